Context: an optimization exercise on an open-source flow, tuned for small area, a short achievable clock period and few clock cycles per item. The choices shown serve that exercise and are no tape-out recipe.
Where RTL was checked, it was by simulation tests only, not by an equivalence proof against the original.
Runs are listed by start time; runs that overlapped did not see each other's results, and the first one shown may already differ from the original design.
The series may have gaps, and a smaller design here may also do less where the tests do not look.
Only the layout flow was run in runs 2 and 4 to 6; the RTL was not checked for function there.

==> flow/design.v <==
package cepq_pkg;
    localparam logic ACT_PUSH = 1'b0;
    localparam logic ACT_POP  = 1'b1;
    localparam logic [2:0] ST_INSERTED  = 3'd0;
    localparam logic [2:0] ST_COALESCED = 3'd1;
    localparam logic [2:0] ST_DROPPED   = 3'd2;
    localparam logic [2:0] ST_POPPED    = 3'd3;
    localparam logic [2:0] ST_EMPTY     = 3'd4;
    typedef struct packed {
        logic        action;
        logic [2:0]  priority_req;
        logic [2:0]  msg_type;
        logic [15:0] item_id;
    } t_req;
    typedef struct packed {
        logic [2:0]  status;
        logic [2:0]  out_priority;
        logic [2:0]  out_type;
        logic [15:0] out_item_id;
        logic [4:0]  occupancy;
        logic        stay_awake;
    } t_rsp;
    typedef struct packed {
        logic [2:0]  prio;
        logic [2:0]  msg_type;
        logic [15:0] item_id;
    } t_entry;
    typedef struct packed {
        logic   insert;
        logic   pop;
        t_entry entry;
    } t_cell_ctrl;
endpackage
module cepq_cell (
    input  logic                   i_clk,
    input  cepq_pkg::t_cell_ctrl   i_ctrl,
    input  logic                   i_occupied,
    input  logic                   i_at_tail,
    input  logic                   i_left_gt,
    input  cepq_pkg::t_entry       i_left_entry,
    input  cepq_pkg::t_entry       i_right_entry,
    output cepq_pkg::t_entry       o_entry,
    output logic                   o_gt,
    output logic                   o_match
);
    cepq_pkg::t_entry r_entry;
    cepq_pkg::t_entry n_entry;
    assign o_gt    = i_occupied && (r_entry.prio > i_ctrl.entry.prio);
    assign o_match = i_occupied && (r_entry == i_ctrl.entry);
    assign o_entry = r_entry;
    always_comb begin
        n_entry = r_entry;
        priority if (i_ctrl.pop) begin
            n_entry = i_right_entry;
        end else if (i_ctrl.insert) begin
            priority if (i_left_gt) begin
                n_entry = i_left_entry;
            end else if (o_gt || i_at_tail) begin
                n_entry = i_ctrl.entry;
            end else begin
                n_entry = r_entry;
            end
        end else begin
            n_entry = r_entry;
        end
    end
    always_ff @(posedge i_clk) begin
        r_entry <= n_entry;
    end
endmodule
module coalescing_priority_event_queue #(
    parameter int QUEUE_DEPTH = 16
) (
    input  logic              i_clk,
    input  logic              i_rst_n,
    input  logic              i_req_valid,
    output logic              o_req_stall,
    input  logic [22:0]       i_req,
    output logic              o_rsp_valid,
    input  logic              i_rsp_stall,
    output logic [30:0]       o_rsp
);
    cepq_pkg::t_req          w_req;
    assign w_req = i_req;
    localparam int CW = $clog2(QUEUE_DEPTH + 1);
    logic [CW-1:0] r_count, n_count;
    logic          r_awake, n_awake;
    logic          r_rsp_valid;
    cepq_pkg::t_rsp          r_rsp, n_rsp;
    logic          w_accept;
    logic          w_dup;
    logic          w_full;
    logic          w_empty;
    cepq_pkg::t_cell_ctrl    w_ctrl;
    cepq_pkg::t_entry        w_req_entry;
    logic [21:0]             w_entry [QUEUE_DEPTH];
    cepq_pkg::t_entry        w_head;
    logic [QUEUE_DEPTH-1:0] w_gt;
    logic [QUEUE_DEPTH-1:0] w_match;
    logic [31:0]   w_cnt_ext;
    assign o_req_stall = r_rsp_valid && i_rsp_stall;
    assign w_accept    = i_req_valid && !o_req_stall;
    assign w_req_entry.prio     = w_req.priority_req;
    assign w_req_entry.msg_type = w_req.msg_type;
    assign w_req_entry.item_id  = w_req.item_id;
    assign w_dup   = |w_match;
    assign w_full  = (r_count == CW'(QUEUE_DEPTH));
    assign w_empty = (r_count == '0);
    assign w_ctrl.entry  = w_req_entry;
    assign w_ctrl.insert = w_accept && (w_req.action == cepq_pkg::ACT_PUSH) && !w_dup && !w_full;
    assign w_ctrl.pop    = w_accept && (w_req.action == cepq_pkg::ACT_POP) && !w_empty;
    for (genvar g = 0; g < QUEUE_DEPTH; g++) begin : g_cell
        cepq_pkg::t_entry w_left;
        cepq_pkg::t_entry w_right;
        logic   w_left_gt;
        if (g == 0) begin : g_head
            assign w_left    = w_req_entry;
            assign w_left_gt = 1'b0;
        end else begin : g_mid
            assign w_left    = w_entry[g-1];
            assign w_left_gt = w_gt[g-1];
        end
        if (g == QUEUE_DEPTH - 1) begin : g_tail
            assign w_right = w_entry[g];
        end else begin : g_body
            assign w_right = w_entry[g+1];
        end
        cepq_cell u_cell (
            .i_clk         (i_clk),
            .i_ctrl        (w_ctrl),
            .i_occupied    (CW'(g) < r_count),
            .i_at_tail     (CW'(g) == r_count),
            .i_left_gt     (w_left_gt),
            .i_left_entry  (w_left),
            .i_right_entry (w_right),
            .o_entry       (w_entry[g]),
            .o_gt          (w_gt[g]),
            .o_match       (w_match[g])
        );
    end
    assign w_head    = w_entry[0];
    assign w_cnt_ext = 32'(n_count);
    always_comb begin
        n_count = r_count;
        n_awake = r_awake;
        n_rsp   = '0;
        unique case (w_req.action)
            cepq_pkg::ACT_PUSH: begin
                n_awake = 1'b1;
                priority if (w_dup) begin
                    n_rsp.status = cepq_pkg::ST_COALESCED;
                end else if (w_full) begin
                    n_rsp.status = cepq_pkg::ST_DROPPED;
                end else begin
                    n_rsp.status = cepq_pkg::ST_INSERTED;
                    n_count      = r_count + CW'(1);
                end
            end
            cepq_pkg::ACT_POP: begin
                if (w_empty) begin
                    n_rsp.status = cepq_pkg::ST_EMPTY;
                    n_awake      = 1'b0;
                end else begin
                    n_rsp.status       = cepq_pkg::ST_POPPED;
                    n_rsp.out_priority = w_head.prio;
                    n_rsp.out_type     = w_head.msg_type;
                    n_rsp.out_item_id  = w_head.item_id;
                    n_count            = r_count - CW'(1);
                end
            end
            default: begin
                n_rsp.status = cepq_pkg::ST_EMPTY;
            end
        endcase
        n_rsp.occupancy  = w_cnt_ext[4:0];
        n_rsp.stay_awake = n_awake;
    end
    always_ff @(posedge i_clk) begin
        if (!i_rst_n) begin
            r_count     <= '0;
            r_awake     <= 1'b0;
            r_rsp_valid <= 1'b0;
        end else begin
            if (w_accept) begin
                r_count     <= n_count;
                r_awake     <= n_awake;
                r_rsp_valid <= 1'b1;
            end else if (!i_rsp_stall) begin
                r_rsp_valid <= 1'b0;
            end
        end
    end
    always_ff @(posedge i_clk) begin
        if (w_accept) begin
            r_rsp <= n_rsp;
        end
    end
    assign o_rsp_valid = r_rsp_valid;
    assign o_rsp       = 31'(r_rsp);
endmodule
==> flow/run.sh <==
#!/bin/bash
# synth_recipe.tcl (not shown) runs the flow's synth.tcl, then flattens the netlist and writes it again
# the make line also repeats each setting of config.mk as NAME=value (left out here)
make -C /OpenROAD-flow-scripts/flow DESIGN_CONFIG=/design/flow/config.mk WORK_HOME=/design/flow/orfs CLKGATE_MAP_FILE= SYNTH_SCRIPT=/design/flow/synth_recipe.tcl finish
==> flow/config.mk <==
export PLATFORM = sky130hd
export DESIGN_NAME = coalescing_priority_event_queue
export DESIGN_NICKNAME = coalescing_priority_event_queue
export VERILOG_FILES = /design/flow/design.v
export SDC_FILE = /design/flow/constraint.sdc
export NUM_CORES = 4
export LEC_CHECK = 0
export CAP_MARGIN = 20
export CORE_MARGIN = 2
export CORE_UTILIZATION = 40
export SLEW_MARGIN = 20
==> flow/constraint.sdc <==
create_clock -name core_clock -period 3.6 [get_ports {i_clk}]
set_input_delay 0.7200 -clock core_clock [delete_from_list [all_inputs] [get_ports {i_clk}]]
set_output_delay 0.7200 -clock core_clock [all_outputs]
set_load 0.01 [all_outputs]
==> qor.csv, run 1 <==
stage,metric,value,unit
worst_setup_path,critPathTopFamily,compound AO/OA/AOI/OAI gates,
synthesis,synth-edff-count,383,
worst_setup_path,r2r-start,r_count[0]$_SDFFE_PN0P_,
clock_tree,cts_max_level,2,
floorplan,die_x,256,um
cells_and_area,nets,2911,
worst_setup_path,cp.depth,13,
synthesis,ys_seq_area_share,45.8,%
cells_and_area,syn2layout_area_growth,25.0,%
sta,rsz0062_at_grt,no,
synthesis,synth_nets,2569,
clock_tree,clk_latency,0.61,ns
global_route,grt_pass1_wl,137000,um
floorplan,core_area,0.0630,mm2
worst_setup_path,rrSetupSlack,0.17,ns
synthesis,yosysUniqueCellTypes,64,
cells_and_area,nFillCells,5701,
sta,hold_viol,0,
route,drt-wirelength-per-cell,25.1,um
route,via_per_inst,5.82,
route,drc_errors,0,
sta,fmax,0.290,GHz
outcome,status,timing/DRC/antenna clean,
worst_setup_path,cp_num_buf_inv,4,
worst_setup_path,critPathKind,primary input to flip-flop,
synthesis,synthArstFlopShare,0,%
flow_run,drv_cap,0,
floorplan,initial_core_util,40.3,%
floorplan,boundaryPins,60,
global_route,grt_max_degree,228,
clock_tree,clkSlewWorstSetupHoldPaths,0.06,ns
synthesis,syn_area,0.0254,mm2
worst_setup_path,slowest_stage,a21oi_4,
sta,fin_crit,3.45,ns
place,hpwl,68700,um
route,drt_first_pass_iters,6,
clock_tree,cts_tree,built,
synthesis,ys.warnings.count,3,
worst_setup_path,crit_end,g_cell[6].u_cell.r_entry[13]$_DFFE_PP_,
worst_setup_path,worstRegToRegCells,10,
floorplan,rows,92,
sta,finalSetupViolations,0,
worst_setup_path,path_cells,"dlygate4sd2_1, clkinvlp_4, buf_4, ha_1, nand3_2, nor4_1, and4_1, a32oi_2, and4_4, nand3_2, o21a_4, clkbuf_16, a21oi_4",
global_route,track_usage,27.7,%
worst_setup_path,cpMostUsedCell,nand3_2,
synthesis,synth_top_cell_by_area,edfxtp_1,
sta,skew,0.0359,ns
worst_setup_path,worstPathMaxFanout,22,
worst_setup_path,r2r_end,g_cell[12].u_cell.r_entry[6]$_DFFE_PP_,
place,io_buffer_count,59,
route,ant_nets,0,
clock_tree,ctsHoldBuffers,0,
synthesis,avgSynthCellArea,10.2,um2
sta,tightest_slew,1.18,ns
global_route,grt_pass1_vias,21500,
sta,slew-limit-headroom,21.0,%
synthesis,synthTopCellsByArea,"edfxtp_1 45%, mux2i_1 12%, xor2_1 7.4%",
route,via_count,21600,
floorplan,die_area,0.0655,mm2
worst_setup_path,arrival,3.65,ns
clock_tree,clock-sinks,390,
synthesis,synth.top_cell.area_share,45.3,%
clock_tree,clockRootBuffer,clkbuf_16,
worst_setup_path,startpoint,i_req[21],
sta,fin_crit_sh,95.8,%
global_route,antenna_found_initial,1,
cells_and_area,drive_above_1_share,21.1,%
clock_tree,clockBufferDepth,3,
synthesis,ys.flop_type,edfxtp_1,
worst_setup_path,crit_required,3.81,ns
worst_setup_path,crit_path_start_kind,primary input,
worst_setup_path,crit_path_end_kind,flip-flop,
cells_and_area,insertedDiodeCount,0,
route,drtIter0Drc,2491,
cells_and_area,utilization,50.4,%
synthesis,ys_ff_latch,390,
place,gp_congestion,1.03,
worst_setup_path,slowest_delay,0.52,ns
sta,finalMaxSlewViolations,0,
floorplan,fp.dieH,256,um
route,totalWireLength,93200,um
clock_tree,cts_buffers,45,
global_route,grt-ovfl-total,0,
synthesis,synth_cells,2489,
min_path,hp-class,flip-flop to flip-flop,
==> worst min-delay path by stage <==
stage	from	cells after the start	end	slack, ns
floorplan	r_awake$_SDFFE_PN0P_	1	r_awake$_SDFFE_PN0P_	0.47
detailed placement	r_awake$_SDFFE_PN0P_	1	r_awake$_SDFFE_PN0P_	0.53
finish	r_awake$_SDFFE_PN0P_	1	r_awake$_SDFFE_PN0P_	0.53
global placement	r_awake$_SDFFE_PN0P_	1	r_awake$_SDFFE_PN0P_	0.48
CTS	r_awake$_SDFFE_PN0P_	1	r_awake$_SDFFE_PN0P_	0.55
global route	r_awake$_SDFFE_PN0P_	1	r_awake$_SDFFE_PN0P_	0.57
==> sequential cells by signal (all words and copies together) (netlist names) <==
register,count
g_cell.u_cell.r_entry,352
r_awake,1
r_count,5
r_rsp,31
r_rsp_valid,1
==> kinds of logic (layout without fill, tap and decap cells) <==
group	count (synthesis)	in the layout	synth area share (%)
flops	390	390	45.8
mux	327	327	13.0
simple gates	746	754	14.0
fa+ha+maj	53	53	2.61
buf+inv	238	601	4.81
xor+xnor	307	307	10.6
compound gates	428	432	9.14
==> area by class of cell <==
type / count / area, um2 / share of cell area [%]
inverter: 40 / 158 / 0.497
timing repair buffer: 481 / 4340 / 13.7
clock buffer: 54 / 1160 / 3.65
tap: 846 / 1060 / 3.33
clock inverter: 26 / 294 / 0.926
sequential: 390 / 11600 / 36.7
multi-input combinational: 1873 / 13100 / 41.3
==> layer usage <==
metal	global-route usage, %	wire length, um
met1	35.9	37600
met2	46.2	44200
met3	4.59	7470
met4	11.0	3830
met5	0	11
==> Yosys cell counts (14+ instances only) <==
cell type / instances
xor2_1: 215
mux2i_1: 306
buf_4: 14
edfxtp_1: 383
ha_1: 53
nor2_1: 59
a21oi_1: 37
xnor2_1: 91
inv_1: 38
nand3_1: 26
buf_6: 21
nand2_1: 408
nor4_1: 98
and2_1: 25
o21ai_0: 334
mux2_2: 21
buf_2: 69
nand4_1: 63
clkbuf_1: 85
==> timing repair <==
action	4_1_cts	5_1_grt
pin swaps	11	2
gates resized for setup	22	30
setup endpoints to repair	330	319
gates cloned	11	3
setup buffers	16	6
==> cell usage in the layout, fill, tap and decap left out, types with 47 or more instances in the layout <==
cell type | netlist | final
nand2_1 | 408 | 408
edfxtp_1 | 383 | 383
buf_4 | 14 | 367
o21ai_0 | 334 | 334
mux2i_1 | 306 | 306
xor2_1 | 215 | 215
nor4_1 | 98 | 96
xnor2_1 | 91 | 91
nand4_1 | 63 | 63
buf_12 | 2 | 50
ha_1 | 53 | 47
clkbuf_16 | 0 | 47
==> worst register-to-register path: cells and delay by family, from the launching register on <==
family | cells | cell delay [ns]
fa+ha+maj | 1 | 0.23
buf+inv | 3 | 0.62
simple gates | 5 | 0.83
compound gates | 1 | 1.09
flops | 1 | 0.36
==> stage by stage <==
stage          setup TNS, ns  area [um2]  setup slack (ns)  hold WS [ns]  instances
4_1_cts                -2.08       31400           -0.0527         0.546       3701
3_5_place_dp         -310.95       29600             -1.09         0.527       3594
2_1_floorplan          -4.43       25500           -0.0403         0.472       2489
3_3_place_gp         -282.74       29600             -1.01         0.479       3594
5_1_grt                    0       31800            0.0120         0.569       3710
6_report                   0       31800             0.150         0.534       3710
Testbench counts, summed over its fixed seeds: cycles 32,008, requests 32,000.
Power of run 1 is not shown: the default activity estimate is doubtful for this run.
==> inputs of run 2 (changes only) <==
==> flow/design.v (replaced) <==
package cepq_pkg;
    localparam logic ACT_PUSH = 1'b0;
    localparam logic ACT_POP  = 1'b1;
    localparam logic [2:0] ST_INSERTED  = 3'd0;
    localparam logic [2:0] ST_COALESCED = 3'd1;
    localparam logic [2:0] ST_DROPPED   = 3'd2;
    localparam logic [2:0] ST_POPPED    = 3'd3;
    localparam logic [2:0] ST_EMPTY     = 3'd4;
    typedef struct packed {
        logic        action;
        logic [2:0]  priority_req;
        logic [2:0]  msg_type;
        logic [15:0] item_id;
    } t_req;
    typedef struct packed {
        logic [2:0]  status;
        logic [2:0]  out_priority;
        logic [2:0]  out_type;
        logic [15:0] out_item_id;
        logic [4:0]  occupancy;
        logic        stay_awake;
    } t_rsp;
    typedef struct packed {
        logic [2:0]  prio;
        logic [2:0]  msg_type;
        logic [15:0] item_id;
    } t_entry;
    typedef struct packed {
        logic   insert;
        logic   pop;
        t_entry entry;
    } t_cell_ctrl;
    function automatic logic prio_gt(input logic [2:0] a, input logic [2:0] b);
        prio_gt = (a[2] & ~b[2])
                | (~(a[2] ^ b[2]) & ((a[1] & ~b[1]) | (~(a[1] ^ b[1]) & a[0] & ~b[0])));
    endfunction
endpackage
module cepq_cell (
    input  logic                   i_clk,
    input  logic                   i_en,
    input  logic                   i_take_right,
    input  logic                   i_take_new,
    input  cepq_pkg::t_entry       i_left_entry,
    input  cepq_pkg::t_entry       i_right_entry,
    input  cepq_pkg::t_entry       i_new_entry,
    input  cepq_pkg::t_entry       i_cmp_entry,
    output cepq_pkg::t_entry       o_entry,
    output logic                   o_eq,
    output logic                   o_gt
);
    cepq_pkg::t_entry r_entry;
    assign o_entry = r_entry;
    assign o_eq    = (r_entry == i_cmp_entry);
    assign o_gt    = cepq_pkg::prio_gt(r_entry.prio, i_cmp_entry.prio);
    always_ff @(posedge i_clk) begin
        if (i_en) begin
            if (i_take_right)    r_entry <= i_right_entry;
            else if (i_take_new) r_entry <= i_new_entry;
            else                 r_entry <= i_left_entry;
        end
    end
endmodule
module coalescing_priority_event_queue #(
    parameter int QUEUE_DEPTH = 16
) (
    input  logic              i_clk,
    input  logic              i_rst_n,
    input  logic              i_req_valid,
    output logic              o_req_stall,
    input  logic [22:0]       i_req,
    output logic              o_rsp_valid,
    input  logic              i_rsp_stall,
    output logic [30:0]       o_rsp
);
    localparam int N  = QUEUE_DEPTH;
    localparam int CW = $clog2(QUEUE_DEPTH + 1);
    logic                 r_a_valid;
    cepq_pkg::t_req       r_a;
    cepq_pkg::t_entry     w_a_entry;
    logic [N-1:0]         r_occ;
    logic [CW-1:0]        r_cnt;
    logic                 r_awake;
    logic                 r_q_valid;
    logic                 r_q_ins;       
    logic                 r_q_pop;       
    logic                 r_q_popst;     
    logic [N-1:0]         r_q_ge;        
    cepq_pkg::t_entry     r_q_entry;
    logic [2:0]           r_q_status;
    logic [CW-1:0]        r_q_occ;
    logic                 r_q_awake;
    logic                 r_rsp_valid;
    cepq_pkg::t_rsp       r_rsp;
    logic w_rsp_free, w_q_free, w_a_free, w_a_move;
    assign w_rsp_free  = !r_rsp_valid || !i_rsp_stall;
    assign w_q_free    = !r_q_valid || w_rsp_free;
    assign w_a_free    = !r_a_valid || w_q_free;
    assign w_a_move    = r_a_valid && w_q_free;
    assign o_req_stall = !w_a_free;
    assign w_a_entry.prio     = r_a.priority_req;
    assign w_a_entry.msg_type = r_a.msg_type;
    assign w_a_entry.item_id  = r_a.item_id;
    logic [21:0]      w_entry [N];
    logic [N-1:0]     w_eq, w_gt;
    for (genvar g = 0; g < N; g++) begin : g_cell
        logic [21:0] w_left, w_right;
        logic        w_first;
        if (g == 0) begin : g_head
            assign w_left  = r_q_entry;
            assign w_first = r_q_ge[0];
        end else begin : g_mid
            assign w_left  = w_entry[g-1];
            assign w_first = r_q_ge[g] && !r_q_ge[g-1];
        end
        if (g == N - 1) begin : g_tail
            assign w_right = w_entry[g];
        end else begin : g_body
            assign w_right = w_entry[g+1];
        end
        cepq_cell u_cell (
            .i_clk         (i_clk),
            .i_en          (r_q_pop || (r_q_ins && r_q_ge[g])),
            .i_take_right  (r_q_pop),
            .i_take_new    (w_first),
            .i_left_entry  (w_left),
            .i_right_entry (w_right),
            .i_new_entry   (r_q_entry),
            .i_cmp_entry   (w_a_entry),
            .o_entry       (w_entry[g]),
            .o_eq          (w_eq[g]),
            .o_gt          (w_gt[g])
        );
    end
    cepq_pkg::t_entry w_q_e;
    logic         w_eq_q, w_gt_q;
    logic [N-1:0] w_live, w_gtn, w_ge;
    logic         w_dup, w_full, w_empty, w_push, w_ins, w_pop;
    logic [2:0]   w_status;
    logic [N-1:0] w_occ_n;
    logic [CW-1:0] w_cnt_n;
    logic         w_awake_n;
    assign w_q_e  = r_q_entry;
    assign w_eq_q = (w_q_e == w_a_entry);
    assign w_gt_q = cepq_pkg::prio_gt(w_q_e.prio, w_a_entry.prio);
    always_comb begin
        for (int g = 0; g < N; g++) begin
            if (r_q_pop) begin
                w_live[g] = (g >= 1) ? r_occ[(g >= 1) ? g-1 : 0] : 1'b0;
                w_gtn[g]  = (g < N-1) ? w_gt[(g < N-1) ? g+1 : 0] : 1'b0;
            end else if (r_q_ins) begin
                w_live[g] = (g < N-1) ? r_occ[(g < N-1) ? g+1 : 0] : 1'b0;
                if (!r_q_ge[g])
                    w_gtn[g] = w_gt[g];
                else if (g == 0 || !r_q_ge[(g >= 1) ? g-1 : 0])
                    w_gtn[g] = w_gt_q;
                else
                    w_gtn[g] = w_gt[(g >= 1) ? g-1 : 0];
            end else begin
                w_live[g] = r_occ[g];
                w_gtn[g]  = w_gt[g];
            end
            w_ge[g] = w_gtn[g] || !r_occ[g];
        end
    end
    assign w_dup   = |(w_eq & w_live) || (r_q_ins && w_eq_q);
    assign w_full  = r_occ[N-1];
    assign w_empty = !r_occ[0];
    assign w_push  = (r_a.action == cepq_pkg::ACT_PUSH);
    assign w_ins   = w_push && !w_dup && !w_full;
    assign w_pop   = !w_push && !w_empty;
    always_comb begin
        if (w_push) begin
            if (w_dup)       w_status = cepq_pkg::ST_COALESCED;
            else if (w_full) w_status = cepq_pkg::ST_DROPPED;
            else             w_status = cepq_pkg::ST_INSERTED;
        end else begin
            if (w_empty)     w_status = cepq_pkg::ST_EMPTY;
            else             w_status = cepq_pkg::ST_POPPED;
        end
        if (w_ins) begin
            w_occ_n = {r_occ[N-2:0], 1'b1};
            w_cnt_n = r_cnt + CW'(1);
        end else if (w_pop) begin
            w_occ_n = {1'b0, r_occ[N-1:1]};
            w_cnt_n = r_cnt - CW'(1);
        end else begin
            w_occ_n = r_occ;
            w_cnt_n = r_cnt;
        end
        if (w_push)       w_awake_n = 1'b1;
        else if (w_empty) w_awake_n = 1'b0;
        else              w_awake_n = r_awake;
    end
    always_ff @(posedge i_clk) begin
        if (!i_rst_n) begin
            r_a_valid   <= 1'b0;
            r_q_valid   <= 1'b0;
            r_q_ins     <= 1'b0;
            r_q_pop     <= 1'b0;
            r_rsp_valid <= 1'b0;
            r_occ       <= '0;
            r_cnt       <= '0;
            r_awake     <= 1'b0;
        end else begin
            if (w_a_free) r_a_valid <= i_req_valid;
            if (w_q_free) r_q_valid <= r_a_valid;
            r_q_ins <= w_a_move && w_ins;
            r_q_pop <= w_a_move && w_pop;
            if (w_rsp_free) r_rsp_valid <= r_q_valid;
            if (w_a_move) begin
                r_occ   <= w_occ_n;
                r_cnt   <= w_cnt_n;
                r_awake <= w_awake_n;
            end
        end
    end
    always_ff @(posedge i_clk) begin
        if (w_a_free) r_a <= i_req;
        if (w_q_free) begin
            r_q_entry  <= w_a_entry;
            r_q_ge     <= w_ge;
            r_q_status <= w_status;
            r_q_popst  <= w_pop;
            r_q_occ    <= w_cnt_n;
            r_q_awake  <= w_awake_n;
        end else if (r_q_pop) begin
            r_q_entry  <= w_entry[0];
        end
    end
    cepq_pkg::t_entry w_popped;
    assign w_popped = !r_q_popst ? '0 : r_q_pop ? w_entry[0] : r_q_entry;
    always_ff @(posedge i_clk) begin
        if (w_rsp_free) begin
            r_rsp.status       <= r_q_status;
            r_rsp.out_priority <= w_popped.prio;
            r_rsp.out_type     <= w_popped.msg_type;
            r_rsp.out_item_id  <= w_popped.item_id;
            r_rsp.occupancy    <= r_q_occ;
            r_rsp.stay_awake   <= r_q_awake;
        end
    end
    assign o_rsp_valid = r_rsp_valid;
    assign o_rsp       = 31'(r_rsp);
endmodule
==> qor.csv, run 2 <==
stage,metric,value,unit,change
sta,finalMaxSlewViolations,0,,unchanged
min_path,min_path_cells,0,,was 1
synthesis,synth_top_cell_by_area,edfxtp_1,,unchanged
clock_tree,cts_max_level,2,,unchanged
cells_and_area,final_cell_mix,"432 x edfxtp_1, 405 x nand2_1, 357 x o21ai_0",,"was 408 x nand2_1, 383 x edfxtp_1, 367 x buf_4"
floorplan,die_area,0.0730,mm2,was 0.0655 mm2
floorplan,boundaryPins,60,,unchanged
worst_setup_path,arrival,3.92,ns,was 3.65 ns
route,drt-wirelength-per-cell,24.6,um,was 25.1 um
route,totalWireLength,88600,um,was 93200 um
route,ant_nets,0,,unchanged
min_path,hp-class,flip-flop to flip-flop,,unchanged
cells_and_area,mostFrequentLayoutCell,edfxtp_1,,was nand2_1
cells_and_area,largest_reg_flops,352,,unchanged
clock_tree,clk_latency,0.62,ns,was 0.61 ns
worst_setup_path,crit_path_start_kind,flip-flop,,was primary input
worst_setup_path,crit_required,4.11,ns,was 3.81 ns
sta,setup-tns-final,0,ns,unchanged
synthesis,synth_cells,2656,,was 2489
synthesis,avgSynthCellArea,10.7,um2,was 10.2 um2
sta,fin_crit_sh,94.7,%,was 95.8%
min_path,min_to,r_rsp[29]$_DFFE_PP_,,was r_awake$_SDFFE_PN0P_
outcome,status,timing/DRC/antenna clean,,unchanged
worst_setup_path,rrSetupSlack,0.19,ns,was 0.17 ns
global_route,track_usage,23.7,%,was 27.7%
flow_run,drv_cap,0,,unchanged
sta,finalSetupViolations,0,,unchanged
cells_and_area,largestRegisters,"g_cell.u_cell.r_entry (352), r_rsp (31), r_a (23)",,"was g_cell.u_cell.r_entry (352), r_rsp (31), r_count (5)"
cells_and_area,top_register,g_cell.u_cell.r_entry,,unchanged
synthesis,ys.warnings.count,3,,unchanged
floorplan,die_x,270,um,was 256 um
sta,skew,0.0236,ns,was 0.0359 ns
worst_setup_path,startpoint,r_a[20]$_DFFE_PN_,,was i_req[21]
clock_tree,cts_buffers,54,,was 45
floorplan,initial_core_util,40.4,%,was 40.3%
route,via_per_inst,5.88,,was 5.82
synthesis,ys.flop_type,edfxtp_1,,unchanged
min_path,min_from,r_q_status[1]$_DFFE_PP_,,was r_awake$_SDFFE_PN0P_
clock_tree,post_cts_buffers,0,,was 16
synthesis,synthArstFlopShare,0,%,unchanged
floorplan,fp.dieH,270,um,was 256 um
sta,hold_viol,0,,unchanged
clock_tree,clockRootBuffer,clkbuf_16,,unchanged
route,drt_first_pass_iters,8,,was 6
clock_tree,clock-sinks,481,,was 390
clock_tree,clkSlewWorstSetupHoldPaths,0.06,ns,about the same
worst_setup_path,r2r_end,r_occ[14]$_SDFFE_PN0P_,,was g_cell[12].u_cell.r_entry[6]$_DFFE_PP_
synthesis,synth-edff-count,432,,was 383
route,drc_errors,0,,unchanged
place,hpwl,62800,um,was 68700 um
clock_tree,cts_tree,built,,unchanged
sta,fin_crit,3.41,ns,was 3.45 ns
synthesis,synth.top_cell.area_share,45.8,%,was 45.3%
cells_and_area,syn2layout_area_growth,11.8,%,was 25.0%
route,drtIter0Drc,2370,,was 2491
synthesis,ys_seq_area_share,49.2,%,was 45.8%
clock_tree,clockBufferDepth,3,,unchanged
synthesis,yosysUniqueCellTypes,56,,was 64
synthesis,ys_top_cells_by_count,"432 x edfxtp_1, 407 x nand2_1, 357 x o21ai_0",,"was 408 x nand2_1, 383 x edfxtp_1, 334 x o21ai_0"
global_route,antenna_found_initial,0,,was 1
sta,fmax,0.293,GHz,was 0.290 GHz
route,via_count,21200,,was 21600
synthesis,synth_nets,2719,,was 2569
place,gp_congestion,1.01,,was 1.03
cells_and_area,nets,2681,,was 2911
sta,tightest_slew,1.20,ns,was 1.18 ns
place,io_buffer_count,59,,unchanged
synthesis,synth.most_common_cell,edfxtp_1,,was nand2_1
worst_setup_path,r2r-start,r_a[20]$_DFFE_PN_,,was r_count[0]$_SDFFE_PN0P_
sta,slew-limit-headroom,20.0,%,was 21.0%
worst_setup_path,critPathKind,flip-flop to flip-flop,,was primary input to flip-flop
floorplan,core_area,0.0701,mm2,was 0.0630 mm2
sta,rsz0062_at_grt,no,,unchanged
floorplan,rows,97,,was 92
synthesis,ys_ff_latch,481,,was 390
synthesis,syn_area,0.0284,mm2,was 0.0254 mm2
cells_and_area,nFillCells,6636,,was 5701
worst_setup_path,crit_path_end_kind,flip-flop,,unchanged
cells_and_area,drive_above_1_share,9.43,%,was 21.1%
global_route,grt_pass1_wl,133000,um,was 137000 um
global_route,grt_pass1_vias,20900,,was 21500
global_route,grt-ovfl-total,0,,unchanged
global_route,grt_max_degree,281,,was 228
synthesis,synthTopCellsByArea,"edfxtp_1 46%, mux2i_1 12%, o21ai_0 6.3%",,"was edfxtp_1 45%, mux2i_1 12%, xor2_1 7.4%"
worst_setup_path,worstRegToRegCells,10,,unchanged
worst_setup_path,worstPathMaxFanout,38,,was 22
## run 2: cell types whose count changed in the layout (fill, tap and decap cells not counted), sizes merged, moves of 22 or more
cell / change
dfxtp: +42
clkbuf: +22
mux2: +25
xnor2: +56
inv: -25
buf: -342
o21ai: +23
nor4: -54
edfxtp: +49
nor2: -50
mux2i: +43
## run 2: timing repair
| item | 4_1_cts | 5_1_grt |
|---|---|---|
| endpoints found under the setup margin | 0 | 6 |
| gates resized for setup | 0 | 2 |
| hold buffers | 0 | 0 |
## run 2: metrics by stage
stage	setup slack (ns)	cell area, um2	utilization [%]	cells	hold slack (ns)
2_1_floorplan	0.927	28400	-	2656	0.400
3_3_place_gp	0.115	29800	42.5	3499	0.402
3_5_place_dp	0.0519	29800	42.5	3499	0.407
4_1_cts	0.0320	31600	45.1	3598	0.421
5_1_grt	0.0833	31700	45.2	3601	0.434
6_report	0.191	31700	45.2	3602	0.420
## run 2: per-layer routing
layer	global-route usage, %	vias to the layer above	part of all wire (%)
li1	-	9461	-
met5	0	-	0
met2	36.8	894	45
met3	5.10	116	8.6
met4	5.44	0	1.9
met1	33.7	10700	44
## run 2: how the worst max path moves through the flow
| stage | to | slack [ns] | depth (start not counted) |
|---|---|---|---|
| after floorplan | r_q_occ[3]$_DFFE_PP_ | 0.93 | 11 |
| after global placement | r_occ[14]$_SDFFE_PN0P_ | 0.12 | 8 |
| after detailed placement | r_occ[14]$_SDFFE_PN0P_ | 0.05 | 8 |
| after CTS | r_occ[14]$_SDFFE_PN0P_ | 0.03 | 8 |
| after global routing | r_occ[14]$_SDFFE_PN0P_ | 0.08 | 10 |
| final | r_occ[14]$_SDFFE_PN0P_ | 0.19 | 10 |
## run 2: area by class of cell
class | instances | area (um2) | share of cell area [%]
multi-input cells | 1911 | 13200 | 41.6
clock inverters | 21 | 170 | 0.537
repair buffers | 156 | 1520 | 4.80
well taps | 940 | 1180 | 3.71
diodes | 1 | 2.50 | 0.00790
clock buffers | 78 | 1640 | 5.17
inverters | 14 | 52.6 | 0.166
flip-flops and latches | 481 | 14000 | 44.0
## run 2: cells by family (layout without fill, tap and decap cells)
group                    after synthesis  after routing  share of synthesized area [%]
XOR/XNOR                             344            344                           10.6
multiplexers                         395            395                           14.1
AND/OR/NAND/NOR                      646            646                           10.4
adder cells (fa/ha/maj)               36             36                           1.59
AO/OA/AOI/OAI                        490            490                           9.63
flip-flops                           481            481                           49.2
other                                  0              1                              0
buffers and inverters                264            269                           4.37
## run 2: worst max-delay path, cell delays in order, from the launching register on
cell      delay [ns]
edfxtp_1        0.40
inv_1           0.16
buf_4           0.27
ha_1            0.29
nand3_1         0.15
or4_1           0.14
o22ai_1         0.10
nor4b_2         0.65
and3_4          0.57
o21a_1          0.23
mux2_2          0.33
Power of run 2 is not shown: the default activity estimate is doubtful for this run.
==> inputs of run 3 (changes only) <==
--- a/flow/design.v
+++ b/flow/design.v
@@ -39,4 +39,5 @@
     input  logic                   i_clk,
-    input  logic                   i_en,
+    input  logic                   i_take_hold,
     input  logic                   i_take_right,
+    input  logic                   i_take_left,
     input  logic                   i_take_new,
@@ -55,7 +56,6 @@
     always_ff @(posedge i_clk) begin
-        if (i_en) begin
-            if (i_take_right)    r_entry <= i_right_entry;
-            else if (i_take_new) r_entry <= i_new_entry;
-            else                 r_entry <= i_left_entry;
-        end
+        r_entry <= ({22{i_take_hold}}  & r_entry)
+                 | ({22{i_take_right}} & i_right_entry)
+                 | ({22{i_take_left}}  & i_left_entry)
+                 | ({22{i_take_new}}   & i_new_entry);
     end
@@ -79,3 +79,2 @@
     cepq_pkg::t_entry     w_a_entry;
-    logic [N-1:0]         r_occ;
     logic [CW-1:0]        r_cnt;
@@ -85,13 +84,7 @@
     logic                 r_q_pop;       
-    logic                 r_q_popst;     
     logic [N-1:0]         r_q_ge;        
-    cepq_pkg::t_entry     r_q_entry;
+    cepq_pkg::t_entry     r_q_entry;     
     logic [2:0]           r_q_status;
-    logic [CW-1:0]        r_q_occ;
-    logic                 r_q_awake;
-    logic                 r_rsp_valid;
-    cepq_pkg::t_rsp       r_rsp;
-    logic w_rsp_free, w_q_free, w_a_free, w_a_move;
-    assign w_rsp_free  = !r_rsp_valid || !i_rsp_stall;
-    assign w_q_free    = !r_q_valid || w_rsp_free;
+    logic w_q_free, w_a_free, w_a_move;
+    assign w_q_free    = !r_q_valid || !i_rsp_stall;
     assign w_a_free    = !r_a_valid || w_q_free;
@@ -106,12 +99,14 @@
         logic [21:0] w_left, w_right;
-        logic        w_first;
+        logic        w_take_left, w_take_new;
         if (g == 0) begin : g_head
-            assign w_left  = r_q_entry;
-            assign w_first = r_q_ge[0];
+            assign w_left      = '0;
+            assign w_take_left = 1'b0;
+            assign w_take_new  = r_q_ins && r_q_ge[0];
         end else begin : g_mid
-            assign w_left  = w_entry[g-1];
-            assign w_first = r_q_ge[g] && !r_q_ge[g-1];
+            assign w_left      = w_entry[g-1];
+            assign w_take_left = r_q_ins && r_q_ge[g-1];
+            assign w_take_new  = r_q_ins && r_q_ge[g] && !r_q_ge[g-1];
         end
         if (g == N - 1) begin : g_tail
-            assign w_right = w_entry[g];
+            assign w_right = '0;
         end else begin : g_body
@@ -121,5 +116,6 @@
             .i_clk         (i_clk),
-            .i_en          (r_q_pop || (r_q_ins && r_q_ge[g])),
+            .i_take_hold   (!r_q_pop && !(r_q_ins && r_q_ge[g])),
             .i_take_right  (r_q_pop),
-            .i_take_new    (w_first),
+            .i_take_left   (w_take_left),
+            .i_take_new    (w_take_new),
             .i_left_entry  (w_left),
@@ -133,3 +129,2 @@
     end
-    cepq_pkg::t_entry w_q_e;
     logic         w_eq_q, w_gt_q;
@@ -138,8 +133,7 @@
     logic [2:0]   w_status;
-    logic [N-1:0] w_occ_n;
-    logic [CW-1:0] w_cnt_n;
+    logic [CW-1:0] w_cnt_n, w_cnt_inc, w_cnt_dec;
     logic         w_awake_n;
-    assign w_q_e  = r_q_entry;
-    assign w_eq_q = (w_q_e == w_a_entry);
-    assign w_gt_q = cepq_pkg::prio_gt(w_q_e.prio, w_a_entry.prio);
+    cepq_pkg::t_entry w_head;
+    assign w_eq_q = (r_q_entry == w_a_entry);
+    assign w_gt_q = cepq_pkg::prio_gt(r_q_entry.prio, w_a_entry.prio);
     always_comb begin
@@ -147,6 +141,6 @@
             if (r_q_pop) begin
-                w_live[g] = (g >= 1) ? r_occ[(g >= 1) ? g-1 : 0] : 1'b0;
+                w_live[g] = (g >= 1) && (CW'(g) <= r_cnt);
                 w_gtn[g]  = (g < N-1) ? w_gt[(g < N-1) ? g+1 : 0] : 1'b0;
             end else if (r_q_ins) begin
-                w_live[g] = (g < N-1) ? r_occ[(g < N-1) ? g+1 : 0] : 1'b0;
+                w_live[g] = (CW'(g + 1) < r_cnt);
                 if (!r_q_ge[g])
@@ -158,14 +152,21 @@
             end else begin
-                w_live[g] = r_occ[g];
+                w_live[g] = (CW'(g) < r_cnt);
                 w_gtn[g]  = w_gt[g];
             end
-            w_ge[g] = w_gtn[g] || !r_occ[g];
-        end
-    end
-    assign w_dup   = |(w_eq & w_live) || (r_q_ins && w_eq_q);
-    assign w_full  = r_occ[N-1];
-    assign w_empty = !r_occ[0];
-    assign w_push  = (r_a.action == cepq_pkg::ACT_PUSH);
-    assign w_ins   = w_push && !w_dup && !w_full;
-    assign w_pop   = !w_push && !w_empty;
+            w_ge[g] = w_gtn[g] || !(CW'(g) < r_cnt);
+        end
+    end
+    always_comb begin
+        if (r_q_pop)                  w_head = w_entry[1];
+        else if (r_q_ins && r_q_ge[0]) w_head = r_q_entry;
+        else                          w_head = w_entry[0];
+    end
+    assign w_dup     = |(w_eq & w_live) || (r_q_ins && w_eq_q);
+    assign w_full    = (r_cnt == CW'(N));
+    assign w_empty   = (r_cnt == '0);
+    assign w_push    = (r_a.action == cepq_pkg::ACT_PUSH);
+    assign w_ins     = w_push && !w_dup && !w_full;
+    assign w_pop     = !w_push && !w_empty;
+    assign w_cnt_inc = r_cnt + CW'(1);
+    assign w_cnt_dec = r_cnt - CW'(1);
     always_comb begin
@@ -179,12 +180,5 @@
         end
-        if (w_ins) begin
-            w_occ_n = {r_occ[N-2:0], 1'b1};
-            w_cnt_n = r_cnt + CW'(1);
-        end else if (w_pop) begin
-            w_occ_n = {1'b0, r_occ[N-1:1]};
-            w_cnt_n = r_cnt - CW'(1);
-        end else begin
-            w_occ_n = r_occ;
-            w_cnt_n = r_cnt;
-        end
+        if (w_ins)      w_cnt_n = w_cnt_inc;
+        else if (w_pop) w_cnt_n = w_cnt_dec;
+        else            w_cnt_n = r_cnt;
         if (w_push)       w_awake_n = 1'b1;
@@ -195,10 +189,8 @@
         if (!i_rst_n) begin
-            r_a_valid   <= 1'b0;
-            r_q_valid   <= 1'b0;
-            r_q_ins     <= 1'b0;
-            r_q_pop     <= 1'b0;
-            r_rsp_valid <= 1'b0;
-            r_occ       <= '0;
-            r_cnt       <= '0;
-            r_awake     <= 1'b0;
+            r_a_valid <= 1'b0;
+            r_q_valid <= 1'b0;
+            r_q_ins   <= 1'b0;
+            r_q_pop   <= 1'b0;
+            r_cnt     <= '0;
+            r_awake   <= 1'b0;
         end else begin
@@ -208,5 +200,3 @@
             r_q_pop <= w_a_move && w_pop;
-            if (w_rsp_free) r_rsp_valid <= r_q_valid;
             if (w_a_move) begin
-                r_occ   <= w_occ_n;
                 r_cnt   <= w_cnt_n;
@@ -218,27 +208,12 @@
         if (w_a_free) r_a <= i_req;
+        r_q_ge <= w_ge;
         if (w_q_free) begin
-            r_q_entry  <= w_a_entry;
-            r_q_ge     <= w_ge;
+            r_q_entry  <= w_push ? w_a_entry : w_head;
             r_q_status <= w_status;
-            r_q_popst  <= w_pop;
-            r_q_occ    <= w_cnt_n;
-            r_q_awake  <= w_awake_n;
-        end else if (r_q_pop) begin
-            r_q_entry  <= w_entry[0];
-        end
-    end
-    cepq_pkg::t_entry w_popped;
-    assign w_popped = !r_q_popst ? '0 : r_q_pop ? w_entry[0] : r_q_entry;
-    always_ff @(posedge i_clk) begin
-        if (w_rsp_free) begin
-            r_rsp.status       <= r_q_status;
-            r_rsp.out_priority <= w_popped.prio;
-            r_rsp.out_type     <= w_popped.msg_type;
-            r_rsp.out_item_id  <= w_popped.item_id;
-            r_rsp.occupancy    <= r_q_occ;
-            r_rsp.stay_awake   <= r_q_awake;
-        end
-    end
-    assign o_rsp_valid = r_rsp_valid;
-    assign o_rsp       = 31'(r_rsp);
+        end
+    end
+    logic w_popst;
+    assign w_popst = (r_q_status == cepq_pkg::ST_POPPED);
+    assign o_rsp_valid = r_q_valid;
+    assign o_rsp       = {r_q_status, r_q_entry & {22{w_popst}}, 5'(r_cnt), r_awake};
 endmodule
--- a/flow/config.mk
+++ b/flow/config.mk
@@ -10,2 +10,3 @@
 export CORE_UTILIZATION = 40
+export SETUP_SLACK_MARGIN = 1.6
 export SLEW_MARGIN = 20
==> qor.csv, run 3 <==
stage,metric,value,unit,change
floorplan,core_area,0.0600,mm2,was 0.0701 mm2
sta,hold_viol,0,,unchanged
sta,tightest_slew,1.10,ns,was 1.20 ns
global_route,grt_pass1_vias,23200,,was 20900
global_route,antenna_found_initial,1,,was 0
synthesis,ys.warnings.count,3,,unchanged
cells_and_area,ff_latch_area,0.00903,mm2,was 0.0140 mm2
flow_run,drv_cap,0,,unchanged
clock_tree,clockRootBuffer,clkbuf_16,,unchanged
place,gp_congestion,0.938,,was 1.01
synthesis,ys_ff_latch,426,,was 481
clock_tree,ctsHoldBuffers,0,,unchanged
route,drt-wirelength-per-cell,27.8,um,was 24.6 um
worst_setup_path,crit_end,r_cnt[3]$_SDFFE_PN0P_,,was r_occ[14]$_SDFFE_PN0P_
cells_and_area,nets,2987,,was 2681
min_path,hp-class,flip-flop to flip-flop,,unchanged
cells_and_area,mostFrequentLayoutCell,nand2_1,,was edfxtp_1
sta,slew-limit-headroom,27.0,%,was 20.0%
cells_and_area,largestRegisters,"g_cell.u_cell.r_entry (352), r_a (23), r_q_entry (22)",,"was g_cell.u_cell.r_entry (352), r_rsp (31), r_a (23)"
synthesis,synth.most_common_cell,nand2_1,,was edfxtp_1
route,via_per_inst,6.47,,was 5.88
sta,fin_crit_sh,82.8,%,was 94.7%
route,via_count,24200,,was 21200
sta,fin_ws,0.621,ns,was 0.191 ns
cells_and_area,drive_above_1_share,15.5,%,was 9.43%
clock_tree,clockBufferDepth,3,,unchanged
synthesis,synth_cells,2920,,was 2656
synthesis,avgSynthCellArea,8.27,um2,was 10.7 um2
sta,setup-tns-final,0,ns,unchanged
worst_setup_path,crit_path_start_kind,flip-flop,,unchanged
synthesis,synth_top_cell_by_area,dfxtp_1,,was edfxtp_1
worst_setup_path,worstRegToRegCells,11,,was 10
worst_setup_path,rrSetupSlack,0.62,ns,was 0.19 ns
place,hpwl,65500,um,was 62800 um
global_route,grt-ovfl-total,0,,unchanged
clock_tree,cts_max_level,2,,unchanged
clock_tree,clk_latency,0.61,ns,was 0.62 ns
synthesis,ys_seq_area_share,37.3,%,was 49.2%
worst_setup_path,startpoint,r_a[18]$_DFFE_PN_,,was r_a[20]$_DFFE_PN_
cells_and_area,largest_reg_flops,352,,unchanged
synthesis,ys_top_cells_by_count,"715 x nand2_1, 378 x dfxtp_1, 281 x o21ai_0",,"was 432 x edfxtp_1, 407 x nand2_1, 357 x o21ai_0"
clock_tree,cts_buffers,48,,was 54
floorplan,boundaryPins,60,,unchanged
worst_setup_path,critPathKind,flip-flop to flip-flop,,unchanged
worst_setup_path,worstPathMaxFanout,6,,was 38
worst_setup_path,crit_path_end_kind,flip-flop,,unchanged
route,totalWireLength,104000,um,was 88600 um
sta,fmax,0.336,GHz,was 0.293 GHz
floorplan,fp.dieH,250,um,was 270 um
clock_tree,clock-sinks,426,,was 481
synthesis,synth-edff-count,48,,was 432
global_route,track_usage,31.7,%,was 23.7%
clock_tree,cts_tree,built,,unchanged
outcome,status,timing/DRC/antenna clean,,unchanged
cells_and_area,syn2layout_area_growth,20.4,%,was 11.8%
worst_setup_path,r2r-start,r_a[18]$_DFFE_PN_,,was r_a[20]$_DFFE_PN_
worst_setup_path,arrival,3.48,ns,was 3.92 ns
route,drc_errors,0,,unchanged
sta,skew,0.0212,ns,was 0.0236 ns
global_route,grt_max_degree,135,,was 281
worst_setup_path,crit_required,4.10,ns,was 4.11 ns
synthesis,synth_nets,2986,,was 2719
floorplan,die_area,0.0624,mm2,was 0.0730 mm2
sta,fin_crit,2.98,ns,was 3.41 ns
route,drt_first_pass_iters,9,,was 8
route,drtIter0Drc,3378,,was 2370
cells_and_area,top_register,g_cell.u_cell.r_entry,,unchanged
sta,rsz0062_at_grt,yes,,was no
floorplan,rows,90,,was 97
floorplan,initial_core_util,40.2,%,was 40.4%
clock_tree,clkSlewWorstSetupHoldPaths,0.06,ns,about the same
worst_setup_path,r2r_end,r_cnt[3]$_SDFFE_PN0P_,,was r_occ[14]$_SDFFE_PN0P_
global_route,grt_pass1_wl,151000,um,was 133000 um
route,ant_nets,0,,unchanged
synthesis,synth.top_cell.area_share,31.3,%,was 45.8%
synthesis,synthTopCellsByArea,"dfxtp_1 31%, nand2_1 11%, a221o_1 10%",,"was edfxtp_1 46%, mux2i_1 12%, o21ai_0 6.3%"
place,io_buffer_count,59,,unchanged
synthesis,synthArstFlopShare,0,%,unchanged
synthesis,ys.flop_type,dfxtp_1,,was edfxtp_1
sta,finalMaxSlewViolations,0,,unchanged
sta,whs,0.480,ns,was 0.420 ns
floorplan,die_x,250,um,was 270 um
synthesis,yosysUniqueCellTypes,66,,was 56
cells_and_area,nFillCells,5711,,was 6636
cells_and_area,final_cell_mix,"705 x nand2_1, 370 x dfxtp_1, 259 x o21ai_0",,"was 432 x edfxtp_1, 405 x nand2_1, 357 x o21ai_0"
min_path,min_from,r_awake$_SDFFE_PN0P_,,was r_q_status[1]$_DFFE_PP_
place,pre_cts_slack,0.220,ns,was 0.0519 ns
synthesis,syn_area,0.0242,mm2,was 0.0284 mm2
sta,finalSetupViolations,0,,unchanged
cells_and_area,multi_input_area,0.0147,mm2,was 0.0132 mm2
cells_and_area,stdcell_count,3741,,was 3602
place,dp.cells,3569,,was 3499
cells_and_area,insertedDiodeCount,0,,was 1
[run 3: metal layers]
metal	routed length (um)	track usage [%]	share of wire (%)
met4	6750	19.2	6.5
met2	46200	49.7	44
met1	40100	40.3	39
met3	10900	6.29	10
met5	9	0	0.0087
[run 3: cell type report]
cell class / count / share of cell area [%]
Sequential cell: 426 / 31.0
Timing Repair Buffer: 240 / 9.02
Clock inverter: 14 / 0.465
Inverter: 35 / 0.477
Tap cell: 782 / 3.36
Multi-Input combinational cell: 2170 / 50.6
Clock buffer: 74 / 5.02
[run 3: logic make-up (layout without fill, tap and decap cells)]
logic type | count (synthesis) | after routing | share of synthesized area, %
compound gates | 767 | 768 | 23.8
fa+ha+maj | 39 | 39 | 2.02
mux | 34 | 34 | 1.43
flops | 426 | 426 | 37.3
simple gates | 989 | 989 | 17.5
buf+inv | 325 | 363 | 5.57
xor+xnor | 340 | 340 | 12.3
[run 3: critical path, stage by stage (launching register included)]
cell and delay [ns]:
edfxtp_1 0.46, buf_4 0.21, xnor2_1 0.31, nand4_1 0.14, nor4_1 0.63, a22oi_1 0.23
o311ai_2 0.18, nor3_4 0.13, nand2_2 0.12, buf_4 0.13, a21oi_4 0.06, o221a_2 0.27
[run 3: how the worst min path moves through the flow]
stage,to,slack (ns),cells past startpoint
after CTS,g_cell[0].u_cell.r_entry[1]$_DFF_P_,0.49,2
after detailed placement,r_awake$_SDFFE_PN0P_,0.48,2
after global placement,g_cell[0].u_cell.r_entry[10]$_DFF_P_,0.47,2
after floorplan,g_cell[0].u_cell.r_entry[20]$_DFF_P_,0.45,2
final,r_awake$_SDFFE_PN0P_,0.48,2
after global routing,g_cell[0].u_cell.r_entry[13]$_DFF_P_,0.51,2
[run 3: repair_timing]
| action | in CTS | in global routing |
|---|---|---|
| endpoints found under the setup margin | 284 | 147 |
| setup buffers | 48 | 26 |
| gates resized for setup | 285 | 100 |
| pin swaps | 42 | 40 |
| cloned | 8 | 2 |
[run 3: stage by stage]
stage	util [%]	cell area (um2)
after global placement	42.6	25600
final	48.5	29100
after detailed placement	42.6	25600
after global routing	48.5	29100
after CTS	47.2	28400
after floorplan	-	24300
Testbench counts for the RTL of run 3, summed over its fixed seeds: cycles 32,016, requests 32,000.
Power of run 3 is not shown: the default activity estimate is doubtful for this run.
==> inputs of run 4 (changes only) <==
--- a/flow/design.v
+++ b/flow/design.v
@@ -79,14 +79,28 @@
     cepq_pkg::t_entry     w_a_entry;
+    logic                 r_b_valid;
+    logic                 r_b_push;
+    cepq_pkg::t_entry     r_b_entry;
+    logic [N-1:0]         r_b_eq;        
+    logic                 r_b_eq_head;   
+    logic                 r_b_eq_next;   
+    logic                 r_b_eq_ins;    
+    logic [N-1:0]         r_b_gt;        
+    logic                 r_b_gt_next;   
+    logic                 r_q_ins;       
+    logic                 r_q_pop;       
+    logic                 r_q_do_ins;    
+    logic                 r_q_do_pop;    
+    logic [N-1:0]         r_q_ge;        
+    cepq_pkg::t_entry     r_q_entry;     
+    cepq_pkg::t_entry     r_q_popped;    
+    logic                 r_q_valid;     
+    logic [2:0]           r_q_status;
     logic [CW-1:0]        r_cnt;
     logic                 r_awake;
-    logic                 r_q_valid;
-    logic                 r_q_ins;       
-    logic                 r_q_pop;       
-    logic [N-1:0]         r_q_ge;        
-    cepq_pkg::t_entry     r_q_entry;     
-    logic [2:0]           r_q_status;
-    logic w_q_free, w_a_free, w_a_move;
-    assign w_q_free    = !r_q_valid || !i_rsp_stall;
-    assign w_a_free    = !r_a_valid || w_q_free;
-    assign w_a_move    = r_a_valid && w_q_free;
+    logic w_room, w_b_free, w_b_move, w_a_free, w_a_move;
+    assign w_room      = !r_q_valid || !i_rsp_stall;
+    assign w_b_free    = !r_b_valid || w_room;
+    assign w_b_move    = r_b_valid && w_room;
+    assign w_a_free    = !r_a_valid || w_b_free;
+    assign w_a_move    = r_a_valid && w_b_free;
     assign o_req_stall = !w_a_free;
@@ -103,7 +117,7 @@
             assign w_take_left = 1'b0;
-            assign w_take_new  = r_q_ins && r_q_ge[0];
+            assign w_take_new  = r_q_do_ins && r_q_ge[0];
         end else begin : g_mid
             assign w_left      = w_entry[g-1];
-            assign w_take_left = r_q_ins && r_q_ge[g-1];
-            assign w_take_new  = r_q_ins && r_q_ge[g] && !r_q_ge[g-1];
+            assign w_take_left = r_q_do_ins && r_q_ge[g-1];
+            assign w_take_new  = r_q_do_ins && r_q_ge[g] && !r_q_ge[g-1];
         end
@@ -116,4 +130,4 @@
             .i_clk         (i_clk),
-            .i_take_hold   (!r_q_pop && !(r_q_ins && r_q_ge[g])),
-            .i_take_right  (r_q_pop),
+            .i_take_hold   (!r_q_do_pop && !(r_q_do_ins && r_q_ge[g])),
+            .i_take_right  (r_q_do_pop),
             .i_take_left   (w_take_left),
@@ -130,4 +144,33 @@
     logic         w_eq_q, w_gt_q;
-    logic [N-1:0] w_live, w_gtn, w_ge;
-    logic         w_dup, w_full, w_empty, w_push, w_ins, w_pop;
+    logic [N-1:0] w_bn_eq, w_bn_gt;
+    logic         w_bn_eq_head;
+    assign w_eq_q = (r_q_entry == w_a_entry);
+    assign w_gt_q = cepq_pkg::prio_gt(r_q_entry.prio, w_a_entry.prio);
+    always_comb begin
+        for (int g = 0; g < N; g++) begin
+            if (r_q_do_pop) begin
+                w_bn_eq[g] = w_eq[g] && (g >= 2) && (CW'(g) <= r_cnt);
+                w_bn_gt[g] = (g < N-1) ? w_gt[(g < N-1) ? g+1 : 0] : 1'b0;
+            end else if (r_q_do_ins) begin
+                w_bn_eq[g] = w_eq[g] && (CW'(g + 2) <= r_cnt) && (g >= 1 || r_q_ge[0]);
+                if (!r_q_ge[g])
+                    w_bn_gt[g] = w_gt[g];
+                else if (g == 0 || !r_q_ge[(g >= 1) ? g-1 : 0])
+                    w_bn_gt[g] = w_gt_q;
+                else
+                    w_bn_gt[g] = w_gt[(g >= 1) ? g-1 : 0];
+            end else begin
+                w_bn_eq[g] = w_eq[g] && (g >= 1) && (CW'(g) < r_cnt);
+                w_bn_gt[g] = w_gt[g];
+            end
+        end
+        if (r_q_do_pop)
+            w_bn_eq_head = w_eq[1] && (r_cnt != '0);
+        else if (r_q_do_ins && r_q_ge[0])
+            w_bn_eq_head = w_eq_q;
+        else
+            w_bn_eq_head = w_eq[0] && (r_cnt != '0);
+    end
+    logic [N-1:0] w_gtn, w_ge;
+    logic         w_dup, w_full, w_empty, w_ins, w_pop;
     logic [2:0]   w_status;
@@ -136,4 +179,2 @@
     cepq_pkg::t_entry w_head;
-    assign w_eq_q = (r_q_entry == w_a_entry);
-    assign w_gt_q = cepq_pkg::prio_gt(r_q_entry.prio, w_a_entry.prio);
     always_comb begin
@@ -141,15 +182,12 @@
             if (r_q_pop) begin
-                w_live[g] = (g >= 1) && (CW'(g) <= r_cnt);
-                w_gtn[g]  = (g < N-1) ? w_gt[(g < N-1) ? g+1 : 0] : 1'b0;
+                w_gtn[g] = (g < N-1) ? r_b_gt[(g < N-1) ? g+1 : 0] : 1'b0;
             end else if (r_q_ins) begin
-                w_live[g] = (CW'(g + 1) < r_cnt);
                 if (!r_q_ge[g])
-                    w_gtn[g] = w_gt[g];
+                    w_gtn[g] = r_b_gt[g];
                 else if (g == 0 || !r_q_ge[(g >= 1) ? g-1 : 0])
-                    w_gtn[g] = w_gt_q;
+                    w_gtn[g] = r_b_gt_next;
                 else
-                    w_gtn[g] = w_gt[(g >= 1) ? g-1 : 0];
+                    w_gtn[g] = r_b_gt[(g >= 1) ? g-1 : 0];
             end else begin
-                w_live[g] = (CW'(g) < r_cnt);
-                w_gtn[g]  = w_gt[g];
+                w_gtn[g] = r_b_gt[g];
             end
@@ -159,12 +197,11 @@
     always_comb begin
-        if (r_q_pop)                  w_head = w_entry[1];
-        else if (r_q_ins && r_q_ge[0]) w_head = r_q_entry;
-        else                          w_head = w_entry[0];
-    end
-    assign w_dup     = |(w_eq & w_live) || (r_q_ins && w_eq_q);
+        if (r_q_do_pop)                   w_head = w_entry[1];
+        else if (r_q_do_ins && r_q_ge[0]) w_head = r_q_entry;
+        else                              w_head = w_entry[0];
+    end
+    assign w_dup     = (|r_b_eq) || r_b_eq_ins || (r_b_eq_head && !r_q_pop) || (r_b_eq_next && r_q_ins);
     assign w_full    = (r_cnt == CW'(N));
     assign w_empty   = (r_cnt == '0);
-    assign w_push    = (r_a.action == cepq_pkg::ACT_PUSH);
-    assign w_ins     = w_push && !w_dup && !w_full;
-    assign w_pop     = !w_push && !w_empty;
+    assign w_ins     = r_b_push && !w_dup && !w_full;
+    assign w_pop     = !r_b_push && !w_empty;
     assign w_cnt_inc = r_cnt + CW'(1);
@@ -172,3 +209,3 @@
     always_comb begin
-        if (w_push) begin
+        if (r_b_push) begin
             if (w_dup)       w_status = cepq_pkg::ST_COALESCED;
@@ -183,3 +220,3 @@
         else            w_cnt_n = r_cnt;
-        if (w_push)       w_awake_n = 1'b1;
+        if (r_b_push)     w_awake_n = 1'b1;
         else if (w_empty) w_awake_n = 1'b0;
@@ -189,14 +226,21 @@
         if (!i_rst_n) begin
-            r_a_valid <= 1'b0;
-            r_q_valid <= 1'b0;
-            r_q_ins   <= 1'b0;
-            r_q_pop   <= 1'b0;
-            r_cnt     <= '0;
-            r_awake   <= 1'b0;
+            r_a_valid  <= 1'b0;
+            r_b_valid  <= 1'b0;
+            r_q_ins    <= 1'b0;
+            r_q_pop    <= 1'b0;
+            r_q_do_ins <= 1'b0;
+            r_q_do_pop <= 1'b0;
+            r_cnt      <= '0;
+            r_awake    <= 1'b0;
+            r_q_valid  <= 1'b0;
         end else begin
             if (w_a_free) r_a_valid <= i_req_valid;
-            if (w_q_free) r_q_valid <= r_a_valid;
-            r_q_ins <= w_a_move && w_ins;
-            r_q_pop <= w_a_move && w_pop;
-            if (w_a_move) begin
+            if (w_b_free) begin
+                r_b_valid <= r_a_valid;
+                r_q_ins   <= w_b_move && w_ins;
+                r_q_pop   <= w_b_move && w_pop;
+            end
+            r_q_do_ins <= w_b_move && w_ins;
+            r_q_do_pop <= w_b_move && w_pop;
+            if (w_b_move) begin
                 r_cnt   <= w_cnt_n;
@@ -204,2 +248,3 @@
             end
+            if (w_room) r_q_valid <= r_b_valid;
         end
@@ -208,12 +253,21 @@
         if (w_a_free) r_a <= i_req;
-        r_q_ge <= w_ge;
-        if (w_q_free) begin
-            r_q_entry  <= w_push ? w_a_entry : w_head;
-            r_q_status <= w_status;
-        end
-    end
-    logic w_popst;
-    assign w_popst = (r_q_status == cepq_pkg::ST_POPPED);
+        if (w_b_free) begin
+            r_b_push    <= (r_a.action == cepq_pkg::ACT_PUSH);
+            r_b_entry   <= w_a_entry;
+            r_b_eq      <= w_bn_eq;
+            r_b_eq_head <= w_bn_eq_head;
+            r_b_eq_next <= (r_b_entry == w_a_entry);
+            r_b_eq_ins  <= w_eq_q && r_q_do_ins && !r_q_ge[0];
+            r_b_gt      <= w_bn_gt;
+            r_b_gt_next <= cepq_pkg::prio_gt(r_b_entry.prio, w_a_entry.prio);
+            r_q_ge      <= w_ge;
+            r_q_entry   <= r_b_entry;
+        end
+        if (w_room) begin
+            r_q_popped  <= w_pop ? w_head : '0;
+            r_q_status  <= w_status;
+        end
+    end
     assign o_rsp_valid = r_q_valid;
-    assign o_rsp       = {r_q_status, r_q_entry & {22{w_popst}}, 5'(r_cnt), r_awake};
+    assign o_rsp       = {r_q_status, r_q_popped, 5'(r_cnt), r_awake};
 endmodule
--- a/flow/config.mk
+++ b/flow/config.mk
@@ -9,4 +9,4 @@
 export CORE_MARGIN = 2
-export CORE_UTILIZATION = 40
-export SETUP_SLACK_MARGIN = 1.6
+export CORE_UTILIZATION = 55
+export SETUP_SLACK_MARGIN = 1.7
 export SLEW_MARGIN = 20
==> qor.csv, run 4 <==
stage,metric,value,unit,change
worst_setup_path,rrSetupSlack,1.40,ns,was 0.62 ns
synthesis,syn_area,0.0272,mm2,was 0.0242 mm2
worst_setup_path,crit_path_end_kind,flip-flop,,unchanged
worst_setup_path,arrival,2.70,ns,was 3.48 ns
cells_and_area,nets,3201,,was 2987
synthesis,synth.top_cell.area_share,26.9,%,was 31.3%
route,drtIter0Drc,3901,,was 3378
place,io_buffer_count,59,,unchanged
route,drc_errors,0,,unchanged
cells_and_area,final_cell_mix,"700 x nand2_1, 356 x dfxtp_1, 248 x o21ai_0",,"was 705 x nand2_1, 370 x dfxtp_1, 259 x o21ai_0"
min_path,min_from,r_b_entry[8]$_DFFE_PP_,,was r_awake$_SDFFE_PN0P_
synthesis,synth_top_cell_by_area,dfxtp_1,,unchanged
floorplan,fp.dieH,226,um,was 250 um
clock_tree,cts_buffers,56,,was 48
worst_setup_path,worstRegToRegCells,7,,was 11
route,drt-wirelength-per-cell,26.6,um,was 27.8 um
clock_tree,clockRootBuffer,clkbuf_16,,unchanged
cells_and_area,syn2layout_area_growth,22.8,%,was 20.4%
synthesis,synth_nets,3124,,was 2986
synthesis,ys_top_cells_by_count,"717 x nand2_1, 365 x dfxtp_1, 284 x o21ai_0",,"was 715 x nand2_1, 378 x dfxtp_1, 281 x o21ai_0"
route,via_count,25900,,was 24200
sta,skew,0.0307,ns,was 0.0212 ns
worst_setup_path,r2r-start,r_a[2]$_DFFE_PN_,,was r_a[18]$_DFFE_PN_
synthesis,synthTopCellsByArea,"dfxtp_1 27%, edfxtp_1 16%, nand2_1 9.9%",,"was dfxtp_1 31%, nand2_1 11%, a221o_1 10%"
cells_and_area,top_register,g_cell.u_cell.r_entry,,unchanged
sta,fmax,0.455,GHz,was 0.336 GHz
worst_setup_path,crit_path_start_kind,flip-flop,,unchanged
synthesis,synth_cells,3056,,was 2920
clock_tree,clk_latency,0.64,ns,was 0.61 ns
global_route,grt_pass1_wl,150000,um,was 151000 um
floorplan,die_area,0.0512,mm2,was 0.0624 mm2
global_route,grt-ovfl-total,0,,unchanged
floorplan,initial_core_util,55.7,%,was 40.2%
worst_setup_path,slowest_delay,0.50,ns,was 0.63 ns
outcome,status,timing/DRC/antenna clean,,unchanged
synthesis,synthArstFlopShare,0,%,unchanged
sta,finalMaxSlewViolations,0,,unchanged
cells_and_area,largestRegisters,"g_cell.u_cell.r_entry (352), r_a (23)",,"was g_cell.u_cell.r_entry (352), r_a (23), r_q_entry (22)"
synthesis,ys.warnings.count,3,,unchanged
synthesis,ys_ff_latch,510,,was 426
global_route,grt_pass1_vias,23900,,was 23200
synthesis,synth-edff-count,145,,was 48
min_path,min_path_cells,0,,was 2
route,ant_nets,0,,unchanged
global_route,grt_max_degree,139,,was 135
worst_setup_path,path_cells,"buf_4, buf_6, xor2_1, nor4_4, nand4_1, nor4_2, buf_4",,"was buf_4, xnor2_1, nand4_1, nor4_1, a22oi_1, o311ai_2, nor3_4, nand2_2, buf_4, a21oi_4, o221a_2"
cells_and_area,mostFrequentLayoutCell,nand2_1,,unchanged
global_route,track_usage,38.2,%,was 31.7%
worst_setup_path,worstPathMaxFanout,3,,was 6
cells_and_area,drive_above_1_share,18.8,%,was 15.5%
route,totalWireLength,102000,um,was 104000 um
sta,finalSetupViolations,0,,unchanged
clock_tree,cts_tree,built,,unchanged
synthesis,avgSynthCellArea,8.90,um2,was 8.27 um2
clock_tree,clockBufferDepth,3,,unchanged
place,gp_congestion,0.936,,was 0.938
clock_tree,cts_max_level,2,,unchanged
sta,fin_crit,2.20,ns,was 2.98 ns
flow_run,drv_cap,0,,unchanged
clock_tree,clkSlewWorstSetupHoldPaths,0.06,ns,about the same
sta,slew-limit-headroom,34.8,%,was 27.0%
min_path,hp-class,flip-flop to flip-flop,,unchanged
worst_setup_path,slowest_stage,edfxtp_1,,was nor4_1
sta,tightest_slew,0.978,ns,was 1.10 ns
cells_and_area,insertedDiodeCount,0,,unchanged
synthesis,synth.most_common_cell,nand2_1,,unchanged
synthesis,ys.flop_type,dfxtp_1,,unchanged
synthesis,yosysUniqueCellTypes,60,,was 66
sta,rsz0062_at_grt,yes,,unchanged
route,drt_first_pass_iters,9,,unchanged
route,via_per_inst,6.73,,was 6.47
min_path,min_to,r_q_entry[8]$_DFFE_PP_,,was r_awake$_SDFFE_PN0P_
global_route,antenna_found_initial,2,,was 1
sta,fin_crit_sh,61.1,%,was 82.8%
synthesis,ys_seq_area_share,42.9,%,was 37.3%
worst_setup_path,crit_required,4.10,ns,about the same
place,hpwl,67700,um,was 65500 um
worst_setup_path,critPathKind,flip-flop to flip-flop,,unchanged
worst_setup_path,cpMostUsedCell,buf_4,,unchanged
worst_setup_path,r2r_end,r_b_eq_next$_DFFE_PP_,,was r_cnt[3]$_SDFFE_PN0P_
floorplan,rows,81,,was 90
sta,setup-tns-final,0,ns,unchanged
cells_and_area,largest_reg_flops,352,,unchanged
sta,hold_viol,0,,unchanged
floorplan,die_x,226,um,was 250 um
clock_tree,clock-sinks,510,,was 426
floorplan,core_area,0.0488,mm2,was 0.0600 mm2
floorplan,boundaryPins,60,,unchanged
==> run 4: metrics by stage <==
stage               utilization [%]  hold WS [ns]  std cells  worst slack (ns)  instance area [um2]
finish                         68.4         0.472       3845              1.40                33400
global route                   68.4         0.481       3845              1.38                33400
CTS                            65.6         0.474       3787              1.46                32000
detailed placement             58.2         0.452       3586             0.763                28400
global placement               58.2         0.454       3586             0.730                28400
floorplan                         -         0.421       3056             0.873                27400
==> run 4: cells by family after synthesis <==
group	synth area share, %
AO/OA/AOI/OAI	22.3
XOR/XNOR	11.6
adder cells (fa/ha/maj)	1.89
buffers and inverters	5.02
flip-flops	42.9
multiplexers	0.814
AND/OR/NAND/NOR	15.5
==> run 4: layout make-up <==
cell class / instances / area (um2)
clock buffers: 80 / 1580
clock inverters: 26 / 240
fillers: 3888 / 15500
inverters: 53 / 218
multi-input cells: 2196 / 15700
flip-flops and latches: 510 / 11700
well taps: 664 / 831
repair buffers: 316 / 3130
==> run 4: how the worst max path moves through the flow <==
| stage | start | endpoint |
|---|---|---|
| 3_3_place_gp | i_rsp_stall | o_req_stall |
| 5_1_grt | r_a[17]$_DFFE_PN_ | r_b_eq_ins$_DFFE_PP_ |
| 3_5_place_dp | i_rsp_stall | o_req_stall |
| 6_report | r_a[2]$_DFFE_PN_ | r_b_eq_next$_DFFE_PP_ |
| 2_1_floorplan | i_rsp_stall | r_b_entry[0]$_DFFE_PP_ |
| 4_1_cts | r_a[0]$_DFFE_PN_ | r_b_eq[8]$_DFFE_PP_ |
==> run 4: worst max-delay path, delay by kind of cell (launching register included) <==
kind / cells / cell delay [ns]
XOR/XNOR: 1 / 0.16
buffers and inverters: 3 / 0.47
flip-flops: 1 / 0.50
AND/OR/NAND/NOR: 3 / 0.93
==> run 4: routing by layer <==
metal / global-route usage (%) / routed length (um) / vias up
met5: 0 / 9 / -
met4: 11.5 / 3250 / 2
met3: 7.88 / 11700 / 185
met2: 57.5 / 45000 / 1654
met1: 55.2 / 42200 / 12700
li1: - / - / 11300
==> run 4: timing repair <==
action | in CTS | in global routing
resized for setup | 359 | 164
pin swaps | 64 | 88
hold endpoints to repair | 0 | 0
setup buffers | 88 | 55
gates cloned | 7 | 3
hold buffers | 0 | 0
endpoints found under the setup margin | 398 | 254
Power of run 4 is not shown: the default activity estimate is doubtful for this run.
==> inputs of run 5 (changes only) <==
--- a/flow/design.v
+++ b/flow/design.v
@@ -76,4 +76,3 @@
     localparam int CW = $clog2(QUEUE_DEPTH + 1);
-    logic                 r_a_valid;
-    cepq_pkg::t_req       r_a;
+    cepq_pkg::t_req       w_a;
     cepq_pkg::t_entry     w_a_entry;
@@ -99,3 +98,3 @@
     logic                 r_awake;
-    logic w_room, w_b_free, w_b_move, w_a_free, w_a_move;
+    logic w_room, w_b_free, w_b_move;
     assign w_room      = !r_q_valid || !i_rsp_stall;
@@ -103,8 +102,7 @@
     assign w_b_move    = r_b_valid && w_room;
-    assign w_a_free    = !r_a_valid || w_b_free;
-    assign w_a_move    = r_a_valid && w_b_free;
-    assign o_req_stall = !w_a_free;
-    assign w_a_entry.prio     = r_a.priority_req;
-    assign w_a_entry.msg_type = r_a.msg_type;
-    assign w_a_entry.item_id  = r_a.item_id;
+    assign o_req_stall = !w_b_free;
+    assign w_a = i_req;
+    assign w_a_entry.prio     = w_a.priority_req;
+    assign w_a_entry.msg_type = w_a.msg_type;
+    assign w_a_entry.item_id  = w_a.item_id;
     logic [21:0]      w_entry [N];
@@ -226,3 +224,2 @@
         if (!i_rst_n) begin
-            r_a_valid  <= 1'b0;
             r_b_valid  <= 1'b0;
@@ -236,5 +233,4 @@
         end else begin
-            if (w_a_free) r_a_valid <= i_req_valid;
             if (w_b_free) begin
-                r_b_valid <= r_a_valid;
+                r_b_valid <= i_req_valid;
                 r_q_ins   <= w_b_move && w_ins;
@@ -252,5 +248,4 @@
     always_ff @(posedge i_clk) begin
-        if (w_a_free) r_a <= i_req;
         if (w_b_free) begin
-            r_b_push    <= (r_a.action == cepq_pkg::ACT_PUSH);
+            r_b_push    <= (w_a.action == cepq_pkg::ACT_PUSH);
             r_b_entry   <= w_a_entry;
--- a/flow/config.mk
+++ b/flow/config.mk
@@ -9,4 +9,4 @@
 export CORE_MARGIN = 2
-export CORE_UTILIZATION = 55
-export SETUP_SLACK_MARGIN = 1.7
+export CORE_UTILIZATION = 50
+export SETUP_SLACK_MARGIN = 1.8
 export SLEW_MARGIN = 20
==> qor.csv, run 5 <==
stage,metric,value,unit,change
clock_tree,cts_buffers,55,,was 56
global_route,grt_pass1_wl,164000,um,was 150000 um
synthesis,ys_seq_area_share,41.2,%,was 42.9%
clock_tree,clockBufferDepth,3,,unchanged
global_route,grt-ovfl-total,0,,unchanged
cells_and_area,ff_latch_area,0.0110,mm2,was 0.0117 mm2
route,ant_nets,0,,unchanged
worst_setup_path,rrSetupSlack,1.60,ns,was 1.40 ns
worst_setup_path,crit_required,4.05,ns,was 4.10 ns
floorplan,die_area,0.0551,mm2,was 0.0512 mm2
sta,skew,0.0144,ns,was 0.0307 ns
synthesis,ys_ff_latch,486,,was 510
synthesis,synth_nets,3113,,was 3124
route,drt_first_pass_iters,10,,was 9
route,via_count,26600,,was 25900
synthesis,synth.top_cell.area_share,27.4,%,was 26.9%
synthesis,synth-edff-count,122,,was 145
route,totalWireLength,113000,um,was 102000 um
floorplan,die_x,235,um,was 226 um
cells_and_area,nFillCells,4240,,was 3888
synthesis,synth_top_cell_by_area,dfxtp_1,,unchanged
synthesis,yosysUniqueCellTypes,57,,was 60
floorplan,boundaryPins,60,,unchanged
clock_tree,clock-sinks,486,,was 510
worst_setup_path,worstPathMaxFanout,7,,was 3
worst_setup_path,slowest_stage,dfxtp_4,,was edfxtp_1
global_route,grt_pass1_vias,24600,,was 23900
synthesis,synth_cells,3045,,was 3056
global_route,antenna_found_initial,1,,was 2
sta,rsz0062_at_grt,yes,,unchanged
cells_and_area,nets,3274,,was 3201
floorplan,fp.dieH,235,um,was 226 um
route,drtIter0Drc,4296,,was 3901
sta,tightest_slew,0.746,ns,was 0.978 ns
cells_and_area,drive_above_1_share,22.9,%,was 18.8%
min_path,min_to,r_b_entry[20]$_DFFE_PN_,,was r_q_entry[8]$_DFFE_PP_
worst_setup_path,crit_path_end_kind,flip-flop,,unchanged
cells_and_area,final_cell_mix,"704 x nand2_1, 345 x dfxtp_1, 253 x o21ai_0",,"was 700 x nand2_1, 356 x dfxtp_1, 248 x o21ai_0"
min_path,hp-class,primary input to flip-flop,,was flip-flop to flip-flop
cells_and_area,multi_input_area,0.0158,mm2,was 0.0157 mm2
cells_and_area,insertedDiodeCount,0,,unchanged
clock_tree,clockRootBuffer,clkbuf_16,,unchanged
cells_and_area,top_register,g_cell.u_cell.r_entry,,unchanged
clock_tree,clkSlewWorstSetupHoldPaths,0.06,ns,about the same
synthesis,avgSynthCellArea,8.73,um2,was 8.90 um2
synthesis,ys_top_cells_by_count,"721 x nand2_1, 364 x dfxtp_1, 295 x o21ai_0",,"was 717 x nand2_1, 365 x dfxtp_1, 284 x o21ai_0"
cells_and_area,largest_reg_flops,352,,unchanged
min_path,min_path_cells,1,,was 0
global_route,grt_max_degree,98,,was 139
sta,setup-tns-final,0,ns,unchanged
sta,slew-limit-headroom,50.2,%,was 34.8%
worst_setup_path,crit_path_start_kind,flip-flop,,unchanged
worst_setup_path,cp_num_buf_inv,2,,was 3
worst_setup_path,cpMostUsedCell,buf_6,,was buf_4
place,hpwl,67300,um,was 67700 um
place,gp_congestion,0.919,,was 0.936
worst_setup_path,slowest_delay,0.39,ns,was 0.50 ns
route,drc_errors,0,,unchanged
worst_setup_path,critPathTopFamily,simple AND/OR/NAND/NOR gates,,unchanged
outcome,status,timing/DRC/antenna clean,,unchanged
flow_run,drv_cap,0,,unchanged
global_route,track_usage,38.7,%,was 38.2%
worst_setup_path,r2r_end,r_b_eq[15]$_DFFE_PN_,,was r_b_eq_next$_DFFE_PP_
route,drt-wirelength-per-cell,28.7,um,was 26.6 um
synthesis,syn_area,0.0266,mm2,was 0.0272 mm2
cells_and_area,syn2layout_area_growth,29.0,%,was 22.8%
worst_setup_path,worstRegToRegCells,7,,unchanged
clock_tree,cts_tree,built,,unchanged
sta,fin_crit_sh,55.6,%,was 61.1%
worst_setup_path,arrival,2.46,ns,was 2.70 ns
synthesis,synth.most_common_cell,nand2_1,,unchanged
floorplan,core_area,0.0526,mm2,was 0.0488 mm2
synthesis,ys.warnings.count,3,,unchanged
clock_tree,clk_latency,0.62,ns,was 0.64 ns
synthesis,ys.flop_type,dfxtp_1,,unchanged
sta,hold_viol,0,,unchanged
sta,fin_crit,2.00,ns,was 2.20 ns
floorplan,rows,84,,was 81
synthesis,synthArstFlopShare,0,%,unchanged
worst_setup_path,r2r-start,r_cnt[1]$_SDFFE_PN0P_,,was r_a[2]$_DFFE_PN_
sta,finalMaxSlewViolations,0,,unchanged
worst_setup_path,critPathKind,flip-flop to flip-flop,,unchanged
min_path,min_from,i_req[20],,was r_b_entry[8]$_DFFE_PP_
clock_tree,cts_max_level,2,,unchanged
sta,fmax,0.499,GHz,was 0.455 GHz
cells_and_area,mostFrequentLayoutCell,nand2_1,,unchanged
worst_setup_path,path_cells,"buf_6, buf_6, and2_2, a21oi_4, nor3_1, nand4_1, a21oi_1",,"was buf_4, buf_6, xor2_1, nor4_4, nand4_1, nor4_2, buf_4"
sta,finalSetupViolations,0,,unchanged
floorplan,initial_core_util,50.6,%,was 55.7%
synthesis,synthTopCellsByArea,"dfxtp_1 27%, edfxtp_1 14%, nand2_1 10%",,"was dfxtp_1 27%, edfxtp_1 16%, nand2_1 9.9%"
route,via_per_inst,6.75,,was 6.73
place,io_buffer_count,59,,unchanged
==> run 5: worst max path at each step <==
stage,slack (ns),depth (start not counted),endpoint,from
2_1_floorplan,1.14,2,o_req_stall,i_rsp_stall
3_3_place_gp,0.21,8,r_b_gt[14]$_DFFE_PN_,i_req[20]
3_5_place_dp,0.17,8,r_b_gt[14]$_DFFE_PN_,i_req[20]
4_1_cts,1.64,7,r_b_eq[14]$_DFFE_PN_,r_cnt[0]$_SDFFE_PN0P_
5_1_grt,1.57,7,r_b_eq[14]$_DFFE_PN_,r_cnt[0]$_SDFFE_PN0P_
6_report,1.60,7,r_b_eq[15]$_DFFE_PN_,r_cnt[1]$_SDFFE_PN0P_
==> run 5: per-layer routing <==
metal,wire length (um),track usage (%),vias up
li1,-,-,11500
met1,44800,53.6,13000
met2,47800,56.9,1824
met3,14700,10.4,309
met4,5810,16.2,2
met5,9,0,-
==> run 5: timing repair <==
action                     4_1_cts  5_1_grt
pin swaps                      104       64
hold buffers                     0        0
setup endpoints to repair      455      314
setup buffers                  159       59
gates resized for setup        512      190
gates cloned                    18        6
==> run 5: stage by stage <==
stage / instances / cell area, um2 / hold WS, ns / setup WS (ns) / utilization [%]
after floorplan: 3045 / 26900 / 0.431 / 1.14 / -
after global placement: 3595 / 28000 / 0.453 / 0.214 / 53.2
after detailed placement: 3595 / 28000 / 0.446 / 0.168 / 53.2
after CTS: 3874 / 32800 / 0.260 / 1.64 / 62.5
after global routing: 3939 / 34300 / 0.270 / 1.57 / 65.3
final: 3939 / 34300 / 0.281 / 1.60 / 65.3
==> run 5: kinds of logic (layout without fill, tap and decap cells) <==
group           Yosys count  after routing  synth area share (%)
fa+ha+maj                41             41                  1.93
flops                   486            486                  41.2
xor+xnor                357            357                  11.8
mux                      22             22                 0.828
buf+inv                 349            553                  5.47
compound gates          817            817                  22.9
simple gates            973            975                  15.9
==> run 5: final cells by class <==
type,count,area share [%]
Multi-Input combinational cell,2212,46.0
Timing Repair Buffer,405,13.3
Tap cell,688,2.51
Sequential cell,486,32.0
Inverter,46,0.554
Clock inverter,22,0.824
Clock buffer,80,4.73
Power of run 5 is not shown: the default activity estimate is doubtful for this run.
==> inputs of run 6 (changes only) <==
--- a/flow/config.mk
+++ b/flow/config.mk
@@ -10,3 +10,3 @@
 export CORE_UTILIZATION = 50
-export SETUP_SLACK_MARGIN = 1.8
+export SETUP_SLACK_MARGIN = 1.6
 export SLEW_MARGIN = 20
==> qor.csv, run 6 <==
stage,metric,value,unit,change
outcome,status,timing/DRC/antenna clean,,unchanged
cells_and_area,utilization,60.7,%,was 65.3%
floorplan,die_x,235,um,unchanged
sta,setup-tns-final,0,ns,unchanged
cells_and_area,ff_latch_area,0.0110,mm2,about the same
synthesis,avgSynthCellArea,8.73,um2,unchanged
sta,fin_crit_sh,57.9,%,was 55.6%
clock_tree,ctsHoldBuffers,0,,unchanged
cells_and_area,drive_above_1_share,15.6,%,was 22.9%
route,drc_errors,0,,unchanged
cells_and_area,insertedDiodeCount,0,,unchanged
global_route,grt_pass1_wl,154000,um,was 164000 um
synthesis,ys.flop_type,dfxtp_1,,unchanged
worst_setup_path,critPathKind,flip-flop to flip-flop,,unchanged
route,via_count,25600,,was 26600
clock_tree,cts_buffers,54,,was 55
sta,rsz0062_at_grt,yes,,unchanged
sta,slew-limit-headroom,25.4,%,was 50.2%
global_route,grt_pass1_vias,23600,,was 24600
synthesis,synth-edff-count,122,,unchanged
cells_and_area,nFillCells,4455,,was 4240
clock_tree,cts_max_level,2,,unchanged
cells_and_area,syn2layout_area_growth,20.0,%,was 29.0%
route,totalWireLength,104000,um,was 113000 um
global_route,track_usage,35.7,%,was 38.7%
sta,skew,0.0297,ns,was 0.0144 ns
cells_and_area,final_cell_mix,"711 x nand2_1, 353 x dfxtp_1, 270 x o21ai_0",,"was 704 x nand2_1, 345 x dfxtp_1, 253 x o21ai_0"
cells_and_area,stdcell_area,0.0319,mm2,was 0.0343 mm2
flow_run,drv_cap,0,,unchanged
synthesis,ys.warnings.count,3,,unchanged
place,io_buffer_count,59,,unchanged
min_path,hp-class,primary input to flip-flop,,unchanged
synthesis,synth.top_cell.area_share,27.4,%,unchanged
floorplan,die_area,0.0551,mm2,unchanged
worst_setup_path,cp_num_buf_inv,2,,unchanged
worst_setup_path,crit_path_end_kind,flip-flop,,unchanged
worst_setup_path,crit_path_start_kind,flip-flop,,unchanged
synthesis,ys_ff_latch,486,,unchanged
synthesis,synth_cells,3045,,unchanged
cells_and_area,mostFrequentLayoutCell,nand2_1,,unchanged
floorplan,fp.dieH,235,um,unchanged
place,dpl_cell_area,0.0280,mm2,about the same
worst_setup_path,worstPathMaxFanout,102,,was 7
synthesis,synth_nets,3113,,unchanged
cells_and_area,top_register,g_cell.u_cell.r_entry,,unchanged
place,hpwl,69400,um,was 67300 um
clock_tree,clk_latency,0.64,ns,was 0.62 ns
route,via_per_inst,6.69,,was 6.75
sta,finalSetupViolations,0,,unchanged
route,ant_nets,0,,unchanged
cells_and_area,multi_input_area,0.0151,mm2,was 0.0158 mm2
worst_setup_path,slowest_stage,dfxtp_4,,unchanged
synthesis,ys_top_cells_by_count,"721 x nand2_1, 364 x dfxtp_1, 295 x o21ai_0",,unchanged
worst_setup_path,crit_required,4.12,ns,was 4.05 ns
synthesis,ys_seq_area_share,41.2,%,unchanged
sta,finalMaxSlewViolations,0,,unchanged
sta,tightest_slew,1.12,ns,was 0.746 ns
synthesis,syn_area,0.0266,mm2,unchanged
clock_tree,clock-sinks,486,,unchanged
floorplan,initial_core_util,50.6,%,unchanged
floorplan,core_area,0.0526,mm2,unchanged
worst_setup_path,slowest_delay,0.61,ns,was 0.39 ns
sta,fmax,0.479,GHz,was 0.499 GHz
worst_setup_path,path_cells,"buf_12, buf_4, o21ai_0, a221o_1",,"was buf_6, buf_6, and2_2, a21oi_4, nor3_1, nand4_1, a21oi_1"
place,gp_congestion,0.979,,was 0.919
global_route,grt_max_degree,113,,was 98
clock_tree,clockBufferDepth,3,,unchanged
synthesis,synth.most_common_cell,nand2_1,,unchanged
worst_setup_path,arrival,2.60,ns,was 2.46 ns
sta,fin_crit,2.09,ns,was 2.00 ns
clock_tree,cts_tree,built,,unchanged
synthesis,yosysUniqueCellTypes,57,,unchanged
route,drt-wirelength-per-cell,27.0,um,was 28.7 um
global_route,grt-ovfl-total,0,,unchanged
cells_and_area,nets,3167,,was 3274
sta,hold_viol,0,,unchanged
cells_and_area,largest_reg_flops,352,,unchanged
synthesis,synth_top_cell_by_area,dfxtp_1,,unchanged
floorplan,rows,84,,unchanged
sta,whs,0.351,ns,was 0.281 ns
floorplan,boundaryPins,60,,unchanged
route,drt_first_pass_iters,9,,was 10
worst_setup_path,critPathTopFamily,buffers and inverters,,was simple AND/OR/NAND/NOR gates
clock_tree,clkSlewWorstSetupHoldPaths,0.06,ns,about the same
global_route,antenna_found_initial,1,,unchanged
route,drtIter0Drc,4418,,was 4296
clock_tree,clockRootBuffer,clkbuf_16,,unchanged
synthesis,synthTopCellsByArea,"dfxtp_1 27%, edfxtp_1 14%, nand2_1 10%",,unchanged
synthesis,synthArstFlopShare,0,%,unchanged
==> run 6: cells by family (layout without fill, tap and decap cells) <==
logic type               count (synthesis)  count (layout)  share of synthesized area, %
AO/OA/AOI/OAI                          817             817                          22.9
buffers and inverters                  349             448                          5.47
AND/OR/NAND/NOR                        973             973                          15.9
adder cells (fa/ha/maj)                 41              41                          1.93
flip-flops                             486             486                          41.2
multiplexers                            22              22                         0.828
XOR/XNOR                               357             357                          11.8
==> run 6: routing by layer <==
layer | share of wire, % | global-route usage, %
met5 | 0.013 | 0
met4 | 2.7 | 10.2
met3 | 13 | 7.61
met2 | 42 | 51.4
met1 | 42 | 53.4
==> run 6: what timing repair did <==
item                       4_1_cts  5_1_grt
setup endpoints to repair      320      136
setup buffers                   82       38
gates resized for setup        230      117
pin swaps                       36       45
gates cloned                     3        4
==> run 6: final timing paths <==
path,from,to,slack (ns),depth (start not counted)
worst min register to register,r_b_entry[9]$_DFFE_PN_,r_q_entry[9]$_DFFE_PN_,0.48,0
worst min-delay path,i_req[21],r_b_entry[21]$_DFFE_PN_,0.35,1
worst max register to register,r_q_do_pop$_SDFF_PN0_,g_cell[5].u_cell.r_entry[18]$_DFF_P_,1.51,4
worst max-delay path,r_q_do_pop$_SDFF_PN0_,g_cell[5].u_cell.r_entry[18]$_DFF_P_,1.51,4
==> run 6: final cells by class <==
cell class	count	area share (%)
inverters	46	0.596
multi-input cells	2210	47.2
well taps	688	2.70
flip-flops and latches	486	34.4
repair buffers	301	9.47
clock inverters	18	0.584
clock buffers	83	5.06
==> run 6: worst reg2reg max path: cells and delay by family (launching register included) <==
family	cells	cell delay, ns
buffers and inverters	2	0.91
DFF	1	0.61
AOI/OAI and AO/OA	2	0.46
==> run 6: through the flow <==
stage | cells | setup WS [ns]
floorplan | 3045 | 1.14
global placement | 3603 | 0.279
detailed placement | 3603 | 0.248
CTS | 3789 | 1.42
global route | 3832 | 1.49
finish | 3832 | 1.51
Power of run 6 is not shown: the default activity estimate is doubtful for this run.
==> inputs of run 7 (changes only) <==
--- a/flow/design.v
+++ b/flow/design.v
@@ -47,2 +47,3 @@
     input  cepq_pkg::t_entry       i_cmp_entry,
+    input  logic [2:0]             i_cmp_prio,
     output cepq_pkg::t_entry       o_entry,
@@ -54,3 +55,3 @@
     assign o_eq    = (r_entry == i_cmp_entry);
-    assign o_gt    = cepq_pkg::prio_gt(r_entry.prio, i_cmp_entry.prio);
+    assign o_gt    = cepq_pkg::prio_gt(r_entry.prio, i_cmp_prio);
     always_ff @(posedge i_clk) begin
@@ -85,4 +86,2 @@
     logic                 r_b_eq_ins;    
-    logic [N-1:0]         r_b_gt;        
-    logic                 r_b_gt_next;   
     logic                 r_q_ins;       
@@ -97,2 +96,4 @@
     logic [CW-1:0]        r_cnt;
+    logic [N-1:0]         r_occ;         
+    logic [N:0]           w_occ;
     logic                 r_awake;
@@ -136,2 +137,3 @@
             .i_cmp_entry   (w_a_entry),
+            .i_cmp_prio    (r_b_entry.prio),
             .o_entry       (w_entry[g]),
@@ -141,7 +143,7 @@
     end
-    logic         w_eq_q, w_gt_q;
-    logic [N-1:0] w_bn_eq, w_bn_gt;
+    assign w_occ = {1'b0, r_occ};
+    logic         w_eq_q;
+    logic [N-1:0] w_bn_eq;
     logic         w_bn_eq_head;
     assign w_eq_q = (r_q_entry == w_a_entry);
-    assign w_gt_q = cepq_pkg::prio_gt(r_q_entry.prio, w_a_entry.prio);
     always_comb begin
@@ -149,15 +151,7 @@
             if (r_q_do_pop) begin
-                w_bn_eq[g] = w_eq[g] && (g >= 2) && (CW'(g) <= r_cnt);
-                w_bn_gt[g] = (g < N-1) ? w_gt[(g < N-1) ? g+1 : 0] : 1'b0;
+                w_bn_eq[g] = w_eq[g] && (g >= 2) && w_occ[(g >= 1) ? g-1 : 0];
             end else if (r_q_do_ins) begin
-                w_bn_eq[g] = w_eq[g] && (CW'(g + 2) <= r_cnt) && (g >= 1 || r_q_ge[0]);
-                if (!r_q_ge[g])
-                    w_bn_gt[g] = w_gt[g];
-                else if (g == 0 || !r_q_ge[(g >= 1) ? g-1 : 0])
-                    w_bn_gt[g] = w_gt_q;
-                else
-                    w_bn_gt[g] = w_gt[(g >= 1) ? g-1 : 0];
+                w_bn_eq[g] = w_eq[g] && w_occ[(g < N) ? g+1 : N] && (g >= 1 || r_q_ge[0]);
             end else begin
-                w_bn_eq[g] = w_eq[g] && (g >= 1) && (CW'(g) < r_cnt);
-                w_bn_gt[g] = w_gt[g];
+                w_bn_eq[g] = w_eq[g] && (g >= 1) && w_occ[g];
             end
@@ -165,3 +159,3 @@
         if (r_q_do_pop)
-            w_bn_eq_head = w_eq[1] && (r_cnt != '0);
+            w_bn_eq_head = w_eq[1] && w_occ[0];
         else if (r_q_do_ins && r_q_ge[0])
@@ -169,3 +163,3 @@
         else
-            w_bn_eq_head = w_eq[0] && (r_cnt != '0);
+            w_bn_eq_head = w_eq[0] && w_occ[0];
     end
@@ -177,17 +171,19 @@
     cepq_pkg::t_entry w_head;
+    logic w_gt_q;
+    assign w_gt_q = cepq_pkg::prio_gt(r_q_entry.prio, r_b_entry.prio);
     always_comb begin
         for (int g = 0; g < N; g++) begin
-            if (r_q_pop) begin
-                w_gtn[g] = (g < N-1) ? r_b_gt[(g < N-1) ? g+1 : 0] : 1'b0;
-            end else if (r_q_ins) begin
+            if (r_q_do_pop) begin
+                w_gtn[g] = (g < N-1) ? w_gt[(g < N-1) ? g+1 : 0] : 1'b0;
+            end else if (r_q_do_ins) begin
                 if (!r_q_ge[g])
-                    w_gtn[g] = r_b_gt[g];
+                    w_gtn[g] = w_gt[g];
                 else if (g == 0 || !r_q_ge[(g >= 1) ? g-1 : 0])
-                    w_gtn[g] = r_b_gt_next;
+                    w_gtn[g] = w_gt_q;
                 else
-                    w_gtn[g] = r_b_gt[(g >= 1) ? g-1 : 0];
+                    w_gtn[g] = w_gt[(g >= 1) ? g-1 : 0];
             end else begin
-                w_gtn[g] = r_b_gt[g];
-            end
-            w_ge[g] = w_gtn[g] || !(CW'(g) < r_cnt);
+                w_gtn[g] = w_gt[g];
+            end
+            w_ge[g] = w_gtn[g] || !w_occ[g];
         end
@@ -200,8 +196,17 @@
     assign w_dup     = (|r_b_eq) || r_b_eq_ins || (r_b_eq_head && !r_q_pop) || (r_b_eq_next && r_q_ins);
-    assign w_full    = (r_cnt == CW'(N));
-    assign w_empty   = (r_cnt == '0);
+    assign w_full    = w_occ[N-1];
+    assign w_empty   = !w_occ[0];
     assign w_ins     = r_b_push && !w_dup && !w_full;
     assign w_pop     = !r_b_push && !w_empty;
-    assign w_cnt_inc = r_cnt + CW'(1);
-    assign w_cnt_dec = r_cnt - CW'(1);
+    always_comb begin
+        logic all_one, all_zero;
+        all_one  = 1'b1;
+        all_zero = 1'b1;
+        for (int i = 0; i < CW; i++) begin
+            w_cnt_inc[i] = r_cnt[i] ^ all_one;
+            w_cnt_dec[i] = r_cnt[i] ^ all_zero;
+            all_one  = all_one & r_cnt[i];
+            all_zero = all_zero & !r_cnt[i];
+        end
+    end
     always_comb begin
@@ -230,2 +235,3 @@
             r_cnt      <= '0;
+            r_occ      <= '0;
             r_awake    <= 1'b0;
@@ -242,2 +248,4 @@
                 r_cnt   <= w_cnt_n;
+                if (w_ins)      r_occ <= {r_occ[N-2:0], 1'b1};
+                else if (w_pop) r_occ <= {1'b0, r_occ[N-1:1]};
                 r_awake <= w_awake_n;
@@ -255,7 +263,5 @@
             r_b_eq_ins  <= w_eq_q && r_q_do_ins && !r_q_ge[0];
-            r_b_gt      <= w_bn_gt;
-            r_b_gt_next <= cepq_pkg::prio_gt(r_b_entry.prio, w_a_entry.prio);
-            r_q_ge      <= w_ge;
-            r_q_entry   <= r_b_entry;
-        end
+        end
+        r_q_ge    <= w_ge;
+        r_q_entry <= r_b_entry;
         if (w_room) begin
==> qor.csv, run 7 <==
stage,metric,value,unit,change
outcome,status,timing/DRC/antenna clean,,unchanged
clock_tree,clock-sinks,485,,was 486
flow_run,drv_cap,0,,unchanged
cells_and_area,insertedDiodeCount,0,,unchanged
worst_setup_path,critPathTopFamily,compound AO/OA/AOI/OAI gates,,was buffers and inverters
worst_setup_path,arrival,2.64,ns,was 2.60 ns
synthesis,ys_seq_area_share,40.2,%,was 41.2%
min_path,hp-class,flip-flop to flip-flop,,was primary input to flip-flop
route,drt_first_pass_iters,7,,was 9
synthesis,yosysUniqueCellTypes,58,,was 57
floorplan,rows,83,,was 84
clock_tree,cts_buffers,54,,unchanged
route,via_count,25200,,was 25600
floorplan,die_area,0.0535,mm2,was 0.0551 mm2
global_route,use_met3,8.90,%,was 7.61%
place,gp_congestion,0.986,,was 0.979
synthesis,ys_top_cells_by_count,"717 x nand2_1, 418 x dfxtp_1, 301 x o21ai_0",,"was 721 x nand2_1, 364 x dfxtp_1, 295 x o21ai_0"
floorplan,initial_core_util,50.5,%,was 50.6%
synthesis,ys.flop_type,dfxtp_1,,unchanged
global_route,grt-ovfl-total,0,,unchanged
global_route,antenna_found_initial,1,,unchanged
global_route,top_usage_layer,met2,,was met1
sta,rsz0062_at_grt,yes,,unchanged
cells_and_area,final_cell_mix,"711 x nand2_1, 409 x dfxtp_1, 287 x o21ai_0",,"was 711 x nand2_1, 353 x dfxtp_1, 270 x o21ai_0"
synthesis,avgSynthCellArea,8.63,um2,was 8.73 um2
sta,hold_viol,0,,unchanged
worst_setup_path,path_cells,"clkinvlp_4, buf_8, buf_4, ha_4, a31o_4, a21oi_4, buf_6, o22ai_2, a211oi_2, o21ai_1",,"was buf_12, buf_4, o21ai_0, a221o_1"
synthesis,synth_nets,3053,,was 3113
route,drc_errors,0,,unchanged
sta,fin_crit,2.16,ns,was 2.09 ns
cells_and_area,largest_reg_flops,352,,unchanged
worst_setup_path,worstPathMaxFanout,7,,was 102
cells_and_area,drive_above_1_share,15.2,%,was 15.6%
sta,skew,0.0236,ns,was 0.0297 ns
sta,fin_crit_sh,60.0,%,was 57.9%
floorplan,die_x,231,um,was 235 um
cells_and_area,mostFrequentLayoutCell,nand2_1,,unchanged
clock_tree,clkSlewWorstSetupHoldPaths,0.06,ns,about the same
worst_setup_path,crit_path_start_kind,flip-flop,,unchanged
worst_setup_path,critPathKind,flip-flop to flip-flop,,unchanged
place,hpwl,70800,um,was 69400 um
synthesis,synthTopCellsByArea,"dfxtp_1 32%, nand2_1 10%, a221o_1 10%",,"was dfxtp_1 27%, edfxtp_1 14%, nand2_1 10%"
worst_setup_path,crit_required,4.08,ns,was 4.12 ns
sta,finalMaxSlewViolations,0,,unchanged
route,drt-wirelength-per-cell,29.6,um,was 27.0 um
route,totalWireLength,111000,um,was 104000 um
synthesis,syn_area,0.0258,mm2,was 0.0266 mm2
global_route,grt_max_degree,169,,was 113
sta,fmax,0.463,GHz,was 0.479 GHz
worst_setup_path,slowest_delay,0.42,ns,was 0.61 ns
synthesis,ys.warnings.count,3,,unchanged
route,drtIter0Drc,3723,,was 4418
floorplan,core_area,0.0512,mm2,was 0.0526 mm2
global_route,grt.met1_usage,50.4,%,was 53.4%
clock_tree,clk_latency,0.64,ns,about the same
synthesis,synth.top_cell.area_share,32.4,%,was 27.4%
route,ant_nets,0,,unchanged
cells_and_area,top_register,g_cell.u_cell.r_entry,,unchanged
synthesis,synth_top_cell_by_area,dfxtp_1,,unchanged
global_route,track_usage,39.8,%,was 35.7%
worst_setup_path,cp_num_buf_inv,4,,was 2
sta,setup-tns-final,0,ns,unchanged
synthesis,ys_ff_latch,485,,was 486
worst_setup_path,crit_path_end_kind,flip-flop,,unchanged
clock_tree,ctsHoldBuffers,0,,unchanged
clock_tree,clockRootBuffer,clkbuf_16,,unchanged
cells_and_area,syn2layout_area_growth,19.0,%,was 20.0%
synthesis,synthArstFlopShare,0,%,unchanged
sta,tightest_slew,0.752,ns,was 1.12 ns
synthesis,synth.most_common_cell,nand2_1,,unchanged
cells_and_area,nets,3095,,was 3167
worst_setup_path,slowest_stage,edfxtp_1,,was dfxtp_4
sta,slew-limit-headroom,49.9,%,was 25.4%
synthesis,synth-edff-count,67,,was 122
global_route,grt_pass1_wl,159000,um,was 154000 um
global_route,grt_pass1_vias,23700,,was 23600
clock_tree,cts_tree,built,,unchanged
floorplan,fp.dieH,231,um,was 235 um
global_route,met2_usage,62.3,%,was 51.4%
route,via_per_inst,6.70,,was 6.69
sta,finalSetupViolations,0,,unchanged
clock_tree,cts_max_level,2,,unchanged
synthesis,synth_cells,2992,,was 3045
clock_tree,clockBufferDepth,3,,unchanged
floorplan,boundaryPins,60,,unchanged
place,io_buffer_count,59,,unchanged
run 7: cell count changes in the layout (fill, tap and decap cells not counted), moves of 23 or more:
| cell | delta |
|---|---|
| dfxtp_1 | +56 |
| buf_4 | -23 |
| nor4_1 | +33 |
| edfxtp_1 | -55 |
| xnor2_1 | +73 |
| a21oi_1 | -44 |
| a222oi_1 | -35 |
| a221o_1 | +29 |
run 7: cell families (layout without fill, tap and decap cells):
group	count (synthesis)	after routing	share of synthesized area [%]
compound gates	802	803	23.4
xor+xnor	401	401	13.6
fa+ha+maj	34	34	1.65
buf+inv	324	407	5.10
flops	485	485	40.2
mux	14	14	0.543
simple gates	932	933	15.5
run 7: worst paths after layout:
path	cells after the start	end	slack, ns	from
min reg2reg	0	r_q_entry[14]$_DFF_P_	0.39	r_b_entry[14]$_DFFE_PN_
min	0	r_q_entry[14]$_DFF_P_	0.39	r_b_entry[14]$_DFFE_PN_
max	10	r_q_ge[10]$_DFF_P_	1.44	r_b_entry[20]$_DFFE_PN_
max reg2reg	10	r_q_ge[10]$_DFF_P_	1.44	r_b_entry[20]$_DFFE_PN_
run 7: routing by layer:
layer | part of all wire, % | wire length, um
met5 | 0 | 0
met4 | 7.0 | 7770
met3 | 11 | 12400
met2 | 44 | 49200
met1 | 38 | 42000
run 7: per-stage QoR:
stage	setup slack, ns	cell area [um2]	hold slack (ns)	util (%)	std cells
finish	1.44	30700	0.390	60.0	3757
global route	1.36	30700	0.394	60.0	3757
CTS	1.43	30000	0.383	58.6	3712
detailed placement	0.520	27200	0.374	53.2	3561
global placement	0.593	27200	0.374	53.2	3561
floorplan	1.51	25900	0.368	-	2992
run 7: timing repair:
| action | CTS | global route |
|---|---|---|
| resized for setup | 221 | 94 |
| endpoints found under the setup margin | 449 | 126 |
| gates cloned | 2 | 2 |
| hold endpoints to repair | 0 | 0 |
| setup buffers | 50 | 43 |
| pin swaps | 75 | 56 |
run 7: layout make-up:
class                           count  area (um2)
Clock buffer                       83        1640
Clock inverter                     16        91.3
Fill cell                        4493       20500
Inverter                           33         143
Multi-Input combinational cell   2185       15000
Sequential cell                   485       10400
Tap cell                          680         851
Timing Repair Buffer              275        2660
Testbench counts for the RTL of run 7, summed over its fixed seeds: cycles 32,016, requests 32,000.
Power of run 7 is not shown: the default activity estimate is doubtful for this run.
==> inputs of run 8 (changes only) <==
--- a/flow/design.v
+++ b/flow/design.v
@@ -103,3 +103,4 @@
     assign w_b_move    = r_b_valid && w_room;
-    assign o_req_stall = !w_b_free;
+    logic r_both_valid;
+    assign o_req_stall = r_both_valid && i_rsp_stall;
     assign w_a = i_req;
@@ -238,2 +239,3 @@
             r_q_valid  <= 1'b0;
+            r_both_valid <= 1'b0;
         end else begin
@@ -253,2 +255,4 @@
             if (w_room) r_q_valid <= r_b_valid;
+            r_both_valid <= (w_b_free ? i_req_valid : r_b_valid)
+                         && (w_room ? r_b_valid : r_q_valid);
         end
==> qor.csv, run 8 <==
stage,metric,value,unit,change
outcome,status,timing/DRC/antenna clean,,unchanged
clock_tree,clkSlewWorstSetupHoldPaths,0.06,ns,about the same
cells_and_area,ff_latch_area,0.0104,mm2,about the same
sta,finalSetupViolations,0,,unchanged
cells_and_area,stdcell_count,3743,,was 3757
cells_and_area,syn2layout_area_growth,21.0,%,was 19.0%
route,drt_first_pass_iters,11,,was 7
sta,finalMaxSlewViolations,0,,unchanged
synthesis,synth_cells,2942,,was 2992
cells_and_area,drive_above_1_share,15.8,%,was 15.2%
clock_tree,cts_tree,built,,unchanged
synthesis,yosysUniqueCellTypes,59,,was 58
place,hpwl,69500,um,was 70800 um
global_route,grt_pass1_wl,158000,um,was 159000 um
synthesis,ys_top_cells_by_count,"715 x nand2_1, 419 x dfxtp_1, 246 x o21ai_0",,"was 717 x nand2_1, 418 x dfxtp_1, 301 x o21ai_0"
global_route,met2_usage,61.2,%,was 62.3%
route,drt-wirelength-per-cell,30.1,um,was 29.6 um
clock_tree,clockRootBuffer,clkbuf_16,,unchanged
sta,skew,0.0172,ns,was 0.0236 ns
synthesis,synth-edff-count,67,,unchanged
global_route,antenna_found_initial,3,,was 1
synthesis,synth_top_cell_by_area,dfxtp_1,,unchanged
cells_and_area,largest_reg_flops,352,,unchanged
floorplan,initial_core_util,50.3,%,was 50.5%
floorplan,die_x,230,um,was 231 um
cells_and_area,final_cell_mix,"705 x nand2_1, 412 x dfxtp_1, 240 x o21ai_0",,"was 711 x nand2_1, 409 x dfxtp_1, 287 x o21ai_0"
sta,hold_viol,0,,unchanged
route,via_per_inst,6.81,,was 6.70
place,gp_congestion,1.00,,was 0.986
synthesis,syn_area,0.0256,mm2,was 0.0258 mm2
synthesis,ys_ff_latch,486,,was 485
place,io_buffer_count,59,,unchanged
worst_setup_path,crit_path_start_kind,flip-flop,,unchanged
clock_tree,clockBufferDepth,3,,unchanged
clock_tree,cts_buffers,54,,unchanged
worst_setup_path,arrival,2.65,ns,was 2.64 ns
cells_and_area,nFillCells,4327,,was 4493
global_route,grt-ovfl-total,0,,unchanged
synthesis,synth.most_common_cell,nand2_1,,unchanged
place,dp.cells,3506,,was 3561
global_route,use_met3,9.66,%,was 8.90%
route,drtIter0Drc,4409,,was 3723
synthesis,synthTopCellsByArea,"dfxtp_1 33%, nand2_1 10%, a221o_1 8.5%",,"was dfxtp_1 32%, nand2_1 10%, a221o_1 10%"
sta,rsz0062_at_grt,yes,,unchanged
sta,fin_crit,2.13,ns,was 2.16 ns
route,via_count,25500,,was 25200
floorplan,core_area,0.0510,mm2,was 0.0512 mm2
worst_setup_path,critPathTopFamily,simple AND/OR/NAND/NOR gates,,was compound AO/OA/AOI/OAI gates
synthesis,ys.warnings.count,3,,unchanged
global_route,top_usage_layer,met2,,unchanged
cells_and_area,mostFrequentLayoutCell,nand2_1,,unchanged
flow_run,drv_cap,0,,unchanged
worst_setup_path,slowest_delay,0.52,ns,was 0.42 ns
worst_setup_path,crit_path_end_kind,flip-flop,,unchanged
synthesis,synthArstFlopShare,0,%,unchanged
min_path,hp-class,flip-flop to flip-flop,,unchanged
cells_and_area,multi_input_area,0.0148,mm2,was 0.0150 mm2
route,drc_errors,0,,unchanged
worst_setup_path,path_cells,"nor4_4, nand4_4, buf_6, nor4_4, buf_6, a41oi_2, xnor2_1, and2_1",,"was clkinvlp_4, buf_8, buf_4, ha_4, a31o_4, a21oi_4, buf_6, o22ai_2, a211oi_2, o21ai_1"
clock_tree,clk_latency,0.64,ns,about the same
worst_setup_path,crit_required,4.12,ns,was 4.08 ns
cells_and_area,top_register,g_cell.u_cell.r_entry,,unchanged
sta,setup-tns-final,0,ns,unchanged
route,totalWireLength,113000,um,was 111000 um
global_route,grt_max_degree,71,,was 169
sta,tightest_slew,1.16,ns,was 0.752 ns
floorplan,fp.dieH,230,um,was 231 um
worst_setup_path,worstPathMaxFanout,6,,was 7
global_route,grt_pass1_vias,23400,,was 23700
floorplan,rows,83,,unchanged
floorplan,die_area,0.0531,mm2,was 0.0535 mm2
synthesis,synth.top_cell.area_share,32.7,%,was 32.4%
route,ant_nets,0,,unchanged
worst_setup_path,critPathKind,flip-flop to flip-flop,,unchanged
worst_setup_path,slowest_stage,edfxtp_1,,unchanged
global_route,track_usage,39.9,%,was 39.8%
synthesis,avgSynthCellArea,8.72,um2,was 8.63 um2
synthesis,synth_nets,3003,,was 3053
worst_setup_path,cp_num_buf_inv,2,,was 4
sta,fin_crit_sh,59.3,%,was 60.0%
synthesis,ys.flop_type,dfxtp_1,,unchanged
cells_and_area,nets,3076,,was 3095
floorplan,boundaryPins,60,,unchanged
clock_tree,clock-sinks,486,,was 485
synthesis,ys_seq_area_share,40.5,%,was 40.2%
sta,fmax,0.469,GHz,was 0.463 GHz
sta,slew-limit-headroom,22.4,%,was 49.9%
clock_tree,cts_max_level,2,,unchanged
global_route,grt.met1_usage,50.2,%,was 50.4%
[run 8: kinds of logic (layout without fill, tap and decap cells)]
kind of cell | Yosys count | count (layout) | synth area share [%]
and+or+nand+nor | 935 | 935 | 15.7
DFF | 486 | 486 | 40.5
xor gates and xnor gates | 401 | 401 | 13.7
other | 0 | 5 | 0
AOI/OAI and AO/OA | 757 | 758 | 22.7
adders and majority gates | 34 | 34 | 1.66
muxes | 14 | 14 | 0.546
buffers and inverters | 315 | 430 | 5.11
[run 8: layer usage]
layer  up-vias  wire (um)
li1      10900          -
met2      1937      49600
met5         -          0
met3       492      13600
met4         0       8270
met1     12200      41300
[run 8: path summary, 6_finish.rpt]
path | endpoint | cells past startpoint | slack (ns) | start
max | r_cnt[3]$_SDFFE_PN0P_ | 8 | 1.47 | r_b_eq[2]$_DFFE_PN_
min | r_q_entry[6]$_DFF_P_ | 0 | 0.39 | r_b_entry[6]$_DFFE_PN_
max reg2reg | r_cnt[3]$_SDFFE_PN0P_ | 8 | 1.47 | r_b_eq[2]$_DFFE_PN_
min reg2reg | r_q_entry[6]$_DFF_P_ | 0 | 0.39 | r_b_entry[6]$_DFFE_PN_
[run 8: area by class of cell]
type,instances,share of cell area (%)
timing repair buffer,299,9.82
clock inverter,8,0.210
inverter,32,0.411
multi-input combinational,2142,47.6
clock buffer,91,5.57
antenna,5,0.0403
tap,680,2.74
sequential,486,33.6
[run 8: repair_timing]
| item | CTS | global route |
|---|---|---|
| pin swaps | 60 | 61 |
| gates cloned | 5 | 1 |
| setup endpoints to repair | 473 | 223 |
| setup buffers | 65 | 62 |
| hold buffers | 0 | 0 |
| resized for setup | 183 | 130 |
[run 8: stage by stage]
stage | utilization (%) | hold WS (ns) | instance area, um2 | setup slack, ns
after global placement | 52.9 | 0.371 | 27000 | 0.579
after CTS | 58.7 | 0.382 | 29900 | 1.48
after global routing | 60.8 | 0.384 | 31000 | 1.40
after detailed placement | 52.9 | 0.377 | 27000 | 0.499
final | 60.9 | 0.386 | 31000 | 1.47
after floorplan | - | 0.368 | 25700 | 1.60
Testbench counts for the RTL of run 8, summed over its fixed seeds: cycles 32,016, requests 32,000.
Power of run 8 is not shown: the default activity estimate is doubtful for this run.
==> inputs of run 9 (changes only) <==
--- a/flow/config.mk
+++ b/flow/config.mk
@@ -10,3 +10,3 @@
 export CORE_UTILIZATION = 50
-export SETUP_SLACK_MARGIN = 1.6
+export SETUP_SLACK_MARGIN = 1.45
 export SLEW_MARGIN = 20
==> qor.csv, run 9 <==
stage,metric,value,unit,change
outcome,status,timing/DRC/antenna clean,,unchanged
sta,hold_viol,0,,unchanged
min_path,min_path_cells,0,,unchanged
synthesis,synth_nets,3003,,unchanged
synthesis,synth-edff-count,67,,unchanged
worst_setup_path,crit_path_start_kind,flip-flop,,unchanged
synthesis,synth_cells,2942,,unchanged
synthesis,avgSynthCellArea,8.72,um2,unchanged
floorplan,rows,83,,unchanged
worst_setup_path,arrival,2.67,ns,was 2.65 ns
global_route,grt-ovfl-total,0,,unchanged
global_route,grt_pass1_wl,156000,um,was 158000 um
clock_tree,clock-sinks,486,,unchanged
route,ant_nets,0,,unchanged
place,dp.cells,3518,,was 3506
min_path,hp-class,flip-flop to flip-flop,,unchanged
sta,slew-limit-headroom,26.7,%,was 22.4%
clock_tree,clk_latency,0.63,ns,was 0.64 ns
clock_tree,clockRootBuffer,clkbuf_16,,unchanged
synthesis,ys.warnings.count,3,,unchanged
worst_setup_path,crit_required,4.09,ns,was 4.12 ns
route,via_count,24800,,was 25500
place,hpwl,71000,um,was 69500 um
sta,fmax,0.458,GHz,was 0.469 GHz
place,gp_congestion,0.975,,was 1.00
sta,tightest_slew,1.09,ns,was 1.16 ns
cells_and_area,final_cell_mix,"710 x nand2_1, 413 x dfxtp_1, 242 x o21ai_0",,"was 705 x nand2_1, 412 x dfxtp_1, 240 x o21ai_0"
route,via_per_inst,6.70,,was 6.81
worst_setup_path,worstRegToRegCells,9,,was 8
worst_setup_path,rrSetupSlack,1.42,ns,was 1.47 ns
synthesis,ys_ff_latch,486,,unchanged
synthesis,yosysUniqueCellTypes,59,,unchanged
cells_and_area,drive_above_1_share,12.6,%,was 15.8%
synthesis,ys_seq_area_share,40.5,%,unchanged
clock_tree,clockBufferDepth,3,,unchanged
global_route,grt_pass1_vias,22900,,was 23400
clock_tree,ctsHoldBuffers,0,,unchanged
worst_setup_path,critPathKind,flip-flop to flip-flop,,unchanged
synthesis,ys.flop_type,dfxtp_1,,unchanged
cells_and_area,syn2layout_area_growth,17.1,%,was 21.0%
sta,fin_crit,2.18,ns,was 2.13 ns
synthesis,synthArstFlopShare,0,%,unchanged
synthesis,syn_area,0.0256,mm2,unchanged
clock_tree,cts_buffers,54,,unchanged
global_route,top_usage_layer,met2,,unchanged
global_route,track_usage,39.6,%,was 39.9%
global_route,grt_max_degree,162,,was 71
sta,setup-tns-final,0,ns,unchanged
global_route,use_met3,8.14,%,was 9.66%
global_route,met2_usage,61.4,%,was 61.2%
synthesis,synthTopCellsByArea,"dfxtp_1 33%, nand2_1 10%, a221o_1 8.5%",,unchanged
min_path,min_from,r_b_entry[6]$_DFFE_PN_,,unchanged
sta,whs,0.386,ns,about the same
floorplan,initial_core_util,50.3,%,unchanged
global_route,antenna_found_initial,0,,was 3
sta,skew,0.00947,ns,was 0.0172 ns
worst_setup_path,r2r_end,r_q_ge[9]$_DFF_P_,,was r_cnt[3]$_SDFFE_PN0P_
route,drtIter0Drc,4052,,was 4409
sta,finalMaxSlewViolations,0,,unchanged
worst_setup_path,worstPathMaxFanout,5,,was 6
clock_tree,cts_tree,built,,unchanged
floorplan,boundaryPins,60,,unchanged
synthesis,synth_top_cell_by_area,dfxtp_1,,unchanged
sta,rsz0062_at_grt,yes,,unchanged
cells_and_area,largest_reg_flops,352,,unchanged
cells_and_area,top_register,g_cell.u_cell.r_entry,,unchanged
global_route,grt.met1_usage,50.4,%,was 50.2%
floorplan,die_x,230,um,unchanged
route,totalWireLength,109000,um,was 113000 um
synthesis,ys_top_cells_by_count,"715 x nand2_1, 419 x dfxtp_1, 246 x o21ai_0",,unchanged
route,drt_first_pass_iters,10,,was 11
route,drt-wirelength-per-cell,29.6,um,was 30.1 um
sta,fin_crit_sh,60.6,%,was 59.3%
cells_and_area,nets,3030,,was 3076
worst_setup_path,r2r-start,r_b_entry[20]$_DFFE_PN_,,was r_b_eq[2]$_DFFE_PN_
floorplan,fp.dieH,230,um,unchanged
cells_and_area,stdcell_count,3694,,was 3743
min_path,min_to,r_q_entry[6]$_DFF_P_,,unchanged
floorplan,core_area,0.0510,mm2,unchanged
place,io_buffer_count,59,,unchanged
sta,finalSetupViolations,0,,unchanged
floorplan,die_area,0.0531,mm2,unchanged
cells_and_area,mostFrequentLayoutCell,nand2_1,,unchanged
synthesis,synth.top_cell.area_share,32.7,%,unchanged
worst_setup_path,crit_path_end_kind,flip-flop,,unchanged
route,drc_errors,0,,unchanged
clock_tree,clkSlewWorstSetupHoldPaths,0.06,ns,about the same
cells_and_area,insertedDiodeCount,0,,was 5
flow_run,drv_cap,0,,unchanged
synthesis,synth.most_common_cell,nand2_1,,unchanged
clock_tree,cts_max_level,2,,unchanged
run 9: changes by cell type in the layout (fill, tap and decap cells not counted), moves of 7 or more:
cell,before,now
a31o_2,7,16
a31o_4,10,1
buf_4,164,150
buf_6,34,8
clkbuf_1,20,7
clkdlybuf4s15_1,18,0
clkdlybuf4s50_1,5,13
clkinv_2,7,14
dlygate4sd2_1,5,35
ha_1,22,33
ha_4,12,1
nor4_1,61,69
nor4_2,17,9
run 9: cells by family after synthesis:
| kind of cell | synth area share, % |
|---|---|
| buffers and inverters | 5.11 |
| muxes | 0.546 |
| DFF | 40.5 |
| and+or+nand+nor | 15.7 |
| AOI/OAI and AO/OA | 22.7 |
| adders and majority gates | 1.66 |
| xor gates and xnor gates | 13.7 |
run 9: timing repair:
item	CTS	global route
hold endpoints to repair	0	0
resized for setup	74	81
cloned	0	2
setup buffers	28	45
setup endpoints to repair	292	95
pin swaps	3	37
run 9: metrics by stage:
stage / utilization [%] / setup WS (ns) / cell area [um2]
2_1_floorplan: - / 1.48 / 25700
3_3_place_gp: 53.0 / 0.643 / 27000
3_5_place_dp: 53.0 / 0.561 / 27000
4_1_cts: 57.4 / 1.16 / 29300
5_1_grt: 58.9 / 1.33 / 30000
6_report: 58.9 / 1.42 / 30000
run 9: final cells by class:
class	count	area (um2)
well taps	680	851
repair buffers	253	2470
fillers	4552	21000
multi-input cells	2142	14300
clock inverters	26	269
inverters	32	124
clock buffers	75	1630
flip-flops and latches	486	10400
run 9: routing by layer:
metal	vias to the layer above	share of wire [%]
li1	10800	-
met1	11900	38
met2	1696	45
met3	402	11
met4	0	6.8
met5	-	0
run 9: worst max-delay path, cell delays in order, from the launching register on:
cell and delay [ns]:
edfxtp_1 0.41, clkinvlp_4 0.14, buf_12 0.16, buf_12 0.14, ha_1 0.28, a31o_2 0.27, a21oi_4 0.17, o22ai_1 0.08
a211oi_1 0.27, o21ai_1 0.10
run 9: worst max-delay path by stage:
stage                                 start                     end  slack (ns)  cells past startpoint
finish              r_b_entry[20]$_DFFE_PN_       r_q_ge[9]$_DFF_P_        1.42                      9
floorplan                       i_rsp_stall  r_b_entry[0]$_DFFE_PN_        1.48                      2
detailed placement                i_req[16]    r_b_eq[10]$_DFFE_PN_        0.56                      7
global placement                  i_req[16]    r_b_eq[10]$_DFFE_PN_        0.64                      7
CTS                             i_rsp_stall             o_req_stall        1.16                      3
global route        r_b_entry[20]$_DFFE_PN_       r_q_ge[9]$_DFF_P_        1.33                      9
Power of run 9 is not shown: the default activity estimate is doubtful for this run.
==> inputs of run 10 (changes only) <==
--- a/flow/design.v
+++ b/flow/design.v
@@ -81,7 +81,7 @@
     logic                 r_b_push;
+    logic [2:0]           r_b_prio_n;    
     cepq_pkg::t_entry     r_b_entry;
-    logic [N-1:0]         r_b_eq;        
+    logic [N/4-1:0]       r_b_eq;        
     logic                 r_b_eq_head;   
     logic                 r_b_eq_next;   
-    logic                 r_b_eq_ins;    
     logic                 r_q_ins;       
@@ -138,3 +138,3 @@
             .i_cmp_entry   (w_a_entry),
-            .i_cmp_prio    (r_b_entry.prio),
+            .i_cmp_prio    (~r_b_prio_n),
             .o_entry       (w_entry[g]),
@@ -196,3 +196,3 @@
     end
-    assign w_dup     = (|r_b_eq) || r_b_eq_ins || (r_b_eq_head && !r_q_pop) || (r_b_eq_next && r_q_ins);
+    assign w_dup     = (|r_b_eq) || (r_b_eq_head && !r_q_pop) || (r_b_eq_next && r_q_ins);
     assign w_full    = w_occ[N-1];
@@ -263,6 +263,8 @@
             r_b_entry   <= w_a_entry;
-            r_b_eq      <= w_bn_eq;
+            r_b_prio_n  <= ~w_a_entry.prio;
+            for (int j = 0; j < N/4; j++)
+                r_b_eq[j] <= |w_bn_eq[4*j +: 4]
+                          || (j == 0 && w_eq_q && r_q_do_ins && !r_q_ge[0]);
             r_b_eq_head <= w_bn_eq_head;
             r_b_eq_next <= (r_b_entry == w_a_entry);
-            r_b_eq_ins  <= w_eq_q && r_q_do_ins && !r_q_ge[0];
         end
--- a/flow/config.mk
+++ b/flow/config.mk
@@ -10,3 +10,3 @@
 export CORE_UTILIZATION = 50
-export SETUP_SLACK_MARGIN = 1.45
+export SETUP_SLACK_MARGIN = 1.6
 export SLEW_MARGIN = 20
==> qor.csv, run 10 <==
stage,metric,value,unit,change
synthesis,ys_top_cells_by_count,"717 x nand2_1, 419 x dfxtp_1, 280 x o21ai_0",,"was 715 x nand2_1, 419 x dfxtp_1, 246 x o21ai_0"
clock_tree,clock-sinks,476,,was 486
synthesis,synth_top_cell_by_area,dfxtp_1,,unchanged
outcome,status,timing/DRC/antenna clean,,unchanged
worst_setup_path,slowest_stage,dfxtp_1,,was edfxtp_1
route,via_count,24800,,about the same
sta,skew,0.0282,ns,was 0.00947 ns
synthesis,ys.warnings.count,3,,unchanged
worst_setup_path,worstPathMaxFanout,4,,was 5
sta,fin_crit_sh,56.7,%,was 60.6%
sta,fmax,0.490,GHz,was 0.458 GHz
global_route,track_usage,39.8,%,was 39.6%
worst_setup_path,crit_path_start_kind,flip-flop,,unchanged
place,hpwl,73600,um,was 71000 um
floorplan,rows,82,,was 83
synthesis,ys_ff_latch,476,,was 486
route,drt-wirelength-per-cell,29.8,um,was 29.6 um
worst_setup_path,crit_required,3.95,ns,was 4.09 ns
floorplan,core_area,0.0504,mm2,was 0.0510 mm2
route,ant_nets,0,,unchanged
place,gp_congestion,1.00,,was 0.975
sta,hold_viol,0,,unchanged
cells_and_area,drive_above_1_share,12.3,%,was 12.6%
clock_tree,clk_latency,0.64,ns,was 0.63 ns
route,drt_first_pass_iters,8,,was 10
route,via_per_inst,6.77,,was 6.70
synthesis,synthArstFlopShare,0,%,unchanged
cells_and_area,top_register,g_cell.u_cell.r_entry,,unchanged
cells_and_area,largest_reg_flops,352,,unchanged
synthesis,synth-edff-count,57,,was 67
cells_and_area,stdcell_area,0.0295,mm2,was 0.0300 mm2
cells_and_area,mostFrequentLayoutCell,nand2_1,,unchanged
clock_tree,clockBufferDepth,3,,unchanged
clock_tree,clockRootBuffer,clkbuf_16,,unchanged
global_route,grt_pass1_vias,22600,,was 22900
synthesis,avgSynthCellArea,8.63,um2,was 8.72 um2
synthesis,synthTopCellsByArea,"dfxtp_1 33%, nand2_1 11%, a221o_1 8.5%",,"was dfxtp_1 33%, nand2_1 10%, a221o_1 8.5%"
worst_setup_path,rrSetupSlack,1.56,ns,was 1.42 ns
floorplan,fp.dieH,230,um,about the same
synthesis,ys_seq_area_share,39.5,%,was 40.5%
cells_and_area,final_cell_mix,"708 x nand2_1, 408 x dfxtp_1, 276 x o21ai_0",,"was 710 x nand2_1, 413 x dfxtp_1, 242 x o21ai_0"
clock_tree,clkSlewWorstSetupHoldPaths,0.06,ns,about the same
global_route,grt.met1_usage,58.8,%,was 50.4%
sta,tightest_slew,1.01,ns,was 1.09 ns
global_route,grt_pass1_wl,158000,um,was 156000 um
worst_setup_path,critPathKind,flip-flop to flip-flop,,unchanged
synthesis,syn_area,0.0256,mm2,about the same
worst_setup_path,slowest_delay,0.66,ns,was 0.41 ns
clock_tree,cts_max_level,2,,unchanged
sta,fin_crit,2.04,ns,was 2.18 ns
floorplan,die_x,230,um,about the same
cells_and_area,insertedDiodeCount,0,,unchanged
synthesis,yosysUniqueCellTypes,55,,was 59
place,dpl_cell_area,0.0267,mm2,was 0.0270 mm2
worst_setup_path,arrival,2.39,ns,was 2.67 ns
route,drtIter0Drc,4187,,was 4052
sta,finalSetupViolations,0,,unchanged
place,io_buffer_count,59,,unchanged
global_route,grt_max_degree,112,,was 162
route,totalWireLength,109000,um,about the same
cells_and_area,syn2layout_area_growth,15.3,%,was 17.1%
synthesis,synth.most_common_cell,nand2_1,,unchanged
worst_setup_path,crit_path_end_kind,flip-flop,,unchanged
synthesis,synth_cells,2965,,was 2942
cells_and_area,nets,3014,,was 3030
synthesis,synth.top_cell.area_share,32.8,%,was 32.7%
global_route,grt-ovfl-total,0,,unchanged
route,drc_errors,0,,unchanged
global_route,use_met3,10.3,%,was 8.14%
global_route,met2_usage,55.8,%,was 61.4%
synthesis,synth_nets,3026,,was 3003
floorplan,boundaryPins,60,,unchanged
sta,slew-limit-headroom,32.6,%,was 26.7%
sta,rsz0062_at_grt,yes,,unchanged
worst_setup_path,path_cells,"xor2_1, nor4_1, nand3_1, nor3_1, a41oi_1, o2111ai_1",,"was clkinvlp_4, buf_12, buf_12, ha_1, a31o_2, a21oi_4, o22ai_1, a211oi_1, o21ai_1"
floorplan,initial_core_util,50.8,%,was 50.3%
sta,finalMaxSlewViolations,0,,unchanged
cells_and_area,utilization,58.5,%,was 58.9%
clock_tree,cts_tree,built,,unchanged
global_route,antenna_found_initial,1,,was 0
min_path,hp-class,flip-flop to flip-flop,,unchanged
synthesis,ys.flop_type,dfxtp_1,,unchanged
global_route,top_usage_layer,met1,,was met2
flow_run,drv_cap,0,,unchanged
floorplan,die_area,0.0530,mm2,was 0.0531 mm2
sta,setup-tns-final,0,ns,unchanged
clock_tree,cts_buffers,53,,was 54
-- run 10: changes by cell type after synthesis, moves of 18 or more --
| cell | change |
|---|---|
| clkbuf_1 | -32 |
| buf_4 | +18 |
| nor4_1 | -21 |
| o211a_1 | +25 |
| buf_2 | +26 |
| o21ai_0 | +34 |
-- run 10: cell type report --
| type | count | area [um2] |
|---|---|---|
| Sequential cell | 476 | 10100 |
| Timing Repair Buffer | 231 | 2340 |
| Clock buffer | 82 | 1690 |
| Fill cell | 4555 | 20900 |
| Clock inverter | 18 | 92.6 |
| Tap cell | 672 | 841 |
| Inverter | 33 | 124 |
| Multi-Input combinational cell | 2158 | 14300 |
-- run 10: per-stage QoR --
| step | hold WS (ns) | setup slack, ns | instances |
|---|---|---|---|
| 2_1_floorplan | 0.368 | 1.61 | 2965 |
| 3_5_place_dp | 0.378 | 0.282 | 3517 |
| 6_report | 0.390 | 1.56 | 3670 |
| 4_1_cts | 0.389 | 1.52 | 3647 |
| 3_3_place_gp | 0.372 | 0.283 | 3516 |
| 5_1_grt | 0.403 | 1.57 | 3670 |
-- run 10: metal layers --
metal	vias to the layer above	share of wire (%)
li1	10700	-
met1	12100	43
met2	1738	40
met3	236	13
met4	2	3.8
met5	-	0.012
-- run 10: critical path: cells and delay by family, from the launching register on --
| kind | cells | cell delay, ns |
|---|---|---|
| flip-flops | 1 | 0.66 |
| AO/OA/AOI/OAI | 2 | 0.47 |
| XOR/XNOR | 1 | 0.41 |
| AND/OR/NAND/NOR | 3 | 0.23 |
-- run 10: kinds of logic after synthesis --
group	Yosys count	synth area share (%)
XOR/XNOR	400	13.7
AO/OA/AOI/OAI	767	22.9
adder cells (fa/ha/maj)	34	1.66
AND/OR/NAND/NOR	940	15.7
buffers and inverters	332	5.91
flip-flops	476	39.5
multiplexers	16	0.631
-- run 10: path summary, 6_finish.rpt --
path                                                      startpoint  cells after the start              endpoint
worst max-delay path            g_cell[2].u_cell.r_entry[10]$_DFF_P_                      6   r_b_eq[0]$_DFFE_PN_
worst min-delay path                          r_b_entry[1]$_DFFE_PN_                      0  r_q_entry[1]$_DFF_P_
worst max register to register  g_cell[2].u_cell.r_entry[10]$_DFF_P_                      6   r_b_eq[0]$_DFFE_PN_
worst min register to register                r_b_entry[1]$_DFFE_PN_                      0  r_q_entry[1]$_DFF_P_
-- run 10: timing repair --
item	in CTS	in global routing
endpoints found under the setup margin	327	250
cloned	2	3
setup buffers	28	20
gates resized for setup	168	74
hold buffers	0	0
pin swaps	10	16
hold endpoints to repair	0	0
Testbench counts for the RTL of run 10, summed over its fixed seeds: cycles 32,016, requests 32,000.
Power of run 10 is not shown: the default activity estimate is doubtful for this run.
==> inputs of run 11 (changes only) <==
--- a/flow/config.mk
+++ b/flow/config.mk
@@ -10,3 +10,3 @@
 export CORE_UTILIZATION = 50
-export SETUP_SLACK_MARGIN = 1.6
+export SETUP_SLACK_MARGIN = 1.5
 export SLEW_MARGIN = 20
==> qor.csv, run 11 <==
stage,metric,value,unit,change
synthesis,synth.most_common_cell,nand2_1,,unchanged
worst_setup_path,crit_path_end_kind,flip-flop,,unchanged
route,drtIter0Drc,4249,,was 4187
route,drc_errors,0,,unchanged
cells_and_area,nFillCells,4582,,was 4555
synthesis,synthTopCellsByArea,"dfxtp_1 33%, nand2_1 11%, a221o_1 8.5%",,unchanged
sta,skew,0.0325,ns,was 0.0282 ns
synthesis,ys_top_cells_by_count,"717 x nand2_1, 419 x dfxtp_1, 280 x o21ai_0",,unchanged
synthesis,ys.warnings.count,3,,unchanged
sta,setup-tns-final,0,ns,unchanged
synthesis,synthArstFlopShare,0,%,unchanged
min_path,min_from,r_b_entry[1]$_DFFE_PN_,,unchanged
floorplan,core_area,0.0504,mm2,unchanged
worst_setup_path,startpoint,r_q_do_ins$_SDFF_PN0_,,was g_cell[2].u_cell.r_entry[10]$_DFF_P_
clock_tree,cts_max_level,2,,unchanged
sta,finalMaxSlewViolations,0,,unchanged
synthesis,synth.top_cell.area_share,32.8,%,unchanged
sta,fin_ws,1.51,ns,was 1.56 ns
place,gp_congestion,1.00,,unchanged
place,dpl_cell_area,0.0267,mm2,unchanged
clock_tree,clk_latency,0.64,ns,about the same
cells_and_area,final_cell_mix,"713 x nand2_1, 411 x dfxtp_1, 276 x o21ai_0",,"was 708 x nand2_1, 408 x dfxtp_1, 276 x o21ai_0"
cells_and_area,insertedDiodeCount,0,,unchanged
sta,tightest_slew,1.03,ns,was 1.01 ns
synthesis,synth-edff-count,57,,unchanged
cells_and_area,top_register,g_cell.u_cell.r_entry,,unchanged
sta,finalSetupViolations,0,,unchanged
outcome,status,timing/DRC/antenna clean,,unchanged
global_route,grt_pass1_wl,157000,um,was 158000 um
worst_setup_path,arrival,2.66,ns,was 2.39 ns
clock_tree,clkSlewWorstSetupHoldPaths,0.06,ns,about the same
flow_run,drv_cap,0,,unchanged
global_route,grt_pass1_vias,22600,,about the same
route,via_per_inst,6.76,,was 6.77
synthesis,synth_cells,2965,,unchanged
min_path,hp-class,flip-flop to flip-flop,,unchanged
min_path,min_to,r_q_entry[1]$_DFF_P_,,unchanged
synthesis,synth_top_cell_by_area,dfxtp_1,,unchanged
route,drt-wirelength-per-cell,29.6,um,was 29.8 um
cells_and_area,nets,3006,,was 3014
route,drt_first_pass_iters,8,,unchanged
synthesis,syn_area,0.0256,mm2,unchanged
floorplan,die_area,0.0530,mm2,unchanged
floorplan,initial_core_util,50.8,%,unchanged
clock_tree,clockBufferDepth,3,,unchanged
synthesis,ys_ff_latch,476,,unchanged
global_route,antenna_found_initial,1,,unchanged
synthesis,synth_nets,3026,,unchanged
place,io_buffer_count,59,,unchanged
floorplan,fp.dieH,230,um,unchanged
worst_setup_path,crit_required,4.17,ns,was 3.95 ns
global_route,track_usage,39.7,%,was 39.8%
worst_setup_path,crit_path_start_kind,flip-flop,,unchanged
synthesis,avgSynthCellArea,8.63,um2,unchanged
route,totalWireLength,109000,um,about the same
floorplan,rows,82,,unchanged
worst_setup_path,worstRegToRegCells,4,,was 6
route,ant_nets,0,,unchanged
cells_and_area,largest_reg_flops,352,,unchanged
sta,slew-limit-headroom,31.2,%,was 32.6%
synthesis,yosysUniqueCellTypes,55,,unchanged
sta,hold_viol,0,,unchanged
worst_setup_path,r2r-start,r_q_do_ins$_SDFF_PN0_,,was g_cell[2].u_cell.r_entry[10]$_DFF_P_
worst_setup_path,critPathKind,flip-flop to flip-flop,,unchanged
clock_tree,clock-sinks,476,,unchanged
global_route,grt-ovfl-total,0,,unchanged
floorplan,die_x,230,um,unchanged
synthesis,ys_seq_area_share,39.5,%,unchanged
cells_and_area,mostFrequentLayoutCell,nand2_1,,unchanged
cells_and_area,drive_above_1_share,11.0,%,was 12.3%
cells_and_area,syn2layout_area_growth,13.9,%,was 15.3%
clock_tree,clockRootBuffer,clkbuf_16,,unchanged
min_path,min_path_cells,0,,unchanged
worst_setup_path,r2r_end,g_cell[11].u_cell.r_entry[5]$_DFF_P_,,was r_b_eq[0]$_DFFE_PN_
global_route,grt_max_degree,112,,unchanged
sta,fin_crit_sh,58.1,%,was 56.7%
synthesis,ys.flop_type,dfxtp_1,,unchanged
cells_and_area,stdcell_area,0.0291,mm2,was 0.0295 mm2
place,pre_cts_slack,0.282,ns,unchanged
clock_tree,ctsHoldBuffers,0,,unchanged
sta,fin_crit,2.09,ns,was 2.04 ns
sta,fmax,0.479,GHz,was 0.490 GHz
worst_setup_path,worstPathMaxFanout,24,,was 4
place,hpwl,73600,um,unchanged
sta,rsz0062_at_grt,yes,,unchanged
clock_tree,cts_buffers,53,,unchanged
worst_setup_path,rrSetupSlack,1.51,ns,was 1.56 ns
floorplan,boundaryPins,60,,unchanged
route,via_count,24700,,was 24800
clock_tree,cts_tree,built,,unchanged
run 11: cell types whose count changed in the layout (fill, tap and decap cells not counted), sizes merged:
| cell | delta |
|---|---|
| clkbuf | -7 |
| dlymetal6s2s | -2 |
| clkdlybuf4s50 | +3 |
| dlygate4sd2 | +33 |
| clkdlybuf4s15 | -27 |
| buf | -8 |
run 11: repair_timing:
action                                  in CTS  in global routing
cloned                                       2                  1
setup buffers                               15                 27
pin swaps                                    3                  8
endpoints found under the setup margin     200                140
resized for setup                          104                 42
run 11: routing by layer:
layer | track usage, % | wire [um]
met1 | 58.7 | 46000
met2 | 55.0 | 43700
met3 | 10.5 | 14800
met4 | 14.3 | 4020
met5 | 0 | 13
run 11: through the flow:
step / cells / util (%) / hold slack, ns
floorplan: 2965 / - / 0.368
global placement: 3516 / 53.0 / 0.372
detailed placement: 3517 / 53.0 / 0.378
CTS: 3634 / 57.1 / 0.389
global route: 3662 / 57.9 / 0.403
finish: 3662 / 57.9 / 0.386
run 11: worst max path at each step:
stage | endpoint | slack [ns]
CTS | r_b_eq[3]$_DFFE_PN_ | 1.50
floorplan | r_b_eq[0]$_DFFE_PN_ | 1.61
finish | g_cell[11].u_cell.r_entry[5]$_DFF_P_ | 1.51
global route | g_cell[11].u_cell.r_entry[5]$_DFF_P_ | 1.45
global placement | r_b_eq[3]$_DFFE_PN_ | 0.28
detailed placement | r_b_eq[3]$_DFFE_PN_ | 0.28
run 11: kinds of logic after synthesis:
family / after synthesis / share of synthesized area, %
buffers and inverters: 332 / 5.91
and+or+nand+nor: 940 / 15.7
xor gates and xnor gates: 400 / 13.7
AOI/OAI and AO/OA: 767 / 22.9
DFF: 476 / 39.5
adders and majority gates: 34 / 1.66
muxes: 16 / 0.631
run 11: worst max-delay path: stages (launching register included):
cell and delay [ns]:
dfxtp_4 0.51, nand2_1 0.66, nor2_1 0.29, buf_4 0.33
a221o_1 0.22
run 11: final cells by class:
cell class	instances	area (um2)	area share, %
clock inverters	18	92.6	0.318
repair buffers	223	2100	7.20
well taps	672	841	2.88
flip-flops and latches	476	10100	34.7
multi-input cells	2158	14200	48.7
inverters	33	124	0.425
clock buffers	82	1690	5.81
Power of run 11 is not shown: the default activity estimate is doubtful for this run.
==> inputs of run 12 (changes only) <==
--- a/flow/config.mk
+++ b/flow/config.mk
@@ -10,3 +10,3 @@
 export CORE_UTILIZATION = 50
-export SETUP_SLACK_MARGIN = 1.5
+export SETUP_SLACK_MARGIN = 1.7
 export SLEW_MARGIN = 20
==> qor.csv, run 12 <==
stage,metric,value,unit,change
floorplan,fp.dieH,230,um,unchanged
cells_and_area,nFillCells,4470,,was 4582
clock_tree,clk_latency,0.63,ns,was 0.64 ns
synthesis,ys_seq_area_share,39.5,%,unchanged
synthesis,ys.flop_type,dfxtp_1,,unchanged
min_path,hp-class,flip-flop to flip-flop,,unchanged
sta,setup-tns-final,0,ns,unchanged
min_path,min_path_cells,0,,unchanged
global_route,grt_max_degree,161,,was 112
cells_and_area,final_cell_mix,"707 x nand2_1, 406 x dfxtp_1, 272 x o21ai_0",,"was 713 x nand2_1, 411 x dfxtp_1, 276 x o21ai_0"
cells_and_area,syn2layout_area_growth,17.0,%,was 13.9%
worst_setup_path,crit_required,3.95,ns,was 4.17 ns
clock_tree,ctsHoldBuffers,0,,unchanged
sta,fin_ws,1.60,ns,was 1.51 ns
synthesis,synth_nets,3026,,unchanged
synthesis,synthTopCellsByArea,"dfxtp_1 33%, nand2_1 11%, a221o_1 8.5%",,unchanged
clock_tree,clkSlewWorstSetupHoldPaths,0.07,ns,was 0.06 ns
clock_tree,cts_max_level,2,,unchanged
global_route,grt_pass1_wl,158000,um,was 157000 um
place,pre_cts_slack,0.535,ns,was 0.282 ns
place,io_buffer_count,59,,unchanged
route,via_per_inst,6.80,,was 6.76
sta,fin_crit_sh,55.5,%,was 58.1%
worst_setup_path,cpMostUsedCell,o2111ai_1,,
sta,finalMaxSlewViolations,0,,unchanged
floorplan,initial_core_util,50.8,%,unchanged
worst_setup_path,worstRegToRegCells,7,,was 4
sta,finalSetupViolations,0,,unchanged
floorplan,core_area,0.0504,mm2,unchanged
place,dp.cells,3502,,was 3517
route,drc_errors,0,,unchanged
clock_tree,clockRootBuffer,clkbuf_16,,unchanged
cells_and_area,top_register,g_cell.u_cell.r_entry,,unchanged
route,drtIter0Drc,4317,,was 4249
route,ant_nets,0,,unchanged
cells_and_area,drive_above_1_share,14.7,%,was 11.0%
global_route,track_usage,39.8,%,was 39.7%
synthesis,synth-edff-count,57,,unchanged
floorplan,die_x,230,um,unchanged
cells_and_area,largest_reg_flops,352,,unchanged
synthesis,ys_top_cells_by_count,"717 x nand2_1, 419 x dfxtp_1, 280 x o21ai_0",,unchanged
worst_setup_path,rrSetupSlack,1.60,ns,was 1.51 ns
sta,rsz0062_at_grt,yes,,unchanged
global_route,grt-ovfl-total,0,,unchanged
cells_and_area,nets,3042,,was 3006
worst_setup_path,arrival,2.35,ns,was 2.66 ns
sta,slew-limit-headroom,34.0,%,was 31.2%
worst_setup_path,slowest_stage,dfxtp_4,,was nand2_1
synthesis,avgSynthCellArea,8.63,um2,unchanged
outcome,status,timing/DRC/antenna clean,,unchanged
worst_setup_path,crit_path_start_kind,flip-flop,,unchanged
worst_setup_path,worstPathMaxFanout,11,,was 24
route,totalWireLength,110000,um,was 109000 um
synthesis,synth.most_common_cell,nand2_1,,unchanged
synthesis,yosysUniqueCellTypes,55,,unchanged
sta,fin_crit,2.00,ns,was 2.09 ns
place,gp_congestion,0.956,,was 1.00
global_route,grt_pass1_vias,23000,,was 22600
clock_tree,cts_buffers,53,,unchanged
sta,tightest_slew,0.990,ns,was 1.03 ns
synthesis,synthArstFlopShare,0,%,unchanged
clock_tree,clock-sinks,476,,unchanged
worst_setup_path,critPathKind,flip-flop to flip-flop,,unchanged
place,hpwl,68900,um,was 73600 um
clock_tree,cts_tree,built,,unchanged
route,drt-wirelength-per-cell,29.9,um,was 29.6 um
synthesis,ys.warnings.count,3,,unchanged
global_route,antenna_found_initial,1,,unchanged
synthesis,syn_area,0.0256,mm2,unchanged
synthesis,synth_top_cell_by_area,dfxtp_1,,unchanged
synthesis,synth.top_cell.area_share,32.8,%,unchanged
worst_setup_path,path_cells,"buf_6, mux2i_1, nand2_1, o2111ai_1, nor4_2, a41oi_1, o2111ai_1",,"was nand2_1, nor2_1, buf_4, a221o_1"
sta,hold_viol,0,,unchanged
synthesis,synth_cells,2965,,unchanged
floorplan,boundaryPins,60,,unchanged
worst_setup_path,crit_path_end_kind,flip-flop,,unchanged
sta,skew,0.0300,ns,was 0.0325 ns
floorplan,rows,82,,unchanged
sta,fmax,0.501,GHz,was 0.479 GHz
flow_run,drv_cap,0,,unchanged
route,via_count,25100,,was 24700
floorplan,die_area,0.0530,mm2,unchanged
clock_tree,clockBufferDepth,3,,unchanged
synthesis,ys_ff_latch,476,,unchanged
route,drt_first_pass_iters,10,,was 8
cells_and_area,mostFrequentLayoutCell,nand2_1,,unchanged
cells_and_area,stdcell_count,3696,,was 3662
worst_setup_path,slowest_delay,0.47,ns,was 0.66 ns
==> run 12: changes by cell type in the layout (fill, tap and decap cells not counted), sizes merged <==
cell           before  now
inv                35   33
dlymetal6s2s        1    0
clkdlybuf4s50       6    3
bufbuf              1    4
bufinv              0    2
clkinv             16   10
diode               0    1
clkdlybuf4s15      10    5
clkinvlp            0    5
buf               163  229
clkbuf             86   94
dlygate4sd2        38    4
==> run 12: critical path, delay by kind of cell (launching register included) <==
| kind | cells | cell delay (ns) |
|---|---|---|
| and+or+nand+nor | 2 | 0.17 |
| DFF | 1 | 0.47 |
| AOI/OAI and AO/OA | 3 | 0.55 |
| buffers and inverters | 1 | 0.26 |
| muxes | 1 | 0.28 |
==> run 12: routing by layer <==
layer / wire [um] / vias to the layer above / track usage, %
li1: - / 10800 / -
met5: 0 / - / 0
met4: 5160 / 0 / 17.4
met2: 44800 / 1899 / 55.6
met1: 45100 / 12200 / 57.2
met3: 15300 / 273 / 10.4
==> run 12: final cells by class <==
type	instances	area (um2)	area share, %
Tap cell	672	841	2.81
Clock buffer	80	1670	5.58
Antenna cell	1	2.50	0.00836
Sequential cell	476	10100	33.9
Multi-Input combinational cell	2158	14400	48.1
Inverter	33	128	0.427
Clock inverter	17	146	0.489
Timing Repair Buffer	259	2610	8.72
==> run 12: path summary, 6_finish.rpt <==
| path | startpoint | endpoint |
|---|---|---|
| setup / recovery | r_q_do_ins$_SDFF_PN0_ | r_b_eq[0]$_DFFE_PN_ |
| hold / removal | r_b_entry[1]$_DFFE_PN_ | r_q_entry[1]$_DFF_P_ |
| setup reg to reg | r_q_do_ins$_SDFF_PN0_ | r_b_eq[0]$_DFFE_PN_ |
| hold reg to reg | r_b_entry[1]$_DFFE_PN_ | r_q_entry[1]$_DFF_P_ |
==> run 12: logic make-up after synthesis <==
| family | share of synthesized area [%] |
|---|---|
| compound gates | 22.9 |
| xor+xnor | 13.7 |
| fa+ha+maj | 1.66 |
| buf+inv | 5.91 |
| flops | 39.5 |
| mux | 0.631 |
| simple gates | 15.7 |
==> run 12: what timing repair did <==
action | CTS | global route
setup buffers | 65 | 21
cloned | 5 | 5
setup endpoints to repair | 449 | 251
resized for setup | 251 | 102
pin swaps | 19 | 26
==> run 12: through the flow <==
stage	instance area [um2]	hold WS, ns	utilization [%]
after floorplan	25600	0.368	-
after global placement	26600	0.372	52.8
after detailed placement	26600	0.378	52.8
after CTS	29300	0.387	58.3
after global routing	29900	0.399	59.4
final	29900	0.395	59.4
Power of run 12 is not shown: the default activity estimate is doubtful for this run.
==> inputs of run 13 (changes only) <==
--- a/flow/config.mk
+++ b/flow/config.mk
@@ -10,3 +10,5 @@
 export CORE_UTILIZATION = 50
-export SETUP_SLACK_MARGIN = 1.7
+export CTS_CLUSTER_DIAMETER = 60
+export CTS_CLUSTER_SIZE = 20
+export SETUP_SLACK_MARGIN = 1.6
 export SLEW_MARGIN = 20
==> qor.csv, run 13 <==
stage,metric,value,unit,change
outcome,status,timing/DRC/antenna clean,,unchanged
worst_setup_path,rrSetupSlack,1.61,ns,was 1.60 ns
floorplan,boundaryPins,60,,unchanged
clock_tree,clkSlewWorstSetupHoldPaths,0.09,ns,was 0.07 ns
sta,slew-limit-headroom,42.4,%,was 34.0%
synthesis,ys.flop_type,dfxtp_1,,unchanged
cells_and_area,nets,3001,,was 3042
route,drtIter0Drc,4232,,was 4317
route,ant_nets,0,,unchanged
worst_setup_path,crit_path_start_kind,primary input,,was flip-flop
synthesis,synth_nets,3026,,unchanged
sta,setup-tns-final,0,ns,unchanged
synthesis,synthArstFlopShare,0,%,unchanged
synthesis,synthXorXnorAreaFrac,13.7,%,unchanged
floorplan,initial_core_util,50.8,%,unchanged
global_route,grt_pass1_wl,157000,um,was 158000 um
cells_and_area,largest_reg_flops,352,,unchanged
worst_setup_path,slowest_delay,0.41,ns,was 0.47 ns
worst_setup_path,critPathTopFamily,simple AND/OR/NAND/NOR gates,,was compound AO/OA/AOI/OAI gates
global_route,grt-ovfl-total,0,,unchanged
floorplan,die_x,230,um,unchanged
worst_setup_path,cpMostUsedCell,nand3_1,,was o2111ai_1
synthesis,synthAdderAreaFrac,1.66,%,unchanged
place,io_buffer_count,59,,unchanged
route,drt_first_pass_iters,8,,was 10
worst_setup_path,critPathKind,primary input to flip-flop,,was flip-flop to flip-flop
synthesis,muxShareOfSynthArea,0.631,%,unchanged
min_path,min_path_cells,0,,unchanged
flow_run,drv_cap,0,,unchanged
clock_tree,cts_tree,built,,unchanged
clock_tree,cts_max_level,2,,unchanged
place,hpwl,73600,um,was 68900 um
cells_and_area,final_cell_mix,"708 x nand2_1, 407 x dfxtp_1, 276 x o21ai_0",,"was 707 x nand2_1, 406 x dfxtp_1, 272 x o21ai_0"
cells_and_area,nFillCells,4529,,was 4470
cells_and_area,mostFrequentLayoutCell,nand2_1,,unchanged
synthesis,ys_top_cells_by_count,"717 x nand2_1, 419 x dfxtp_1, 280 x o21ai_0",,unchanged
place,gp_congestion,1.00,,was 0.956
synthesis,avgSynthCellArea,8.63,um2,unchanged
cells_and_area,syn2layout_area_growth,14.1,%,was 17.0%
route,via_count,24800,,was 25100
cells_and_area,insertedDiodeCount,0,,was 1
worst_setup_path,crit_path_end_kind,flip-flop,,unchanged
global_route,grt_max_degree,112,,was 161
sta,hold_viol,0,,unchanged
sta,fin_crit_sh,55.7,%,was 55.5%
floorplan,rows,82,,unchanged
synthesis,ys_ff_latch,476,,unchanged
min_path,min_from,r_b_entry[1]$_DFFE_PN_,,unchanged
worst_setup_path,worstPathMaxFanout,9,,was 11
clock_tree,cts_buffers,42,,was 53
worst_setup_path,arrival,2.47,ns,was 2.35 ns
global_route,track_usage,39.7,%,was 39.8%
place,dpl_cell_area,0.0267,mm2,was 0.0266 mm2
synthesis,synth-simple-area-share,15.7,%,unchanged
synthesis,ys_seq_area_share,39.5,%,unchanged
worst_setup_path,r2r-start,r_q_do_ins$_SDFF_PN0_,,unchanged
synthesis,synth_compound_area_share,22.9,%,unchanged
floorplan,core_area,0.0504,mm2,unchanged
clock_tree,ctsHoldBuffers,0,,unchanged
worst_setup_path,r2r_end,r_q_popped[18]$_SDFFCE_PN0P_,,was r_b_eq[0]$_DFFE_PN_
min_path,min_to,r_q_entry[1]$_DFF_P_,,unchanged
synthesis,yosysUniqueCellTypes,55,,unchanged
global_route,grt_pass1_vias,22600,,was 23000
clock_tree,clock-sinks,476,,unchanged
synthesis,synth-edff-count,57,,unchanged
sta,tightest_slew,0.856,ns,was 0.990 ns
synthesis,ys.warnings.count,3,,unchanged
synthesis,synth_top_cell_by_area,dfxtp_1,,unchanged
sta,finalSetupViolations,0,,unchanged
route,totalWireLength,109000,um,was 110000 um
cells_and_area,top_register,g_cell.u_cell.r_entry,,unchanged
cells_and_area,drive_above_1_share,12.0,%,was 14.7%
cells_and_area,stdcell_count,3646,,was 3696
worst_setup_path,worstRegToRegCells,4,,was 7
route,drc_errors,0,,unchanged
place,dp.cells,3517,,was 3502
synthesis,synth.most_common_cell,nand2_1,,unchanged
synthesis,synth.top_cell.area_share,32.8,%,unchanged
cells_and_area,stdcell_area,0.0292,mm2,was 0.0299 mm2
clock_tree,clockBufferDepth,3,,unchanged
worst_setup_path,slowest_stage,clkdlybuf4s15_2,,was dfxtp_4
worst_setup_path,path_cells,"clkdlybuf4s15_2, buf_4, xor2_1, nor4_1, nand3_1, nor3_1, nand4_1, nand3_1",,"was buf_6, mux2i_1, nand2_1, o2111ai_1, nor4_2, a41oi_1, o2111ai_1"
floorplan,die_area,0.0530,mm2,unchanged
worst_setup_path,crit_required,4.06,ns,was 3.95 ns
synthesis,synth_comb_area_leader,compound AO/OA/AOI/OAI gates,,unchanged
sta,skew,0.0292,ns,was 0.0300 ns
sta,fmax,0.498,GHz,was 0.501 GHz
route,via_per_inst,6.80,,about the same
sta,finalMaxSlewViolations,0,,unchanged
sta,rsz0062_at_grt,yes,,unchanged
clock_tree,clk_latency,0.61,ns,was 0.63 ns
min_path,hp-class,flip-flop to flip-flop,,unchanged
synthesis,syn_area,0.0256,mm2,unchanged
sta,fin_crit,2.01,ns,was 2.00 ns
clock_tree,clockRootBuffer,clkbuf_16,,unchanged
floorplan,fp.dieH,230,um,unchanged
worst_setup_path,cp_num_buf_inv,2,,was 1
synthesis,synth_cells,2965,,unchanged
synthesis,synthTopCellsByArea,"dfxtp_1 33%, nand2_1 11%, a221o_1 8.5%",,unchanged
route,drt-wirelength-per-cell,29.8,um,was 29.9 um
global_route,antenna_found_initial,1,,unchanged
## run 13: metrics by stage
step           util [%]  setup WS (ns)  hold WS, ns
2_1_floorplan         -           1.61        0.368
3_3_place_gp       53.0          0.283        0.372
3_5_place_dp       53.0          0.282        0.378
4_1_cts            57.1           1.43        0.383
5_1_grt            58.0           1.55        0.394
6_report           58.0           1.59        0.381
## run 13: repair_timing
action | 4_1_cts | 5_1_grt
gates resized for setup | 154 | 79
setup buffers | 32 | 15
pin swaps | 12 | 11
endpoints found under the setup margin | 326 | 264
gates cloned | 2 | 2
## run 13: worst register-to-register path, stage by stage (launching register included)
cell	delay, ns
dfxtp_4	0.50
and2_1	0.26
buf_6	0.36
a22oi_1	0.18
a21oi_1	0.43
## run 13: how the worst max path moves through the flow
stage	from	endpoint	slack (ns)	depth (start not counted)
after floorplan	i_req[1]	r_b_eq[0]$_DFFE_PN_	1.61	7
after global placement	i_req[1]	r_b_eq[3]$_DFFE_PN_	0.28	8
after detailed placement	i_req[1]	r_b_eq[3]$_DFFE_PN_	0.28	8
after CTS	r_occ[15]$_SDFFE_PN0P_	r_b_eq[3]$_DFFE_PN_	1.43	5
after global routing	i_req[7]	r_b_eq[3]$_DFFE_PN_	1.55	9
final	i_req[1]	r_b_eq[3]$_DFFE_PN_	1.59	8
## run 13: logic make-up after synthesis
group	after synthesis
AOI/OAI and AO/OA	767
xor gates and xnor gates	400
adders and majority gates	34
buffers and inverters	332
DFF	476
muxes	16
and+or+nand+nor	940
## run 13: area by class of cell
class                   count  area (um2)  area share [%]
clock buffers              50        1160            3.99
clock inverters            28         293            1.00
inverters                  33         124           0.424
multi-input cells        2158       14300            49.1
flip-flops and latches    476       10100            34.7
well taps                 672         841            2.88
repair buffers            229        2320            7.95
## run 13: routing by layer
layer	vias up	routed length (um)	global-route usage, %
met5	-	0	0
met4	0	4190	14.1
met3	238	14600	10.2
met2	1734	43800	55.1
met1	12100	46100	58.8
li1	10700	-	-
Power of run 13 is not shown: the default activity estimate is doubtful for this run.
==> inputs of run 14 (changes only) <==
--- a/flow/config.mk
+++ b/flow/config.mk
@@ -12,3 +12,3 @@
 export CTS_CLUSTER_SIZE = 20
-export SETUP_SLACK_MARGIN = 1.6
+export SETUP_SLACK_MARGIN = 1.7
 export SLEW_MARGIN = 20
==> qor.csv, run 14 <==
stage,metric,value,unit,change
synthesis,synth_top_cell_by_area,dfxtp_1,,unchanged
sta,fmax,0.515,GHz,was 0.498 GHz
floorplan,boundaryPins,60,,unchanged
cells_and_area,mostFrequentLayoutCell,nand2_1,,unchanged
sta,fin_crit,1.94,ns,was 2.01 ns
cells_and_area,syn2layout_area_growth,14.9,%,was 14.1%
clock_tree,clkSlewWorstSetupHoldPaths,0.08,ns,was 0.09 ns
global_route,grt-ovfl-total,0,,unchanged
global_route,grt_pass1_vias,23000,,was 22600
clock_tree,cts_max_level,2,,unchanged
global_route,grt_pass1_wl,158000,um,was 157000 um
cells_and_area,nets,3020,,was 3001
outcome,status,timing/DRC/antenna clean,,unchanged
global_route,track_usage,40.0,%,was 39.7%
route,via_per_inst,6.80,,about the same
cells_and_area,top_register,g_cell.u_cell.r_entry,,unchanged
sta,setup-tns-final,0,ns,unchanged
floorplan,die_area,0.0530,mm2,unchanged
sta,finalMaxSlewViolations,0,,unchanged
floorplan,initial_core_util,50.8,%,unchanged
route,via_count,24900,,was 24800
clock_tree,cts_buffers,43,,was 42
synthesis,synth-edff-count,57,,unchanged
cells_and_area,utilization,58.3,%,was 58.0%
min_path,hp-class,flip-flop to flip-flop,,unchanged
synthesis,synth.top_cell.area_share,32.8,%,unchanged
synthesis,ys_ff_latch,476,,unchanged
synthesis,synthArstFlopShare,0,%,unchanged
synthesis,synth_cells,2965,,unchanged
route,totalWireLength,109000,um,about the same
route,drc_errors,0,,unchanged
floorplan,die_x,230,um,unchanged
place,gp_congestion,0.956,,was 1.00
sta,slew-limit-headroom,35.0,%,was 42.4%
worst_setup_path,critPathKind,flip-flop to flip-flop,,was primary input to flip-flop
route,drt-wirelength-per-cell,29.7,um,was 29.8 um
synthesis,synth.most_common_cell,nand2_1,,unchanged
synthesis,yosysUniqueCellTypes,55,,unchanged
cells_and_area,nFillCells,4524,,was 4529
synthesis,synth_nets,3026,,unchanged
cells_and_area,drive_above_1_share,13.9,%,was 12.0%
worst_setup_path,crit_required,4.09,ns,was 4.06 ns
clock_tree,clockBufferDepth,3,,unchanged
synthesis,ys.warnings.count,3,,unchanged
route,ant_nets,0,,unchanged
worst_setup_path,crit_path_start_kind,flip-flop,,was primary input
sta,tightest_slew,0.975,ns,was 0.856 ns
floorplan,fp.dieH,230,um,unchanged
flow_run,drv_cap,0,,unchanged
clock_tree,cts_tree,built,,unchanged
worst_setup_path,arrival,2.43,ns,was 2.47 ns
place,hpwl,68900,um,was 73600 um
cells_and_area,largest_reg_flops,352,,unchanged
clock_tree,clock-sinks,476,,unchanged
synthesis,avgSynthCellArea,8.63,um2,unchanged
sta,fin_crit_sh,54.0,%,was 55.7%
route,drtIter0Drc,4248,,was 4232
worst_setup_path,worstPathMaxFanout,24,,was 9
global_route,grt_max_degree,161,,was 112
clock_tree,clk_latency,0.61,ns,about the same
cells_and_area,final_cell_mix,"707 x nand2_1, 405 x dfxtp_1, 274 x o21ai_0",,"was 708 x nand2_1, 407 x dfxtp_1, 276 x o21ai_0"
clock_tree,clockRootBuffer,clkbuf_16,,unchanged
synthesis,ys_top_cells_by_count,"717 x nand2_1, 419 x dfxtp_1, 280 x o21ai_0",,unchanged
sta,skew,0.0176,ns,was 0.0292 ns
floorplan,rows,82,,unchanged
synthesis,ys_seq_area_share,39.5,%,unchanged
global_route,antenna_found_initial,2,,was 1
synthesis,ys.flop_type,dfxtp_1,,unchanged
sta,finalSetupViolations,0,,unchanged
place,io_buffer_count,59,,unchanged
floorplan,core_area,0.0504,mm2,unchanged
sta,rsz0062_at_grt,yes,,unchanged
synthesis,synthTopCellsByArea,"dfxtp_1 33%, nand2_1 11%, a221o_1 8.5%",,unchanged
worst_setup_path,crit_path_end_kind,flip-flop,,unchanged
route,drt_first_pass_iters,8,,unchanged
sta,hold_viol,0,,unchanged
sta,whs,0.398,ns,was 0.381 ns
synthesis,syn_area,0.0256,mm2,unchanged
run 14: cell counts after synthesis:
No cell type changed its count.
run 14: layer usage:
layer	wire (um)	up-vias	track usage, %	part of all wire [%]
li1	-	10700	-	-
met1	44600	12100	56.9	41
met2	44300	1770	56.3	41
met3	14700	283	11.0	14
met4	5190	2	17.1	4.8
met5	7	-	0	0.0064
run 14: cell type report:
class	count	area [um2]	area share, %
well taps	672	841	2.86
multi-input cells	2158	14400	48.9
repair buffers	247	2420	8.24
inverters	33	131	0.447
clock inverters	26	319	1.09
clock buffers	52	1160	3.95
diodes	2	5.00	0.0170
flip-flops and latches	476	10100	34.5
run 14: stage by stage:
stage	area [um2]	worst slack, ns	std cells
3_3_place_gp	26600	0.541	3502
3_5_place_dp	26600	0.535	3502
2_1_floorplan	25600	1.66	2965
4_1_cts	29100	1.59	3654
5_1_grt	29400	1.62	3664
6_report	29400	1.66	3666
run 14: timing repair:
action,4_1_cts,5_1_grt
setup buffers,68,10
pin swaps,22,25
endpoints found under the setup margin,449,259
hold buffers,0,0
gates resized for setup,264,86
cloned,6,0
run 14: worst paths after layout:
check	from	slack, ns	cells past startpoint	to
setup / recovery	r_q_do_ins$_SDFF_PN0_	1.66	5	g_cell[5].u_cell.r_entry[6]$_DFF_P_
hold / removal	r_b_entry[18]$_DFFE_PN_	0.40	0	r_q_entry[18]$_DFF_P_
setup reg to reg	r_q_do_ins$_SDFF_PN0_	1.66	5	g_cell[5].u_cell.r_entry[6]$_DFF_P_
hold reg to reg	r_b_entry[18]$_DFFE_PN_	0.40	0	r_q_entry[18]$_DFF_P_
run 14: logic make-up after synthesis:
family	count (synthesis)	share of synthesized area [%]
and+or+nand+nor	940	15.7
muxes	16	0.631
xor gates and xnor gates	400	13.7
AOI/OAI and AO/OA	767	22.9
adders and majority gates	34	1.66
buffers and inverters	332	5.91
DFF	476	39.5
run 14: critical path: stages, from the launching register on:
cell and delay, ns:
dfxtp_4 0.43, buf_6 0.20, nand2_2 0.46, nor2_1 0.08
buf_4 0.25, a221o_1 0.38
Power of run 14 is not shown: the default activity estimate is doubtful for this run.

afterwards: timing with drivers on the ports:
The results above use ideal ports. As a check the final layouts listed here were re-extracted and re-timed, cells and wires unchanged. Step 1, drivers: a clkbuf_16 drives i_clk and a buf_2 each remaining input, both assumed. Step 2, shift: input delay + t, output delay - t, t = (earliest + latest rising clock arrival at the registers) / 2. This alone moves slack from input paths to output paths. Three values: ideal ports, drivers, drivers and shift; two values: the first two.
run	shift t [ns]	slack for setup (ns)	hold WS [ns]	worst register clock-pin slew, ns	worst slew at a driven data input, ns
run 1	0.652	0.150 / 0.172 / -0.462	0.534 / 0.534 / 0.534	0.07 / 0.07	0.04
run 2	0.678	0.191 / 0.191 / 0.191	0.420 / 0.420 / 0.420	0.07 / 0.07	0.06
run 3	0.660	0.621 / 0.621 / 0.621	0.480 / 0.480 / 0.480	0.07 / 0.07	0.05
run 4	0.690	1.402 / 1.402 / 1.259	0.472 / 0.472 / 0.472	0.07 / 0.07	0.05
run 5	0.675	1.598 / 1.589 / 0.956	0.281 / 0.271 / 0.468	0.06 / 0.06	0.08
run 6	0.686	1.514 / 1.514 / 0.883	0.351 / 0.308 / 0.475	0.07 / 0.07	0.05
run 7	0.692	1.438 / 1.420 / 0.896	0.390 / 0.390 / 0.390	0.07 / 0.07	0.04
run 8	0.690	1.466 / 1.466 / 0.941	0.386 / 0.386 / 0.386	0.07 / 0.07	0.04
run 9	0.684	1.419 / 1.419 / 0.831	0.386 / 0.371 / 0.386	0.07 / 0.07	0.04
run 10	0.687	1.558 / 1.558 / 0.967	0.390 / 0.390 / 0.390	0.07 / 0.07	0.04
run 11	0.684	1.510 / 1.490 / 0.880	0.386 / 0.386 / 0.386	0.07 / 0.07	0.05
run 12	0.679	1.604 / 1.604 / 1.060	0.395 / 0.395 / 0.395	0.07 / 0.07	0.03
run 13	0.662	1.594 / 1.574 / 0.970	0.381 / 0.381 / 0.381	0.09 / 0.09	0.05
run 14	0.664	1.657 / 1.646 / 1.083	0.398 / 0.398 / 0.398	0.08 / 0.08	0.04
Met with ideal ports but missed after step 2: setup timing in run 1. For run 5, which loses most, drivers alone change the setup slack by -0.009 ns; drivers and shift together by -0.642 ns.
